Context: an optimization exercise on an open-source flow, tuned for small area. The choices shown serve that exercise and are no tape-out recipe.
In this exercise RTL edits were held to simulation tests only and were not proved equivalent to the original.
The runs stand in the order in which they began. Some may have run side by side, so a run need not build on the results above it, and the first need not be the original design.
Not every run is shown, and edits may drop behaviour that the tests do not exercise.
Power and IR drop assume default switching activity.

File: design/flow/config.mk
export PLATFORM = sky130hd
export DESIGN_NAME = coeff_ramp16
export DESIGN_NICKNAME = coeff_ramp16
export VERILOG_FILES = /design/flow/design.v
export SDC_FILE = /design/flow/constraint.sdc
export NUM_CORES = 4
export LEC_CHECK = 0
export ABC_CLOCK_PERIOD_IN_PS = 6500
export CAP_MARGIN = 20
export CORE_MARGIN = 2
export CORE_UTILIZATION = 40
export SETUP_SLACK_MARGIN = 0.2
export SLEW_MARGIN = 20
File: design/flow/constraint.sdc
create_clock -name core_clock -period 9.0 [get_ports {clk}]
set_input_delay 1.8000 -clock core_clock [delete_from_list [all_inputs] [get_ports {clk}]]
set_output_delay 1.8000 -clock core_clock [all_outputs]
set_load 0.01 [all_outputs]
File: design/flow/design.v
package mixer_pkg;
   localparam int NCH     = 16;
   localparam int COEFF_W = 16;
   localparam int FLAT_W  = NCH * COEFF_W;
   localparam int CH_W    = 4;
   typedef logic signed [COEFF_W-1:0] coeff_t;
   typedef enum logic {
      ST_IDLE,
      ST_SWEEP
   } ramp_st_e;
   function automatic int slc_lo(input int k);
      slc_lo = k * COEFF_W;
   endfunction
endpackage
module coeff_slew_step #(
   parameter logic [mixer_pkg::COEFF_W-1:0] STEP = 16'd64
) (
   input  logic [mixer_pkg::COEFF_W-1:0] i_cur,
   input  logic [mixer_pkg::COEFF_W-1:0] i_tgt,
   output logic [mixer_pkg::COEFF_W-1:0] o_next,
   output logic               o_eq
);
   logic signed [mixer_pkg::COEFF_W:0] w_d;
   logic signed [mixer_pkg::COEFF_W:0] w_neg;
   logic        [mixer_pkg::COEFF_W:0] w_mag;
   logic        [mixer_pkg::COEFF_W:0] w_step;
   assign w_d    = $signed({i_tgt[mixer_pkg::COEFF_W-1], i_tgt})
                 - $signed({i_cur[mixer_pkg::COEFF_W-1], i_cur});
   assign w_neg  = -w_d;
   assign w_mag  = w_d[mixer_pkg::COEFF_W] ? $unsigned(w_neg)
                                : $unsigned(w_d);
   assign w_step = {1'b0, STEP};
   always_comb begin
      if (w_mag <= w_step) begin
         o_next = i_tgt;
      end else if (!w_d[mixer_pkg::COEFF_W]) begin
         o_next = i_cur + STEP;
      end else begin
         o_next = i_cur - STEP;
      end
   end
   assign o_eq = (o_next == i_tgt);
endmodule
module coeff_ramp16 #(
   parameter logic [mixer_pkg::COEFF_W-1:0] STEP = 16'd64
) (
   input  logic              clk,
   input  logic              rst_n,
   input  logic              sample_tick,
   input  logic              coeff_done,
   input  logic              snap,
   input  logic [mixer_pkg::FLAT_W-1:0] tgt_L_flat,
   input  logic [mixer_pkg::FLAT_W-1:0] tgt_R_flat,
   output logic [mixer_pkg::FLAT_W-1:0] cur_L_flat,
   output logic [mixer_pkg::FLAT_W-1:0] cur_R_flat,
   output logic              ramp_busy,
   output logic              settled,
   output logic              overrun,
   input  logic              overrun_clr
);
   mixer_pkg::coeff_t r_pend_l [mixer_pkg::NCH];
   mixer_pkg::coeff_t r_pend_r [mixer_pkg::NCH];
   mixer_pkg::coeff_t r_act_l  [mixer_pkg::NCH];
   mixer_pkg::coeff_t r_act_r  [mixer_pkg::NCH];
   mixer_pkg::coeff_t r_cur_l  [mixer_pkg::NCH];
   mixer_pkg::coeff_t r_cur_r  [mixer_pkg::NCH];
   mixer_pkg::coeff_t w_in_l   [mixer_pkg::NCH];
   mixer_pkg::coeff_t w_in_r   [mixer_pkg::NCH];
   mixer_pkg::coeff_t w_src_l  [mixer_pkg::NCH];
   mixer_pkg::coeff_t w_src_r  [mixer_pkg::NCH];
   mixer_pkg::ramp_st_e          r_state;
   logic [mixer_pkg::CH_W-1:0]   r_ch;
   logic              r_all_eq;
   logic              r_dirty;
   logic              r_busy;
   logic              r_settled;
   logic              r_overrun;
   logic [mixer_pkg::COEFF_W-1:0] w_next_l;
   logic [mixer_pkg::COEFF_W-1:0] w_next_r;
   logic               w_eq_l;
   logic               w_eq_r;
   logic               w_all_eq;
   logic               w_last;
   logic               w_sweep;
   for (genvar k = 0; k < mixer_pkg::NCH; k++) begin : g_flat
      assign w_in_l[k] = tgt_L_flat[mixer_pkg::slc_lo(k) +: mixer_pkg::COEFF_W];
      assign w_in_r[k] = tgt_R_flat[mixer_pkg::slc_lo(k) +: mixer_pkg::COEFF_W];
      assign cur_L_flat[mixer_pkg::slc_lo(k) +: mixer_pkg::COEFF_W] = r_cur_l[k];
      assign cur_R_flat[mixer_pkg::slc_lo(k) +: mixer_pkg::COEFF_W] = r_cur_r[k];
   end
   always_comb begin
      for (int k = 0; k < mixer_pkg::NCH; k++) begin
         w_src_l[k] = coeff_done ? w_in_l[k] : r_pend_l[k];
         w_src_r[k] = coeff_done ? w_in_r[k] : r_pend_r[k];
      end
   end
   coeff_slew_step #(
      .STEP   (STEP)
   ) u_step_l (
      .i_cur  (r_cur_l[r_ch]),
      .i_tgt  (r_act_l[r_ch]),
      .o_next (w_next_l),
      .o_eq   (w_eq_l)
   );
   coeff_slew_step #(
      .STEP   (STEP)
   ) u_step_r (
      .i_cur  (r_cur_r[r_ch]),
      .i_tgt  (r_act_r[r_ch]),
      .o_next (w_next_r),
      .o_eq   (w_eq_r)
   );
   assign w_all_eq = r_all_eq & w_eq_l & w_eq_r;
   assign w_last   = (r_ch == mixer_pkg::CH_W'(mixer_pkg::NCH - 1));
   assign w_sweep  = (r_state == mixer_pkg::ST_SWEEP);
   always_ff @(posedge clk or negedge rst_n) begin
      if (!rst_n) begin
         for (int k = 0; k < mixer_pkg::NCH; k++) begin
            r_pend_l[k] <= '0;
            r_pend_r[k] <= '0;
         end
      end else if (coeff_done) begin
         for (int k = 0; k < mixer_pkg::NCH; k++) begin
            r_pend_l[k] <= w_in_l[k];
            r_pend_r[k] <= w_in_r[k];
         end
      end
   end
   always_ff @(posedge clk or negedge rst_n) begin
      if (!rst_n) begin
         r_overrun <= 1'b0;
      end else if (overrun_clr) begin
         r_overrun <= 1'b0;
      end else if (sample_tick && w_sweep && !snap) begin
         r_overrun <= 1'b1;
      end
   end
   always_ff @(posedge clk or negedge rst_n) begin
      if (!rst_n) begin
         for (int k = 0; k < mixer_pkg::NCH; k++) begin
            r_act_l[k] <= '0;
            r_act_r[k] <= '0;
            r_cur_l[k] <= '0;
            r_cur_r[k] <= '0;
         end
         r_state   <= mixer_pkg::ST_IDLE;
         r_ch      <= '0;
         r_all_eq  <= 1'b1;
         r_dirty   <= 1'b0;
         r_busy    <= 1'b0;
         r_settled <= 1'b1;
      end else if (snap) begin
         for (int k = 0; k < mixer_pkg::NCH; k++) begin
            r_act_l[k] <= w_src_l[k];
            r_act_r[k] <= w_src_r[k];
            r_cur_l[k] <= w_src_l[k];
            r_cur_r[k] <= w_src_r[k];
         end
         r_state   <= mixer_pkg::ST_IDLE;
         r_ch      <= '0;
         r_all_eq  <= 1'b1;
         r_dirty   <= 1'b0;
         r_busy    <= 1'b0;
         r_settled <= 1'b1;
      end else begin
         unique case (1'b1)
            (r_state == mixer_pkg::ST_IDLE): begin
               if (coeff_done) begin
                  r_settled <= 1'b0;
               end
               if (sample_tick) begin
                  for (int k = 0; k < mixer_pkg::NCH; k++) begin
                     r_act_l[k] <= w_src_l[k];
                     r_act_r[k] <= w_src_r[k];
                  end
                  r_state  <= mixer_pkg::ST_SWEEP;
                  r_ch     <= '0;
                  r_all_eq <= 1'b1;
                  r_dirty  <= 1'b0;
                  r_busy   <= 1'b1;
               end
            end
            (r_state == mixer_pkg::ST_SWEEP): begin
               r_cur_l[r_ch] <= w_next_l;
               r_cur_r[r_ch] <= w_next_r;
               if (coeff_done) begin
                  r_dirty   <= 1'b1;
                  r_settled <= 1'b0;
               end
               if (w_last) begin
                  r_state   <= mixer_pkg::ST_IDLE;
                  r_ch      <= '0;
                  r_all_eq  <= 1'b1;
                  r_busy    <= 1'b0;
                  r_settled <= w_all_eq & ~r_dirty & ~coeff_done;
               end else begin
                  r_ch     <= r_ch + mixer_pkg::CH_W'(1);
                  r_all_eq <= w_all_eq;
               end
            end
            default: begin
               r_state <= mixer_pkg::ST_IDLE;
            end
         endcase
      end
   end
   assign ramp_busy = r_busy;
   assign settled   = r_settled;
   assign overrun   = r_overrun;
endmodule
File: design/flow/run.sh
#!/bin/bash
# synth_recipe.tcl (not shown) runs the flow's synth.tcl, then flattens the netlist and writes it again
# the make line also repeats each setting of config.mk as NAME=value (left out here)
make -C /OpenROAD-flow-scripts/flow DESIGN_CONFIG=/design/flow/config.mk WORK_HOME=/design/flow/orfs CLKGATE_MAP_FILE= SYNTH_SCRIPT=/design/flow/synth_recipe.tcl finish
==> metrics.md, run 1 <==
| Metric | Value |
|---|---|
| Worst Setup End Kind | flip-flop |
| Compound-Gate Fraction of Synth Area | between 10% and 20% |
| FF+latch count, synth | 1,546 |
| Worst Max-Slew Pin Slew | around 1.3 ns |
| Worst R2R Setup Slack | roughly 0.34 ns |
| Logic pwr share | 34.4% |
| Area added between synthesis and finish | 27.07% |
| H-Tree Depth | 4 |
| R2R cell count | 22 |
| Number of max-cap violations | 0 |
| Sinks on the clock net | approximately 1,500 |
| Dpl ws | ~0.22 ns |
| Peak Freq | 115.5 MHz |
| Antenna-violating nets left | 0 |
| Vias per std cell | between 6 and 7 |
| Yosys top cell by area | dfrtp_1 |
| Die W | 432.4 um |
| Status | no timing/DRC/antenna violations |
| Worst path max stage delay | 1.02 ns |
| Top post-synthesis cells by area | dfrtp_1 53%, mux2_2 15%, a21oi_1 2.6% |
| Final wirelength | between 400,000 and 500,000 um |
| Worst-Skew Late Latency | 0.89 ns |
| CTS max path bufs | 3 |
| YS warnings | 22 |
| Residual DRC count | 0 |
| Power Dens Cells | 266.2 nW/um^2 |
| Largest net degree at the start of global routing | 219 |
| Startpoint Class | flip-flop |
| Fraction of layout cells with a size suffix above 1 | a little over a fifth |
| Netlist cell types | 89 |
| Hold Path Class | flip-flop to flip-flop |
| EDFF count, synth | 0 |
| RSZ-0062 raised after global routing | no |
| Routed vias | between 60,000 and 70,000 |
| Port Buf Inserts | 1,032 |
| Die Y | around 430 um |
| Reg clk slew, reported paths | roughly 0.07 ns |
| Final Max Tran Viols | 0 |
| Avg Cell Area, Syn | approximately 11 um^2 |
| Primary FF master, synth | dfrtp_1 |
| First-pass GRT wire length | around 560,000 um |
| Largest family of logic cells by synthesized area | multiplexers |
| Synthesized Nets | 7,158 |
| Post-synthesis simple-gate area fraction | about a tenth |
| Initial Util | between 40% and 50% |
| Endpoints failing setup | 0 |
| Clock Skew | just under 0.05 ns |
| Cts hold-fix bufs | 0 |
| Tmin final | 8.660 ns |
| Mapped Cells | about 6,600 |
| Root buf cell | clkbuf_16 |
| Register area share after synthesis | ~53% |
| Number of global-route vias before repair | between 60,000 and 70,000 |
| Required time of the critical path | around 9.7 ns |
| Async S/R FF share, synth | 100.0% |
| Sw Ratio | around two fifths |
| P_int | ~0.015 W |
| Area share of fa/ha/maj cells after synthesis | between 1 and 1.5% |
| Num CTS Buffers | roughly 170 |
| Die ar. | about 190,000 um^2 |
| Setup TNS | 0 ns |
| Post-detail-place hpwl | a little over 300,000 um |
| Arrival @ worst endpoint | ~9.4 ns |
| Final period util | between 90% and 100% |
| Ports | roughly 1,000 |
| GRT Total Usage | a little over two fifths |
| Initial antenna violation count | 37 |
| Final #Nets | just over 8,000 |
| Xor/xnor cell area share of the yosys netlist | less than 1% |
| Post-synthesis mux area share | between 10% and 20% |
| Core area | 182,700 um^2 |
| Hold Path Depth | 1 |
| Clk pwr share | ~30% |
| Sequential share of power | a little over a third |
| WL/cell | about 42 um |
| Mapped cell area | ~73,000 um^2 |
| Top cells by count, synth | 1,544 x dfrtp_1, 1,005 x mux2_2, 484 x clkbuf_1 |
| Critical-path maximum fanout | 17 |
| P_leak | roughly 38 nW |
| Pre-Repair DR Iteration Count | 9 |
| Slowest-stage cell, CP | a222oi_1 |
| Final worst setup slack | 0.3402 ns |
| Total grt overflow | 0 |
| Initial drt markers | between 9,000 and 10,000 |
| Maximum VDD drop | 0.2753 mV |
| Worst path cell trace | inv_1, ha_4, buf_4, a222oi_1, nand2_1, nand2_1, a21oi_1, o32a_1, ha_1, and3_1, nand4_1, a21oi_1, nor3_1, a311oi_2, or4b_1, o31a_1, or3_1, a2111oi_4, buf_12, mux2i_1, buf_4, o21ai_0 |
| Setup CP Type | flip-flop to flip-flop |
| Area share of the largest cell type after synthesis | between 50% and 60% |
| Sw Pwr | approximately 0.0099 W |
| Count leader, synth | dfrtp_1 |
| Gp weighted congestion | 1.026 |
| Rel. slew slack | about 15% |
| CTS tree | done |
| Final Hold Fails | 0 |
| Row cnt | 157 |
## sequential cells by signal (all words and copies together), names as in the netlist
register and cells:
r_overrun 1, r_settled 1, r_ch 4, r_act_r 256, r_state 1, r_cur_r 256
r_pend_l 256, r_pend_r 256, r_dirty 1, r_busy 1, r_all_eq 1, r_act_l 256
r_cur_l 256
## critical path, delay by kind of cell, from the launching register on
family,cells,cell delay [ns]
compound gates,8,3.24
simple gates,7,2.15
buf+inv,4,1.11
fa+ha+maj,2,0.82
mux,1,0.53
flops,1,0.50
## final cells by class
type	count	area [um^2]
Antenna cell	16	40.04
Clock buffer	249	4984
Clock inverter	63	783.3
Fill cell	16261	89410
Inverter	84	319.1
Multi-Input combinational cell	4395	32600
Sequential cell	1546	38700
Tap cell	2385	2984
Timing Repair Buffer	1296	12880
## metal layers
metal,up-vias,GRT usage [%],share of wire [%],wire (um)
li1,26075,-,-,-
met1,33982,52.63,36,151000
met2,5061,65.94,44,183700
met3,1355,12.80,11,44860
met4,22,34.54,9.6,40390
met5,-,0,0.030,126
## power groups by stage
stage               Combinational [W]  Sequential [W]  Clock, W
finish                        0.00854         0.00897   0.00732
global route                  0.00876         0.00894   0.00762
CTS                           0.00826         0.00890   0.00735
detailed placement            0.00822         0.00901         0
global placement              0.00825         0.00902         0
floorplan                     0.00386         0.00846         0
## cells by family (layout without fill, tap and decap cells)
| family | count (synthesis) | count (layout) |
|---|---|---|
| flip-flops | 1546 | 1546 |
| multiplexers | 1107 | 1107 |
| other | 0 | 16 |
| adder cells (fa/ha/maj) | 58 | 58 |
| buffers and inverters | 641 | 1692 |
| AND/OR/NAND/NOR | 1536 | 1536 |
| XOR/XNOR | 66 | 66 |
| AO/OA/AOI/OAI | 1628 | 1628 |
## final timing paths
check	startpoint	to
max	r_ch[0]	r_cur_l[6][0]
min	r_dirty	r_settled
max reg2reg	r_ch[0]	r_cur_l[6][0]
min reg2reg	r_dirty	r_settled
max in group asynchronous	rst_n	r_pend_r[15][2]
min in group asynchronous	rst_n	r_pend_l[9][13]
## placed cells by master (no fill, tap or decap), types with 17 or more instances in the layout
cell	netlist	final
dfrtp_1	1544	1542
clkdlybuf4s50_1	0	1029
mux2_2	1005	1005
nor2_1	431	422
a21oi_1	381	379
nand2_1	371	367
o21ai_0	278	278
nor3_1	273	265
nor3b_1	228	226
o31ai_1	222	222
buf_4	0	218
clkbuf_16	0	172
a22oi_1	154	153
a221oi_1	99	98
mux2i_1	98	94
a22o_1	88	88
inv_1	82	80
o21ai_1	71	71
a222oi_1	52	52
ha_1	54	50
nand3_1	46	46
xnor2_1	40	40
clkbuf_8	0	39
clkbuf_1	484	38
buf_12	0	38
a211oi_1	31	31
nand4_1	30	30
a31oi_1	28	28
xor2_1	26	26
clkinv_2	0	25
a21o_1	23	23
o22ai_1	23	22
nand2b_1	25	21
and3_1	28	19
o21a_1	18	18
or3_1	18	18
o31a_1	18	18
nor2b_1	23	17
## repair_timing
action | 4_1_cts | 5_1_grt
resized for setup | 0 | 15
setup endpoints to repair | 0 | 27
setup buffers | 0 | 9
## metrics by stage
| step | cell area [um^2] | instances | util [%] | power [W] | hold WS, ns |
|---|---|---|---|---|---|
| 6_report | 93280 | 10034 | 51.06 | 0.02483 | 0.4548 |
| 3_5_place_dp | 87260 | 9693 | 47.76 | 0.01724 | 0.4343 |
| 3_3_place_gp | 87230 | 9692 | 47.75 | 0.01727 | 0.4268 |
| 2_1_floorplan | 73410 | 6582 | - | 0.01232 | 0.3997 |
| 5_1_grt | 93250 | 10022 | 51.04 | 0.02533 | 0.4605 |
| 4_1_cts | 93030 | 10005 | 50.92 | 0.02451 | 0.4528 |
==> run 2, diff against run 1 <==
==> design/flow/design.v (replaced) <==
package mixer_pkg;
   localparam int NCH     = 16;
   localparam int COEFF_W = 16;
   localparam int FLAT_W  = NCH * COEFF_W;
   localparam int CH_W    = 4;
   typedef logic signed [COEFF_W-1:0] coeff_t;
   typedef enum logic {
      ST_IDLE,
      ST_SWEEP
   } ramp_st_e;
   function automatic int slc_lo(input int k);
      slc_lo = k * COEFF_W;
   endfunction
endpackage
module coeff_slew_step #(
   parameter logic [mixer_pkg::COEFF_W-1:0] STEP = 16'd64
) (
   input  logic [mixer_pkg::COEFF_W-1:0] i_cur,
   input  logic [mixer_pkg::COEFF_W-1:0] i_tgt,
   output logic [mixer_pkg::COEFF_W-1:0] o_next,
   output logic               o_eq
);
   logic signed [mixer_pkg::COEFF_W:0] w_d;
   logic        [mixer_pkg::COEFF_W:0] w_lo;
   logic        [mixer_pkg::COEFF_W:0] w_hi;
   assign w_d  = $signed({i_tgt[mixer_pkg::COEFF_W-1], i_tgt})
               - $signed({i_cur[mixer_pkg::COEFF_W-1], i_cur});
   assign w_lo = -{1'b0, STEP};
   assign w_hi = {1'b0, STEP};
   assign o_eq   = ($signed(w_d) >= $signed(w_lo)) && ($signed(w_d) <= $signed(w_hi));
   assign o_next = o_eq ? i_tgt
                 : (w_d[mixer_pkg::COEFF_W] ? i_cur - STEP : i_cur + STEP);
endmodule
module coeff_ramp16 #(
   parameter logic [mixer_pkg::COEFF_W-1:0] STEP = 16'd64
) (
   input  logic              clk,
   input  logic              rst_n,
   input  logic              sample_tick,
   input  logic              coeff_done,
   input  logic              snap,
   input  logic [mixer_pkg::FLAT_W-1:0] tgt_L_flat,
   input  logic [mixer_pkg::FLAT_W-1:0] tgt_R_flat,
   output logic [mixer_pkg::FLAT_W-1:0] cur_L_flat,
   output logic [mixer_pkg::FLAT_W-1:0] cur_R_flat,
   output logic              ramp_busy,
   output logic              settled,
   output logic              overrun,
   input  logic              overrun_clr
);
   localparam int NCH = mixer_pkg::NCH;
   localparam int W   = mixer_pkg::COEFF_W;
   localparam int FW  = mixer_pkg::FLAT_W;
   logic [FW-1:0] r_pend_l, r_pend_r;
   logic          r_pz;
   logic [FW-1:0] r_act_l, r_act_r;
   logic [FW-1:0] r_cur_l, r_cur_r;
   logic [FW-1:0] w_src_l, w_src_r;
   logic [mixer_pkg::CH_W-1:0] r_ch;
   logic r_all_eq;
   logic r_dirty;
   logic r_busy;
   logic r_settled;
   logic r_overrun;
   logic [W-1:0] w_cur_l, w_cur_r;
   logic [W-1:0] w_next_l, w_next_r;
   logic         w_eq_l, w_eq_r;
   logic         w_all_eq;
   logic         w_last;
   assign w_src_l = coeff_done ? tgt_L_flat : (r_pz ? '0 : r_pend_l);
   assign w_src_r = coeff_done ? tgt_R_flat : (r_pz ? '0 : r_pend_r);
   always_ff @(posedge clk) begin
      r_pend_l <= w_src_l;
      r_pend_r <= w_src_r;
   end
   always_ff @(posedge clk or negedge rst_n) begin
      if (!rst_n)          r_pz <= 1'b1;
      else if (coeff_done) r_pz <= 1'b0;
   end
   always_ff @(posedge clk) begin
      if (r_busy) begin
         r_act_l <= {{W{1'b0}}, r_act_l[FW-1:W]};
         r_act_r <= {{W{1'b0}}, r_act_r[FW-1:W]};
      end else begin
         r_act_l <= w_src_l;
         r_act_r <= w_src_r;
      end
   end
   always_comb begin
      w_cur_l = '0;
      w_cur_r = '0;
      for (int k = 0; k < NCH; k++) begin
         if (r_ch == k[mixer_pkg::CH_W-1:0]) begin
            w_cur_l = r_cur_l[k*W +: W];
            w_cur_r = r_cur_r[k*W +: W];
         end
      end
   end
   coeff_slew_step #(.STEP(STEP)) u_step_l (
      .i_cur (w_cur_l), .i_tgt (r_act_l[W-1:0]), .o_next (w_next_l), .o_eq (w_eq_l));
   coeff_slew_step #(.STEP(STEP)) u_step_r (
      .i_cur (w_cur_r), .i_tgt (r_act_r[W-1:0]), .o_next (w_next_r), .o_eq (w_eq_r));
   assign w_all_eq = r_all_eq & w_eq_l & w_eq_r;
   assign w_last   = (r_ch == mixer_pkg::CH_W'(NCH - 1));
   always_ff @(posedge clk or negedge rst_n) begin
      if (!rst_n) begin
         r_cur_l <= '0;
         r_cur_r <= '0;
      end else begin
         for (int k = 0; k < NCH; k++) begin
            if (snap) begin
               r_cur_l[k*W +: W] <= w_src_l[k*W +: W];
               r_cur_r[k*W +: W] <= w_src_r[k*W +: W];
            end else if (r_busy && r_ch == k[mixer_pkg::CH_W-1:0]) begin
               r_cur_l[k*W +: W] <= w_next_l;
               r_cur_r[k*W +: W] <= w_next_r;
            end
         end
      end
   end
   always_ff @(posedge clk or negedge rst_n) begin
      if (!rst_n) begin
         r_overrun <= 1'b0;
      end else if (overrun_clr) begin
         r_overrun <= 1'b0;
      end else if (sample_tick && r_busy && !snap) begin
         r_overrun <= 1'b1;
      end
   end
   always_ff @(posedge clk or negedge rst_n) begin
      if (!rst_n) begin
         r_ch      <= '0;
         r_all_eq  <= 1'b1;
         r_dirty   <= 1'b0;
         r_busy    <= 1'b0;
         r_settled <= 1'b1;
      end else if (snap) begin
         r_ch      <= '0;
         r_all_eq  <= 1'b1;
         r_dirty   <= 1'b0;
         r_busy    <= 1'b0;
         r_settled <= 1'b1;
      end else if (!r_busy) begin
         if (coeff_done) r_settled <= 1'b0;
         if (sample_tick) begin
            r_ch     <= '0;
            r_all_eq <= 1'b1;
            r_dirty  <= 1'b0;
            r_busy   <= 1'b1;
         end
      end else begin
         if (coeff_done) begin
            r_dirty   <= 1'b1;
            r_settled <= 1'b0;
         end
         if (w_last) begin
            r_ch      <= '0;
            r_all_eq  <= 1'b1;
            r_busy    <= 1'b0;
            r_settled <= w_all_eq & ~r_dirty & ~coeff_done;
         end else begin
            r_ch     <= r_ch + mixer_pkg::CH_W'(1);
            r_all_eq <= w_all_eq;
         end
      end
   end
   assign cur_L_flat = r_cur_l;
   assign cur_R_flat = r_cur_r;
   assign ramp_busy  = r_busy;
   assign settled    = r_settled;
   assign overrun    = r_overrun;
endmodule
==> run 2 against run 1 <==
Still clean. Flip-flop and latch count stayed put. Non-clock buffer count is 88 lower. Critical path depth is 1 higher. Clock skew shrank 0.023 ns. Register-to-register slack improved by 0.14 ns. Synthesized cell count decreased by 7.9%. Fmax up 1.6%. First-iteration DRC count down 25%. Global-route usage shrank 4.2 points. Critical path type unchanged. Critical endpoint is now r_cur_l[153].
==> metrics.md, run 2 <==
| Metric | Value |
|---|---|
| Num CTS Buffers | between 150 and 200 |
| Worst R2R Setup Slack | between 0.4 and 0.5 ns |
| Area share of the largest cell type after synthesis | 32.39% |
| Mapped Cells | approximately 6,000 |
| YS warnings | 1 |
| FILL cells | around 14,000 |
| Register area | 33,570 um^2 |
| Initial antenna violation count | 42 |
| Gp weighted congestion | about 0.97 |
| Root buf cell | clkbuf_16 |
| Critical-path maximum fanout | 34 |
| P_int | between 0.01 and 0.015 W |
| Routed vias | between 50,000 and 60,000 |
| Most common cell after layout, fill and taps aside | clkdlybuf4s50_1 |
| P_leak | roughly 33 nW |
| Tmin final | roughly 8.5 ns |
| Worst Max-Slew Pin Slew | 1.259 ns |
| Die Y | about 400 um |
| Mapped cell area | around 63,000 um^2 |
| Worst-Skew Late Latency | around 0.79 ns |
| CTS max path bufs | 3 |
| CTS tree | done |
| FF+latch count, synth | ~1,500 |
| Logic pwr share | a little over a quarter |
| Netlist cell types | 102 |
| Arrival @ worst endpoint | between 9 and 10 ns |
| Number of global-route vias before repair | approximately 55,000 |
| Final period util | a little over nine tenths |
| Port Buf Inserts | 1,032 |
| Status | no timing/DRC/antenna violations |
| Power Dens Cells | approximately 260 nW/um^2 |
| Final Hold Fails | 0 |
| Ports | 1,033 |
| Startpoint Class | flip-flop |
| Antenna-violating nets left | 0 |
| EDFF count, synth | 0 |
| Endpoints failing setup | 0 |
| Top post-synthesis cells by area | dfxtp_1 32%, dfrtp_1 21%, mux2_2 8.6% |
| Pre-Repair DR Iteration Count | 6 |
| Fraction of layout cells with a size suffix above 1 | 15.80% |
| Final Max Tran Viols | 0 |
| Hold Path Depth | 1 |
| Final wirelength | about 330,000 um |
| Primary FF master, synth | dfxtp_1 |
| Final #Nets | 7,449 |
| Die ar. | roughly 160,000 um^2 |
| Worst path max stage delay | a little under 0.9 ns |
| Required time of the critical path | between 9 and 10 ns |
| Sequential share of power | just under 40% |
| Largest net degree at the start of global routing | ~170 |
| Setup TNS | 0 ns |
| Core area | ~160,000 um^2 |
| Register area share after synthesis | 53.04% |
| Async S/R FF share, synth | 33.76% |
| Post-Layout Cell Count | 9,098 |
| Sw Pwr | slightly above 0.007 W |
| Setup CP Type | flip-flop to flip-flop |
| Rel. slew slack | 16.09% |
| Synthesized Nets | around 6,600 |
| Area taken by multi-input logic gates | between 20,000 and 30,000 um^2 |
| RR Endpoint | r_cur_l[153] |
| Commonest cells after routing, fill and taps aside | 1,028 x clkdlybuf4s50_1, 1,024 x dfxtp_1, 522 x nor2_1 |
| Sinks on the clock net | around 1,500 |
| Maximum VDD drop | approximately 0.2 mV |
| Area added between synthesis and finish | 28.91% |
| H-Tree Depth | 4 |
| Hold Path Class | flip-flop to flip-flop |
| Peak Freq | ~120 MHz |
| Cts hold-fix bufs | 0 |
| Most used cell along the critical path | a21oi_1 |
| Slowest-stage cell, CP | nand3b_1 |
| R2R cell count | 23 |
| RSZ-0062 raised after global routing | no |
| Worst Min Path Start | r_act_l[63] |
| Initial drt markers | ~7,400 |
| Dpl cells | about 9,000 |
| Hold Crit Endpoint | r_act_l[47] |
| Number of max-cap violations | 0 |
| Reg clk slew, reported paths | around 0.06 ns |
| GRT Total Usage | about two fifths |
| First-pass GRT wire length | ~450,000 um |
| Vias per std cell | approximately 6.3 |
| Count leader, synth | dfxtp_1 |
| Sw Ratio | around a third |
| Total grt overflow | 0 |
| Clk pwr share | between 30% and 40% |
| Residual DRC count | 0 |
| Row cnt | between 100 and 150 |
| Initial Util | 40.37% |
| Clock Skew | 0.02549 ns |
| Post-detail-place hpwl | approximately 250,000 um |
| Worst path cell trace | ha_4, nand3b_1, buf_4, a21oi_1, a21oi_1, a211o_1, a21oi_1, nor2_1, or2_2, ha_1, o21ai_1, nor2b_1, a21oi_1, a2111oi_4, a211oi_1, or2_0, buf_4, or4_4, nor4_2, nor2_4, mux2i_2, buf_4, a221oi_1 |
| Worst Setup End Kind | flip-flop |
| Die W | roughly 400 um |
| Top cells by count, synth | 1,024 x dfxtp_1, 540 x nor2_1, 519 x dfrtp_1 |
| Avg Cell Area, Syn | around 10 um^2 |
| WL/cell | ~37 um |
| Launching point of the worst reg2reg path | r_ch[0] |
| Yosys top cell by area | dfxtp_1 |
==> run 2: power by group through the flow <==
stage          sequential, W  combinational [W]  clock, W
2_1_floorplan        0.00825            0.00268         0
3_3_place_gp         0.00847            0.00560         0
3_5_place_dp         0.00847            0.00562         0
4_1_cts              0.00834            0.00565   0.00713
5_1_grt              0.00841            0.00604   0.00739
6_report             0.00838            0.00582   0.00711
==> run 2: routing by layer <==
layer  GRT usage (%)  vias up  part of all wire, %
met2           61.22     3658                   44
met5               0        -                0.053
met1           49.55    28586                   39
li1                -    24178                    -
met4           22.64       26                  6.6
met3           11.46      835                   10
==> run 2: cells by family after synthesis <==
logic type / synth area share [%]
buffers and inverters: 3.812
adder cells (fa/ha/maj): 1.024
AND/OR/NAND/NOR: 10.76
flip-flops: 53.04
AO/OA/AOI/OAI: 21.48
multiplexers: 9.517
XOR/XNOR: 0.3598
==> run 2: layout make-up <==
cell class,instances,area share (%)
repair buffers,1208,14.53
well taps,2058,3.156
clock buffers,257,6.168
inverters,60,0.2853
flip-flops and latches,1546,41.15
clock inverters,48,0.7131
multi-input cells,3900,33.94
diodes,21,0.06441
==> run 2: how the worst max path moves through the flow <==
stage          depth (start not counted)    start      endpoint
4_1_cts                               23  r_ch[0]  r_cur_r[145]
3_3_place_gp                          23  r_ch[0]  r_cur_r[161]
3_5_place_dp                          23  r_ch[0]  r_cur_r[145]
2_1_floorplan                         40  r_ch[0]  r_cur_l[110]
6_report                              23  r_ch[0]  r_cur_l[153]
5_1_grt                               26  r_ch[0]  r_cur_r[167]
==> run 2: timing repair <==
item                       4_1_cts  5_1_grt
resized for setup                0        5
setup endpoints to repair        0      142
setup buffers                    0        5
hold endpoints to repair         0        0
==> run 2: worst max-delay path, delay by kind of cell (launching register included) <==
kind | cells | cell delay [ns]
and+or+nand+nor | 8 | 2.91
AOI/OAI and AO/OA | 9 | 2.08
buffers and inverters | 3 | 1.00
adders and majority gates | 2 | 0.97
muxes | 1 | 0.84
DFF | 1 | 0.49
==> run 2: per-stage QoR <==
step           power (W)  setup WS [ns]  util (%)  cell area [um^2]  hold slack [ns]
2_1_floorplan    0.01092          1.045         -             63290           0.4156
3_3_place_gp     0.01407         0.1724     48.34             75770           0.4332
3_5_place_dp     0.01409         0.4523     48.34             75780           0.4390
4_1_cts          0.02111         0.4483     51.93             81390           0.4439
5_1_grt          0.02183         0.2647     52.04             81570           0.4545
6_report         0.02130         0.4803     52.05             81580           0.4454
==> run 3, diff against run 2 <==
==> design/flow/design.v (replaced) <==
package mixer_pkg;
   localparam int NCH     = 16;
   localparam int COEFF_W = 16;
   localparam int FLAT_W  = NCH * COEFF_W;
   localparam int CH_W    = 4;
   typedef logic signed [COEFF_W-1:0] coeff_t;
endpackage
module ramp_ao22 #(
   parameter int N = 1
) (
   input  logic [N-1:0] i_a,
   input  logic         i_sa,
   input  logic [N-1:0] i_b,
   input  logic         i_sb,
   output logic [N-1:0] o_y
);
   assign o_y = (i_a & {N{i_sa}}) | (i_b & {N{i_sb}});
endmodule
module ramp_ao222 #(
   parameter int N = 1
) (
   input  logic [N-1:0] i_a,
   input  logic         i_sa,
   input  logic [N-1:0] i_b,
   input  logic         i_sb,
   input  logic [N-1:0] i_c,
   input  logic         i_sc,
   output logic [N-1:0] o_y
);
   assign o_y = (i_a & {N{i_sa}}) | (i_b & {N{i_sb}}) | (i_c & {N{i_sc}});
endmodule
module ramp_aor16 #(
   parameter int N = 1
) (
   input  logic [16*N-1:0] i_d,
   input  logic [15:0]     i_sel,
   output logic [N-1:0]    o_y
);
   always_comb begin
      o_y = '0;
      for (int k = 0; k < 16; k++) o_y = o_y | (i_d[k*N +: N] & {N{i_sel[k]}});
   end
endmodule
module coeff_slew_step #(
   parameter logic [mixer_pkg::COEFF_W-1:0] STEP = 16'd64
) (
   input  logic [mixer_pkg::COEFF_W-1:0] i_cur,
   input  logic [mixer_pkg::COEFF_W-1:0] i_tgt,
   output logic [mixer_pkg::COEFF_W-1:0] o_next,
   output logic               o_eq
);
   logic signed [mixer_pkg::COEFF_W:0] w_d;
   logic        [mixer_pkg::COEFF_W:0] w_lo;
   logic        [mixer_pkg::COEFF_W:0] w_hi;
   assign w_d  = $signed({i_tgt[mixer_pkg::COEFF_W-1], i_tgt})
               - $signed({i_cur[mixer_pkg::COEFF_W-1], i_cur});
   assign w_lo = -{1'b0, STEP};
   assign w_hi = {1'b0, STEP};
   assign o_eq   = ($signed(w_d) >= $signed(w_lo)) && ($signed(w_d) <= $signed(w_hi));
   assign o_next = o_eq ? i_tgt
                 : (w_d[mixer_pkg::COEFF_W] ? i_cur - STEP : i_cur + STEP);
endmodule
module coeff_ramp16 #(
   parameter logic [mixer_pkg::COEFF_W-1:0] STEP = 16'd64
) (
   input  logic              clk,
   input  logic              rst_n,
   input  logic              sample_tick,
   input  logic              coeff_done,
   input  logic              snap,
   input  logic [mixer_pkg::FLAT_W-1:0] tgt_L_flat,
   input  logic [mixer_pkg::FLAT_W-1:0] tgt_R_flat,
   output logic [mixer_pkg::FLAT_W-1:0] cur_L_flat,
   output logic [mixer_pkg::FLAT_W-1:0] cur_R_flat,
   output logic              ramp_busy,
   output logic              settled,
   output logic              overrun,
   input  logic              overrun_clr
);
   localparam int NCH = mixer_pkg::NCH;
   localparam int W   = mixer_pkg::COEFF_W;
   localparam int FW  = mixer_pkg::FLAT_W;
   logic [FW-1:0] r_pend_l, r_pend_r;
   logic          r_pz;
   logic [FW-1:W] r_act_l, r_act_r;
   logic [FW-1:0] r_cur_l, r_cur_r;
   logic [NCH-1:0] r_sel;
   logic [FW-1:0] w_src_l, w_src_r;
   logic [FW-1:W] w_act_d_l, w_act_d_r;
   logic [FW-1:0] w_cur_d_l, w_cur_d_r;
   logic r_all_eq;
   logic r_dirty;
   logic r_busy;
   logic r_settled;
   logic r_overrun;
   logic [NCH-1:0] w_wr;
   logic [NCH-1:0] w_hold;
   logic           w_first;
   logic [W-1:0]   w_cur_l, w_cur_r;
   logic [W-1:0]   w_tgt_l, w_tgt_r;
   logic [W-1:0]   w_next_l, w_next_r;
   logic           w_eq_l, w_eq_r;
   logic           w_all_eq;
   logic           w_last;
   ramp_ao22 #(.N(FW)) u_src_l (.i_a(tgt_L_flat), .i_sa(coeff_done),
      .i_b(r_pend_l), .i_sb(~coeff_done & ~r_pz), .o_y(w_src_l));
   ramp_ao22 #(.N(FW)) u_src_r (.i_a(tgt_R_flat), .i_sa(coeff_done),
      .i_b(r_pend_r), .i_sb(~coeff_done & ~r_pz), .o_y(w_src_r));
   always_ff @(posedge clk) begin
      r_pend_l <= w_src_l;
      r_pend_r <= w_src_r;
   end
   always_ff @(posedge clk or negedge rst_n) begin
      if (!rst_n) r_pz <= 1'b1;
      else        r_pz <= 1'b0;
   end
   always_ff @(posedge clk) begin
      if (r_busy) r_sel <= {r_sel[NCH-2:0], 1'b0};
      else        r_sel <= NCH'(1);
   end
   assign w_first = r_sel[0];
   assign w_last  = r_sel[NCH-1];
   ramp_ao22 #(.N(FW-2*W)) u_act_l (.i_a(r_pend_l[FW-W-1:W]), .i_sa(w_first),
      .i_b(r_act_l[FW-1:2*W]), .i_sb(~w_first), .o_y(w_act_d_l[FW-W-1:W]));
   ramp_ao22 #(.N(FW-2*W)) u_act_r (.i_a(r_pend_r[FW-W-1:W]), .i_sa(w_first),
      .i_b(r_act_r[FW-1:2*W]), .i_sb(~w_first), .o_y(w_act_d_r[FW-W-1:W]));
   assign w_act_d_l[FW-1:FW-W] = r_pend_l[FW-1:FW-W];
   assign w_act_d_r[FW-1:FW-W] = r_pend_r[FW-1:FW-W];
   always_ff @(posedge clk) begin
      r_act_l <= w_act_d_l;
      r_act_r <= w_act_d_r;
   end
   ramp_ao22 #(.N(2*W)) u_tgt (.i_a({r_pend_l[W-1:0], r_pend_r[W-1:0]}), .i_sa(w_first),
      .i_b({r_act_l[2*W-1:W], r_act_r[2*W-1:W]}), .i_sb(~w_first), .o_y({w_tgt_l, w_tgt_r}));
   for (genvar b = 0; b < W; b++) begin : g_rd
      logic [NCH-1:0] w_col_l, w_col_r;
      for (genvar k = 0; k < NCH; k++) begin : g_ch
         assign w_col_l[k] = r_cur_l[k*W + b];
         assign w_col_r[k] = r_cur_r[k*W + b];
      end
      ramp_aor16 #(.N(1)) u_rd_l (.i_d(w_col_l), .i_sel(r_sel), .o_y(w_cur_l[b]));
      ramp_aor16 #(.N(1)) u_rd_r (.i_d(w_col_r), .i_sel(r_sel), .o_y(w_cur_r[b]));
   end
   coeff_slew_step #(.STEP(STEP)) u_step_l (
      .i_cur (w_cur_l), .i_tgt (w_tgt_l), .o_next (w_next_l), .o_eq (w_eq_l));
   coeff_slew_step #(.STEP(STEP)) u_step_r (
      .i_cur (w_cur_r), .i_tgt (w_tgt_r), .o_next (w_next_r), .o_eq (w_eq_r));
   assign w_all_eq = r_all_eq & w_eq_l & w_eq_r;
   assign w_wr   = {NCH{r_busy & ~snap}} & r_sel;
   assign w_hold = ~({NCH{snap}} | w_wr);
   for (genvar k = 0; k < NCH; k++) begin : g_cur
      ramp_ao222 #(.N(W)) u_cur_l (.i_a(w_src_l[k*W +: W]), .i_sa(snap),
         .i_b(w_next_l), .i_sb(w_wr[k]), .i_c(r_cur_l[k*W +: W]), .i_sc(w_hold[k]),
         .o_y(w_cur_d_l[k*W +: W]));
      ramp_ao222 #(.N(W)) u_cur_r (.i_a(w_src_r[k*W +: W]), .i_sa(snap),
         .i_b(w_next_r), .i_sb(w_wr[k]), .i_c(r_cur_r[k*W +: W]), .i_sc(w_hold[k]),
         .o_y(w_cur_d_r[k*W +: W]));
   end
   always_ff @(posedge clk or negedge rst_n) begin
      if (!rst_n) begin
         r_cur_l <= '0;
         r_cur_r <= '0;
      end else begin
         r_cur_l <= w_cur_d_l;
         r_cur_r <= w_cur_d_r;
      end
   end
   always_ff @(posedge clk or negedge rst_n) begin
      if (!rst_n) begin
         r_overrun <= 1'b0;
      end else if (overrun_clr) begin
         r_overrun <= 1'b0;
      end else if (sample_tick && r_busy && !snap) begin
         r_overrun <= 1'b1;
      end
   end
   always_ff @(posedge clk or negedge rst_n) begin
      if (!rst_n) begin
         r_all_eq  <= 1'b1;
         r_dirty   <= 1'b0;
         r_busy    <= 1'b0;
         r_settled <= 1'b1;
      end else if (snap) begin
         r_all_eq  <= 1'b1;
         r_dirty   <= 1'b0;
         r_busy    <= 1'b0;
         r_settled <= 1'b1;
      end else if (!r_busy) begin
         if (coeff_done) r_settled <= 1'b0;
         if (sample_tick) begin
            r_all_eq <= 1'b1;
            r_dirty  <= 1'b0;
            r_busy   <= 1'b1;
         end
      end else begin
         if (coeff_done) begin
            r_dirty   <= 1'b1;
            r_settled <= 1'b0;
         end
         if (w_last) begin
            r_all_eq  <= 1'b1;
            r_busy    <= 1'b0;
            r_settled <= w_all_eq & ~r_dirty & ~coeff_done;
         end else begin
            r_all_eq <= w_all_eq;
         end
      end
   end
   assign cur_L_flat = r_cur_l;
   assign cur_R_flat = r_cur_r;
   assign ramp_busy  = r_busy;
   assign settled    = r_settled;
   assign overrun    = r_overrun;
endmodule
==> design/flow/flow/run.sh (new file) <==
#!/bin/bash
# Own layout flow: the standard synthesis unchanged, then its combinational logic mapped
# again for area (registers untouched), then the standard ORFS steps with 1-size port
# buffers and a clock tree of smaller buffers. Each tool's output goes to its own log here.
set -euo pipefail
R=$PWD/orfs/results/sky130hd/coeff_ramp16/base
export BUFFER_PORTS_ARGS="-buffer_cell sky130_fd_sc_hd__buf_1"
export CTS_ARGS="-sink_clustering_enable -repair_clock_nets -dont_use_dummy_load -buf_list {sky130_fd_sc_hd__clkbuf_4} -sink_clustering_size 9 -sink_clustering_max_diameter 45"
bash standard.sh "$R/1_2_yosys.v" > log_synth.txt 2>&1
cp "$R/1_2_yosys.v" remap_in.v
cp "$R/1_2_yosys.v" "$R/1_2_yosys.standard.v"
YOSYS=$(command -v yosys || echo "$FLOW_HOME/../tools/install/yosys/bin/yosys")
"$YOSYS" -s flow/remap.ys > log_remap.txt 2>&1
cp remap_out.v "$R/1_2_yosys.v"
bash standard.sh synth > log_synth_odb.txt 2>&1
bash standard.sh floorplan > log_floorplan.txt 2>&1
bash standard.sh place > log_place.txt 2>&1
bash standard.sh cts > log_cts.txt 2>&1
bash standard.sh route > log_route.txt 2>&1
bash standard.sh finish > log_finish.txt 2>&1
==> design/flow/flow/area.abc (new file) <==
strash
dch -f
amap
topo
==> design/flow/flow/comb_map.v (new file) <==
module sky130_fd_sc_hd__a2111o_1(A1, A2, B1, C1, D1, X);
  input A1;
  input A2;
  input B1;
  input C1;
  input D1;
  output X;
  assign X = (A1&A2) | (B1) | (C1) | (D1);
endmodule
module sky130_fd_sc_hd__a2111o_2(A1, A2, B1, C1, D1, X);
  input A1;
  input A2;
  input B1;
  input C1;
  input D1;
  output X;
  assign X = (A1&A2) | (B1) | (C1) | (D1);
endmodule
module sky130_fd_sc_hd__a2111o_4(A1, A2, B1, C1, D1, X);
  input A1;
  input A2;
  input B1;
  input C1;
  input D1;
  output X;
  assign X = (A1&A2) | (B1) | (C1) | (D1);
endmodule
module sky130_fd_sc_hd__a2111oi_0(A1, A2, B1, C1, D1, Y);
  input A1;
  input A2;
  input B1;
  input C1;
  input D1;
  output Y;
  assign Y = (~A1&~B1&~C1&~D1) | (~A2&~B1&~C1&~D1);
endmodule
module sky130_fd_sc_hd__a2111oi_1(A1, A2, B1, C1, D1, Y);
  input A1;
  input A2;
  input B1;
  input C1;
  input D1;
  output Y;
  assign Y = (~A1&~B1&~C1&~D1) | (~A2&~B1&~C1&~D1);
endmodule
module sky130_fd_sc_hd__a2111oi_2(A1, A2, B1, C1, D1, Y);
  input A1;
  input A2;
  input B1;
  input C1;
  input D1;
  output Y;
  assign Y = (~A1&~B1&~C1&~D1) | (~A2&~B1&~C1&~D1);
endmodule
module sky130_fd_sc_hd__a2111oi_4(A1, A2, B1, C1, D1, Y);
  input A1;
  input A2;
  input B1;
  input C1;
  input D1;
  output Y;
  assign Y = (~A1&~B1&~C1&~D1) | (~A2&~B1&~C1&~D1);
endmodule
module sky130_fd_sc_hd__a211o_1(A1, A2, B1, C1, X);
  input A1;
  input A2;
  input B1;
  input C1;
  output X;
  assign X = (A1&A2) | (B1) | (C1);
endmodule
module sky130_fd_sc_hd__a211o_2(A1, A2, B1, C1, X);
  input A1;
  input A2;
  input B1;
  input C1;
  output X;
  assign X = (A1&A2) | (B1) | (C1);
endmodule
module sky130_fd_sc_hd__a211o_4(A1, A2, B1, C1, X);
  input A1;
  input A2;
  input B1;
  input C1;
  output X;
  assign X = (A1&A2) | (B1) | (C1);
endmodule
module sky130_fd_sc_hd__a211oi_1(A1, A2, B1, C1, Y);
  input A1;
  input A2;
  input B1;
  input C1;
  output Y;
  assign Y = (~A1&~B1&~C1) | (~A2&~B1&~C1);
endmodule
module sky130_fd_sc_hd__a211oi_2(A1, A2, B1, C1, Y);
  input A1;
  input A2;
  input B1;
  input C1;
  output Y;
  assign Y = (~A1&~B1&~C1) | (~A2&~B1&~C1);
endmodule
module sky130_fd_sc_hd__a211oi_4(A1, A2, B1, C1, Y);
  input A1;
  input A2;
  input B1;
  input C1;
  output Y;
  assign Y = (~A1&~B1&~C1) | (~A2&~B1&~C1);
endmodule
module sky130_fd_sc_hd__a21bo_1(A1, A2, B1_N, X);
  input A1;
  input A2;
  input B1_N;
  output X;
  assign X = (A1&A2) | (~B1_N);
endmodule
module sky130_fd_sc_hd__a21bo_2(A1, A2, B1_N, X);
  input A1;
  input A2;
  input B1_N;
  output X;
  assign X = (A1&A2) | (~B1_N);
endmodule
module sky130_fd_sc_hd__a21bo_4(A1, A2, B1_N, X);
  input A1;
  input A2;
  input B1_N;
  output X;
  assign X = (A1&A2) | (~B1_N);
endmodule
module sky130_fd_sc_hd__a21boi_0(A1, A2, B1_N, Y);
  input A1;
  input A2;
  input B1_N;
  output Y;
  assign Y = (~A1&B1_N) | (~A2&B1_N);
endmodule
module sky130_fd_sc_hd__a21boi_1(A1, A2, B1_N, Y);
  input A1;
  input A2;
  input B1_N;
  output Y;
  assign Y = (~A1&B1_N) | (~A2&B1_N);
endmodule
module sky130_fd_sc_hd__a21boi_2(A1, A2, B1_N, Y);
  input A1;
  input A2;
  input B1_N;
  output Y;
  assign Y = (~A1&B1_N) | (~A2&B1_N);
endmodule
module sky130_fd_sc_hd__a21boi_4(A1, A2, B1_N, Y);
  input A1;
  input A2;
  input B1_N;
  output Y;
  assign Y = (~A1&B1_N) | (~A2&B1_N);
endmodule
module sky130_fd_sc_hd__a21o_1(A1, A2, B1, X);
  input A1;
  input A2;
  input B1;
  output X;
  assign X = (A1&A2) | (B1);
endmodule
module sky130_fd_sc_hd__a21o_2(A1, A2, B1, X);
  input A1;
  input A2;
  input B1;
  output X;
  assign X = (A1&A2) | (B1);
endmodule
module sky130_fd_sc_hd__a21o_4(A1, A2, B1, X);
  input A1;
  input A2;
  input B1;
  output X;
  assign X = (A1&A2) | (B1);
endmodule
module sky130_fd_sc_hd__a21oi_1(A1, A2, B1, Y);
  input A1;
  input A2;
  input B1;
  output Y;
  assign Y = (~A1&~B1) | (~A2&~B1);
endmodule
module sky130_fd_sc_hd__a21oi_2(A1, A2, B1, Y);
  input A1;
  input A2;
  input B1;
  output Y;
  assign Y = (~A1&~B1) | (~A2&~B1);
endmodule
module sky130_fd_sc_hd__a21oi_4(A1, A2, B1, Y);
  input A1;
  input A2;
  input B1;
  output Y;
  assign Y = (~A1&~B1) | (~A2&~B1);
endmodule
module sky130_fd_sc_hd__a221o_1(A1, A2, B1, B2, C1, X);
  input A1;
  input A2;
  input B1;
  input B2;
  input C1;
  output X;
  assign X = (B1&B2) | (A1&A2) | (C1);
endmodule
module sky130_fd_sc_hd__a221o_2(A1, A2, B1, B2, C1, X);
  input A1;
  input A2;
  input B1;
  input B2;
  input C1;
  output X;
  assign X = (B1&B2) | (A1&A2) | (C1);
endmodule
module sky130_fd_sc_hd__a221o_4(A1, A2, B1, B2, C1, X);
  input A1;
  input A2;
  input B1;
  input B2;
  input C1;
  output X;
  assign X = (B1&B2) | (A1&A2) | (C1);
endmodule
module sky130_fd_sc_hd__a221oi_1(A1, A2, B1, B2, C1, Y);
  input A1;
  input A2;
  input B1;
  input B2;
  input C1;
  output Y;
  assign Y = (~A1&~B1&~C1) | (~A1&~B2&~C1) | (~A2&~B1&~C1) | (~A2&~B2&~C1);
endmodule
module sky130_fd_sc_hd__a221oi_2(A1, A2, B1, B2, C1, Y);
  input A1;
  input A2;
  input B1;
  input B2;
  input C1;
  output Y;
  assign Y = (~A1&~B1&~C1) | (~A1&~B2&~C1) | (~A2&~B1&~C1) | (~A2&~B2&~C1);
endmodule
module sky130_fd_sc_hd__a221oi_4(A1, A2, B1, B2, C1, Y);
  input A1;
  input A2;
  input B1;
  input B2;
  input C1;
  output Y;
  assign Y = (~A1&~B1&~C1) | (~A1&~B2&~C1) | (~A2&~B1&~C1) | (~A2&~B2&~C1);
endmodule
module sky130_fd_sc_hd__a222oi_1(A1, A2, B1, B2, C1, C2, Y);
  input A1;
  input A2;
  input B1;
  input B2;
  input C1;
  input C2;
  output Y;
  assign Y = (~A1&~B1&~C1) | (~A1&~B1&~C2) | (~A1&~B2&~C1) | (~A2&~B1&~C1) | (~A1&~B2&~C2) | (~A2&~B1&~C2) | (~A2&~B2&~C1) | (~A2&~B2&~C2);
endmodule
module sky130_fd_sc_hd__a22o_1(A1, A2, B1, B2, X);
  input A1;
  input A2;
  input B1;
  input B2;
  output X;
  assign X = (B1&B2) | (A1&A2);
endmodule
module sky130_fd_sc_hd__a22o_2(A1, A2, B1, B2, X);
  input A1;
  input A2;
  input B1;
  input B2;
  output X;
  assign X = (B1&B2) | (A1&A2);
endmodule
module sky130_fd_sc_hd__a22o_4(A1, A2, B1, B2, X);
  input A1;
  input A2;
  input B1;
  input B2;
  output X;
  assign X = (B1&B2) | (A1&A2);
endmodule
module sky130_fd_sc_hd__a22oi_1(A1, A2, B1, B2, Y);
  input A1;
  input A2;
  input B1;
  input B2;
  output Y;
  assign Y = (~A1&~B1) | (~A1&~B2) | (~A2&~B1) | (~A2&~B2);
endmodule
module sky130_fd_sc_hd__a22oi_2(A1, A2, B1, B2, Y);
  input A1;
  input A2;
  input B1;
  input B2;
  output Y;
  assign Y = (~A1&~B1) | (~A1&~B2) | (~A2&~B1) | (~A2&~B2);
endmodule
module sky130_fd_sc_hd__a22oi_4(A1, A2, B1, B2, Y);
  input A1;
  input A2;
  input B1;
  input B2;
  output Y;
  assign Y = (~A1&~B1) | (~A1&~B2) | (~A2&~B1) | (~A2&~B2);
endmodule
module sky130_fd_sc_hd__a2bb2o_1(A1_N, A2_N, B1, B2, X);
  input A1_N;
  input A2_N;
  input B1;
  input B2;
  output X;
  assign X = (B1&B2) | (~A1_N&~A2_N);
endmodule
module sky130_fd_sc_hd__a2bb2o_2(A1_N, A2_N, B1, B2, X);
  input A1_N;
  input A2_N;
  input B1;
  input B2;
  output X;
  assign X = (B1&B2) | (~A1_N&~A2_N);
endmodule
module sky130_fd_sc_hd__a2bb2o_4(A1_N, A2_N, B1, B2, X);
  input A1_N;
  input A2_N;
  input B1;
  input B2;
  output X;
  assign X = (B1&B2) | (~A1_N&~A2_N);
endmodule
module sky130_fd_sc_hd__a2bb2oi_1(A1_N, A2_N, B1, B2, Y);
  input A1_N;
  input A2_N;
  input B1;
  input B2;
  output Y;
  assign Y = (A1_N&~B1) | (A1_N&~B2) | (A2_N&~B1) | (A2_N&~B2);
endmodule
module sky130_fd_sc_hd__a2bb2oi_2(A1_N, A2_N, B1, B2, Y);
  input A1_N;
  input A2_N;
  input B1;
  input B2;
  output Y;
  assign Y = (A1_N&~B1) | (A1_N&~B2) | (A2_N&~B1) | (A2_N&~B2);
endmodule
module sky130_fd_sc_hd__a2bb2oi_4(A1_N, A2_N, B1, B2, Y);
  input A1_N;
  input A2_N;
  input B1;
  input B2;
  output Y;
  assign Y = (A1_N&~B1) | (A1_N&~B2) | (A2_N&~B1) | (A2_N&~B2);
endmodule
module sky130_fd_sc_hd__a311o_1(A1, A2, A3, B1, C1, X);
  input A1;
  input A2;
  input A3;
  input B1;
  input C1;
  output X;
  assign X = (A1&A2&A3) | (B1) | (C1);
endmodule
module sky130_fd_sc_hd__a311o_2(A1, A2, A3, B1, C1, X);
  input A1;
  input A2;
  input A3;
  input B1;
  input C1;
  output X;
  assign X = (A1&A2&A3) | (B1) | (C1);
endmodule
module sky130_fd_sc_hd__a311o_4(A1, A2, A3, B1, C1, X);
  input A1;
  input A2;
  input A3;
  input B1;
  input C1;
  output X;
  assign X = (A1&A2&A3) | (B1) | (C1);
endmodule
module sky130_fd_sc_hd__a311oi_1(A1, A2, A3, B1, C1, Y);
  input A1;
  input A2;
  input A3;
  input B1;
  input C1;
  output Y;
  assign Y = (~A1&~B1&~C1) | (~A2&~B1&~C1) | (~A3&~B1&~C1);
endmodule
module sky130_fd_sc_hd__a311oi_2(A1, A2, A3, B1, C1, Y);
  input A1;
  input A2;
  input A3;
  input B1;
  input C1;
  output Y;
  assign Y = (~A1&~B1&~C1) | (~A2&~B1&~C1) | (~A3&~B1&~C1);
endmodule
module sky130_fd_sc_hd__a311oi_4(A1, A2, A3, B1, C1, Y);
  input A1;
  input A2;
  input A3;
  input B1;
  input C1;
  output Y;
  assign Y = (~A1&~B1&~C1) | (~A2&~B1&~C1) | (~A3&~B1&~C1);
endmodule
module sky130_fd_sc_hd__a31o_1(A1, A2, A3, B1, X);
  input A1;
  input A2;
  input A3;
  input B1;
  output X;
  assign X = (A1&A2&A3) | (B1);
endmodule
module sky130_fd_sc_hd__a31o_2(A1, A2, A3, B1, X);
  input A1;
  input A2;
  input A3;
  input B1;
  output X;
  assign X = (A1&A2&A3) | (B1);
endmodule
module sky130_fd_sc_hd__a31o_4(A1, A2, A3, B1, X);
  input A1;
  input A2;
  input A3;
  input B1;
  output X;
  assign X = (A1&A2&A3) | (B1);
endmodule
module sky130_fd_sc_hd__a31oi_1(A1, A2, A3, B1, Y);
  input A1;
  input A2;
  input A3;
  input B1;
  output Y;
  assign Y = (~A1&~B1) | (~A2&~B1) | (~A3&~B1);
endmodule
module sky130_fd_sc_hd__a31oi_2(A1, A2, A3, B1, Y);
  input A1;
  input A2;
  input A3;
  input B1;
  output Y;
  assign Y = (~A1&~B1) | (~A2&~B1) | (~A3&~B1);
endmodule
module sky130_fd_sc_hd__a31oi_4(A1, A2, A3, B1, Y);
  input A1;
  input A2;
  input A3;
  input B1;
  output Y;
  assign Y = (~A1&~B1) | (~A2&~B1) | (~A3&~B1);
endmodule
module sky130_fd_sc_hd__a32o_1(A1, A2, A3, B1, B2, X);
  input A1;
  input A2;
  input A3;
  input B1;
  input B2;
  output X;
  assign X = (A1&A2&A3) | (B1&B2);
endmodule
module sky130_fd_sc_hd__a32o_2(A1, A2, A3, B1, B2, X);
  input A1;
  input A2;
  input A3;
  input B1;
  input B2;
  output X;
  assign X = (A1&A2&A3) | (B1&B2);
endmodule
module sky130_fd_sc_hd__a32o_4(A1, A2, A3, B1, B2, X);
  input A1;
  input A2;
  input A3;
  input B1;
  input B2;
  output X;
  assign X = (A1&A2&A3) | (B1&B2);
endmodule
module sky130_fd_sc_hd__a32oi_1(A1, A2, A3, B1, B2, Y);
  input A1;
  input A2;
  input A3;
  input B1;
  input B2;
  output Y;
  assign Y = (~A1&~B1) | (~A1&~B2) | (~A2&~B1) | (~A3&~B1) | (~A2&~B2) | (~A3&~B2);
endmodule
module sky130_fd_sc_hd__a32oi_2(A1, A2, A3, B1, B2, Y);
  input A1;
  input A2;
  input A3;
  input B1;
  input B2;
  output Y;
  assign Y = (~A1&~B1) | (~A1&~B2) | (~A2&~B1) | (~A3&~B1) | (~A2&~B2) | (~A3&~B2);
endmodule
module sky130_fd_sc_hd__a32oi_4(A1, A2, A3, B1, B2, Y);
  input A1;
  input A2;
  input A3;
  input B1;
  input B2;
  output Y;
  assign Y = (~A1&~B1) | (~A1&~B2) | (~A2&~B1) | (~A3&~B1) | (~A2&~B2) | (~A3&~B2);
endmodule
module sky130_fd_sc_hd__a41o_1(A1, A2, A3, A4, B1, X);
  input A1;
  input A2;
  input A3;
  input A4;
  input B1;
  output X;
  assign X = (A1&A2&A3&A4) | (B1);
endmodule
module sky130_fd_sc_hd__a41o_2(A1, A2, A3, A4, B1, X);
  input A1;
  input A2;
  input A3;
  input A4;
  input B1;
  output X;
  assign X = (A1&A2&A3&A4) | (B1);
endmodule
module sky130_fd_sc_hd__a41o_4(A1, A2, A3, A4, B1, X);
  input A1;
  input A2;
  input A3;
  input A4;
  input B1;
  output X;
  assign X = (A1&A2&A3&A4) | (B1);
endmodule
module sky130_fd_sc_hd__a41oi_1(A1, A2, A3, A4, B1, Y);
  input A1;
  input A2;
  input A3;
  input A4;
  input B1;
  output Y;
  assign Y = (~A1&~B1) | (~A2&~B1) | (~A3&~B1) | (~A4&~B1);
endmodule
module sky130_fd_sc_hd__a41oi_2(A1, A2, A3, A4, B1, Y);
  input A1;
  input A2;
  input A3;
  input A4;
  input B1;
  output Y;
  assign Y = (~A1&~B1) | (~A2&~B1) | (~A3&~B1) | (~A4&~B1);
endmodule
module sky130_fd_sc_hd__a41oi_4(A1, A2, A3, A4, B1, Y);
  input A1;
  input A2;
  input A3;
  input A4;
  input B1;
  output Y;
  assign Y = (~A1&~B1) | (~A2&~B1) | (~A3&~B1) | (~A4&~B1);
endmodule
module sky130_fd_sc_hd__and2_0(A, B, X);
  input A;
  input B;
  output X;
  assign X = (A&B);
endmodule
module sky130_fd_sc_hd__and2_1(A, B, X);
  input A;
  input B;
  output X;
  assign X = (A&B);
endmodule
module sky130_fd_sc_hd__and2_2(A, B, X);
  input A;
  input B;
  output X;
  assign X = (A&B);
endmodule
module sky130_fd_sc_hd__and2_4(A, B, X);
  input A;
  input B;
  output X;
  assign X = (A&B);
endmodule
module sky130_fd_sc_hd__and2b_1(A_N, B, X);
  input A_N;
  input B;
  output X;
  assign X = (~A_N&B);
endmodule
module sky130_fd_sc_hd__and2b_2(A_N, B, X);
  input A_N;
  input B;
  output X;
  assign X = (~A_N&B);
endmodule
module sky130_fd_sc_hd__and2b_4(A_N, B, X);
  input A_N;
  input B;
  output X;
  assign X = (~A_N&B);
endmodule
module sky130_fd_sc_hd__and3_1(A, B, C, X);
  input A;
  input B;
  input C;
  output X;
  assign X = (A&B&C);
endmodule
module sky130_fd_sc_hd__and3_2(A, B, C, X);
  input A;
  input B;
  input C;
  output X;
  assign X = (A&B&C);
endmodule
module sky130_fd_sc_hd__and3_4(A, B, C, X);
  input A;
  input B;
  input C;
  output X;
  assign X = (A&B&C);
endmodule
module sky130_fd_sc_hd__and3b_1(A_N, B, C, X);
  input A_N;
  input B;
  input C;
  output X;
  assign X = (~A_N&B&C);
endmodule
module sky130_fd_sc_hd__and3b_2(A_N, B, C, X);
  input A_N;
  input B;
  input C;
  output X;
  assign X = (~A_N&B&C);
endmodule
module sky130_fd_sc_hd__and3b_4(A_N, B, C, X);
  input A_N;
  input B;
  input C;
  output X;
  assign X = (~A_N&B&C);
endmodule
module sky130_fd_sc_hd__and4_1(A, B, C, D, X);
  input A;
  input B;
  input C;
  input D;
  output X;
  assign X = (A&B&C&D);
endmodule
module sky130_fd_sc_hd__and4_2(A, B, C, D, X);
  input A;
  input B;
  input C;
  input D;
  output X;
  assign X = (A&B&C&D);
endmodule
module sky130_fd_sc_hd__and4_4(A, B, C, D, X);
  input A;
  input B;
  input C;
  input D;
  output X;
  assign X = (A&B&C&D);
endmodule
module sky130_fd_sc_hd__and4b_1(A_N, B, C, D, X);
  input A_N;
  input B;
  input C;
  input D;
  output X;
  assign X = (~A_N&B&C&D);
endmodule
module sky130_fd_sc_hd__and4b_2(A_N, B, C, D, X);
  input A_N;
  input B;
  input C;
  input D;
  output X;
  assign X = (~A_N&B&C&D);
endmodule
module sky130_fd_sc_hd__and4b_4(A_N, B, C, D, X);
  input A_N;
  input B;
  input C;
  input D;
  output X;
  assign X = (~A_N&B&C&D);
endmodule
module sky130_fd_sc_hd__and4bb_1(A_N, B_N, C, D, X);
  input A_N;
  input B_N;
  input C;
  input D;
  output X;
  assign X = (~A_N&~B_N&C&D);
endmodule
module sky130_fd_sc_hd__and4bb_2(A_N, B_N, C, D, X);
  input A_N;
  input B_N;
  input C;
  input D;
  output X;
  assign X = (~A_N&~B_N&C&D);
endmodule
module sky130_fd_sc_hd__and4bb_4(A_N, B_N, C, D, X);
  input A_N;
  input B_N;
  input C;
  input D;
  output X;
  assign X = (~A_N&~B_N&C&D);
endmodule
module sky130_fd_sc_hd__buf_1(A, X);
  input A;
  output X;
  assign X = (A);
endmodule
module sky130_fd_sc_hd__buf_12(A, X);
  input A;
  output X;
  assign X = (A);
endmodule
module sky130_fd_sc_hd__buf_16(A, X);
  input A;
  output X;
  assign X = (A);
endmodule
module sky130_fd_sc_hd__buf_2(A, X);
  input A;
  output X;
  assign X = (A);
endmodule
module sky130_fd_sc_hd__buf_4(A, X);
  input A;
  output X;
  assign X = (A);
endmodule
module sky130_fd_sc_hd__buf_6(A, X);
  input A;
  output X;
  assign X = (A);
endmodule
module sky130_fd_sc_hd__buf_8(A, X);
  input A;
  output X;
  assign X = (A);
endmodule
module sky130_fd_sc_hd__bufbuf_16(A, X);
  input A;
  output X;
  assign X = (A);
endmodule
module sky130_fd_sc_hd__bufbuf_8(A, X);
  input A;
  output X;
  assign X = (A);
endmodule
module sky130_fd_sc_hd__bufinv_16(A, Y);
  input A;
  output Y;
  assign Y = (~A);
endmodule
module sky130_fd_sc_hd__bufinv_8(A, Y);
  input A;
  output Y;
  assign Y = (~A);
endmodule
module sky130_fd_sc_hd__clkbuf_1(A, X);
  input A;
  output X;
  assign X = (A);
endmodule
module sky130_fd_sc_hd__clkbuf_16(A, X);
  input A;
  output X;
  assign X = (A);
endmodule
module sky130_fd_sc_hd__clkbuf_2(A, X);
  input A;
  output X;
  assign X = (A);
endmodule
module sky130_fd_sc_hd__clkbuf_4(A, X);
  input A;
  output X;
  assign X = (A);
endmodule
module sky130_fd_sc_hd__clkbuf_8(A, X);
  input A;
  output X;
  assign X = (A);
endmodule
module sky130_fd_sc_hd__clkinv_1(A, Y);
  input A;
  output Y;
  assign Y = (~A);
endmodule
module sky130_fd_sc_hd__clkinv_16(A, Y);
  input A;
  output Y;
  assign Y = (~A);
endmodule
module sky130_fd_sc_hd__clkinv_2(A, Y);
  input A;
  output Y;
  assign Y = (~A);
endmodule
module sky130_fd_sc_hd__clkinv_4(A, Y);
  input A;
  output Y;
  assign Y = (~A);
endmodule
module sky130_fd_sc_hd__clkinv_8(A, Y);
  input A;
  output Y;
  assign Y = (~A);
endmodule
module sky130_fd_sc_hd__clkinvlp_2(A, Y);
  input A;
  output Y;
  assign Y = (~A);
endmodule
module sky130_fd_sc_hd__clkinvlp_4(A, Y);
  input A;
  output Y;
  assign Y = (~A);
endmodule
module sky130_fd_sc_hd__fa_1(A, B, CIN, COUT, SUM);
  input A;
  input B;
  input CIN;
  output COUT;
  assign COUT = (A&B) | (A&CIN) | (B&CIN);
  output SUM;
  assign SUM = (A&~B&~CIN) | (~A&B&~CIN) | (~A&~B&CIN) | (A&B&CIN);
endmodule
module sky130_fd_sc_hd__fa_2(A, B, CIN, COUT, SUM);
  input A;
  input B;
  input CIN;
  output COUT;
  assign COUT = (A&B) | (A&CIN) | (B&CIN);
  output SUM;
  assign SUM = (A&~B&~CIN) | (~A&B&~CIN) | (~A&~B&CIN) | (A&B&CIN);
endmodule
module sky130_fd_sc_hd__fa_4(A, B, CIN, COUT, SUM);
  input A;
  input B;
  input CIN;
  output COUT;
  assign COUT = (A&B) | (A&CIN) | (B&CIN);
  output SUM;
  assign SUM = (A&~B&~CIN) | (~A&B&~CIN) | (~A&~B&CIN) | (A&B&CIN);
endmodule
module sky130_fd_sc_hd__fah_1(A, B, CI, COUT, SUM);
  input A;
  input B;
  input CI;
  output COUT;
  assign COUT = (A&B) | (A&CI) | (B&CI);
  output SUM;
  assign SUM = (A&~B&~CI) | (~A&B&~CI) | (~A&~B&CI) | (A&B&CI);
endmodule
module sky130_fd_sc_hd__fahcin_1(A, B, CIN, COUT, SUM);
  input A;
  input B;
  input CIN;
  output COUT;
  assign COUT = (A&~CIN) | (A&B) | (B&~CIN);
  output SUM;
  assign SUM = (~A&~B&~CIN) | (A&B&~CIN) | (A&~B&CIN) | (~A&B&CIN);
endmodule
module sky130_fd_sc_hd__fahcon_1(A, B, CI, COUT_N, SUM);
  input A;
  input B;
  input CI;
  output COUT_N;
  assign COUT_N = (~A&~CI) | (~A&~B) | (~B&~CI);
  output SUM;
  assign SUM = (A&~B&~CI) | (~A&B&~CI) | (~A&~B&CI) | (A&B&CI);
endmodule
module sky130_fd_sc_hd__ha_1(A, B, COUT, SUM);
  input A;
  input B;
  output COUT;
  assign COUT = (A&B);
  output SUM;
  assign SUM = (A&~B) | (~A&B);
endmodule
module sky130_fd_sc_hd__ha_2(A, B, COUT, SUM);
  input A;
  input B;
  output COUT;
  assign COUT = (A&B);
  output SUM;
  assign SUM = (A&~B) | (~A&B);
endmodule
module sky130_fd_sc_hd__ha_4(A, B, COUT, SUM);
  input A;
  input B;
  output COUT;
  assign COUT = (A&B);
  output SUM;
  assign SUM = (A&~B) | (~A&B);
endmodule
module sky130_fd_sc_hd__inv_1(A, Y);
  input A;
  output Y;
  assign Y = (~A);
endmodule
module sky130_fd_sc_hd__inv_12(A, Y);
  input A;
  output Y;
  assign Y = (~A);
endmodule
module sky130_fd_sc_hd__inv_16(A, Y);
  input A;
  output Y;
  assign Y = (~A);
endmodule
module sky130_fd_sc_hd__inv_2(A, Y);
  input A;
  output Y;
  assign Y = (~A);
endmodule
module sky130_fd_sc_hd__inv_4(A, Y);
  input A;
  output Y;
  assign Y = (~A);
endmodule
module sky130_fd_sc_hd__inv_6(A, Y);
  input A;
  output Y;
  assign Y = (~A);
endmodule
module sky130_fd_sc_hd__inv_8(A, Y);
  input A;
  output Y;
  assign Y = (~A);
endmodule
module sky130_fd_sc_hd__maj3_1(A, B, C, X);
  input A;
  input B;
  input C;
  output X;
  assign X = (A&B) | (A&C) | (B&C);
endmodule
module sky130_fd_sc_hd__maj3_2(A, B, C, X);
  input A;
  input B;
  input C;
  output X;
  assign X = (A&B) | (A&C) | (B&C);
endmodule
module sky130_fd_sc_hd__maj3_4(A, B, C, X);
  input A;
  input B;
  input C;
  output X;
  assign X = (A&B) | (A&C) | (B&C);
endmodule
module sky130_fd_sc_hd__mux2_1(A0, A1, S, X);
  input A0;
  input A1;
  input S;
  output X;
  assign X = (A0&~S) | (A1&S);
endmodule
module sky130_fd_sc_hd__mux2_2(A0, A1, S, X);
  input A0;
  input A1;
  input S;
  output X;
  assign X = (A0&~S) | (A1&S);
endmodule
module sky130_fd_sc_hd__mux2_4(A0, A1, S, X);
  input A0;
  input A1;
  input S;
  output X;
  assign X = (A0&~S) | (A1&S);
endmodule
module sky130_fd_sc_hd__mux2_8(A0, A1, S, X);
  input A0;
  input A1;
  input S;
  output X;
  assign X = (A0&~S) | (A1&S);
endmodule
module sky130_fd_sc_hd__mux2i_1(A0, A1, S, Y);
  input A0;
  input A1;
  input S;
  output Y;
  assign Y = (~A0&~S) | (~A1&S);
endmodule
module sky130_fd_sc_hd__mux2i_2(A0, A1, S, Y);
  input A0;
  input A1;
  input S;
  output Y;
  assign Y = (~A0&~S) | (~A1&S);
endmodule
module sky130_fd_sc_hd__mux2i_4(A0, A1, S, Y);
  input A0;
  input A1;
  input S;
  output Y;
  assign Y = (~A0&~S) | (~A1&S);
endmodule
module sky130_fd_sc_hd__mux4_1(A0, A1, A2, A3, S0, S1, X);
  input A0;
  input A1;
  input A2;
  input A3;
  input S0;
  input S1;
  output X;
  assign X = (A0&~S0&~S1) | (A1&S0&~S1) | (A2&~S0&S1) | (A3&S0&S1);
endmodule
module sky130_fd_sc_hd__mux4_2(A0, A1, A2, A3, S0, S1, X);
  input A0;
  input A1;
  input A2;
  input A3;
  input S0;
  input S1;
  output X;
  assign X = (A0&~S0&~S1) | (A1&S0&~S1) | (A2&~S0&S1) | (A3&S0&S1);
endmodule
module sky130_fd_sc_hd__mux4_4(A0, A1, A2, A3, S0, S1, X);
  input A0;
  input A1;
  input A2;
  input A3;
  input S0;
  input S1;
  output X;
  assign X = (A0&~S0&~S1) | (A1&S0&~S1) | (A2&~S0&S1) | (A3&S0&S1);
endmodule
module sky130_fd_sc_hd__nand2_1(A, B, Y);
  input A;
  input B;
  output Y;
  assign Y = (~A) | (~B);
endmodule
module sky130_fd_sc_hd__nand2_2(A, B, Y);
  input A;
  input B;
  output Y;
  assign Y = (~A) | (~B);
endmodule
module sky130_fd_sc_hd__nand2_4(A, B, Y);
  input A;
  input B;
  output Y;
  assign Y = (~A) | (~B);
endmodule
module sky130_fd_sc_hd__nand2_8(A, B, Y);
  input A;
  input B;
  output Y;
  assign Y = (~A) | (~B);
endmodule
module sky130_fd_sc_hd__nand2b_1(A_N, B, Y);
  input A_N;
  input B;
  output Y;
  assign Y = (A_N) | (~B);
endmodule
module sky130_fd_sc_hd__nand2b_2(A_N, B, Y);
  input A_N;
  input B;
  output Y;
  assign Y = (A_N) | (~B);
endmodule
module sky130_fd_sc_hd__nand2b_4(A_N, B, Y);
  input A_N;
  input B;
  output Y;
  assign Y = (A_N) | (~B);
endmodule
module sky130_fd_sc_hd__nand3_1(A, B, C, Y);
  input A;
  input B;
  input C;
  output Y;
  assign Y = (~A) | (~B) | (~C);
endmodule
module sky130_fd_sc_hd__nand3_2(A, B, C, Y);
  input A;
  input B;
  input C;
  output Y;
  assign Y = (~A) | (~B) | (~C);
endmodule
module sky130_fd_sc_hd__nand3_4(A, B, C, Y);
  input A;
  input B;
  input C;
  output Y;
  assign Y = (~A) | (~B) | (~C);
endmodule
module sky130_fd_sc_hd__nand3b_1(A_N, B, C, Y);
  input A_N;
  input B;
  input C;
  output Y;
  assign Y = (A_N) | (~B) | (~C);
endmodule
module sky130_fd_sc_hd__nand3b_2(A_N, B, C, Y);
  input A_N;
  input B;
  input C;
  output Y;
  assign Y = (A_N) | (~B) | (~C);
endmodule
module sky130_fd_sc_hd__nand3b_4(A_N, B, C, Y);
  input A_N;
  input B;
  input C;
  output Y;
  assign Y = (A_N) | (~B) | (~C);
endmodule
module sky130_fd_sc_hd__nand4_1(A, B, C, D, Y);
  input A;
  input B;
  input C;
  input D;
  output Y;
  assign Y = (~A) | (~B) | (~C) | (~D);
endmodule
module sky130_fd_sc_hd__nand4_2(A, B, C, D, Y);
  input A;
  input B;
  input C;
  input D;
  output Y;
  assign Y = (~A) | (~B) | (~C) | (~D);
endmodule
module sky130_fd_sc_hd__nand4_4(A, B, C, D, Y);
  input A;
  input B;
  input C;
  input D;
  output Y;
  assign Y = (~A) | (~B) | (~C) | (~D);
endmodule
module sky130_fd_sc_hd__nand4b_1(A_N, B, C, D, Y);
  input A_N;
  input B;
  input C;
  input D;
  output Y;
  assign Y = (A_N) | (~B) | (~C) | (~D);
endmodule
module sky130_fd_sc_hd__nand4b_2(A_N, B, C, D, Y);
  input A_N;
  input B;
  input C;
  input D;
  output Y;
  assign Y = (A_N) | (~B) | (~C) | (~D);
endmodule
module sky130_fd_sc_hd__nand4b_4(A_N, B, C, D, Y);
  input A_N;
  input B;
  input C;
  input D;
  output Y;
  assign Y = (A_N) | (~B) | (~C) | (~D);
endmodule
module sky130_fd_sc_hd__nand4bb_1(A_N, B_N, C, D, Y);
  input A_N;
  input B_N;
  input C;
  input D;
  output Y;
  assign Y = (A_N) | (B_N) | (~C) | (~D);
endmodule
module sky130_fd_sc_hd__nand4bb_2(A_N, B_N, C, D, Y);
  input A_N;
  input B_N;
  input C;
  input D;
  output Y;
  assign Y = (A_N) | (B_N) | (~C) | (~D);
endmodule
module sky130_fd_sc_hd__nand4bb_4(A_N, B_N, C, D, Y);
  input A_N;
  input B_N;
  input C;
  input D;
  output Y;
  assign Y = (A_N) | (B_N) | (~C) | (~D);
endmodule
module sky130_fd_sc_hd__nor2_1(A, B, Y);
  input A;
  input B;
  output Y;
  assign Y = (~A&~B);
endmodule
module sky130_fd_sc_hd__nor2_2(A, B, Y);
  input A;
  input B;
  output Y;
  assign Y = (~A&~B);
endmodule
module sky130_fd_sc_hd__nor2_4(A, B, Y);
  input A;
  input B;
  output Y;
  assign Y = (~A&~B);
endmodule
module sky130_fd_sc_hd__nor2_8(A, B, Y);
  input A;
  input B;
  output Y;
  assign Y = (~A&~B);
endmodule
module sky130_fd_sc_hd__nor2b_1(A, B_N, Y);
  input A;
  input B_N;
  output Y;
  assign Y = (~A&B_N);
endmodule
module sky130_fd_sc_hd__nor2b_2(A, B_N, Y);
  input A;
  input B_N;
  output Y;
  assign Y = (~A&B_N);
endmodule
module sky130_fd_sc_hd__nor2b_4(A, B_N, Y);
  input A;
  input B_N;
  output Y;
  assign Y = (~A&B_N);
endmodule
module sky130_fd_sc_hd__nor3_1(A, B, C, Y);
  input A;
  input B;
  input C;
  output Y;
  assign Y = (~A&~B&~C);
endmodule
module sky130_fd_sc_hd__nor3_2(A, B, C, Y);
  input A;
  input B;
  input C;
  output Y;
  assign Y = (~A&~B&~C);
endmodule
module sky130_fd_sc_hd__nor3_4(A, B, C, Y);
  input A;
  input B;
  input C;
  output Y;
  assign Y = (~A&~B&~C);
endmodule
module sky130_fd_sc_hd__nor3b_1(A, B, C_N, Y);
  input A;
  input B;
  input C_N;
  output Y;
  assign Y = (~A&~B&C_N);
endmodule
module sky130_fd_sc_hd__nor3b_2(A, B, C_N, Y);
  input A;
  input B;
  input C_N;
  output Y;
  assign Y = (~A&~B&C_N);
endmodule
module sky130_fd_sc_hd__nor3b_4(A, B, C_N, Y);
  input A;
  input B;
  input C_N;
  output Y;
  assign Y = (~A&~B&C_N);
endmodule
module sky130_fd_sc_hd__nor4_1(A, B, C, D, Y);
  input A;
  input B;
  input C;
  input D;
  output Y;
  assign Y = (~A&~B&~C&~D);
endmodule
module sky130_fd_sc_hd__nor4_2(A, B, C, D, Y);
  input A;
  input B;
  input C;
  input D;
  output Y;
  assign Y = (~A&~B&~C&~D);
endmodule
module sky130_fd_sc_hd__nor4_4(A, B, C, D, Y);
  input A;
  input B;
  input C;
  input D;
  output Y;
  assign Y = (~A&~B&~C&~D);
endmodule
module sky130_fd_sc_hd__nor4b_1(A, B, C, D_N, Y);
  input A;
  input B;
  input C;
  input D_N;
  output Y;
  assign Y = (~A&~B&~C&D_N);
endmodule
module sky130_fd_sc_hd__nor4b_2(A, B, C, D_N, Y);
  input A;
  input B;
  input C;
  input D_N;
  output Y;
  assign Y = (~A&~B&~C&D_N);
endmodule
module sky130_fd_sc_hd__nor4b_4(A, B, C, D_N, Y);
  input A;
  input B;
  input C;
  input D_N;
  output Y;
  assign Y = (~A&~B&~C&D_N);
endmodule
module sky130_fd_sc_hd__nor4bb_1(A, B, C_N, D_N, Y);
  input A;
  input B;
  input C_N;
  input D_N;
  output Y;
  assign Y = (~A&~B&C_N&D_N);
endmodule
module sky130_fd_sc_hd__nor4bb_2(A, B, C_N, D_N, Y);
  input A;
  input B;
  input C_N;
  input D_N;
  output Y;
  assign Y = (~A&~B&C_N&D_N);
endmodule
module sky130_fd_sc_hd__nor4bb_4(A, B, C_N, D_N, Y);
  input A;
  input B;
  input C_N;
  input D_N;
  output Y;
  assign Y = (~A&~B&C_N&D_N);
endmodule
module sky130_fd_sc_hd__o2111a_1(A1, A2, B1, C1, D1, X);
  input A1;
  input A2;
  input B1;
  input C1;
  input D1;
  output X;
  assign X = (A1&B1&C1&D1) | (A2&B1&C1&D1);
endmodule
module sky130_fd_sc_hd__o2111a_2(A1, A2, B1, C1, D1, X);
  input A1;
  input A2;
  input B1;
  input C1;
  input D1;
  output X;
  assign X = (A1&B1&C1&D1) | (A2&B1&C1&D1);
endmodule
module sky130_fd_sc_hd__o2111a_4(A1, A2, B1, C1, D1, X);
  input A1;
  input A2;
  input B1;
  input C1;
  input D1;
  output X;
  assign X = (A1&B1&C1&D1) | (A2&B1&C1&D1);
endmodule
module sky130_fd_sc_hd__o2111ai_1(A1, A2, B1, C1, D1, Y);
  input A1;
  input A2;
  input B1;
  input C1;
  input D1;
  output Y;
  assign Y = (~A1&~A2) | (~B1) | (~C1) | (~D1);
endmodule
module sky130_fd_sc_hd__o2111ai_2(A1, A2, B1, C1, D1, Y);
  input A1;
  input A2;
  input B1;
  input C1;
  input D1;
  output Y;
  assign Y = (~A1&~A2) | (~B1) | (~C1) | (~D1);
endmodule
module sky130_fd_sc_hd__o2111ai_4(A1, A2, B1, C1, D1, Y);
  input A1;
  input A2;
  input B1;
  input C1;
  input D1;
  output Y;
  assign Y = (~A1&~A2) | (~B1) | (~C1) | (~D1);
endmodule
module sky130_fd_sc_hd__o211a_1(A1, A2, B1, C1, X);
  input A1;
  input A2;
  input B1;
  input C1;
  output X;
  assign X = (A1&B1&C1) | (A2&B1&C1);
endmodule
module sky130_fd_sc_hd__o211a_2(A1, A2, B1, C1, X);
  input A1;
  input A2;
  input B1;
  input C1;
  output X;
  assign X = (A1&B1&C1) | (A2&B1&C1);
endmodule
module sky130_fd_sc_hd__o211a_4(A1, A2, B1, C1, X);
  input A1;
  input A2;
  input B1;
  input C1;
  output X;
  assign X = (A1&B1&C1) | (A2&B1&C1);
endmodule
module sky130_fd_sc_hd__o211ai_1(A1, A2, B1, C1, Y);
  input A1;
  input A2;
  input B1;
  input C1;
  output Y;
  assign Y = (~A1&~A2) | (~B1) | (~C1);
endmodule
module sky130_fd_sc_hd__o211ai_2(A1, A2, B1, C1, Y);
  input A1;
  input A2;
  input B1;
  input C1;
  output Y;
  assign Y = (~A1&~A2) | (~B1) | (~C1);
endmodule
module sky130_fd_sc_hd__o211ai_4(A1, A2, B1, C1, Y);
  input A1;
  input A2;
  input B1;
  input C1;
  output Y;
  assign Y = (~A1&~A2) | (~B1) | (~C1);
endmodule
module sky130_fd_sc_hd__o21a_1(A1, A2, B1, X);
  input A1;
  input A2;
  input B1;
  output X;
  assign X = (A1&B1) | (A2&B1);
endmodule
module sky130_fd_sc_hd__o21a_2(A1, A2, B1, X);
  input A1;
  input A2;
  input B1;
  output X;
  assign X = (A1&B1) | (A2&B1);
endmodule
module sky130_fd_sc_hd__o21a_4(A1, A2, B1, X);
  input A1;
  input A2;
  input B1;
  output X;
  assign X = (A1&B1) | (A2&B1);
endmodule
module sky130_fd_sc_hd__o21ai_0(A1, A2, B1, Y);
  input A1;
  input A2;
  input B1;
  output Y;
  assign Y = (~A1&~A2) | (~B1);
endmodule
module sky130_fd_sc_hd__o21ai_1(A1, A2, B1, Y);
  input A1;
  input A2;
  input B1;
  output Y;
  assign Y = (~A1&~A2) | (~B1);
endmodule
module sky130_fd_sc_hd__o21ai_2(A1, A2, B1, Y);
  input A1;
  input A2;
  input B1;
  output Y;
  assign Y = (~A1&~A2) | (~B1);
endmodule
module sky130_fd_sc_hd__o21ai_4(A1, A2, B1, Y);
  input A1;
  input A2;
  input B1;
  output Y;
  assign Y = (~A1&~A2) | (~B1);
endmodule
module sky130_fd_sc_hd__o21ba_1(A1, A2, B1_N, X);
  input A1;
  input A2;
  input B1_N;
  output X;
  assign X = (A1&~B1_N) | (A2&~B1_N);
endmodule
module sky130_fd_sc_hd__o21ba_2(A1, A2, B1_N, X);
  input A1;
  input A2;
  input B1_N;
  output X;
  assign X = (A1&~B1_N) | (A2&~B1_N);
endmodule
module sky130_fd_sc_hd__o21ba_4(A1, A2, B1_N, X);
  input A1;
  input A2;
  input B1_N;
  output X;
  assign X = (A1&~B1_N) | (A2&~B1_N);
endmodule
module sky130_fd_sc_hd__o21bai_1(A1, A2, B1_N, Y);
  input A1;
  input A2;
  input B1_N;
  output Y;
  assign Y = (~A1&~A2) | (B1_N);
endmodule
module sky130_fd_sc_hd__o21bai_2(A1, A2, B1_N, Y);
  input A1;
  input A2;
  input B1_N;
  output Y;
  assign Y = (~A1&~A2) | (B1_N);
endmodule
module sky130_fd_sc_hd__o21bai_4(A1, A2, B1_N, Y);
  input A1;
  input A2;
  input B1_N;
  output Y;
  assign Y = (~A1&~A2) | (B1_N);
endmodule
module sky130_fd_sc_hd__o221a_1(A1, A2, B1, B2, C1, X);
  input A1;
  input A2;
  input B1;
  input B2;
  input C1;
  output X;
  assign X = (A1&B1&C1) | (A2&B1&C1) | (A1&B2&C1) | (A2&B2&C1);
endmodule
module sky130_fd_sc_hd__o221a_2(A1, A2, B1, B2, C1, X);
  input A1;
  input A2;
  input B1;
  input B2;
  input C1;
  output X;
  assign X = (A1&B1&C1) | (A2&B1&C1) | (A1&B2&C1) | (A2&B2&C1);
endmodule
module sky130_fd_sc_hd__o221a_4(A1, A2, B1, B2, C1, X);
  input A1;
  input A2;
  input B1;
  input B2;
  input C1;
  output X;
  assign X = (A1&B1&C1) | (A2&B1&C1) | (A1&B2&C1) | (A2&B2&C1);
endmodule
module sky130_fd_sc_hd__o221ai_1(A1, A2, B1, B2, C1, Y);
  input A1;
  input A2;
  input B1;
  input B2;
  input C1;
  output Y;
  assign Y = (~B1&~B2) | (~A1&~A2) | (~C1);
endmodule
module sky130_fd_sc_hd__o221ai_2(A1, A2, B1, B2, C1, Y);
  input A1;
  input A2;
  input B1;
  input B2;
  input C1;
  output Y;
  assign Y = (~B1&~B2) | (~A1&~A2) | (~C1);
endmodule
module sky130_fd_sc_hd__o221ai_4(A1, A2, B1, B2, C1, Y);
  input A1;
  input A2;
  input B1;
  input B2;
  input C1;
  output Y;
  assign Y = (~B1&~B2) | (~A1&~A2) | (~C1);
endmodule
module sky130_fd_sc_hd__o22a_1(A1, A2, B1, B2, X);
  input A1;
  input A2;
  input B1;
  input B2;
  output X;
  assign X = (A1&B1) | (A2&B1) | (A1&B2) | (A2&B2);
endmodule
module sky130_fd_sc_hd__o22a_2(A1, A2, B1, B2, X);
  input A1;
  input A2;
  input B1;
  input B2;
  output X;
  assign X = (A1&B1) | (A2&B1) | (A1&B2) | (A2&B2);
endmodule
module sky130_fd_sc_hd__o22a_4(A1, A2, B1, B2, X);
  input A1;
  input A2;
  input B1;
  input B2;
  output X;
  assign X = (A1&B1) | (A2&B1) | (A1&B2) | (A2&B2);
endmodule
module sky130_fd_sc_hd__o22ai_1(A1, A2, B1, B2, Y);
  input A1;
  input A2;
  input B1;
  input B2;
  output Y;
  assign Y = (~B1&~B2) | (~A1&~A2);
endmodule
module sky130_fd_sc_hd__o22ai_2(A1, A2, B1, B2, Y);
  input A1;
  input A2;
  input B1;
  input B2;
  output Y;
  assign Y = (~B1&~B2) | (~A1&~A2);
endmodule
module sky130_fd_sc_hd__o22ai_4(A1, A2, B1, B2, Y);
  input A1;
  input A2;
  input B1;
  input B2;
  output Y;
  assign Y = (~B1&~B2) | (~A1&~A2);
endmodule
module sky130_fd_sc_hd__o2bb2a_1(A1_N, A2_N, B1, B2, X);
  input A1_N;
  input A2_N;
  input B1;
  input B2;
  output X;
  assign X = (~A1_N&B1) | (~A2_N&B1) | (~A1_N&B2) | (~A2_N&B2);
endmodule
module sky130_fd_sc_hd__o2bb2a_2(A1_N, A2_N, B1, B2, X);
  input A1_N;
  input A2_N;
  input B1;
  input B2;
  output X;
  assign X = (~A1_N&B1) | (~A2_N&B1) | (~A1_N&B2) | (~A2_N&B2);
endmodule
module sky130_fd_sc_hd__o2bb2a_4(A1_N, A2_N, B1, B2, X);
  input A1_N;
  input A2_N;
  input B1;
  input B2;
  output X;
  assign X = (~A1_N&B1) | (~A2_N&B1) | (~A1_N&B2) | (~A2_N&B2);
endmodule
module sky130_fd_sc_hd__o2bb2ai_1(A1_N, A2_N, B1, B2, Y);
  input A1_N;
  input A2_N;
  input B1;
  input B2;
  output Y;
  assign Y = (~B1&~B2) | (A1_N&A2_N);
endmodule
module sky130_fd_sc_hd__o2bb2ai_2(A1_N, A2_N, B1, B2, Y);
  input A1_N;
  input A2_N;
  input B1;
  input B2;
  output Y;
  assign Y = (~B1&~B2) | (A1_N&A2_N);
endmodule
module sky130_fd_sc_hd__o2bb2ai_4(A1_N, A2_N, B1, B2, Y);
  input A1_N;
  input A2_N;
  input B1;
  input B2;
  output Y;
  assign Y = (~B1&~B2) | (A1_N&A2_N);
endmodule
module sky130_fd_sc_hd__o311a_1(A1, A2, A3, B1, C1, X);
  input A1;
  input A2;
  input A3;
  input B1;
  input C1;
  output X;
  assign X = (A1&B1&C1) | (A2&B1&C1) | (A3&B1&C1);
endmodule
module sky130_fd_sc_hd__o311a_2(A1, A2, A3, B1, C1, X);
  input A1;
  input A2;
  input A3;
  input B1;
  input C1;
  output X;
  assign X = (A1&B1&C1) | (A2&B1&C1) | (A3&B1&C1);
endmodule
module sky130_fd_sc_hd__o311a_4(A1, A2, A3, B1, C1, X);
  input A1;
  input A2;
  input A3;
  input B1;
  input C1;
  output X;
  assign X = (A1&B1&C1) | (A2&B1&C1) | (A3&B1&C1);
endmodule
module sky130_fd_sc_hd__o311ai_0(A1, A2, A3, B1, C1, Y);
  input A1;
  input A2;
  input A3;
  input B1;
  input C1;
  output Y;
  assign Y = (~A1&~A2&~A3) | (~B1) | (~C1);
endmodule
module sky130_fd_sc_hd__o311ai_1(A1, A2, A3, B1, C1, Y);
  input A1;
  input A2;
  input A3;
  input B1;
  input C1;
  output Y;
  assign Y = (~A1&~A2&~A3) | (~B1) | (~C1);
endmodule
module sky130_fd_sc_hd__o311ai_2(A1, A2, A3, B1, C1, Y);
  input A1;
  input A2;
  input A3;
  input B1;
  input C1;
  output Y;
  assign Y = (~A1&~A2&~A3) | (~B1) | (~C1);
endmodule
module sky130_fd_sc_hd__o311ai_4(A1, A2, A3, B1, C1, Y);
  input A1;
  input A2;
  input A3;
  input B1;
  input C1;
  output Y;
  assign Y = (~A1&~A2&~A3) | (~B1) | (~C1);
endmodule
module sky130_fd_sc_hd__o31a_1(A1, A2, A3, B1, X);
  input A1;
  input A2;
  input A3;
  input B1;
  output X;
  assign X = (A1&B1) | (A2&B1) | (A3&B1);
endmodule
module sky130_fd_sc_hd__o31a_2(A1, A2, A3, B1, X);
  input A1;
  input A2;
  input A3;
  input B1;
  output X;
  assign X = (A1&B1) | (A2&B1) | (A3&B1);
endmodule
module sky130_fd_sc_hd__o31a_4(A1, A2, A3, B1, X);
  input A1;
  input A2;
  input A3;
  input B1;
  output X;
  assign X = (A1&B1) | (A2&B1) | (A3&B1);
endmodule
module sky130_fd_sc_hd__o31ai_1(A1, A2, A3, B1, Y);
  input A1;
  input A2;
  input A3;
  input B1;
  output Y;
  assign Y = (~A1&~A2&~A3) | (~B1);
endmodule
module sky130_fd_sc_hd__o31ai_2(A1, A2, A3, B1, Y);
  input A1;
  input A2;
  input A3;
  input B1;
  output Y;
  assign Y = (~A1&~A2&~A3) | (~B1);
endmodule
module sky130_fd_sc_hd__o31ai_4(A1, A2, A3, B1, Y);
  input A1;
  input A2;
  input A3;
  input B1;
  output Y;
  assign Y = (~A1&~A2&~A3) | (~B1);
endmodule
module sky130_fd_sc_hd__o32a_1(A1, A2, A3, B1, B2, X);
  input A1;
  input A2;
  input A3;
  input B1;
  input B2;
  output X;
  assign X = (A1&B1) | (A1&B2) | (A2&B1) | (A3&B1) | (A2&B2) | (A3&B2);
endmodule
module sky130_fd_sc_hd__o32a_2(A1, A2, A3, B1, B2, X);
  input A1;
  input A2;
  input A3;
  input B1;
  input B2;
  output X;
  assign X = (A1&B1) | (A1&B2) | (A2&B1) | (A3&B1) | (A2&B2) | (A3&B2);
endmodule
module sky130_fd_sc_hd__o32a_4(A1, A2, A3, B1, B2, X);
  input A1;
  input A2;
  input A3;
  input B1;
  input B2;
  output X;
  assign X = (A1&B1) | (A1&B2) | (A2&B1) | (A3&B1) | (A2&B2) | (A3&B2);
endmodule
module sky130_fd_sc_hd__o32ai_1(A1, A2, A3, B1, B2, Y);
  input A1;
  input A2;
  input A3;
  input B1;
  input B2;
  output Y;
  assign Y = (~A1&~A2&~A3) | (~B1&~B2);
endmodule
module sky130_fd_sc_hd__o32ai_2(A1, A2, A3, B1, B2, Y);
  input A1;
  input A2;
  input A3;
  input B1;
  input B2;
  output Y;
  assign Y = (~A1&~A2&~A3) | (~B1&~B2);
endmodule
module sky130_fd_sc_hd__o32ai_4(A1, A2, A3, B1, B2, Y);
  input A1;
  input A2;
  input A3;
  input B1;
  input B2;
  output Y;
  assign Y = (~A1&~A2&~A3) | (~B1&~B2);
endmodule
module sky130_fd_sc_hd__o41a_1(A1, A2, A3, A4, B1, X);
  input A1;
  input A2;
  input A3;
  input A4;
  input B1;
  output X;
  assign X = (A1&B1) | (A2&B1) | (A3&B1) | (A4&B1);
endmodule
module sky130_fd_sc_hd__o41a_2(A1, A2, A3, A4, B1, X);
  input A1;
  input A2;
  input A3;
  input A4;
  input B1;
  output X;
  assign X = (A1&B1) | (A2&B1) | (A3&B1) | (A4&B1);
endmodule
module sky130_fd_sc_hd__o41a_4(A1, A2, A3, A4, B1, X);
  input A1;
  input A2;
  input A3;
  input A4;
  input B1;
  output X;
  assign X = (A1&B1) | (A2&B1) | (A3&B1) | (A4&B1);
endmodule
module sky130_fd_sc_hd__o41ai_1(A1, A2, A3, A4, B1, Y);
  input A1;
  input A2;
  input A3;
  input A4;
  input B1;
  output Y;
  assign Y = (~A1&~A2&~A3&~A4) | (~B1);
endmodule
module sky130_fd_sc_hd__o41ai_2(A1, A2, A3, A4, B1, Y);
  input A1;
  input A2;
  input A3;
  input A4;
  input B1;
  output Y;
  assign Y = (~A1&~A2&~A3&~A4) | (~B1);
endmodule
module sky130_fd_sc_hd__o41ai_4(A1, A2, A3, A4, B1, Y);
  input A1;
  input A2;
  input A3;
  input A4;
  input B1;
  output Y;
  assign Y = (~A1&~A2&~A3&~A4) | (~B1);
endmodule
module sky130_fd_sc_hd__or2_0(A, B, X);
  input A;
  input B;
  output X;
  assign X = (A) | (B);
endmodule
module sky130_fd_sc_hd__or2_1(A, B, X);
  input A;
  input B;
  output X;
  assign X = (A) | (B);
endmodule
module sky130_fd_sc_hd__or2_2(A, B, X);
  input A;
  input B;
  output X;
  assign X = (A) | (B);
endmodule
module sky130_fd_sc_hd__or2_4(A, B, X);
  input A;
  input B;
  output X;
  assign X = (A) | (B);
endmodule
module sky130_fd_sc_hd__or2b_1(A, B_N, X);
  input A;
  input B_N;
  output X;
  assign X = (A) | (~B_N);
endmodule
module sky130_fd_sc_hd__or2b_2(A, B_N, X);
  input A;
  input B_N;
  output X;
  assign X = (A) | (~B_N);
endmodule
module sky130_fd_sc_hd__or2b_4(A, B_N, X);
  input A;
  input B_N;
  output X;
  assign X = (A) | (~B_N);
endmodule
module sky130_fd_sc_hd__or3_1(A, B, C, X);
  input A;
  input B;
  input C;
  output X;
  assign X = (A) | (B) | (C);
endmodule
module sky130_fd_sc_hd__or3_2(A, B, C, X);
  input A;
  input B;
  input C;
  output X;
  assign X = (A) | (B) | (C);
endmodule
module sky130_fd_sc_hd__or3_4(A, B, C, X);
  input A;
  input B;
  input C;
  output X;
  assign X = (A) | (B) | (C);
endmodule
module sky130_fd_sc_hd__or3b_1(A, B, C_N, X);
  input A;
  input B;
  input C_N;
  output X;
  assign X = (A) | (B) | (~C_N);
endmodule
module sky130_fd_sc_hd__or3b_2(A, B, C_N, X);
  input A;
  input B;
  input C_N;
  output X;
  assign X = (A) | (B) | (~C_N);
endmodule
module sky130_fd_sc_hd__or3b_4(A, B, C_N, X);
  input A;
  input B;
  input C_N;
  output X;
  assign X = (A) | (B) | (~C_N);
endmodule
module sky130_fd_sc_hd__or4_1(A, B, C, D, X);
  input A;
  input B;
  input C;
  input D;
  output X;
  assign X = (A) | (B) | (C) | (D);
endmodule
module sky130_fd_sc_hd__or4_2(A, B, C, D, X);
  input A;
  input B;
  input C;
  input D;
  output X;
  assign X = (A) | (B) | (C) | (D);
endmodule
module sky130_fd_sc_hd__or4_4(A, B, C, D, X);
  input A;
  input B;
  input C;
  input D;
  output X;
  assign X = (A) | (B) | (C) | (D);
endmodule
module sky130_fd_sc_hd__or4b_1(A, B, C, D_N, X);
  input A;
  input B;
  input C;
  input D_N;
  output X;
  assign X = (A) | (B) | (C) | (~D_N);
endmodule
module sky130_fd_sc_hd__or4b_2(A, B, C, D_N, X);
  input A;
  input B;
  input C;
  input D_N;
  output X;
  assign X = (A) | (B) | (C) | (~D_N);
endmodule
module sky130_fd_sc_hd__or4b_4(A, B, C, D_N, X);
  input A;
  input B;
  input C;
  input D_N;
  output X;
  assign X = (A) | (B) | (C) | (~D_N);
endmodule
module sky130_fd_sc_hd__or4bb_1(A, B, C_N, D_N, X);
  input A;
  input B;
  input C_N;
  input D_N;
  output X;
  assign X = (A) | (B) | (~C_N) | (~D_N);
endmodule
module sky130_fd_sc_hd__or4bb_2(A, B, C_N, D_N, X);
  input A;
  input B;
  input C_N;
  input D_N;
  output X;
  assign X = (A) | (B) | (~C_N) | (~D_N);
endmodule
module sky130_fd_sc_hd__or4bb_4(A, B, C_N, D_N, X);
  input A;
  input B;
  input C_N;
  input D_N;
  output X;
  assign X = (A) | (B) | (~C_N) | (~D_N);
endmodule
module sky130_fd_sc_hd__xnor2_1(A, B, Y);
  input A;
  input B;
  output Y;
  assign Y = (~A&~B) | (A&B);
endmodule
module sky130_fd_sc_hd__xnor2_2(A, B, Y);
  input A;
  input B;
  output Y;
  assign Y = (~A&~B) | (A&B);
endmodule
module sky130_fd_sc_hd__xnor2_4(A, B, Y);
  input A;
  input B;
  output Y;
  assign Y = (~A&~B) | (A&B);
endmodule
module sky130_fd_sc_hd__xnor3_1(A, B, C, X);
  input A;
  input B;
  input C;
  output X;
  assign X = (~A&~B&~C) | (A&B&~C) | (A&~B&C) | (~A&B&C);
endmodule
module sky130_fd_sc_hd__xnor3_2(A, B, C, X);
  input A;
  input B;
  input C;
  output X;
  assign X = (~A&~B&~C) | (A&B&~C) | (A&~B&C) | (~A&B&C);
endmodule
module sky130_fd_sc_hd__xnor3_4(A, B, C, X);
  input A;
  input B;
  input C;
  output X;
  assign X = (~A&~B&~C) | (A&B&~C) | (A&~B&C) | (~A&B&C);
endmodule
module sky130_fd_sc_hd__xor2_1(A, B, X);
  input A;
  input B;
  output X;
  assign X = (A&~B) | (~A&B);
endmodule
module sky130_fd_sc_hd__xor2_2(A, B, X);
  input A;
  input B;
  output X;
  assign X = (A&~B) | (~A&B);
endmodule
module sky130_fd_sc_hd__xor2_4(A, B, X);
  input A;
  input B;
  output X;
  assign X = (A&~B) | (~A&B);
endmodule
module sky130_fd_sc_hd__xor3_1(A, B, C, X);
  input A;
  input B;
  input C;
  output X;
  assign X = (A&~B&~C) | (~A&B&~C) | (~A&~B&C) | (A&B&C);
endmodule
module sky130_fd_sc_hd__xor3_2(A, B, C, X);
  input A;
  input B;
  input C;
  output X;
  assign X = (A&~B&~C) | (~A&B&~C) | (~A&~B&C) | (A&B&C);
endmodule
module sky130_fd_sc_hd__xor3_4(A, B, C, X);
  input A;
  input B;
  input C;
  output X;
  assign X = (A&~B&~C) | (~A&B&~C) | (~A&~B&C) | (A&B&C);
endmodule
==> design/flow/flow/remap.ys (new file) <==
# Map the standard synthesis's combinational logic again for area; registers and tie cells
# stay as they are.
read_liberty -lib /OpenROAD-flow-scripts/flow/platforms/sky130hd/lib/sky130_fd_sc_hd__tt_025C_1v80.lib
read_verilog remap_in.v
hierarchy -top coeff_ramp16
techmap -map flow/comb_map.v
simplemap
opt -fast
abc -script flow/area.abc -liberty /OpenROAD-flow-scripts/flow/platforms/sky130hd/lib/sky130_fd_sc_hd__tt_025C_1v80.lib -dont_use *lpflow* -dont_use *probe*
opt_clean -purge
hilomap -singleton -hicell sky130_fd_sc_hd__conb_1 HI -locell sky130_fd_sc_hd__conb_1 LO
tee -o remap_stat.txt stat -liberty /OpenROAD-flow-scripts/flow/platforms/sky130hd/lib/sky130_fd_sc_hd__tt_025C_1v80.lib
write_verilog -noattr -nohex -nodec remap_out.v
==> design/flow/standard.sh (new file) <==
#!/bin/bash
# synth_recipe.tcl (not shown) runs the flow's synth.tcl, then flattens the netlist and writes it again
# the make line also repeats each setting of config.mk as NAME=value (left out here)
make -C /OpenROAD-flow-scripts/flow DESIGN_CONFIG=/design/flow/config.mk WORK_HOME=/design/flow/orfs CLKGATE_MAP_FILE= SYNTH_SCRIPT=/design/flow/synth_recipe.tcl "${@:-finish}"
--- a/design/flow/config.mk
+++ b/design/flow/config.mk
@@ -5,9 +5,10 @@
 export SDC_FILE = /design/flow/constraint.sdc
 export NUM_CORES = 4
 export LEC_CHECK = 0
+export ABC_AREA = 1
 export ABC_CLOCK_PERIOD_IN_PS = 6500
 export CAP_MARGIN = 20
 export CORE_MARGIN = 2
-export CORE_UTILIZATION = 40
+export CORE_UTILIZATION = 55
 export SETUP_SLACK_MARGIN = 0.2
 export SLEW_MARGIN = 20
removed: design/flow/run.sh
==> run 3 against run 2 <==
Register-to-register slack better by 0.51 ns. Sequential share of layout area up 12 points. Die area down 38%. Clock power down 54%. Clock skew up 0.097 ns. Critical endpoint is now r_cur_l[111].
==> metrics.md, run 3 <==
| Metric | Value |
|---|---|
| Number of max-cap violations | 0 |
| Peak Freq | 124.8 MHz |
| Sw Pwr | between 0.006 and 0.007 W |
| Initial antenna violation count | 77 |
| Setup CP Type | flip-flop to flip-flop |
| WL/cell | around 37 um |
| Worst-Skew Late Latency | 1.23 ns |
| Post-Layout Cell Count | slightly above 7,000 |
| Startpoint Class | flip-flop |
| Logic pwr share | between 20% and 30% |
| Sinks on the clock net | 1,526 |
| Launching point of the worst reg2reg path | r_sel[1] |
| Worst setup path start | r_sel[1] |
| P_leak | around 25 nW |
| Clock Skew | ~0.12 ns |
| Final #Nets | 6,323 |
| Worst Min Path Start | r_pend_l[240] |
| Endpoints failing setup | 0 |
| Worst Setup End Kind | flip-flop |
| Mapped Cells | roughly 4,500 |
| Number of global-route vias before repair | 48,592 |
| Die W | approximately 320 um |
| Final wirelength | between 200,000 and 300,000 um |
| Critical-path maximum fanout | 16 |
| Initial Util | 55.35% |
| Vias per std cell | 7.290 |
| Sw Ratio | between 30 and 40% |
| Final Max Tran Viols | 0 |
| First-pass GRT wire length | around 360,000 um |
| Reg clk slew, reported paths | 0.10 ns |
| Die ar. | between 90,000 and 100,000 um^2 |
| RSZ-0062 raised after global routing | no |
| Sequential share of power | between 50% and 60% |
| CTS tree | done |
| Rel. slew slack | under 10% |
| Worst path max stage delay | 0.42 ns |
| Antenna-violating nets left | 0 |
| Post-DP Area | about 60,000 um^2 |
| Hold Path Class | flip-flop to flip-flop |
| Slowest-stage cell, CP | a311oi_1 |
| YS warnings | 2 |
| Ports | about 1,000 |
| Post-detail-place hpwl | about 170,000 um |
| Core area | between 90,000 and 100,000 um^2 |
| Final Hold Fails | 0 |
| Synthesized Nets | between 4,000 and 5,000 |
| CTS max path bufs | 3 |
| Mapped cell area | 53,370 um^2 |
| Pre-Repair DR Iteration Count | 10 |
| Cts hold-fix bufs | 0 |
| Maximum VDD drop | between 0.15 and 0.2 mV |
| Power Dens Cells | around 270 nW/um^2 |
| Num CTS Buffers | around 200 |
| Most used cell along the critical path | nand2_1 |
| Gp weighted congestion | a little under 1 |
| Clk pwr share | between 15 and 20% |
| Arrival @ worst endpoint | 9.11 ns |
| Avg Cell Area, Syn | 11.97 um^2 |
| Tmin final | roughly 8.0 ns |
| Residual DRC count | 0 |
| Required time of the critical path | slightly above 10 ns |
| Final period util | between 80% and 90% |
| Total grt overflow | 0 |
| Final Cell Area | a little over 60,000 um^2 |
| H-Tree Depth | 4 |
| Fraction of layout cells with a size suffix above 1 | about 7.2% |
| Status | no timing/DRC/antenna violations |
| Commonest cells after routing, fill and taps aside | 1,029 x buf_1, 992 x dfxtp_1, 542 x a22o_1 |
| Most common cell after layout, fill and taps aside | buf_1 |
| Port Buf Inserts | 1,032 |
| Largest net degree at the start of global routing | roughly 220 |
| Row cnt | approximately 110 |
| Root buf cell | clkbuf_4 |
| Routed vias | 52,108 |
| Area added between synthesis and finish | 16.13% |
| Dpl cells | 6,881 |
| Power Total | 0.01688 W |
| P_int | ~0.010 W |
| GRT Total Usage | between 50% and 60% |
| Worst Max-Slew Pin Slew | roughly 1.4 ns |
| Initial drt markers | around 9,000 |
| Die Y | 315.5 um |
==> run 3: cell count changes in the layout (fill, tap and decap cells not counted), sizes merged, moves of 227 or more <==
| cell | change |
|---|---|
| a22oi | +477 |
| buf | +966 |
| clkdlybuf4s50 | -1028 |
| mux2 | -483 |
| nand2 | -227 |
| nor2 | -361 |
| o21ai | +234 |
| o22a | +445 |
==> run 3: final cells by class <==
type,count,area (um^2)
Multi-Input combinational cell,2760,20000
Sequential cell,1526,33170
Inverter,172,674.4
Antenna cell,69,172.7
Clock buffer,196,1471
Tap cell,1276,1597
Fill cell,8259,34450
Timing Repair Buffer,1149,4888
==> run 3: repair_timing <==
item | CTS | global route
setup buffers | 0 | 2
endpoints found under the hold margin | 0 | 0
setup endpoints to repair | 0 | 74
gates resized for setup | 0 | 5
==> run 3: power by group through the flow <==
stage               Sequential [W]  Combinational, W  Clock, W
detailed placement         0.00908           0.00442         0
global route               0.00905           0.00484   0.00349
finish                     0.00903           0.00460   0.00325
global placement           0.00906           0.00438         0
CTS                        0.00893           0.00444   0.00321
floorplan                  0.00900           0.00204         0
==> run 3: worst max-delay path, delay by kind of cell, from the launching register on <==
| kind | cells | cell delay, ns |
|---|---|---|
| AO/OA/AOI/OAI | 24 | 4.66 |
| AND/OR/NAND/NOR | 15 | 2.24 |
| buffers and inverters | 5 | 0.69 |
| flip-flops | 1 | 0.35 |
==> run 3: stage by stage <==
stage	TNS [ns]	utilization [%]	hold WS, ns	setup slack [ns]
after floorplan	-7321.81	-	0.3311	-7.843
final	0	64.28	0.3352	0.9860
after CTS	0	64.06	0.3503	0.9662
after global placement	0	62.53	0.3333	1.028
after detailed placement	0	62.53	0.3365	0.9880
after global routing	0	64.23	0.3491	0.2092
==> run 3: final timing paths <==
path                           endpoint  depth (start not counted)  slack, ns
hold / removal             r_act_l[240]                          0       0.34
max in group asynchronous   r_cur_l[37]                          2       6.89
hold reg to reg            r_act_l[240]                          0       0.34
setup reg to reg           r_cur_l[111]                         44       0.99
setup / recovery           r_cur_l[111]                         44       0.99
min in group asynchronous  r_cur_r[131]                          1       0.61
==> run 3: layer usage <==
metal | global-route usage (%) | vias up | part of all wire (%)
met5 | 0 | - | 0.078
met4 | 34.80 | 32 | 8.0
met3 | 18.77 | 1137 | 15
met2 | 72.37 | 4660 | 42
met1 | 63.95 | 25523 | 35
li1 | - | 20756 | -
==> run 4, diff against run 3 <==
--- a/design/flow/flow/run.sh
+++ b/design/flow/flow/run.sh
@@ -5,7 +5,7 @@
 set -euo pipefail
 R=$PWD/orfs/results/sky130hd/coeff_ramp16/base
 export BUFFER_PORTS_ARGS="-buffer_cell sky130_fd_sc_hd__buf_1"
-export CTS_ARGS="-sink_clustering_enable -repair_clock_nets -dont_use_dummy_load -buf_list {sky130_fd_sc_hd__clkbuf_4} -sink_clustering_size 9 -sink_clustering_max_diameter 45"
+export CTS_ARGS="-sink_clustering_enable -repair_clock_nets -dont_use_dummy_load -buf_list {sky130_fd_sc_hd__clkbuf_4} -sink_clustering_size 8 -sink_clustering_max_diameter 40"
 bash standard.sh "$R/1_2_yosys.v" > log_synth.txt 2>&1
 cp "$R/1_2_yosys.v" remap_in.v
 cp "$R/1_2_yosys.v" "$R/1_2_yosys.standard.v"
==> run 4 against run 3 <==
Hold slack improved by 0.0089 ns. Die area is the same. Sequential share of layout area fell by 0.14 points. Global-route usage up 0.14 points. Area after synthesis unchanged. Register-to-register slack got worse by 0.14 ns. Clock-buffer cell count up 23.
==> metrics.md, run 4 <==
| Metric | Value |
|---|---|
| Initial antenna violation count | 76 |
| GRT Total Usage | between 50% and 60% |
| WL/cell | about 37 um |
| R2R cell count | 34 |
| Area added between synthesis and finish | 16.44% |
| Post-CTS Setup Inserts | 0 |
| Worst R2R Setup Slack | about 0.85 ns |
| YS warnings | 2 |
| Worst Setup End Kind | flip-flop |
| Largest net degree at the start of global routing | 215 |
| Post-detail-place hpwl | 170,200 um |
| Reg clk slew, reported paths | 0.10 ns |
| Synthesized Nets | 4,976 |
| Slowest-stage cell, CP | a222oi_1 |
| Fraction of layout cells with a size suffix above 1 | roughly 7.5% |
| Avg Cell Area, Syn | roughly 12 um^2 |
| Pre-Repair DR Iteration Count | 11 |
| RR Endpoint | r_cur_r[63] |
| CTS max path bufs | 3 |
| Dpl ws | around 1 ns |
| Peak Freq | ~120 MHz |
| Critical-path maximum fanout | 18 |
| Antenna-violating nets left | 0 |
| Routed vias | ~52,000 |
| Number of max-cap violations | 0 |
| Sinks on the clock net | around 1,500 |
| Vias per std cell | about 7.3 |
| Tmin final | roughly 8.2 ns |
| Core area | between 90,000 and 100,000 um^2 |
| Power Dens Cells | 273.9 nW/um^2 |
| Ports | ~1,000 |
| Mapped Cells | between 4,000 and 5,000 |
| Worst-Skew Late Latency | about 1.2 ns |
| Root buf cell | clkbuf_4 |
| Status | no timing/DRC/antenna violations |
| Final wirelength | 262,900 um |
| Die ar. | roughly 100,000 um^2 |
| Hold Path Class | flip-flop to flip-flop |
| Worst path max stage delay | roughly 1.1 ns |
| Final Max Tran Viols | 0 |
| Arrival @ worst endpoint | 9.20 ns |
| Clock Skew | roughly 0.12 ns |
| Final Util | 64.45% |
| Num CTS Buffers | ~220 |
| Number of global-route vias before repair | roughly 49,000 |
| RSZ-0062 raised after global routing | no |
| Mapped cell area | ~53,000 um^2 |
| Required time of the critical path | 10.04 ns |
| Die W | roughly 320 um |
| Final period util | around nine tenths |
| Worst setup path start | r_cur_r[53] |
| P_leak | roughly 25 nW |
| Residual DRC count | 0 |
| Setup CP Type | flip-flop to flip-flop |
| Rel. slew slack | between 10% and 20% |
| Initial Util | a little under three fifths |
| Endpoints failing setup | 0 |
| Maximum VDD drop | about 0.17 mV |
| Row cnt | about 110 |
| Launching point of the worst reg2reg path | r_cur_r[53] |
| Final Hold Fails | 0 |
| Port Buf Inserts | around 1,000 |
| Final worst setup slack | 0.8470 ns |
| Startpoint Class | flip-flop |
| Die Y | about 320 um |
| Final #Nets | roughly 6,300 |
| Commonest cells after routing, fill and taps aside | 1,029 x buf_1, 992 x dfxtp_1, 542 x a22o_1 |
| CTS tree | done |
| Gp weighted congestion | 0.9670 |
| Total grt overflow | 0 |
| First-pass GRT wire length | ~360,000 um |
| Worst Max-Slew Pin Slew | about 1.3 ns |
| H-Tree Depth | 4 |
| Power Total | between 0.015 and 0.02 W |
| Most common cell after layout, fill and taps aside | buf_1 |
| Initial drt markers | approximately 9,000 |
| CP Capture Point | r_cur_r[63] |
-- run 4: cell type report --
class                           instances  area (um^2)
Fill cell                            8236        34280
Sequential cell                      1526        33170
Multi-Input combinational cell       2760        20000
Timing Repair Buffer                 1147         4873
Clock buffer                          219         1644
Tap cell                             1276         1597
Inverter                              172        674.4
Antenna cell                           72        180.2
-- run 4: power breakdown --
| group | switching [W] | total, W | internal, W | leakage, nW |
|---|---|---|---|---|
| Sequential | 0.00113 | 0.00903 | 0.00790 | 14.8 |
| Combinational | 0.00319 | 0.00460 | 0.00141 | 9.20 |
| Clock | 0.00228 | 0.00339 | 0.00111 | 1.01 |
-- run 4: worst min path at each step --
stage                             start      endpoint  slack (ns)  depth (start not counted)
final                     r_pend_r[242]  r_act_r[242]        0.34                          0
after global placement    r_pend_r[245]  r_act_r[245]        0.33                          0
after global routing      r_pend_l[251]  r_act_l[251]        0.36                          0
after CTS                 r_pend_r[242]  r_act_r[242]        0.35                          0
after detailed placement  r_pend_l[248]  r_act_l[248]        0.34                          0
after floorplan           r_pend_l[240]  r_act_l[240]        0.33                          0
-- run 4: worst max-delay path, delay by kind of cell, from the launching register on --
family | cells | cell delay [ns]
DFF | 1 | 0.56
AOI/OAI and AO/OA | 13 | 3.80
and+or+nand+nor | 18 | 3.03
buffers and inverters | 3 | 0.62
-- run 4: what timing repair did --
action / CTS / global route
gates resized for setup: 0 / 5
endpoints found under the setup margin: 0 / 68
hold buffers: 0 / 0
-- run 4: metrics by stage --
stage / setup TNS (ns) / instances / hold slack [ns] / area (um^2)
after global routing: 0 / 7151 / 0.3553 / 62090
after global placement: 0 / 6881 / 0.3333 / 60290
after CTS: 0 / 7100 / 0.3456 / 61940
after detailed placement: 0 / 6881 / 0.3365 / 60290
final: 0 / 7172 / 0.3441 / 62140
after floorplan: -7321.81 / 4458 / 0.3311 / 53640
-- run 4: layer usage --
metal / global-route usage, % / share of wire (%)
met5: 0 / 0.081
met4: 33.64 / 7.5
met3: 18.71 / 15
met2: 73.42 / 43
met1: 63.97 / 35
==> run 5, diff against run 4 <==
--- a/design/flow/flow/run.sh
+++ b/design/flow/flow/run.sh
@@ -5,7 +5,7 @@
 set -euo pipefail
 R=$PWD/orfs/results/sky130hd/coeff_ramp16/base
 export BUFFER_PORTS_ARGS="-buffer_cell sky130_fd_sc_hd__buf_1"
-export CTS_ARGS="-sink_clustering_enable -repair_clock_nets -dont_use_dummy_load -buf_list {sky130_fd_sc_hd__clkbuf_4} -sink_clustering_size 8 -sink_clustering_max_diameter 40"
+export CTS_ARGS="-sink_clustering_enable -repair_clock_nets -dont_use_dummy_load -buf_list {sky130_fd_sc_hd__clkbuf_4} -sink_clustering_size 9 -sink_clustering_max_diameter 45"
 bash standard.sh "$R/1_2_yosys.v" > log_synth.txt 2>&1
 cp "$R/1_2_yosys.v" remap_in.v
 cp "$R/1_2_yosys.v" "$R/1_2_yosys.standard.v"
--- a/design/flow/config.mk
+++ b/design/flow/config.mk
@@ -7,8 +7,8 @@
 export LEC_CHECK = 0
 export ABC_AREA = 1
 export ABC_CLOCK_PERIOD_IN_PS = 6500
-export CAP_MARGIN = 20
+export CAP_MARGIN = 10
 export CORE_MARGIN = 2
 export CORE_UTILIZATION = 55
 export SETUP_SLACK_MARGIN = 0.2
-export SLEW_MARGIN = 20
+export SLEW_MARGIN = 10
==> run 5 against run 4 <==
Utilization shrank 0.17 points. Critical endpoint is now r_cur_l[111]. First-iteration DRC count is essentially flat. Hold slack lost 0.0089 ns. Non-clock buffer count grew 2. Area after synthesis is the same. Global-route usage shrank 0.14 points. Synthesized cell count is the same. Power shrank 0.82%. Worst setup slack gained 0.14 ns. Sequential power is essentially flat.
==> metrics.md, run 5 <==
| Metric | Value |
|---|---|
| Post-detail-place hpwl | ~170,000 um |
| Setup TNS | 0 ns |
| Hold Path Class | flip-flop to flip-flop |
| Port Buf Inserts | 1,032 |
| Final worst setup slack | 0.9860 ns |
| Reg clk slew, reported paths | ~0.10 ns |
| RSZ-0062 raised after global routing | no |
| Final period util | 89.04% |
| Die Y | ~320 um |
| Final Cell Area | between 60,000 and 70,000 um^2 |
| Slowest-stage cell, CP | a311oi_1 |
| Ports | 1,033 |
| Startpoint Class | flip-flop |
| Worst path max stage delay | between 0.4 and 0.5 ns |
| Endpoints failing setup | 0 |
| Critical-path maximum fanout | 16 |
| Hold_ws | 0.3352 ns |
| Synthesized Nets | 4,976 |
| Total grt overflow | 0 |
| Residual DRC count | 0 |
| Worst Setup End Kind | flip-flop |
| Power Total | between 0.015 and 0.02 W |
| Final wirelength | 262,600 um |
| CTS tree | done |
| Sinks on the clock net | about 1,500 |
| Dpl ws | ~0.99 ns |
| Number of global-route vias before repair | around 50,000 |
| Vias per std cell | roughly 7.3 |
| P_leak | 24.92 nW |
| Row cnt | approximately 110 |
| Die W | between 300 and 400 um |
| Power Dens Cells | between 200 and 300 nW/um^2 |
| Area added between synthesis and finish | 16.13% |
| Num CTS Buffers | about 200 |
| Routed vias | roughly 52,000 |
| Maximum VDD drop | 0.1775 mV |
| Root buf cell | clkbuf_4 |
| Final Max Tran Viols | 0 |
| Required time of the critical path | 10.09 ns |
| Initial drt markers | approximately 9,000 |
| Mapped cell area | 53,370 um^2 |
| Antenna-violating nets left | 0 |
| Tmin final | between 8 and 9 ns |
| Die ar. | between 90,000 and 100,000 um^2 |
| Post-DP Area | between 60,000 and 70,000 um^2 |
| Pre-Repair DR Iteration Count | 10 |
| Status | no timing/DRC/antenna violations |
| Arrival @ worst endpoint | ~9.1 ns |
| GRT Total Usage | about 50% |
| YS warnings | 2 |
| Setup CP Type | flip-flop to flip-flop |
| First-pass GRT wire length | approximately 360,000 um |
| WL/cell | ~37 um |
| Most used cell along the critical path | nand2_1 |
| Initial antenna violation count | between 70 and 80 |
| Worst-Skew Late Latency | around 1.2 ns |
| Avg Cell Area, Syn | 11.97 um^2 |
| Fraction of layout cells with a size suffix above 1 | about 7% |
| Initial Util | 55.35% |
| Cts hold-fix bufs | 0 |
| Final #Nets | ~6,300 |
| Gp weighted congestion | approximately 0.97 |
| Largest net degree at the start of global routing | between 200 and 250 |
| Number of max-cap violations | 0 |
| Final Hold Fails | 0 |
| Peak Freq | 124.8 MHz |
| H-Tree Depth | 4 |
| Mapped Cells | between 4,000 and 5,000 |
| Clock Skew | ~0.12 ns |
| Worst Max-Slew Pin Slew | 1.446 ns |
| Most common cell after layout, fill and taps aside | buf_1 |
| CTS max path bufs | 3 |
| Core area | around 96,000 um^2 |
| Rel. slew slack | between 3 and 4% |
| Commonest cells after routing, fill and taps aside | 1,029 x buf_1, 992 x dfxtp_1, 542 x a22o_1 |
[run 5: changes by cell type in the layout (fill, tap and decap cells not counted)]
| cell | change |
|---|---|
| diode_2 | -3 |
| clkbuf_4 | -23 |
| buf_4 | +2 |
[run 5: final cells by class]
| class | instances | area [um^2] |
|---|---|---|
| antenna | 69 | 172.7 |
| clock buffer | 196 | 1471 |
| fill | 8259 | 34450 |
| inverter | 172 | 674.4 |
| multi-input combinational | 2760 | 20000 |
| sequential | 1526 | 33170 |
| tap | 1276 | 1597 |
| timing repair buffer | 1149 | 4888 |
[run 5: report_power, final]
| group | internal (W) | switching [W] |
|---|---|---|
| Sequential | 0.00790 | 0.00113 |
| Clock | 0.000995 | 0.00226 |
| Combinational | 0.00142 | 0.00318 |
| Total | 0.0103 | 0.00656 |
[run 5: path summary, 6_finish.rpt]
kind / startpoint / endpoint / slack, ns / cells after the start
hold reg to reg: r_pend_l[240] / r_act_l[240] / 0.34 / 0
setup / recovery: r_sel[1] / r_cur_l[111] / 0.99 / 44
min in group asynchronous: rst_n / r_cur_r[131] / 0.61 / 1
hold / removal: r_pend_l[240] / r_act_l[240] / 0.34 / 0
setup reg to reg: r_sel[1] / r_cur_l[111] / 0.99 / 44
max in group asynchronous: rst_n / r_cur_l[37] / 6.89 / 2
[run 5: through the flow]
step	util, %	cells
floorplan	-	4458
global placement	62.53	6881
detailed placement	62.53	6881
CTS	64.06	7077
global route	64.23	7129
finish	64.28	7148
[run 5: metal layers]
layer | vias to the layer above | part of all wire (%) | GRT usage [%] | wire length, um
met5 | - | 0.078 | 0 | 204
met4 | 32 | 8.0 | 34.80 | 20940
met3 | 1137 | 15 | 18.77 | 39560
met2 | 4660 | 42 | 72.37 | 110800
met1 | 25523 | 35 | 63.95 | 91130
li1 | 20756 | - | - | -
[run 5: repair_timing]
action                     4_1_cts  5_1_grt
setup buffers                    0        2
setup endpoints to repair        0       74
gates resized for setup          0        5
[run 5: worst max-delay path, delay by kind of cell, from the launching register on]
| family | cells | cell delay (ns) |
|---|---|---|
| AOI/OAI and AO/OA | 24 | 4.66 |
| and+or+nand+nor | 15 | 2.24 |
| buffers and inverters | 5 | 0.69 |
| DFF | 1 | 0.35 |
==> run 6, diff against run 5 <==
--- a/design/flow/flow/run.sh
+++ b/design/flow/flow/run.sh
@@ -5,7 +5,7 @@
 set -euo pipefail
 R=$PWD/orfs/results/sky130hd/coeff_ramp16/base
 export BUFFER_PORTS_ARGS="-buffer_cell sky130_fd_sc_hd__buf_1"
-export CTS_ARGS="-sink_clustering_enable -repair_clock_nets -dont_use_dummy_load -buf_list {sky130_fd_sc_hd__clkbuf_4} -sink_clustering_size 9 -sink_clustering_max_diameter 45"
+export CTS_ARGS="-sink_clustering_enable -repair_clock_nets -dont_use_dummy_load -buf_list {sky130_fd_sc_hd__clkbuf_4} -sink_clustering_size 8 -sink_clustering_max_diameter 40"
 bash standard.sh "$R/1_2_yosys.v" > log_synth.txt 2>&1
 cp "$R/1_2_yosys.v" remap_in.v
 cp "$R/1_2_yosys.v" "$R/1_2_yosys.standard.v"
==> design/flow/flow/area.abc (replaced) <==
strash
dch -f
amap
topo
mfs3 -a
topo
--- a/design/flow/config.mk
+++ b/design/flow/config.mk
@@ -7,8 +7,8 @@
 export LEC_CHECK = 0
 export ABC_AREA = 1
 export ABC_CLOCK_PERIOD_IN_PS = 6500
-export CAP_MARGIN = 10
+export CAP_MARGIN = 20
 export CORE_MARGIN = 2
 export CORE_UTILIZATION = 55
 export SETUP_SLACK_MARGIN = 0.2
-export SLEW_MARGIN = 10
+export SLEW_MARGIN = 20
==> run 6 against run 5 <==
Still clean on timing, DRC and antenna. Utilization increased by 0.93 points. Register-to-register slack got worse by 0.05 ns. Clock-buffer cell count increased by 22. Worst setup slack got worse by 0.052 ns. Clock power increased by 5%. First-iteration DRC count decreased by 4.6%. Critical endpoint is now r_cur_l[143]. Largest cell class unchanged.
==> metrics.md, run 6 <==
| Metric | Value |
|---|---|
| Status | no timing/DRC/antenna violations |
| Die W | 314.8 um |
| Rel. slew slack | 12.08% |
| Die ar. | between 90,000 and 100,000 um^2 |
| Largest net degree at the start of global routing | 215 |
| Dpl ws | ~0.74 ns |
| Row cnt | ~110 |
| Die Y | 314.8 um |
| Final period util | 89.62% |
| Ports | roughly 1,000 |
| RSZ-0062 raised after global routing | no |
| Hold Path Class | flip-flop to flip-flop |
| Core area | 95,290 um^2 |
| Most used cell along the critical path | nand2_1 |
| WL/cell | between 30 and 40 um |
| Area added between synthesis and finish | 16.98% |
| Worst setup path start | r_sel[1] |
| Mapped cell area | approximately 53,000 um^2 |
| Setup CP Type | flip-flop to flip-flop |
| Clock Skew | about 0.12 ns |
| Startpoint Class | flip-flop |
| Worst-Skew Late Latency | roughly 1.2 ns |
| YS warnings | 2 |
| Residual DRC count | 0 |
| Most common cell after layout, fill and taps aside | buf_1 |
| Initial Util | 55.74% |
| CTS tree | done |
| Final Hold Fails | 0 |
| Antenna-violating nets left | 0 |
| Number of global-route vias before repair | about 50,000 |
| Vias per std cell | between 7 and 8 |
| Final worst setup slack | ~0.93 ns |
| Worst Min Path Start | r_pend_l[243] |
| Power Dens Cells | around 280 nW/um^2 |
| Number of max-cap violations | 0 |
| Worst Setup End Kind | flip-flop |
| Hold_ws | 0.3480 ns |
| Commonest cells after routing, fill and taps aside | 1,029 x buf_1, 992 x dfxtp_1, 542 x a22o_1 |
| Root buf cell | clkbuf_4 |
| P_leak | approximately 25 nW |
| Port Buf Inserts | about 1,000 |
| Num CTS Buffers | ~220 |
| CTS max path bufs | 3 |
| Reg clk slew, reported paths | roughly 0.09 ns |
| Final wirelength | between 200,000 and 300,000 um |
| Initial drt markers | roughly 8,600 |
| First-pass GRT wire length | roughly 360,000 um |
| Required time of the critical path | between 10 and 15 ns |
| Final Max Tran Viols | 0 |
| Setup TNS | 0 ns |
| Final #Nets | between 6,000 and 7,000 |
| Tmin final | 8.066 ns |
| Cts hold-fix bufs | 0 |
| Worst Max-Slew Pin Slew | 1.319 ns |
| Endpoints failing setup | 0 |
| Avg Cell Area, Syn | approximately 12 um^2 |
| Launching point of the worst reg2reg path | r_sel[1] |
| GRT Total Usage | approximately half |
| Fraction of layout cells with a size suffix above 1 | around 8.0% |
| Sinks on the clock net | ~1,500 |
| Peak Freq | ~120 MHz |
| Gp weighted congestion | about 0.94 |
| Arrival @ worst endpoint | just over 9 ns |
| Final Util | 65.20% |
| Pre-Repair DR Iteration Count | 9 |
| Critical-path maximum fanout | 16 |
| Routed vias | between 50,000 and 60,000 |
| Synthesized Nets | ~5,000 |
| H-Tree Depth | 4 |
| Worst path max stage delay | approximately 0.49 ns |
| Mapped Cells | 4,407 |
| Initial antenna violation count | between 80 and 90 |
| Slowest-stage cell, CP | dfxtp_4 |
| Maximum VDD drop | between 0.15 and 0.2 mV |
| Post-detail-place hpwl | ~170,000 um |
| Total grt overflow | 0 |
[run 6: cell type report]
cell class	count	area [um^2]
Clock buffer	218	1637
Timing Repair Buffer	1150	4908
Inverter	153	609.3
Multi-Input combinational cell	2728	20040
Fill cell	8078	33160
Tap cell	1265	1583
Sequential cell	1526	33170
Antenna cell	74	185.2
[run 6: worst max-delay path, delay by kind of cell (launching register included)]
kind / cells / cell delay [ns]
compound gates: 23 / 4.49
buf+inv: 2 / 0.34
flops: 1 / 0.49
simple gates: 23 / 2.63
[run 6: routing by layer]
metal / global-route usage, % / wire, um / vias up
met1: 62.13 / 90720 / 25542
met3: 19.26 / 37360 / 1114
met2: 72.57 / 110300 / 4404
met5: 0 / 192 / -
met4: 36.69 / 21310 / 32
li1: - / - / 20646
[run 6: what timing repair did]
| action | CTS | global route |
|---|---|---|
| hold endpoints to repair | 0 | 0 |
| resized for setup | 0 | 10 |
| endpoints found under the setup margin | 0 | 95 |
| setup buffers | 0 | 2 |
[run 6: where the power goes]
part / switching [W] / total, W / internal, W
Sequential: 0.00113 / 0.00907 / 0.00794
Combinational: 0.00340 / 0.00495 / 0.00155
Clock: 0.00230 / 0.00340 / 0.00110
Total: 0.00683 / 0.0174 / 0.0106
[run 6: worst paths after layout]
check                                    end  slack (ns)  cells past startpoint
worst max-delay path            r_cur_l[143]        0.93                     48
worst min-delay path            r_act_l[243]        0.35                      0
worst max register to register  r_cur_l[143]        0.93                     48
worst min register to register  r_act_l[243]        0.35                      0
max in group asynchronous       r_cur_l[198]        6.27                      3
min in group asynchronous       r_cur_l[197]        0.72                      1
[run 6: metrics by stage]
stage	instance area, um^2	total power [W]	std cells
after CTS	61850	0.01707	7038
after global routing	62100	0.01796	7099
after global placement	60220	0.01379	6820
after detailed placement	60220	0.01385	6820
after floorplan	53600	0.01131	4407
final	62140	0.01743	7114
==> run 7, diff against run 6 <==
--- a/design/flow/config.mk
+++ b/design/flow/config.mk
@@ -9,6 +9,6 @@
 export ABC_CLOCK_PERIOD_IN_PS = 6500
 export CAP_MARGIN = 20
 export CORE_MARGIN = 2
-export CORE_UTILIZATION = 55
+export CORE_UTILIZATION = 65
 export SETUP_SLACK_MARGIN = 0.2
 export SLEW_MARGIN = 20
==> run 7 against run 6 <==
Largest power group unchanged. Register-to-register slack got worse by 0.16 ns. Critical path type unchanged. Power increased by 0.28%. Clock-buffer cell count decreased by 3.
==> metrics.md, run 7 <==
| Metric | Value |
|---|---|
| Sequential share of power | 51.9% |
| Post-detail-place hpwl | ~160,000 um |
| Setup CP Type | flip-flop to flip-flop |
| Power Total | between 0.015 and 0.02 W |
| Cts hold-fix bufs | 0 |
| Reg clk slew, reported paths | around 0.09 ns |
| Number of max-cap violations | 0 |
| Worst setup path start | r_sel[1] |
| Antenna-violating nets left | 0 |
| CTS tree | done |
| First-pass GRT wire length | around 350,000 um |
| Core area | 80,680 um^2 |
| Maximum VDD drop | approximately 0.17 mV |
| Num CTS Buffers | around 220 |
| Port Buf Inserts | around 1,000 |
| Logic pwr share | slightly below 30% |
| Ports | between 1,000 and 1,500 |
| Largest net degree at the start of global routing | slightly below 200 |
| Clock Skew | 0.1222 ns |
| Vias per std cell | between 7 and 8 |
| Startpoint Class | flip-flop |
| WL/cell | between 30 and 40 um |
| Status | no timing/DRC/antenna violations |
| Hold Path Class | flip-flop to flip-flop |
| Final #Nets | approximately 6,300 |
| Required time of the critical path | slightly below 10 ns |
| Mapped cell area | 53,110 um^2 |
| Mapped Cells | approximately 4,400 |
| Number of global-route vias before repair | between 40,000 and 50,000 |
| Rel. slew slack | a little over a tenth |
| H-Tree Depth | 4 |
| Avg Cell Area, Syn | between 10 and 15 um^2 |
| Crit path buf inv count | 1 |
| Most used cell along the critical path | nand2_1 |
| Initial drt markers | ~10,000 |
| Residual DRC count | 0 |
| Final wirelength | ~250,000 um |
| Final Util | between 70% and 80% |
| Worst Min Path Start | r_pend_r[244] |
| Endpoints failing setup | 0 |
| Synthesized Nets | 4,925 |
| Final period util | ~90% |
| Area added between synthesis and finish | 16.57% |
| Total grt overflow | 0 |
| RSZ-0062 raised after global routing | no |
| P_int | 0.01062 W |
| Arrival @ worst endpoint | between 9 and 10 ns |
| P_leak | around 25 nW |
| Sw Pwr | roughly 0.007 W |
| Pre-Repair DR Iteration Count | 12 |
| Sw Ratio | ~39% |
| Die ar. | 84,020 um^2 |
| Initial Util | between 60% and 70% |
| Launching point of the worst reg2reg path | r_sel[1] |
| Clk pwr share | a little under a fifth |
| Initial antenna violation count | 85 |
| GRT Total Usage | 57.76% |
| CTS max path bufs | 3 |
| Worst path max stage delay | approximately 0.37 ns |
| Row cnt | approximately 100 |
| Commonest cells after routing, fill and taps aside | 1,029 x buf_1, 992 x dfxtp_1, 542 x a22o_1 |
| Fraction of layout cells with a size suffix above 1 | under 10% |
| Die W | between 200 and 300 um |
| Worst Max-Slew Pin Slew | 1.338 ns |
| Slowest-stage cell, CP | a22oi_1 |
| Routed vias | around 53,000 |
| Critical-path maximum fanout | 16 |
| Peak Freq | 121.6 MHz |
| Worst Setup End Kind | flip-flop |
| Gp weighted congestion | 1.029 |
| Power Dens Cells | between 200 and 300 nW/um^2 |
| Setup TNS | 0 ns |
| Root buf cell | clkbuf_4 |
| Final Max Tran Viols | 0 |
| Die Y | 289.9 um |
| YS warnings | 2 |
| Most common cell after layout, fill and taps aside | buf_1 |
| Worst-Skew Late Latency | 1.16 ns |
| CP top delay family | compound AO/OA/AOI/OAI gates |
| Final Hold Fails | 0 |
| Tmin final | a little over 8 ns |
| Sinks on the clock net | about 1,500 |
run 7: path summary, 6_finish.rpt:
kind	to	slack [ns]	cells past startpoint
hold / removal	r_act_r[244]	0.36	0
setup reg to reg	r_cur_l[143]	0.77	46
setup / recovery	r_cur_l[143]	0.77	46
min in group asynchronous	r_cur_l[197]	0.77	1
max in group asynchronous	r_cur_r[27]	6.68	2
hold reg to reg	r_act_r[244]	0.36	0
run 7: routing by layer:
metal  share of wire, %  track usage (%)  vias up  wire length, um
met5              0.060                0        -              151
met4                 11            49.80       20            27030
met3                 17            25.89     1544            44270
met2                 40            79.13     5777           101500
met1                 32            69.00    25169            80640
li1                   -                -    20623                -
run 7: power groups by stage:
stage / logic [W] / registers [W] / clock network (W)
global placement: 0.00464 / 0.00907 / 0
global route: 0.00524 / 0.00910 / 0.00352
CTS: 0.00472 / 0.00895 / 0.00325
detailed placement: 0.00470 / 0.00910 / 0
floorplan: 0.00223 / 0.00908 / 0
finish: 0.00507 / 0.00907 / 0.00333
run 7: timing repair:
action	in CTS	in global routing
gates resized for setup	0	11
setup buffers	0	9
setup endpoints to repair	0	134
run 7: cell type report:
cell class	count	area, um^2
fill	5718	18760
tap	1060	1326
timing repair buffer	1149	4930
antenna	86	215.2
multi-input combinational	2728	20050
sequential	1526	33170
clock buffer	215	1614
inverter	153	609.3
run 7: worst reg2reg max path, delay by kind of cell, from the launching register on:
kind / cells / cell delay (ns)
flip-flops: 1 / 0.33
AND/OR/NAND/NOR: 22 / 2.77
AO/OA/AOI/OAI: 23 / 4.72
buffers and inverters: 1 / 0.26
run 7: metrics by stage:
step	hold slack [ns]	std cells	area, um^2	worst slack [ns]
final	0.3554	6917	61920	0.7730
after global routing	0.3574	6902	61880	0.2117
after CTS	0.3546	6822	61520	0.6578
after detailed placement	0.3389	6607	59910	0.6063
after global placement	0.3323	6607	59910	0.8495
after floorplan	0.3311	4407	53600	-8.486
==> run 8, diff against run 7 <==
--- a/design/flow/flow/run.sh
+++ b/design/flow/flow/run.sh
@@ -5,7 +5,7 @@
 set -euo pipefail
 R=$PWD/orfs/results/sky130hd/coeff_ramp16/base
 export BUFFER_PORTS_ARGS="-buffer_cell sky130_fd_sc_hd__buf_1"
-export CTS_ARGS="-sink_clustering_enable -repair_clock_nets -dont_use_dummy_load -buf_list {sky130_fd_sc_hd__clkbuf_4} -sink_clustering_size 8 -sink_clustering_max_diameter 40"
+export CTS_ARGS="-sink_clustering_enable -repair_clock_nets -dont_use_dummy_load -buf_list {sky130_fd_sc_hd__clkbuf_4} -sink_clustering_size 9 -sink_clustering_max_diameter 45"
 bash standard.sh "$R/1_2_yosys.v" > log_synth.txt 2>&1
 cp "$R/1_2_yosys.v" remap_in.v
 cp "$R/1_2_yosys.v" "$R/1_2_yosys.standard.v"
==> design/flow/flow/area.abc (replaced) <==
strash
dch -f
amap
topo
==> run 8 against run 7 <==
Non-clock buffer count down 9. Sequential share of layout area up 0.19 points. Routed wire length down 0.44%. Critical path depth down 8. Utilization down 1.2 points. Sequential power down 0.8%. Worst setup slack worse by 0.053 ns. Critical endpoint is now r_cur_l[40].
==> metrics.md, run 8 <==
| Metric | Value |
|---|---|
| Die W | about 290 um |
| Worst path max stage delay | 0.78 ns |
| Initial Util | 65.31% |
| Tmin final | 8.280 ns |
| Residual DRC count | 0 |
| Die Y | just under 300 um |
| Mapped Cells | 4,458 |
| Maximum VDD drop | ~0.17 mV |
| Row cnt | roughly 110 |
| Slowest-stage cell, CP | o22ai_2 |
| Power Dens Cells | 273.1 nW/um^2 |
| H-Tree Depth | 4 |
| Root buf cell | clkbuf_4 |
| Worst Max-Slew Pin Slew | about 1.2 ns |
| # resized after CTS | 0 |
| Register area | between 30,000 and 40,000 um^2 |
| Critical-path maximum fanout | 18 |
| Core area | between 80,000 and 90,000 um^2 |
| Power Total | between 0.015 and 0.02 W |
| Setup TNS | 0 ns |
| Antenna-violating nets left | 0 |
| CTS tree | done |
| Cts hold-fix bufs | 0 |
| Hold Path Class | flip-flop to flip-flop |
| Avg Cell Area, Syn | ~12 um^2 |
| Port Buf Inserts | between 1,000 and 1,500 |
| Reg clk slew, reported paths | approximately 0.11 ns |
| Final #Nets | 6,309 |
| Final Max Tran Viols | 0 |
| Number of max-cap violations | 0 |
| Mapped cell area | roughly 53,000 um^2 |
| Status | no timing/DRC/antenna violations |
| Area taken by multi-input logic gates | 20,010 um^2 |
| Ports | 1,033 |
| Largest net degree at the start of global routing | between 150 and 200 |
| Pre-Repair DR Iteration Count | 13 |
| Final Hold Fails | 0 |
| Endpoints failing setup | 0 |
| Peak Freq | about 120 MHz |
| Gp weighted congestion | 0.9964 |
| Fraction of layout cells with a size suffix above 1 | 7.013% |
| Initial drt markers | between 9,000 and 10,000 |
| Setup CP Type | flip-flop to flip-flop |
| Rel. slew slack | roughly 17% |
| P_leak | 24.84 nW |
| Number of global-route vias before repair | just under 50,000 |
| Routed vias | between 50,000 and 60,000 |
| Commonest cells after routing, fill and taps aside | 1,029 x buf_1, 992 x dfxtp_1, 542 x a22o_1 |
| Clock Skew | ~0.18 ns |
| Final period util | just over 90% |
| Die ar. | ~84,000 um^2 |
| CTS max path bufs | 3 |
| GRT Total Usage | 57.21% |
| WL/cell | 36.22 um |
| Sinks on the clock net | between 1,500 and 2,000 |
| Worst Setup End Kind | flip-flop |
| RSZ-0062 raised after global routing | yes |
| Num CTS Buffers | 191 |
| Arrival @ worst endpoint | ~9.2 ns |
| Total grt overflow | 0 |
| Area added between synthesis and finish | 15.60% |
| Post-detail-place hpwl | 164,000 um |
| Startpoint Class | flip-flop |
| YS warnings | 2 |
| Most used cell along the critical path | nand2_1 |
| FILL cells | 5,992 |
| Worst-Skew Late Latency | roughly 1.2 ns |
| Initial antenna violation count | 101 |
| Synthesized Nets | between 4,000 and 5,000 |
| Final wirelength | roughly 250,000 um |
| First-pass GRT wire length | roughly 350,000 um |
| Vias per std cell | around 7.7 |
| Hold_ws | between 0.2 and 0.3 ns |
| Post-CTS Setup Inserts | 0 |
| Required time of the critical path | a little under 10 ns |
| Most common cell after layout, fill and taps aside | buf_1 |
## run 8: cell count changes in the layout (fill, tap and decap cells not counted), sizes merged, moves of 4 or more
cell,before,now
a22oi,515,525
a21oi,68,61
nor3,37,44
nand2,114,100
nand3,25,30
clkbuf,218,194
clkinv,137,156
nand2b,11,3
nor2,156,183
o22ai,52,59
diode,86,112
buf,1146,1137
o21bai,4,0
## run 8: worst max-delay path, delay by kind of cell, from the launching register on
family                 cells  cell delay [ns]
and+or+nand+nor           13             1.71
buffers and inverters      6             1.17
DFF                        1             0.36
AOI/OAI and AO/OA         19             4.81
## run 8: area by class of cell
cell class | count | area share [%]
flip-flops and latches | 1526 | 53.76
multi-input cells | 2760 | 32.44
repair buffers | 1140 | 7.753
clock buffers | 191 | 2.324
well taps | 1070 | 2.170
inverters | 172 | 1.097
diodes | 112 | 0.4543
## run 8: worst paths after layout
| kind | start | to | slack (ns) | cells past startpoint |
|---|---|---|---|---|
| max in group asynchronous | rst_n | r_cur_r[24] | 6.36 | 3 |
| setup reg to reg | r_sel[1] | r_cur_l[40] | 0.72 | 38 |
| hold reg to reg | r_pend_r[242] | r_act_r[242] | 0.28 | 0 |
| hold / removal | r_pend_r[242] | r_act_r[242] | 0.28 | 0 |
| setup / recovery | r_sel[1] | r_cur_l[40] | 0.72 | 38 |
| min in group asynchronous | rst_n | r_cur_l[177] | 0.50 | 1 |
## run 8: metal layers
| layer | global-route usage, % | up-vias | part of all wire [%] |
|---|---|---|---|
| li1 | - | 20762 | - |
| met1 | 67.37 | 25540 | 32 |
| met2 | 77.57 | 5618 | 40 |
| met3 | 26.74 | 1619 | 17 |
| met4 | 51.48 | 18 | 11 |
| met5 | 0.5672 | - | 0.078 |
## run 8: stage by stage
| stage | setup slack, ns | area [um^2] | cells | util (%) |
|---|---|---|---|---|
| 6_report | 0.7197 | 61690 | 6971 | 75.50 |
| 5_1_grt | 0.1521 | 61630 | 6947 | 75.42 |
| 4_1_cts | 0.9355 | 61380 | 6859 | 75.11 |
| 3_5_place_dp | 0.9768 | 59940 | 6668 | 73.35 |
| 3_3_place_gp | 1.161 | 59940 | 6668 | 73.35 |
| 2_1_floorplan | -7.843 | 53640 | 4458 | - |
## run 8: report_power, final
group,switching (W),internal (W)
logic,0.00323,0.00140
clock network,0.00224,0.000970
registers,0.00110,0.00790
total,0.00657,0.0103

## separate check: timing with driven ports
In the flow no input, the clock included, has a driving cell. The finished layouts below were timed again as built, in two steps.
Step 1 sets driving cells, clkbuf_16 on the clock port and buf_2 on the other inputs (assumed; they add their load-dependent delay and slew).
Step 2 adds t to the input delays and takes it off the output delays; t is the mean of the earliest and latest rising clock arrival at the registers after step 1. Input paths then give back, and output paths get back, about the clock's delay inside the block.
a / b / c = ideal / step 1 / step 2; a / b = the first two.
run	shift t [ns]	setup WS [ns]	hold WS [ns]	worst setup path after step 2
run 1	0.955	0.340 / 0.340 / 0.340	0.455 / 0.455 / 0.455	register to register
run 2	0.877	0.480 / 0.480 / 0.480	0.445 / 0.445 / 0.445	register to register
run 3	1.250	0.986 / 0.986 / 0.986	0.335 / 0.335 / 0.335	register to register
run 4	1.232	0.847 / 0.847 / 0.847	0.344 / 0.344 / 0.344	register to register
run 5	1.250	0.986 / 0.986 / 0.986	0.335 / 0.335 / 0.335	register to register
run 6	1.263	0.934 / 0.934 / 0.934	0.348 / 0.348 / 0.348	register to register
run 7	1.181	0.773 / 0.773 / 0.773	0.355 / 0.355 / 0.355	register to register
run 8	1.160	0.720 / 0.720 / 0.720	0.282 / 0.282 / 0.282	register to register
After both steps setup and hold are still met in every run listed.
